This is an optimization exercise on Yosys and OpenROAD, whose aim is small area and a short achievable clock period, not a production implementation.
At most, simulation tests tie the RTL to the original design; equivalence was not proved.
Order is by start time. A run may have started before the one above it ended, and the first run may already hold edits.
The series may have gaps, and a smaller design here may also do less where the tests do not look.
Only the layout flow was run in runs 5 to 11 and 15; the RTL was not checked for function there.
The clock cells of runs 8 to 25 come from the design's own scripts or RTL, not from TritonCTS.
No driver is modelled on the clock port, so clock power and skew are understated where the tree is cut down; a real chip needs a root buffer or a tree.
Power is estimated from default activity; no workload was simulated.

==> design/flow/design.v <==
`default_nettype none
package sump_cmd_pkg;
  typedef enum logic [7:0] {
    OPC_SOFT_RESET  = 8'h00,
    OPC_RUN         = 8'h01,
    OPC_ID          = 8'h02,
    OPC_XON         = 8'h11,
    OPC_XOFF        = 8'h13,
    OPC_SET_DIV     = 8'h80,
    OPC_SET_CNT     = 8'h81,   
    OPC_SET_FLAGS   = 8'h82,
    OPC_SET_TRG_MSK = 8'hC0,   
    OPC_SET_TRG_VAL = 8'hC1,
    OPC_SET_TRG_CFG = 8'hC2
  } opcode_e;
  typedef enum logic [3:0] {
    ACT_NONE,
    ACT_SOFT_RESET,
    ACT_RUN,
    ACT_ID,
    ACT_XON,
    ACT_XOFF,
    ACT_SET_MASK,
    ACT_SET_VAL,
    ACT_SET_CFG,
    ACT_SET_DIV,
    ACT_SET_CNT,
    ACT_SET_FLAGS
  } action_e;
  typedef logic [1:0]  stage_t;
  typedef logic [31:0] param_t;   
endpackage
`default_nettype wire
`default_nettype none
package sump_cfg_pkg;
  typedef struct packed {
    logic [31:0] mask;
    logic [31:0] value;
    logic [31:0] cfg;    
  } trig_stage_t;
  typedef struct packed {
    trig_stage_t [4-1:0] trig;
    logic [23:0]                    divider;
    logic [15:0]                    read_cnt;
    logic [15:0]                    delay_cnt;
    logic [31:0]                    flags;
  } sump_cfg_t;
endpackage
`default_nettype wire
`default_nettype none
module sump_cmd_assembler (
  input  logic                 clk_i,
  input  logic                 rst_n_i,
  input  logic                 rx_valid_i,
  input  logic [7:0]           rx_data_i,
  output logic                 cmd_stb_o,
  output logic [7:0]           cmd_opc_o,
  output sump_cmd_pkg::param_t cmd_param_o
);
  logic [2:0] byte_cnt_q;   
  logic [7:0] opc_q;
  sump_cmd_pkg::param_t     param_q;
  logic       stb_q;
  logic       last_byte;
  assign last_byte = rx_valid_i &&
                     (((byte_cnt_q == 3'd0) && !rx_data_i[7]) || (byte_cnt_q == 3'd4));
  always_ff @(posedge clk_i or negedge rst_n_i) begin
    if (!rst_n_i) begin
      byte_cnt_q <= 3'd0;
      stb_q      <= 1'b0;
    end else begin
      stb_q <= last_byte;
      if (rx_valid_i) begin
        if (byte_cnt_q == 3'd0) begin
          byte_cnt_q <= rx_data_i[7] ? 3'd1 : 3'd0;   
        end else if (byte_cnt_q == 3'd4) begin
          byte_cnt_q <= 3'd0;
        end else begin
          byte_cnt_q <= byte_cnt_q + 3'd1;
        end
      end
    end
  end
  always_ff @(posedge clk_i) begin
    if (rx_valid_i) begin
      if (byte_cnt_q == 3'd0) begin
        opc_q <= rx_data_i;
      end else begin
        param_q <= {rx_data_i, param_q[31:8]};   
      end
    end
  end
  assign cmd_stb_o   = stb_q;
  assign cmd_opc_o   = opc_q;
  assign cmd_param_o = param_q;
endmodule
`default_nettype wire
`default_nettype none
module sump_indec (
  input  logic                 cmd_stb_i,
  input  logic [7:0]           cmd_opc_i,
  input  sump_cmd_pkg::param_t cmd_param_i,
  output logic                 dec_stb_o,
  output sump_cmd_pkg::action_e dec_action_o,
  output sump_cmd_pkg::stage_t  dec_stage_o,
  output sump_cmd_pkg::param_t  dec_param_o
);
  sump_cmd_pkg::opcode_e opc_full;
  sump_cmd_pkg::opcode_e opc_stg;   
  assign opc_full = sump_cmd_pkg::opcode_e'(cmd_opc_i);
  assign opc_stg  = sump_cmd_pkg::opcode_e'(cmd_opc_i & 8'hF3);
  assign dec_stb_o   = cmd_stb_i;
  assign dec_stage_o = sump_cmd_pkg::stage_t'(cmd_opc_i[3:2]);
  assign dec_param_o = cmd_param_i;
  always_comb begin
    dec_action_o = sump_cmd_pkg::ACT_NONE;
    if (cmd_opc_i[7:6] == 2'b11) begin
      case (opc_stg)
        sump_cmd_pkg::OPC_SET_TRG_MSK: dec_action_o = sump_cmd_pkg::ACT_SET_MASK;
        sump_cmd_pkg::OPC_SET_TRG_VAL: dec_action_o = sump_cmd_pkg::ACT_SET_VAL;
        sump_cmd_pkg::OPC_SET_TRG_CFG: dec_action_o = sump_cmd_pkg::ACT_SET_CFG;
        default:         dec_action_o = sump_cmd_pkg::ACT_NONE;
      endcase
    end else begin
      case (opc_full)
        sump_cmd_pkg::OPC_SOFT_RESET: dec_action_o = sump_cmd_pkg::ACT_SOFT_RESET;
        sump_cmd_pkg::OPC_RUN:        dec_action_o = sump_cmd_pkg::ACT_RUN;
        sump_cmd_pkg::OPC_ID:         dec_action_o = sump_cmd_pkg::ACT_ID;
        sump_cmd_pkg::OPC_XON:        dec_action_o = sump_cmd_pkg::ACT_XON;
        sump_cmd_pkg::OPC_XOFF:       dec_action_o = sump_cmd_pkg::ACT_XOFF;
        sump_cmd_pkg::OPC_SET_DIV:    dec_action_o = sump_cmd_pkg::ACT_SET_DIV;
        sump_cmd_pkg::OPC_SET_CNT:    dec_action_o = sump_cmd_pkg::ACT_SET_CNT;
        sump_cmd_pkg::OPC_SET_FLAGS:  dec_action_o = sump_cmd_pkg::ACT_SET_FLAGS;
        default:        dec_action_o = sump_cmd_pkg::ACT_NONE;   
      endcase
    end
  end
endmodule
`default_nettype wire
`default_nettype none
module sump_cfg_regs (
  input  logic                   clk_i,
  input  logic                   rst_n_i,
  input  logic                   dec_stb_i,
  input  sump_cmd_pkg::action_e  dec_action_i,
  input  sump_cmd_pkg::stage_t   dec_stage_i,
  input  sump_cmd_pkg::param_t   dec_param_i,
  output logic [471:0]           cfg_o,   
  output logic                   armed_o
);
  logic [4-1:0][31:0] mask_q;
  logic [4-1:0][31:0] value_q;
  logic [4-1:0][31:0] tcfg_q;
  logic [23:0]                   divider_q;
  logic [15:0]                   read_cnt_q;
  logic [15:0]                   delay_cnt_q;
  logic [31:0]                   flags_q;
  logic                          armed_q;
  always_ff @(posedge clk_i or negedge rst_n_i) begin
    if (!rst_n_i) begin
      mask_q      <= '0;
      value_q     <= '0;
      tcfg_q      <= '0;
      divider_q   <= '0;
      read_cnt_q  <= '0;
      delay_cnt_q <= '0;
      flags_q     <= '0;
      armed_q     <= 1'b0;
    end else if (dec_stb_i) begin
      case (dec_action_i)
        sump_cmd_pkg::ACT_SOFT_RESET: begin
          mask_q      <= '0;
          value_q     <= '0;
          tcfg_q      <= '0;
          divider_q   <= '0;
          read_cnt_q  <= '0;
          delay_cnt_q <= '0;
          flags_q     <= '0;
          armed_q     <= 1'b0;
        end
        sump_cmd_pkg::ACT_RUN: begin
          armed_q <= 1'b1;
        end
        sump_cmd_pkg::ACT_SET_MASK: begin
          mask_q[dec_stage_i] <= dec_param_i;
        end
        sump_cmd_pkg::ACT_SET_VAL: begin
          value_q[dec_stage_i] <= dec_param_i;
        end
        sump_cmd_pkg::ACT_SET_CFG: begin
          tcfg_q[dec_stage_i] <= dec_param_i;
        end
        sump_cmd_pkg::ACT_SET_DIV: begin
          divider_q <= dec_param_i[23:0];
        end
        sump_cmd_pkg::ACT_SET_CNT: begin
          read_cnt_q  <= dec_param_i[15:0];
          delay_cnt_q <= dec_param_i[31:16];
        end
        sump_cmd_pkg::ACT_SET_FLAGS: begin
          flags_q <= dec_param_i;
        end
        default: begin
          armed_q <= armed_q;
        end
      endcase
    end
  end
  always_comb begin
    for (int s = 0; s < 4; s++) begin
      cfg_o[(s*96+88)+:96] = {mask_q[s], value_q[s], tcfg_q[s]};
    end
    cfg_o[87:0] = {divider_q, read_cnt_q, delay_cnt_q, flags_q};
  end
  assign armed_o = armed_q;
endmodule
`default_nettype wire
`default_nettype none
module sump_reply_tx (
  input  logic         clk_i,
  input  logic         rst_n_i,
  input  logic                   dec_stb_i,
  input  sump_cmd_pkg::action_e  dec_action_i,
  input  sump_cmd_pkg::stage_t   dec_stage_i,
  input  sump_cmd_pkg::param_t   dec_param_i,
  input  logic         tx_credit_i,
  output logic         tx_valid_o,
  output logic [7:0]   tx_data_o
);
  localparam int unsigned       CRED_W   = $clog2(4 + 1);
  localparam logic [CRED_W-1:0] CRED_MAX = CRED_W'(4);
  logic [1:0]        idx_q;       
  logic              pending_q;
  logic              xoff_q;
  logic [CRED_W-1:0] credit_q;
  logic              send;
  assign send       = pending_q && !xoff_q && (credit_q != '0);
  assign tx_valid_o = send;
  always_comb begin
    case (idx_q)
      2'd0:    tx_data_o = 8'h31;
      2'd1:    tx_data_o = 8'h41;
      2'd2:    tx_data_o = 8'h4C;
      default: tx_data_o = 8'h53;
    endcase
  end
  always_ff @(posedge clk_i or negedge rst_n_i) begin
    if (!rst_n_i) begin
      idx_q     <= 2'd0;
      pending_q <= 1'b0;
      xoff_q    <= 1'b0;
    end else begin
      if (send) begin
        idx_q <= idx_q + 2'd1;   
        if (idx_q == 2'd3) begin
          pending_q <= 1'b0;
        end
      end
      if (dec_stb_i) begin
        case (dec_action_i)
          sump_cmd_pkg::ACT_ID: begin
            if (!pending_q) begin   
              pending_q <= 1'b1;
              idx_q     <= 2'd0;
            end
          end
          sump_cmd_pkg::ACT_XON:  xoff_q <= 1'b0;
          sump_cmd_pkg::ACT_XOFF: xoff_q <= 1'b1;
          sump_cmd_pkg::ACT_SOFT_RESET: begin
            pending_q <= 1'b0;
            idx_q     <= 2'd0;
            xoff_q    <= 1'b0;
          end
          default: xoff_q <= xoff_q;
        endcase
      end
    end
  end
  always_ff @(posedge clk_i or negedge rst_n_i) begin
    if (!rst_n_i) begin
      credit_q <= CRED_MAX;
    end else if (tx_credit_i && !send) begin
      if (credit_q != CRED_MAX) begin
        credit_q <= credit_q + 1'b1;
      end
    end else if (send && !tx_credit_i) begin
      credit_q <= credit_q - 1'b1;
    end
  end
endmodule
`default_nettype wire
`default_nettype none
module sump_ctrl_top (
  input  logic                    clk_i,
  input  logic                    rst_n_i,
  input  logic                    rx_valid_i,
  input  logic [7:0]              rx_data_i,
  output logic [471:0]            cfg_o,     
  output logic                    armed_o,
  input  logic                    tx_credit_i,
  output logic                    tx_valid_o,
  output logic [7:0]              tx_data_o
);
  logic       cmd_stb;
  logic [7:0] cmd_opc;
  sump_cmd_pkg::param_t     cmd_param;
  logic    dec_stb;
  sump_cmd_pkg::action_e dec_action;
  sump_cmd_pkg::stage_t  dec_stage;
  sump_cmd_pkg::param_t  dec_param;
  sump_cmd_assembler asm0 (
    .clk_i       (clk_i),
    .rst_n_i     (rst_n_i),
    .rx_valid_i  (rx_valid_i),
    .rx_data_i   (rx_data_i),
    .cmd_stb_o   (cmd_stb),
    .cmd_opc_o   (cmd_opc),
    .cmd_param_o (cmd_param)
  );
  sump_indec indec0 (
    .cmd_stb_i   (cmd_stb),
    .cmd_opc_i   (cmd_opc),
    .cmd_param_i (cmd_param),
    .dec_stb_o    (dec_stb),
    .dec_action_o (dec_action),
    .dec_stage_o  (dec_stage),
    .dec_param_o  (dec_param)
  );
  sump_cfg_regs regs0 (
    .clk_i   (clk_i),
    .rst_n_i (rst_n_i),
    .dec_stb_i    (dec_stb),
    .dec_action_i (dec_action),
    .dec_stage_i  (dec_stage),
    .dec_param_i  (dec_param),
    .cfg_o   (cfg_o),
    .armed_o (armed_o)
  );
  sump_reply_tx tx0 (
    .clk_i       (clk_i),
    .rst_n_i     (rst_n_i),
    .dec_stb_i    (dec_stb),
    .dec_action_i (dec_action),
    .dec_stage_i  (dec_stage),
    .dec_param_i  (dec_param),
    .tx_credit_i (tx_credit_i),
    .tx_valid_o  (tx_valid_o),
    .tx_data_o   (tx_data_o)
  );
endmodule
`default_nettype wire
==> design/flow/run.sh <==
#!/bin/bash
# synth_recipe.tcl (not shown) runs the flow's synth.tcl, then flattens the netlist and writes it again
# the make line also repeats each setting of config.mk as NAME=value (left out here)
make -C /OpenROAD-flow-scripts/flow DESIGN_CONFIG=/design/flow/config.mk WORK_HOME=/design/flow/orfs CLKGATE_MAP_FILE= SYNTH_SCRIPT=/design/flow/synth_recipe.tcl finish
==> design/flow/config.mk <==
export PLATFORM = sky130hd
export DESIGN_NAME = sump_ctrl_top
export DESIGN_NICKNAME = sump_ctrl_top
export VERILOG_FILES = /design/flow/design.v
export SDC_FILE = /design/flow/constraint.sdc
export NUM_CORES = 4
export LEC_CHECK = 0
export CAP_MARGIN = 20
export CORE_MARGIN = 2
export CORE_UTILIZATION = 40
export SETUP_SLACK_MARGIN = 0.1
export SLEW_MARGIN = 20
==> design/flow/constraint.sdc <==
create_clock -name core_clock -period 3.0 [get_ports {clk_i}]
set_input_delay 0.6000 -clock core_clock [delete_from_list [all_inputs] [get_ports {clk_i}]]
set_output_delay 0.6000 -clock core_clock [all_outputs]
set_load 0.01 [all_outputs]
==> results.toml, run 1 <==
[run_status]
status = "complete, no violations"

[logic_synthesis]
syn_area_per_cell_um2 = 9.72
synth_fp_nets = 2418
synth-main-ff-cell = "dfrtp_1"
synthCells = 2393
ys_ff_latch = 524
yosys_warnings = 4
synth.distinct_cells = 58
synth-edff-count = 40
seq_area_frac_synth_pct = 57.2
synth_area_um2 = 23300
synth_async_sr_flop_share_pct = 92.4

[critical_path]
path_buf_inv = 2
worst_setup_path_end_kind = "register"
worstPathMaxFanout = 154
critPathSlowestCell = "a2111o_1"
cp-start-kind = "register"
crit_required_ns = 3.52
startpoint = "asm0.opc_q[3]$_DFFE_PP_"
crit_chain = "inv_1 > ha_2 > nand3b_1 > a2111o_1 > nand2_1 > nor3_4 > clkbuf_16 > o22ai_1"
rr_startpoint = "asm0.opc_q[3]$_DFFE_PP_"
crit_family = "compound AO/OA/AOI/OAI gates"
cp_num_cells = 8
worst-r2r-setup-slack_ns = 0.18
reg2regPathDepth = 8
path_class = "reg2reg"
rr_endpoint = "regs0.tcfg_q[13]$_DFFE_PN0P_"
endpoint = "regs0.tcfg_q[13]$_DFFE_PN0P_"
cpPeakStageDelay_ns = 0.51
cp.arrival_ns = 3.34

[finish]
nets = 2798
drive_gt1_share_pct = 6.98
fin_cells = 3587
diodes = 0
mostFrequentLayoutCell = "clkdlybuf4s50_1"
utilization_pct = 53.8
final_cell_mix = "clkdlybuf4s50_1, dfrtp_1, nand2_1"
syn_to_final_growth_pct = 33.2
fillers = 5037

[clock_network]
clockBufferDepth = 3
clk_latency_ns = 0.62
root_buffer = "clkbuf_16"
cts.sinks = 524
cts_buffers = 57
cts.clk_slew.worst_paths_ns = 0.06
cts.htree.levels = 2
cts_tree = "done"

[drt]
routed_wl_um = 92700
ant_nets = 0
wl_per_cell_um = 25.8
drt_iter0_markers = 2038
route.detailed.drc = 0
vias = 20626
vias_per_cell = 5.75
dr.pass1.iters = 5

[pwr]
switching_share_pct = 29.7
p_clk_share_pct = 39.1
leakagePower_nw = 12.5
max-vdd-ir-drop_mv = 0.439
p_seq_share_pct = 45.4
comb_power_share_pct = 15.5
p_int_mw = 13.2
p_per_area_nw_per_um2 = 606
p_sw_mw = 5.56

[sta]
hold_viol = 0
max_freq_mhz = 355
slew_headroom_pct = 19.5
tightest_slew_ns = 1.21
whs_ns = 0.498
fin_crit_sh_pct = 94.0
rsz0062_at_grt = "true"
setup_violations = 0
fin_skew_ns = 0.0208
slew_violations = 0
layout_setup_ws_ns = 0.180
post-route-min-period_ns = 2.82
setup_tns_ns = 0

[grt]
grt_max_degree = 155
antenna_found_initial = 3
grt_overflow = 0
grt_usage_pct = 30.1
grt_util_met3_pct = 7.30
grt_use_met1_pct = 41.3
gr-usage-met2_pct = 45.9
grt_pass1_vias = 20062
busiest_layer = "met2"
grt_pass1_wl_um = 136000

[place]
port_buffers = 492
post-place-ws_ns = 0.267
dp.cells = 3475
place.gp.congestion = 0.871
hpwl_um = 57900

[floorplanning]
coreArea_um2 = 57600
start_util_pct = 40.4
dieWidth_um = 245
die_area_um2 = 60100
io_pins = 494
die_h_um = 245
rows = 88

[min_path]
hold_path.class = "reg2reg"

[run]
drv_cap = 0
==> per-stage QoR <==
| step | cell area (um2) | power, mW |
|---|---|---|
| final | 31000 | 18.8 |
| after global routing | 31000 | 19.4 |
| after CTS | 30900 | 18.8 |
| after detailed placement | 28900 | 11.5 |
| after global placement | 28900 | 11.4 |
| after floorplan | 23300 | 9.60 |
==> cells in the mapped netlist (40+ instances only) <==
cell | number | share of area [%]
edfxtp_1 | 40 | 5.2
a21oi_1 | 266 | 5.7
nand2_1 | 394 | 6.4
a2bb2oi_1 | 64 | 2.4
inv_1 | 143 | 2.3
and2_1 | 65 | 1.7
a32oi_1 | 64 | 2.4
o22ai_1 | 324 | 8.7
clkbuf_1 | 194 | 3.1
dfrtp_1 | 483 | 52
nor2b_1 | 68 | 1.8
o21ai_0 | 131 | 2.8
==> cell families after synthesis <==
| kind of cell | Yosys count | share of synthesized area (%) |
|---|---|---|
| buf+inv | 388 | 7.00 |
| simple gates | 574 | 11.2 |
| flops | 524 | 57.2 |
| compound gates | 887 | 23.5 |
| other cells | 1 | 0.0161 |
| mux | 5 | 0.226 |
| xor+xnor | 1 | 0.0377 |
| fa+ha+maj | 13 | 0.732 |
==> worst min-delay path by stage <==
| stage | startpoint | endpoint | slack (ns) | cells past startpoint |
|---|---|---|---|---|
| floorplan | rst_n_i | asm0.byte_cnt_q[0]$_DFFE_PN0P_ | 0.30 | 0 |
| global placement | regs0.divider_q[13]$_DFFE_PN0P_ | regs0.divider_q[13]$_DFFE_PN0P_ | 0.48 | 1 |
| detailed placement | regs0.divider_q[2]$_DFFE_PN0P_ | regs0.divider_q[2]$_DFFE_PN0P_ | 0.48 | 1 |
| CTS | regs0.divider_q[13]$_DFFE_PN0P_ | regs0.divider_q[13]$_DFFE_PN0P_ | 0.50 | 1 |
| global route | regs0.divider_q[8]$_DFFE_PN0P_ | regs0.divider_q[8]$_DFFE_PN0P_ | 0.52 | 1 |
| finish | regs0.divider_q[13]$_DFFE_PN0P_ | regs0.divider_q[13]$_DFFE_PN0P_ | 0.50 | 1 |
==> flip-flops by register name, summed over array words and instances (netlist names), 8 cells and up <==
name               count
regs0.divider_q       24
regs0.flags_q         32
asm0.opc_q             8
regs0.delay_cnt_q     16
regs0.value_q        128
regs0.mask_q         128
regs0.tcfg_q         128
regs0.read_cnt_q      16
asm0.param_q          32
==> layer usage <==
layer,part of all wire (%),up-vias
met1,42,10352
met5,0,-
met2,45,915
li1,-,9196
met3,8.7,163
met4,3.9,0
==> worst register-to-register path: cells and delay by family (launching register included) <==
kind                     cells  cell delay, ns
flip-flops                   1            0.46
adder cells (fa/ha/maj)      1            0.28
AO/OA/AOI/OAI                2            1.01
buffers and inverters        2            0.48
AND/OR/NAND/NOR              3            0.49
==> power groups by stage <==
| stage | Combinational (mW) | Sequential (mW) | Clock [mW] |
|---|---|---|---|
| 2_1_floorplan | 1.55 | 8.05 | 0 |
| 3_3_place_gp | 2.72 | 8.65 | 0 |
| 3_5_place_dp | 2.88 | 8.63 | 0 |
| 4_1_cts | 2.89 | 8.51 | 7.44 |
| 5_1_grt | 3.14 | 8.54 | 7.71 |
| 6_report | 2.91 | 8.51 | 7.34 |
==> timing repair <==
| action | 4_1_cts | 5_1_grt |
|---|---|---|
| setup buffers | 0 | 3 |
| hold endpoints to repair | 7 | 0 |
| hold buffers | 1 | 0 |
| gates resized for setup | 0 | 8 |
| setup endpoints to repair | 0 | 136 |
==> layout make-up <==
class / instances / area (um2) / area share [%]
flip-flops and latches: 524 / 13300 / 43.0
well taps: 765 / 957 / 3.09
repair buffers: 564 / 5760 / 18.6
inverters: 145 / 544 / 1.76
clock buffers: 93 / 1810 / 5.83
clock inverters: 15 / 156 / 0.505
multi-input cells: 1481 / 8440 / 27.3
==> run 2: changes to the inputs <==
==> design/flow/design.v (replaced) <==
`default_nettype none
package sump_cmd_pkg;
  typedef enum logic [7:0] {
    OPC_SOFT_RESET  = 8'h00,
    OPC_RUN         = 8'h01,
    OPC_ID          = 8'h02,
    OPC_XON         = 8'h11,
    OPC_XOFF        = 8'h13,
    OPC_SET_DIV     = 8'h80,
    OPC_SET_CNT     = 8'h81,   
    OPC_SET_FLAGS   = 8'h82,
    OPC_SET_TRG_MSK = 8'hC0,   
    OPC_SET_TRG_VAL = 8'hC1,
    OPC_SET_TRG_CFG = 8'hC2
  } opcode_e;
  typedef enum logic [3:0] {
    ACT_NONE,
    ACT_SOFT_RESET,
    ACT_RUN,
    ACT_ID,
    ACT_XON,
    ACT_XOFF,
    ACT_SET_MASK,
    ACT_SET_VAL,
    ACT_SET_CFG,
    ACT_SET_DIV,
    ACT_SET_CNT,
    ACT_SET_FLAGS
  } action_e;
  typedef logic [1:0]  stage_t;
  typedef logic [31:0] param_t;   
endpackage
`default_nettype wire
`default_nettype none
package sump_cfg_pkg;
  typedef struct packed {
    logic [31:0] mask;
    logic [31:0] value;
    logic [31:0] cfg;    
  } trig_stage_t;
  typedef struct packed {
    trig_stage_t [4-1:0] trig;
    logic [23:0]                    divider;
    logic [15:0]                    read_cnt;
    logic [15:0]                    delay_cnt;
    logic [31:0]                    flags;
  } sump_cfg_t;
endpackage
`default_nettype wire
`default_nettype none
module sump_ctrl_top (
  input  logic                    clk_i,
  input  logic                    rst_n_i,
  input  logic                    rx_valid_i,
  input  logic [7:0]              rx_data_i,
  output logic [471:0]            cfg_o,     
  output logic                    armed_o,
  input  logic                    tx_credit_i,
  output logic                    tx_valid_o,
  output logic [7:0]              tx_data_o
);
  logic [2:0]  cnt_q;
  logic [3:0]  code_q;
  logic        stb_s_q;    
  logic        stb_l_q;    
  logic [31:0] param_q;
  logic [3:0]  code_d;
  always_comb begin
    code_d = 4'b1111;
    if (!rx_data_i[7]) begin
      if (rx_data_i[7:2] == 6'b000000 && rx_data_i[1:0] != 2'b11)
        code_d = {2'b00, rx_data_i[1:0]};
      else if (rx_data_i[7:2] == 6'b000100 && rx_data_i[0])
        code_d = {2'b01, rx_data_i[1:0]};
    end else begin
      if (rx_data_i[6:4] == 3'b100 && rx_data_i[1:0] != 2'b11)
        code_d = rx_data_i[3:0];
      else if (rx_data_i[6:2] == 5'b00000 && rx_data_i[1:0] != 2'b11)
        code_d = {rx_data_i[1:0], 2'b11};
    end
  end
  always_ff @(posedge clk_i or negedge rst_n_i) begin
    if (!rst_n_i) begin
      cnt_q   <= 3'd0;
      stb_s_q <= 1'b0;
      stb_l_q <= 1'b0;
    end else begin
      stb_s_q <= rx_valid_i && (cnt_q == 3'd0) && !rx_data_i[7];
      stb_l_q <= rx_valid_i && (cnt_q == 3'd4);
      if (rx_valid_i) begin
        if (cnt_q == 3'd0)      cnt_q <= rx_data_i[7] ? 3'd1 : 3'd0;
        else if (cnt_q == 3'd4) cnt_q <= 3'd0;
        else                    cnt_q <= cnt_q + 3'd1;
      end
    end
  end
  always_ff @(posedge clk_i) begin
    if (rx_valid_i) begin
      if (cnt_q == 3'd0) code_q  <= code_d;
      else               param_q <= {rx_data_i, param_q[31:8]};   
    end
  end
  logic c_soft, c_run, c_id, c_xon, c_xoff;
  assign c_soft = stb_s_q && (code_q == 4'b0000);
  assign c_run  = stb_s_q && (code_q == 4'b0001);
  assign c_id   = stb_s_q && (code_q == 4'b0010);
  assign c_xon  = stb_s_q && (code_q == 4'b0101);
  assign c_xoff = stb_s_q && (code_q == 4'b0111);
  logic [14:0] we;
  logic [14:0] hold;
  always_comb begin
    for (int w = 0; w < 15; w++) begin
      if (w < 12) we[w] = stb_l_q && (code_q == 4'((w / 3) * 4 + (w % 3)));
      else        we[w] = stb_l_q && (code_q == 4'((w - 12) * 4 + 3));
      hold[w] = !(we[w] || c_soft);
    end
  end
  logic [3:0][31:0] mask_q, value_q, tcfg_q;
  logic [23:0]      divider_q;
  logic [31:0]      cnts_q;    
  logic [31:0]      flags_q;
  logic             armed_q;
  always_ff @(posedge clk_i or negedge rst_n_i) begin
    if (!rst_n_i) begin
      mask_q    <= '0;
      value_q   <= '0;
      tcfg_q    <= '0;
      divider_q <= '0;
      cnts_q    <= '0;
      flags_q   <= '0;
      armed_q   <= 1'b0;
    end else begin
      for (int s = 0; s < 4; s++) begin
        mask_q[s]  <= (param_q & {32{we[s*3+0]}}) | (mask_q[s]  & {32{hold[s*3+0]}});
        value_q[s] <= (param_q & {32{we[s*3+1]}}) | (value_q[s] & {32{hold[s*3+1]}});
        tcfg_q[s]  <= (param_q & {32{we[s*3+2]}}) | (tcfg_q[s]  & {32{hold[s*3+2]}});
      end
      divider_q <= (param_q[23:0] & {24{we[12]}}) | (divider_q & {24{hold[12]}});
      cnts_q    <= (param_q & {32{we[13]}}) | (cnts_q  & {32{hold[13]}});
      flags_q   <= (param_q & {32{we[14]}}) | (flags_q & {32{hold[14]}});
      armed_q   <= c_run || (armed_q && !c_soft);
    end
  end
  always_comb begin
    for (int s = 0; s < 4; s++) begin
      cfg_o[(s*96+88)+:96] = {mask_q[s], value_q[s], tcfg_q[s]};
    end
    cfg_o[87:0] = {divider_q, cnts_q[15:0], cnts_q[31:16], flags_q};
  end
  assign armed_o = armed_q;
  logic       pend_q, xoff_q, valid_q;
  logic [2:0] used_q;
  logic [6:0] txd_q;
  logic       send, id_acc;
  logic       pend_d, xoff_d;
  logic [2:0] used_d;
  assign send   = valid_q;
  assign id_acc = c_id && !pend_q;
  always_comb begin
    pend_d = pend_q;
    if (send && txd_q[1]) pend_d = 1'b0;
    if (id_acc)           pend_d = 1'b1;
    if (c_soft)             pend_d = 1'b0;
    xoff_d = xoff_q;
    if (c_xon || c_soft) xoff_d = 1'b0;
    if (c_xoff)        xoff_d = 1'b1;
    used_d = used_q;
    if (tx_credit_i && !send && (used_q != 3'd0)) used_d = used_q - 3'd1;
    else if (send && !tx_credit_i)                 used_d = used_q + 3'd1;
  end
  always_ff @(posedge clk_i or negedge rst_n_i) begin
    if (!rst_n_i) begin
      pend_q  <= 1'b0;
      xoff_q  <= 1'b0;
      valid_q <= 1'b0;
      used_q  <= 3'd0;
    end else begin
      pend_q  <= pend_d;
      xoff_q  <= xoff_d;
      used_q  <= used_d;
      valid_q <= pend_d && !xoff_d && (used_d != 3'd4);
    end
  end
  always_ff @(posedge clk_i) begin
    if (id_acc) begin
      txd_q <= 7'(8'h31);
    end else if (send) begin
      if (txd_q[5])      txd_q <= 7'(8'h41);
      else if (txd_q[2]) txd_q <= 7'(8'h53);
      else               txd_q <= 7'(8'h4C);
    end
  end
  assign tx_valid_o = valid_q;
  assign tx_data_o  = {1'b0, txd_q};
endmodule
`default_nettype wire
==> results.toml, run 2 <==
[run_status]
status = "complete, no violations"

[drt]
drt_iter0_markers = 1088
ant_nets = 0
routed_wl_um = 71000
dr.pass1.iters = 5
vias_per_cell = 5.85
vias = 13996
route.detailed.drc = 0
wl_per_cell_um = 29.7

[floorplanning]
rows = 79
die_h_um = 221
coreArea_um2 = 46500
start_util_pct = 40.4
die_area_um2 = 48700
dieWidth_um = 221
io_pins = 494

[pwr]
totalPowerFinal_mw = 20.7
p_per_area_nw_per_um2 = 780
max-vdd-ir-drop_mv = 0.448
leakagePower_nw = 12.1

[logic_synthesis]
syn_area_per_cell_um2 = 14.9
seq_area_frac_synth_pct = 70.9
synth_fp_nets = 1278
synth.area.mux_share_pct = 0.173
synthXorXnorAreaFrac_pct = 0.0466
synth_compound_area_share_pct = 22.9
synth_area_um2 = 18800
synth_async_sr_flop_share_pct = 92.0
synth_top_area_share_pct = 64.5
yosys_warnings = 1
synth_top_cell_by_area = "dfrtp_1"
synth.top_cells.by_count = "dfrtp_1, a22o_1, clkbuf_1, edfxtp_1, nor2_1"
synth-main-ff-cell = "dfrtp_1"
synth-adder-area-share_pct = 0.333
synth.distinct_cells = 44
ys_ff_latch = 526
synthSimpleGateAreaFrac_pct = 2.63
synth_comb_area_leader = "compound AO/OA/AOI/OAI gates"
synthCells = 1261
synth_area_leaders = "dfrtp_1, a22o_1, edfxtp_1"
synth-edff-count = 36
synth.most_common_cell = "dfrtp_1"

[critical_path]
cp-start-kind = "register"
crit_chain = "clkdlybuf4s50_1"
startpoint = "valid_q$_DFF_PN0_"
path_buf_inv = 1
critPathSlowestCell = "dfrtp_1"
crit_required_ns = 2.40
path_class = "reg2out"
cpPeakStageDelay_ns = 0.68
cp.arrival_ns = 1.93
worstPathMaxFanout = 18
worst_setup_path_end_kind = "output port"
crit_family = "flip-flops"
rr_startpoint = "code_q[1]$_DFFE_PN_"

[sta]
rsz0062_at_grt = "false"
max_freq_mhz = 395
post-route-min-period_ns = 2.53
slew_headroom_pct = 21.8
tightest_slew_ns = 1.17
fin_skew_ns = 0.0161
setup_violations = 0
slew_violations = 0
hold_viol = 0
setup_tns_ns = 0
fin_crit_sh_pct = 84.3

[clock_network]
clockBufferDepth = 3
cts.htree.levels = 2
cts_setup_buffers = 0
cts.sinks = 526
cts.clk_slew.worst_paths_ns = 0.06
clk_latency_ns = 0.60
cts_buffers = 54
root_buffer = "clkbuf_16"
cts_tree = "done"

[min_path]
hold_path.class = "reg2reg"
hp-start = "txd_q[6]$_SDFFE_PP0P_"

[finish]
drive_gt1_share_pct = 10.4
top_regs = "mask_q x128, tcfg_q x128, value_q x128"
mostFrequentLayoutCell = "clkdlybuf4s50_1"
diodes = 0
nets = 1760
final_cell_mix = "clkdlybuf4s50_1, dfrtp_1, a22o_1"
syn_to_final_growth_pct = 41.4

[grt]
grt_pass1_wl_um = 102000
grt_max_degree = 74
grt_pass1_vias = 14145
grt_usage_pct = 29.1
grt_overflow = 0
antenna_found_initial = 0

[place]
place.gp.congestion = 0.811
port_buffers = 492
hpwl_um = 45600

[run]
drv_cap = 0
run 2: report_power, final:
part / internal, mW / total [mW] / switching, mW
Combinational: 2.26 / 3.98 / 1.72
Clock: 4.09 / 6.93 / 2.85
Sequential: 8.27 / 9.81 / 1.54
run 2: kinds of logic after synthesis:
family / count (synthesis)
DFF: 526
other: 1
and+or+nand+nor: 84
buffers and inverters: 143
adders and majority gates: 5
AOI/OAI and AO/OA: 498
muxes: 3
xor gates and xnor gates: 1
run 2: per-layer routing:
| layer | up-vias | track usage [%] | routed length, um |
|---|---|---|---|
| met5 | - | 0 | 0 |
| met4 | 0 | 10.6 | 2500 |
| met3 | 152 | 8.29 | 6370 |
| met2 | 718 | 43.7 | 32500 |
| met1 | 7333 | 40.3 | 29600 |
| li1 | 5793 | - | - |
run 2: repair_timing:
action                                 CTS  global route
hold buffers                             1             0
endpoints found under the hold margin   54             0
resized for setup                        0             0
run 2: worst paths after layout:
kind | endpoint | slack (ns) | cells past startpoint
min in group asynchronous | flags_q[29]$_DFF_PN0_ | 0.53 | 2
min reg2reg | txd_q[6]$_SDFFE_PP0P_ | 0.46 | 2
max in group asynchronous | tcfg_q[78]$_DFF_PN0_ | 1.46 | 4
min | txd_q[6]$_SDFFE_PP0P_ | 0.46 | 2
max | tx_valid_o | 0.47 | 1
max reg2reg | tcfg_q[83]$_DFF_PN0_ | 0.72 | 5
run 2: layout make-up:
class                      instances  area, um2
multi-input combinational        592       5090
timing repair buffer             556       5530
clock buffer                      76       1580
clock inverter                    21        246
inverter                          13       48.8
sequential                       526      13300
tap                              607        759
fill                            3758      19900
run 2: stage by stage:
step | instances | utilization (%) | instance area, um2 | setup WS, ns | hold slack, ns
2_1_floorplan | 1261 | - | 18800 | 0.248 | 0.304
3_3_place_gp | 2292 | 53.2 | 24700 | 0.583 | 0.451
3_5_place_dp | 2293 | 53.2 | 24700 | 0.573 | 0.457
4_1_cts | 2391 | 57.2 | 26600 | 0.428 | 0.471
5_1_grt | 2391 | 57.2 | 26600 | 0.403 | 0.508
6_report | 2391 | 57.2 | 26600 | 0.470 | 0.463
==> run 3: changes to the inputs <==
--- a/design/flow/config.mk
+++ b/design/flow/config.mk
@@ -8,5 +8,5 @@
 export CAP_MARGIN = 20
 export CORE_MARGIN = 2
 export CORE_UTILIZATION = 40
-export SETUP_SLACK_MARGIN = 0.1
+export SETUP_SLACK_MARGIN = 1.6
 export SLEW_MARGIN = 20
==> results.toml, run 3 <==
[run]
drv_cap = 0

[clock_network]
clk_latency_ns = 0.60
clockBufferDepth = 3
cts.sinks = 526
root_buffer = "clkbuf_16"
cts.clk_slew.worst_paths_ns = 0.06
cts_buffers = 52
cts.htree.levels = 2
cts_tree = "done"

[logic_synthesis]
synth.top_cells.by_count = "dfrtp_1, a22o_1, clkbuf_1, edfxtp_1, nor2_1"
synth_area_leaders = "dfrtp_1, a22o_1, edfxtp_1"
synth.most_common_cell = "dfrtp_1"
synth-edff-count = 36
yosys_warnings = 1
synthCells = 1261
synth_async_sr_flop_share_pct = 92.0
seq_area_frac_synth_pct = 70.9
synth-main-ff-cell = "dfrtp_1"
synth_top_area_share_pct = 64.5
synth_fp_nets = 1278
synth.distinct_cells = 44
ys_ff_latch = 526
synth_top_cell_by_area = "dfrtp_1"
syn_area_per_cell_um2 = 14.9
synth_area_um2 = 18800

[floorplanning]
coreArea_um2 = 46500
die_area_um2 = 48700
start_util_pct = 40.4
rows = 79
dieWidth_um = 221
io_pins = 494
die_h_um = 221

[critical_path]
path_class = "reg2reg"
crit_required_ns = 3.48
cpPeakStageDelay_ns = 0.47
crit_chain = "buf_8 > or3b_4 > nor2_4 > buf_12 > nor2_4 > clkbuf_16 > a22o_1"
worst_setup_path_end_kind = "register"
cp.arrival_ns = 2.35
path_buf_inv = 3
worstPathMaxFanout = 8
crit_path_frequent_cell = "nor2_4"
critPathSlowestCell = "edfxtp_1"
cp-start-kind = "register"
crit_family = "simple AND/OR/NAND/NOR gates"

[grt]
grt_overflow = 0
grt_usage_pct = 29.9
grt_max_degree = 80
grt_pass1_vias = 15567
antenna_found_initial = 0
grt_pass1_wl_um = 106000

[run_status]
violations = "negative hold slack"
status = "failed layout checks"

[pwr]
p_per_area_nw_per_um2 = 713
max-vdd-ir-drop_mv = 0.484
leakagePower_nw = 16.2

[sta]
tightest_slew_ns = 1.09
rsz0062_at_grt = "true"
slew_headroom_pct = 27.2
setup_tns_ns = 0
hold_viol = 49
fin_skew_ns = 0.0165
whs_ns = -0.0462
fin_crit_sh_pct = 62.4
max_freq_mhz = 534
post-route-min-period_ns = 1.87
setup_violations = 0
slew_violations = 0

[finish]
top_regs = "mask_q x128, tcfg_q x128, value_q x128"
syn_to_final_growth_pct = 62.2
post-route-cell-area_um2 = 30500
final_cell_mix = "dfrtp_1, a22o_1, buf_4"
fillers = 3412
mostFrequentLayoutCell = "dfrtp_1"
utilization_pct = 65.6
diodes = 0
nets = 2231
drive_gt1_share_pct = 52.1

[place]
place.gp.congestion = 0.809
hpwl_um = 43300
dpl-instance-area_um2 = 24700
port_buffers = 492

[drt]
dr.pass1.iters = 6
drt_iter0_markers = 1453
vias_per_cell = 5.75
route.detailed.drc = 0
vias = 16440
ant_nets = 0
routed_wl_um = 80700
wl_per_cell_um = 28.2

[min_path]
hold_path.class = "in2async"
[run 3: changes by cell type in the layout (fill, tap and decap cells not counted), moves of 6 or more]
| cell | before | now |
|---|---|---|
| buf_6 | 0 | 285 |
| clkdlybuf4s50_1 | 491 | 3 |
| clkbuf_1 | 10 | 18 |
| buf_8 | 2 | 11 |
| buf_16 | 0 | 9 |
| clkbuf_16 | 56 | 67 |
| buf_12 | 9 | 48 |
| dfxtp_1 | 6 | 0 |
| buf_2 | 0 | 217 |
| buf_4 | 53 | 432 |
[run 3: what timing repair did]
item                                   4_1_cts  5_1_grt
gates resized for setup                   2381       94
setup buffers                              302      156
gates cloned                                14       17
pin swaps                                   28       24
setup endpoints to repair                 1010     1006
endpoints found under the hold margin       52       23
[run 3: cell type report]
class                      instances  area, um2  area share (%)
inverter                          13       48.8           0.160
tap                              607        759            2.49
clock buffer                      86       1610            5.29
multi-input combinational        598       5340            17.5
clock inverter                     8       65.1           0.214
sequential                       526      13300            43.7
timing repair buffer            1023       9320            30.6
[run 3: kinds of logic after synthesis]
logic type               after synthesis  synth area share (%)
multiplexers                           3                 0.173
AO/OA/AOI/OAI                        498                  22.9
AND/OR/NAND/NOR                       84                  2.63
other                                  1                0.0200
buffers and inverters                143                  3.08
XOR/XNOR                               1                0.0466
adder cells (fa/ha/maj)                5                 0.333
flip-flops                           526                  70.9
[run 3: metal layers]
metal | GRT usage [%] | wire length [um]
met1 | 41.6 | 32900
met2 | 44.4 | 36300
met3 | 7.90 | 8030
met4 | 12.8 | 3510
met5 | 0 | 0
[run 3: path summary, 6_finish.rpt]
path                                           start                     to  depth (start not counted)  slack, ns
min in group core_clock                 rx_data_i[3]  param_q[27]$_DFFE_PP_                          1       0.23
worst max register to register   code_q[1]$_DFFE_PN_  value_q[62]$_DFF_PN0_                          7       1.13
worst max-delay path             code_q[1]$_DFFE_PN_  value_q[62]$_DFF_PN0_                          7       1.13
worst min-delay path                         rst_n_i   value_q[6]$_DFF_PN0_                          1      -0.05
worst min register to register  cnts_q[27]$_DFF_PN0_   cnts_q[27]$_DFF_PN0_                          1       0.50
max in group asynchronous                    rst_n_i  tcfg_q[101]$_DFF_PN0_                          3       2.07
[run 3: report_power, final]
part           internal, mW  leakage [nW]  switching [mW]
logic                  3.21          8.24            2.31
registers              8.28          7.09            1.44
clock network          3.73         0.829            2.76
total                  15.2          16.2            6.51
[run 3: through the flow]
step | hold WS (ns) | power, mW | worst slack (ns) | std cells
final | -0.0462 | 21.7 | 1.13 | 2861
after global routing | -0.0263 | 22.5 | 1.06 | 2861
after CTS | -0.0404 | 21.0 | 1.20 | 2688
after detailed placement | 0.463 | 13.8 | 0.663 | 2278
after global placement | 0.454 | 13.7 | 0.706 | 2278
after floorplan | 0.304 | 10.8 | 1.29 | 1261
==> run 4: changes to the inputs <==
--- a/design/flow/config.mk
+++ b/design/flow/config.mk
@@ -7,6 +7,7 @@
 export LEC_CHECK = 0
 export CAP_MARGIN = 20
 export CORE_MARGIN = 2
-export CORE_UTILIZATION = 40
+export CORE_UTILIZATION = 60
+export CTS_BUF_LIST = sky130_fd_sc_hd__clkbuf_8
 export SETUP_SLACK_MARGIN = 1.6
 export SLEW_MARGIN = 20
==> results.toml, run 4 <==
[run_status]
status = "aborted with a tool error"
lastStage = "global routing (5_1_grt)"
stop_error = "[ERROR GRT-0232] Routing congestion too high. Check the congestion heatmap in the GUI."

[place]
hpwl_um = 42000
port_buffers = 492
place.gp.congestion = 0.884
dp.cells = 2065
post-place-ws_ns = 0.700

[floorplanning]
rows = 64
die_h_um = 181
dieWidth_um = 181
start_util_pct = 61.1
io_pins = 494

[clock_network]
root_buffer = "clkbuf_8"
cts_buffers = 80
cts.htree.levels = 3
cts.sinks = 526
clockBufferDepth = 3

[grt]
grt_usage_pct = 76.2
grt_max_degree = 75
grt_overflow = 8

[logic_synthesis]
synth_async_sr_flop_share_pct = 92.0
synth.distinct_cells = 44
synth.top_cells.by_count = "dfrtp_1, a22o_1, clkbuf_1, edfxtp_1, nor2_1"
synthCells = 1261
synth_area_leaders = "dfrtp_1, a22o_1, edfxtp_1"
yosys_warnings = 1
synth_top_area_share_pct = 64.5
synth.most_common_cell = "dfrtp_1"
synth_area_um2 = 18800
synth_fp_nets = 1278
synth-main-ff-cell = "dfrtp_1"
ys_ff_latch = 526
syn_area_per_cell_um2 = 14.9
synth-edff-count = 36
synth_top_cell_by_area = "dfrtp_1"
seq_area_frac_synth_pct = 70.9
[run 4: cell counts after synthesis]
Identical to the previous run, type by type.
[run 4: worst max-delay path by stage]
stage	from	end	slack, ns	cells after the start
floorplan	rx_data_i[5]	code_q[1]$_DFFE_PN_	1.29	4
global placement	rx_data_i[5]	code_q[1]$_DFFE_PN_	0.72	5
detailed placement	rx_data_i[5]	code_q[1]$_DFFE_PN_	0.70	5
CTS	valid_q$_DFF_PN0_	tx_valid_o	1.11	1
[run 4: power by group through the flow]
stage	logic [mW]	registers [mW]	clock network (mW)
CTS	4.86	9.72	5.72
floorplan	1.37	9.40	0
global placement	3.75	9.79	0
detailed placement	3.85	9.81	0
[run 4: cells by family after synthesis]
family                     share of synthesized area [%]
and+or+nand+nor                                     2.63
muxes                                              0.173
AOI/OAI and AO/OA                                   22.9
other                                             0.0200
xor gates and xnor gates                          0.0466
DFF                                                 70.9
buffers and inverters                               3.08
adders and majority gates                          0.333
[run 4: repair_timing]
action | 4_1_cts
gates cloned | 41
endpoints found under the hold margin | 35
pin swaps | 27
resized for setup | 2494
endpoints found under the setup margin | 1006
setup buffers | 375
[run 4: metrics by stage]
stage / area [um2] / utilization, %
3_3_place_gp: 24300 / 79.2
2_1_floorplan: 19300 / -
3_5_place_dp: 24300 / 79.2
4_1_cts: 29400 / 95.7
[run 4: metal layers]
layer / GRT overflow / GRT usage (%)
met4: 5 / 74.4
met3: 0 / 63.3
met5: 0 / 15.7
met2: 3 / 93.5
met1: 0 / 76.0
==> run 5: changes to the inputs <==
--- a/design/flow/design.v
+++ b/design/flow/design.v
@@ -61,37 +61,25 @@
 );
   logic [2:0]  cnt_q;
   logic [3:0]  code_q;
-  logic        stb_s_q;    
-  logic        stb_l_q;    
   logic [31:0] param_q;
   logic [3:0]  code_d;
   always_comb begin
     code_d = 4'b1111;
-    if (!rx_data_i[7]) begin
-      if (rx_data_i[7:2] == 6'b000000 && rx_data_i[1:0] != 2'b11)
-        code_d = {2'b00, rx_data_i[1:0]};
-      else if (rx_data_i[7:2] == 6'b000100 && rx_data_i[0])
-        code_d = {2'b01, rx_data_i[1:0]};
-    end else begin
-      if (rx_data_i[6:4] == 3'b100 && rx_data_i[1:0] != 2'b11)
-        code_d = rx_data_i[3:0];
-      else if (rx_data_i[6:2] == 5'b00000 && rx_data_i[1:0] != 2'b11)
-        code_d = {rx_data_i[1:0], 2'b11};
-    end
+    if (rx_data_i[6:4] == 3'b100 && rx_data_i[1:0] != 2'b11)
+      code_d = rx_data_i[3:0];
+    else if (rx_data_i[6:2] == 5'b00000 && rx_data_i[1:0] != 2'b11)
+      code_d = {rx_data_i[1:0], 2'b11};
   end
+  logic take_opc, last_par;
+  assign take_opc = rx_valid_i && (cnt_q == 3'd0);
+  assign last_par = rx_valid_i && (cnt_q == 3'd4);
   always_ff @(posedge clk_i or negedge rst_n_i) begin
     if (!rst_n_i) begin
-      cnt_q   <= 3'd0;
-      stb_s_q <= 1'b0;
-      stb_l_q <= 1'b0;
-    end else begin
-      stb_s_q <= rx_valid_i && (cnt_q == 3'd0) && !rx_data_i[7];
-      stb_l_q <= rx_valid_i && (cnt_q == 3'd4);
-      if (rx_valid_i) begin
-        if (cnt_q == 3'd0)      cnt_q <= rx_data_i[7] ? 3'd1 : 3'd0;
-        else if (cnt_q == 3'd4) cnt_q <= 3'd0;
-        else                    cnt_q <= cnt_q + 3'd1;
-      end
+      cnt_q <= 3'd0;
+    end else if (rx_valid_i) begin
+      if (cnt_q == 3'd0)      cnt_q <= rx_data_i[7] ? 3'd1 : 3'd0;
+      else if (cnt_q == 3'd4) cnt_q <= 3'd0;
+      else                    cnt_q <= cnt_q + 3'd1;
     end
   end
   always_ff @(posedge clk_i) begin
@@ -101,19 +89,30 @@
     end
   end
   logic c_soft, c_run, c_id, c_xon, c_xoff;
-  assign c_soft = stb_s_q && (code_q == 4'b0000);
-  assign c_run  = stb_s_q && (code_q == 4'b0001);
-  assign c_id   = stb_s_q && (code_q == 4'b0010);
-  assign c_xon  = stb_s_q && (code_q == 4'b0101);
-  assign c_xoff = stb_s_q && (code_q == 4'b0111);
   logic [14:0] we;
   logic [14:0] hold;
+  always_ff @(posedge clk_i or negedge rst_n_i) begin
+    if (!rst_n_i) begin
+      c_soft <= 1'b0;
+      c_run  <= 1'b0;
+      c_id   <= 1'b0;
+      c_xon  <= 1'b0;
+      c_xoff <= 1'b0;
+      we     <= '0;
+    end else begin
+      c_soft <= take_opc && (rx_data_i == 8'h00);
+      c_run  <= take_opc && (rx_data_i == 8'h01);
+      c_id   <= take_opc && (rx_data_i == 8'h02);
+      c_xon  <= take_opc && (rx_data_i == 8'h11);
+      c_xoff <= take_opc && (rx_data_i == 8'h13);
+      for (int w = 0; w < 15; w++) begin
+        if (w < 12) we[w] <= last_par && (code_q == 4'((w / 3) * 4 + (w % 3)));
+        else        we[w] <= last_par && (code_q == 4'((w - 12) * 4 + 3));
+      end
+    end
+  end
   always_comb begin
-    for (int w = 0; w < 15; w++) begin
-      if (w < 12) we[w] = stb_l_q && (code_q == 4'((w / 3) * 4 + (w % 3)));
-      else        we[w] = stb_l_q && (code_q == 4'((w - 12) * 4 + 3));
-      hold[w] = !(we[w] || c_soft);
-    end
+    for (int w = 0; w < 15; w++) hold[w] = !(we[w] || c_soft);
   end
   logic [3:0][31:0] mask_q, value_q, tcfg_q;
   logic [23:0]      divider_q;
@@ -154,7 +153,7 @@
   logic       send, id_acc;
   logic       pend_d, xoff_d;
   logic [2:0] used_d;
-  assign send   = valid_q;
+  assign send   = pend_q && !xoff_q && (used_q != 3'd4);
   assign id_acc = c_id && !pend_q;
   always_comb begin
     pend_d = pend_q;
==> design/flow/flow/run.sh (new file) <==
#!/bin/bash
# Standard ORFS layout with port buffers, clock tree and repair settings of our own.
set -euo pipefail
bash standard.sh 'BUFFER_PORTS_ARGS=-buffer_cell sky130_fd_sc_hd__buf_1' SETUP_SLACK_MARGIN=1.4 finish > make_finish.log 2>&1
==> design/flow/standard.sh (new file) <==
#!/bin/bash
# synth_recipe.tcl (not shown) runs the flow's synth.tcl, then flattens the netlist and writes it again
# the make line also repeats each setting of config.mk as NAME=value (left out here)
make -C /OpenROAD-flow-scripts/flow DESIGN_CONFIG=/design/flow/config.mk WORK_HOME=/design/flow/orfs CLKGATE_MAP_FILE= SYNTH_SCRIPT=/design/flow/synth_recipe.tcl "${@:-finish}"
--- a/design/flow/config.mk
+++ b/design/flow/config.mk
@@ -7,7 +7,6 @@
 export LEC_CHECK = 0
 export CAP_MARGIN = 20
 export CORE_MARGIN = 2
-export CORE_UTILIZATION = 60
-export CTS_BUF_LIST = sky130_fd_sc_hd__clkbuf_8
-export SETUP_SLACK_MARGIN = 1.6
+export CORE_UTILIZATION = 40
+export SETUP_SLACK_MARGIN = 0.1
 export SLEW_MARGIN = 20
removed: design/flow/run.sh
==> results.toml, run 5 <==
[clock_network]
cts.sinks = 544
root_buffer = "clkbuf_16"
cts_tree = "done"
clk_latency_ns = 0.60
cts_buffers = 55
cts.clk_slew.worst_paths_ns = 0.06
clockBufferDepth = 3
cts.htree.levels = 2

[logic_synthesis]
yosys_warnings = 1
synth_async_sr_flop_share_pct = 92.3
synth_top_area_share_pct = 65.5
synth_area_um2 = 19200
synth.distinct_cells = 42
synth.most_common_cell = "dfrtp_1"
synth_area_leaders = "dfrtp_1, a22o_1, edfxtp_1"
synth-main-ff-cell = "dfrtp_1"
synth_top_cell_by_area = "dfrtp_1"
synth.top_cells.by_count = "dfrtp_1, a22o_1, clkbuf_1, nor2_1, edfxtp_1"
synth-edff-count = 36
synth_fp_nets = 1301
syn_area_per_cell_um2 = 14.9
ys_ff_latch = 544
seq_area_frac_synth_pct = 71.8
synthCells = 1284

[min_path]
hold_path.class = "in2reg"
holdPathStages = 2

[floorplanning]
die_h_um = 223
io_pins = 494
start_util_pct = 40.3
die_area_um2 = 49700
rows = 80
coreArea_um2 = 47500
dieWidth_um = 223

[pwr]
p_per_area_nw_per_um2 = 874
comb_power_share_pct = 28.6
p_clk_share_pct = 27.6
leakagePower_nw = 15.2
p_sw_mw = 7.54
switching_share_pct = 30.2
p_int_mw = 17.4
p_seq_share_pct = 43.9
max-vdd-ir-drop_mv = 0.446

[critical_path]
path_class = "reg2out"
cp.arrival_ns = 1.18
crit_required_ns = 2.40
worst_setup_path_end_kind = "output port"
crit_family = "flip-flops"
worstPathMaxFanout = 2
path_buf_inv = 1
critPathSlowestCell = "dfrtp_1"
reg2regPathDepth = 6
crit_chain = "buf_2"
cp-start-kind = "register"
cpPeakStageDelay_ns = 0.42
cp_num_cells = 1

[sta]
fin_skew_ns = 0.0182
rsz0062_at_grt = "true"
slew_headroom_pct = 28.1
setup_violations = 0
fin_crit_sh_pct = 59.2
whs_ns = 0.277
post-route-min-period_ns = 1.78
hold_viol = 0
max_freq_mhz = 563
tightest_slew_ns = 1.08
slew_violations = 0
setup_tns_ns = 0

[grt]
grt_max_degree = 123
grt_usage_pct = 25.8
grt_overflow = 0
grt_pass1_wl_um = 97000
grt_util_met3_pct = 5.98
grt_use_met1_pct = 34.4
grt_pass1_vias = 15017
gr-usage-met2_pct = 41.9
antenna_found_initial = 0
busiest_layer = "met2"

[finish]
nets = 2138
syn_to_final_growth_pct = 48.7
multi_input_area_um2 = 4940
final_cell_mix = "dfrtp_1, a22o_1, buf_4"
fillers = 3692
drive_gt1_share_pct = 47.7
diodes = 0
top_regs = "mask_q x128, tcfg_q x128, value_q x128"
layout.area.seq_um2 = 13800
mostFrequentLayoutCell = "dfrtp_1"

[drt]
vias_per_cell = 5.57
route.detailed.drc = 0
dr.pass1.iters = 5
vias = 15478
drt_iter0_markers = 1267
ant_nets = 0
wl_per_cell_um = 24.3
routed_wl_um = 67600

[place]
place.gp.congestion = 0.807
port_buffers = 492
hpwl_um = 41200

[run_status]
status = "complete, no violations"

[run]
drv_cap = 0
run 5: logic make-up (layout without fill, tap and decap cells):
| family | Yosys count | in the layout | synth area share [%] |
|---|---|---|---|
| buf+inv | 154 | 1034 | 3.22 |
| simple gates | 83 | 83 | 2.07 |
| flops | 544 | 544 | 71.8 |
| compound gates | 490 | 490 | 22.2 |
| mux | 6 | 6 | 0.333 |
| other cells | 1 | 1 | 0.0195 |
| fa+ha+maj | 5 | 5 | 0.326 |
| xor+xnor | 1 | 1 | 0.0457 |
run 5: worst paths after layout:
kind,slack [ns],start,to
min in group asynchronous,0.49,rst_n_i,used_q[2]$_DFF_PN0_
setup reg to reg,1.27,used_q[0]$_DFF_PN0_,valid_q$_DFF_PN0_
max in group asynchronous,1.55,rst_n_i,tcfg_q[47]$_DFF_PN0_
hold / removal,0.28,rx_data_i[2],c_xon$_DFF_PN0_
hold reg to reg,0.43,c_run$_DFF_PN0_,armed_q$_DFF_PN0_
setup / recovery,1.22,cnts_q[27]$_DFF_PN0_,cfg_o[43]
run 5: timing repair:
action	4_1_cts	5_1_grt
resized for setup	634	196
pin swaps	1	2
setup buffers	222	160
hold buffers	1	0
hold endpoints to repair	14	0
endpoints found under the setup margin	790	728
run 5: power groups by stage:
stage          Combinational (mW)  Clock, mW  Sequential [mW]
6_report                     7.12       6.87             10.9
5_1_grt                      7.53       7.27             11.1
4_1_cts                      6.14       6.95             10.9
3_5_place_dp                 4.01          0             10.9
3_3_place_gp                 3.93          0             10.9
2_1_floorplan                1.71          0             10.8
run 5: routing by layer:
metal / part of all wire, % / up-vias
li1: - / 6527
met4: 3.3 / 0
met5: 0 / -
met1: 40 / 8077
met3: 8.1 / 125
met2: 49 / 749
run 5: cell type report:
| class | instances | area share, % |
|---|---|---|
| Multi-Input combinational cell | 586 | 17.3 |
| Clock buffer | 83 | 5.73 |
| Clock inverter | 17 | 0.583 |
| Tap cell | 615 | 2.70 |
| Sequential cell | 544 | 48.3 |
| Inverter | 13 | 0.171 |
| Timing Repair Buffer | 921 | 25.2 |
run 5: per-stage QoR:
step	utilization [%]	total power [mW]	instance area, um2	std cells	worst slack [ns]
after floorplan	-	12.5	19200	1284	1.27
after global placement	45.6	14.8	21700	2296	1.17
after detailed placement	45.6	14.9	21700	2296	1.10
after CTS	56.5	23.9	26900	2619	1.20
after global routing	60.0	25.9	28500	2779	1.19
final	60.0	24.9	28500	2779	1.22
==> run 6: changes to the inputs <==
==> design/flow/flow/run.sh (replaced) <==
#!/bin/bash
# Standard ORFS layout with port buffers, clock tree and repair settings of our own.
set -euo pipefail
bash standard.sh 'BUFFER_PORTS_ARGS=-buffer_cell sky130_fd_sc_hd__buf_2' SETUP_SLACK_MARGIN=1.2 RECOVER_POWER=100 finish > make_finish.log 2>&1
==> results.toml, run 6 <==
[logic_synthesis]
synth_fp_nets = 1301
synth_async_sr_flop_share_pct = 92.3
synth-main-ff-cell = "dfrtp_1"
synth_area_leaders = "dfrtp_1, a22o_1, edfxtp_1"
synth_top_cell_by_area = "dfrtp_1"
synth_top_area_share_pct = 65.5
yosys_warnings = 1
ys_ff_latch = 544
syn_area_per_cell_um2 = 14.9
synth.distinct_cells = 42
synth-edff-count = 36
synthCells = 1284
synth.most_common_cell = "dfrtp_1"
synth.top_cells.by_count = "dfrtp_1, a22o_1, clkbuf_1, nor2_1, edfxtp_1"
seq_area_frac_synth_pct = 71.8
synth_area_um2 = 19200

[clock_network]
cts_setup_buffers = 0
cts_tree = "done"
cts.sinks = 544
clockBufferDepth = 3
cts.clk_slew.worst_paths_ns = 0.06
cts.htree.levels = 2
cts_buffers = 56
clk_latency_ns = 0.59
root_buffer = "clkbuf_16"

[sta]
fin_crit_sh_pct = 79.1
setup_tns_ns = 0
fin_skew_ns = 0.0120
slew_headroom_pct = -4.34
post-route-min-period_ns = 2.37
slew_violations = 33
max_freq_mhz = 422
hold_viol = 0
rsz0062_at_grt = "true"
setup_violations = 0
tightest_slew_ns = 1.56

[finish]
drive_gt1_share_pct = 8.16
fillers = 4347
final_cell_mix = "clkbuf_1, dfrtp_1, a22o_1"
top_regs = "mask_q x128, tcfg_q x128, value_q x128"
multi_input_area_um2 = 4840
post-route-cell-area_um2 = 23500
utilization_pct = 49.4
mostFrequentLayoutCell = "clkbuf_1"
syn_to_final_growth_pct = 22.5
nets = 1753
layout.area.seq_um2 = 13800

[drt]
vias = 13751
routed_wl_um = 61900
dr.pass1.iters = 5
drt_iter0_markers = 1234
ant_nets = 0
wl_per_cell_um = 25.9
vias_per_cell = 5.75
route.detailed.drc = 0

[grt]
grt_usage_pct = 24.2
grt_pass1_wl_um = 90500
grt_max_degree = 80
grt_overflow = 0
grt_pass1_vias = 13470
antenna_found_initial = 1

[critical_path]
cp-start-kind = "register"
worstPathMaxFanout = 33
path_class = "reg2reg"
crit_required_ns = 3.46
worst_setup_path_end_kind = "register"
cp.arrival_ns = 2.84
worst-r2r-setup-slack_ns = 0.63

[place]
port_buffers = 492
place.gp.congestion = 0.828
dpl-instance-area_um2 = 22300
hpwl_um = 41200

[floorplanning]
rows = 80
start_util_pct = 40.3
io_pins = 494
coreArea_um2 = 47500
dieWidth_um = 223
die_area_um2 = 49700
die_h_um = 223

[run_status]
status = "failed layout checks"
violations = "max-capacitance violations, max-slew violations"

[pwr]
max-vdd-ir-drop_mv = 0.433
leakagePower_nw = 11.0
p_per_area_nw_per_um2 = 934

[min_path]
hold_path.class = "in2reg"

[run]
drv_cap = 1
[run 6: cell types whose count changed in the layout (fill, tap and decap cells not counted), moves of 4 or more]
cell       previous run  this run
buf_2               105         3
buf_6               235         0
clkinv_2             12         7
bufinv_16             3         7
clkbuf_2            148         9
buf_4               413        23
dfxtp_1               0         6
buf_1                13         0
dfxtp_2               5         0
clkbuf_1             16       505
[run 6: kinds of logic after synthesis]
| logic type | Yosys count | synth area share (%) |
|---|---|---|
| AND/OR/NAND/NOR | 83 | 2.07 |
| XOR/XNOR | 1 | 0.0457 |
| AO/OA/AOI/OAI | 490 | 22.2 |
| flip-flops | 544 | 71.8 |
| adder cells (fa/ha/maj) | 5 | 0.326 |
| other | 1 | 0.0195 |
| buffers and inverters | 154 | 3.22 |
| multiplexers | 6 | 0.333 |
[run 6: cell type report]
cell class | count | area share [%]
diodes | 1 | 0.0107
clock buffers | 78 | 6.88
clock inverters | 21 | 1.22
inverters | 13 | 0.208
multi-input cells | 586 | 20.6
flip-flops and latches | 544 | 58.6
well taps | 615 | 3.28
repair buffers | 535 | 9.21
[run 6: layer usage]
layer / vias up / global-route usage, % / wire (um)
met1: 7202 / 32.8 / 25600
met3: 123 / 5.74 / 4640
met5: - / 0 / 0
li1: 5774 / - / -
met2: 652 / 38.4 / 29700
met4: 0 / 8.57 / 2040
[run 6: worst max-delay path: stages, from the launching register on]
cell and delay, ns:
dfrtp_1 1.31, nor2_2 0, clkbuf_2 0.53, a22o_1 0.39
[run 6: path summary, 6_finish.rpt]
kind                                   from                     end  cells past startpoint
max                        we[10]$_DFF_PN0_  value_q[103]$_DFF_PN0_                      3
min                            rx_data_i[2]         c_xon$_DFF_PN0_                      2
max reg2reg                we[10]$_DFF_PN0_  value_q[103]$_DFF_PN0_                      3
min reg2reg                 c_run$_DFF_PN0_       armed_q$_DFF_PN0_                      1
max in group asynchronous           rst_n_i   tcfg_q[107]$_DFF_PN0_                      3
min in group asynchronous           rst_n_i     used_q[2]$_DFF_PN0_                      2
[run 6: repair_timing]
action                                  CTS  global route
hold buffers                              1             0
gates resized for setup                   2             8
endpoints found under the setup margin   62            47
endpoints found under the hold margin    14             0
[run 6: per-stage QoR]
step / power (mW) / hold WS, ns / worst slack, ns / instances
floorplan: 12.5 / 0.304 / 1.22 / 1284
global placement: 15.2 / 0.417 / 1.01 / 2292
detailed placement: 15.3 / 0.427 / 1.04 / 2292
CTS: 22.5 / 0.176 / 1.09 / 2392
global route: 22.9 / 0.266 / 0.578 / 2392
finish: 21.9 / 0.266 / 0.628 / 2393
[run 6: where the power goes]
| group | internal (mW) | switching [mW] | total [mW] |
|---|---|---|---|
| logic | 1.65 | 2.30 | 3.94 |
| clock network | 4.33 | 2.82 | 7.15 |
| registers | 9.09 | 1.75 | 10.8 |
==> run 7: changes to the inputs <==
==> design/flow/flow/run.sh (replaced) <==
#!/bin/bash
# Standard ORFS layout with port buffers, clock tree and repair settings of our own.
set -euo pipefail
bash standard.sh 'BUFFER_PORTS_ARGS=-buffer_cell sky130_fd_sc_hd__buf_1' SETUP_SLACK_MARGIN=1.2 finish > make_finish.log 2>&1
==> results.toml, run 7 <==
[critical_path]
critPathSlowestCell = "dfrtp_1"
crit_required_ns = 2.40
crit_chain = "buf_1"
reg2regPathDepth = 6
cp-start-kind = "register"
crit_family = "flip-flops"
cp.arrival_ns = 1.18
worstPathMaxFanout = 2
path_buf_inv = 1
path_class = "reg2out"
cpPeakStageDelay_ns = 0.35
rr_startpoint = "used_q[0]$_DFF_PN0_"
worst_setup_path_end_kind = "output port"
rr_endpoint = "valid_q$_DFF_PN0_"
worst-r2r-setup-slack_ns = 1.24

[logic_synthesis]
synth.distinct_cells = 42
synth-edff-count = 36
synth_async_sr_flop_share_pct = 92.3
synth_top_area_share_pct = 65.5
ys_ff_latch = 544
synth_area_um2 = 19200
synth_area_leaders = "dfrtp_1, a22o_1, edfxtp_1"
synth.most_common_cell = "dfrtp_1"
synth.top_cells.by_count = "dfrtp_1, a22o_1, clkbuf_1, nor2_1, edfxtp_1"
seq_area_frac_synth_pct = 71.8
yosys_warnings = 1
synth-main-ff-cell = "dfrtp_1"
synthCells = 1284
synth_fp_nets = 1301
syn_area_per_cell_um2 = 14.9
synth_top_cell_by_area = "dfrtp_1"

[grt]
grt_pass1_wl_um = 91900
grt_usage_pct = 24.6
grt_overflow = 0
grt_max_degree = 67
antenna_found_initial = 0
grt_pass1_vias = 13554

[min_path]
hp-start = "rx_data_i[2]"
hold_path.class = "in2reg"
hold_end = "c_xon$_DFF_PN0_"
holdPathStages = 2

[sta]
fin_skew_ns = 0.0134
whs_ns = 0.248
hold_viol = 0
max_freq_mhz = 561
post-route-min-period_ns = 1.78
rsz0062_at_grt = "true"
setup_violations = 0
tightest_slew_ns = 1.04
layout_setup_ws_ns = 1.22
slew_violations = 0
setup_tns_ns = 0
fin_crit_sh_pct = 59.4
slew_headroom_pct = 30.5

[run_status]
status = "complete, no violations"

[drt]
ant_nets = 0
drt_iter0_markers = 1202
wl_per_cell_um = 26.0
routed_wl_um = 62300
route.detailed.drc = 0
dr.pass1.iters = 5
vias = 13852
vias_per_cell = 5.78

[run]
drv_cap = 0

[place]
hpwl_um = 40900
post-place-ws_ns = 1.06
place.gp.congestion = 0.822
dp.cells = 2298
port_buffers = 492

[clock_network]
clk_latency_ns = 0.60
cts.sinks = 544
root_buffer = "clkbuf_16"
cts.clk_slew.worst_paths_ns = 0.06
cts.htree.levels = 2
cts_tree = "done"
clockBufferDepth = 3
cts_buffers = 55

[floorplanning]
dieWidth_um = 223
start_util_pct = 40.3
die_h_um = 223
io_pins = 494
die_area_um2 = 49700
coreArea_um2 = 47500
rows = 80

[finish]
nets = 1761
diodes = 0
mostFrequentLayoutCell = "dfrtp_1"
fillers = 4152
drive_gt1_share_pct = 13.9
top_regs = "mask_q x128, tcfg_q x128, value_q x128"
layout.area.seq_um2 = 13800
final_cell_mix = "dfrtp_1, a22o_1, buf_1"
multi_input_area_um2 = 4890
syn_to_final_growth_pct = 23.6
fin_cells = 2395

[pwr]
p_per_area_nw_per_um2 = 913
max-vdd-ir-drop_mv = 0.449
leakagePower_nw = 11.4
totalPowerFinal_mw = 21.7
==> run 7: cell counts after synthesis <==
No cell type changed its count.
==> run 7: layer usage <==
| metal | GRT usage (%) | wire length (um) | up-vias |
|---|---|---|---|
| li1 | - | - | 5772 |
| met1 | 33.9 | 26300 | 7304 |
| met2 | 38.6 | 29500 | 641 |
| met3 | 5.24 | 4400 | 135 |
| met4 | 8.88 | 2150 | 0 |
| met5 | 0 | 0 | - |
==> run 7: power breakdown <==
part | internal (mW) | leakage, nW | switching (mW) | total [mW]
clock network | 3.96 | 0.879 | 2.82 | 6.78
logic | 1.76 | 3.24 | 2.27 | 4.03
registers | 9.08 | 7.27 | 1.76 | 10.8
==> run 7: timing repair <==
| action | in CTS | in global routing |
|---|---|---|
| setup buffers | 1 | 2 |
| gates resized for setup | 28 | 69 |
| endpoints found under the hold margin | 1 | 0 |
| endpoints found under the setup margin | 92 | 93 |
| cloned | 0 | 0 |
| hold buffers | 1 | 0 |
==> run 7: metrics by stage <==
| stage | instance area, um2 | util [%] |
|---|---|---|
| after global placement | 21800 | 45.8 |
| final | 23700 | 49.9 |
| after floorplan | 19200 | - |
| after CTS | 23600 | 49.7 |
| after detailed placement | 21800 | 45.8 |
| after global routing | 23700 | 49.9 |
==> run 7: cell type report <==
class	count	share of cell area [%]
clock buffers	80	6.98
clock inverters	13	0.496
inverters	13	0.206
multi-input cells	586	20.6
flip-flops and latches	544	58.0
well taps	615	3.24
repair buffers	544	10.4
==> run 7: how the worst max path moves through the flow <==
| stage | depth (start not counted) | start | slack [ns] | to |
|---|---|---|---|---|
| 2_1_floorplan | 2 | rx_valid_i | 1.22 | param_q[0]$_DFFE_PP_ |
| 3_3_place_gp | 5 | c_soft$_DFF_PN0_ | 1.01 | valid_q$_DFF_PN0_ |
| 3_5_place_dp | 5 | c_soft$_DFF_PN0_ | 1.06 | valid_q$_DFF_PN0_ |
| 4_1_cts | 6 | used_q[1]$_DFF_PN0_ | 1.17 | valid_q$_DFF_PN0_ |
| 5_1_grt | 7 | used_q[0]$_DFF_PN0_ | 1.16 | valid_q$_DFF_PN0_ |
| 6_report | 1 | tcfg_q[50]$_DFF_PN0_ | 1.22 | cfg_o[202] |
==> run 7: cells by family after synthesis <==
family | count (synthesis) | share of synthesized area, %
other | 1 | 0.0195
multiplexers | 6 | 0.333
XOR/XNOR | 1 | 0.0457
AO/OA/AOI/OAI | 490 | 22.2
adder cells (fa/ha/maj) | 5 | 0.326
flip-flops | 544 | 71.8
AND/OR/NAND/NOR | 83 | 2.07
buffers and inverters | 154 | 3.22
==> run 8: changes to the inputs <==
==> design/flow/flow/run.sh (replaced) <==
#!/bin/bash
# ORFS layout with port buffers of our choice and a two-level clock tree
# (flow/ctree.tcl) in place of TritonCTS; every other step is the standard one.
set -euo pipefail
W=$PWD
K=( "BUFFER_PORTS_ARGS=-buffer_cell sky130_fd_sc_hd__buf_1"
    SETUP_SLACK_MARGIN=1.35
    CTREE_TCL=$W/flow/ctree.tcl CTREE_TOP_DEPTH=2 CTREE_LEAF_DEPTH=3
    CTREE_TOP_CELL=sky130_fd_sc_hd__clkbuf_16 CTREE_LEAF_CELL=sky130_fd_sc_hd__clkbuf_16 )
bash standard.sh "${K[@]}" place > make_place.log 2>&1
bash standard.sh "${K[@]}" run RUN_SCRIPT=$W/flow/mycts.tcl RUN_LOG_NAME_STEM=4_1_cts > make_cts.log 2>&1
bash standard.sh "${K[@]}" finish > make_finish.log 2>&1
==> design/flow/flow/ctree.tcl (new file) <==
# Two-level clock tree: the clock port drives NTOP top buffers directly, each
# top buffer drives the leaf buffers of its part of the die, and each leaf
# buffer drives one compact group of flip-flop clock pins. Groups come from
# recursive bisection of the clock pins by position, so they are equal in size.

proc ctree_split { pts depth } {
  # pts: list of {iterm x y}
  if { $depth == 0 || [llength $pts] < 2 } { return [list $pts] }
  set xs [lmap p $pts { lindex $p 1 }]
  set ys [lmap p $pts { lindex $p 2 }]
  set xs [lsort -integer $xs]; set ys [lsort -integer $ys]
  set w [expr { [lindex $xs end] - [lindex $xs 0] }]
  set h [expr { [lindex $ys end] - [lindex $ys 0] }]
  set k [expr { $w >= $h ? 1 : 2 }]
  set s [lsort -integer -index $k $pts]
  set n [expr { [llength $s] / 2 }]
  return [concat [ctree_split [lrange $s 0 [expr { $n - 1 }]] [expr { $depth - 1 }]] \
                 [ctree_split [lrange $s $n end] [expr { $depth - 1 }]]]
}

proc ctree_centroid { pts } {
  set sx 0; set sy 0
  foreach p $pts { set sx [expr { $sx + [lindex $p 1] }]; set sy [expr { $sy + [lindex $p 2] }] }
  set n [llength $pts]
  return [list [expr { int($sx / $n) }] [expr { int($sy / $n) }]]
}

proc ctree_buf { block master name in_net x y } {
  set inst [odb::dbInst_create $block $master $name]
  set net [odb::dbNet_create $block "${name}_net"]
  $net setSigType CLOCK
  [$inst findITerm A] connect $in_net
  [$inst findITerm X] connect $net
  set bb [$master getWidth]
  set bh [$master getHeight]
  $inst setLocation [expr { $x - $bb / 2 }] [expr { $y - $bh / 2 }]
  $inst setPlacementStatus PLACED
  return $net
}

proc ctree_build { clk_port top_depth leaf_depth top_cell leaf_cell } {
  set block [ord::get_db_block]
  set db [ord::get_db]
  set bterm [$block findBTerm $clk_port]
  set clk_net [$bterm getNet]
  $clk_net setSigType CLOCK
  set pts {}
  foreach it [$clk_net getITerms] {
    set xy [$it getAvgXY]
    if { ![lindex $xy 0] } {
      set bb [[$it getInst] getBBox]
      set xy [list 1 [expr { ([$bb xMin] + [$bb xMax]) / 2 }] [expr { ([$bb yMin] + [$bb yMax]) / 2 }]]
    }
    lappend pts [list $it [lindex $xy 1] [lindex $xy 2]]
  }
  puts "ctree: [llength $pts] clock pins on $clk_port"
  set topm [$db findMaster $top_cell]
  set leafm [$db findMaster $leaf_cell]
  set parts [ctree_split $pts $top_depth]
  set ti 0
  set li 0
  foreach part $parts {
    set groups [ctree_split $part $leaf_depth]
    set cents {}
    foreach g $groups { lappend cents [concat x [ctree_centroid $g]] }
    set tc [ctree_centroid $cents]
    set tnet [ctree_buf $block $topm "ctree_top_$ti" $clk_net [lindex $tc 0] [lindex $tc 1]]
    incr ti
    foreach g $groups c $cents {
      set lnet [ctree_buf $block $leafm "ctree_leaf_$li" $tnet [lindex $c 1] [lindex $c 2]]
      incr li
      foreach p $g {
        set it [lindex $p 0]
        $it disconnect
        $it connect $lnet
      }
      puts "ctree: leaf $li drives [llength $g] pins"
    }
  }
  puts "ctree: $ti top buffers, $li leaf buffers"
}
==> design/flow/flow/mycts.tcl (new file) <==
# Clock tree step in place of ORFS's TritonCTS step: builds the two-level tree of
# ctree.tcl on the placed design, legalizes, repairs timing as ORFS's cts step
# does, and writes the results the rest of the ORFS flow reads.
source $::env(SCRIPTS_DIR)/load.tcl
erase_non_stage_variables cts
load_design 3_place.odb 3_place.sdc
set_dont_use $::env(DONT_USE_CELLS)

source $::env(CTREE_TCL)
ctree_build clk_i $::env(CTREE_TOP_DEPTH) $::env(CTREE_LEAF_DEPTH) \
  $::env(CTREE_TOP_CELL) $::env(CTREE_LEAF_CELL)
set_propagated_clock [all_clocks]

set_placement_padding -global \
  -left $::env(CELL_PAD_IN_SITES_DETAIL_PLACEMENT) \
  -right $::env(CELL_PAD_IN_SITES_DETAIL_PLACEMENT)
detailed_placement
estimate_parasitics -placement
report_clock_latency

repair_timing_helper
detailed_placement
check_placement -verbose
estimate_parasitics -placement
report_clock_latency
report_checks -path_delay max -group_path_count 5 -digits 3
report_worst_slack -max
report_worst_slack -min

orfs_write_db $::env(RESULTS_DIR)/4_1_cts.odb
orfs_write_sdc $::env(RESULTS_DIR)/4_cts.sdc
==> results.toml, run 8 <==
[run_status]
status = "complete, no violations"

[critical_path]
cp-start-kind = "register"
crit_path_frequent_cell = "mux2_4"
cpPeakStageDelay_ns = 0.40
reg2regPathDepth = 6
path_class = "reg2reg"
worst_setup_path_end_kind = "register"
cp.arrival_ns = 1.98
worstPathMaxFanout = 4
critPathSlowestCell = "dfrtp_1"
crit_required_ns = 3.28
crit_chain = "inv_2 > ha_4 > mux2i_4 > mux2_4 > mux2_4 > a31oi_1"

[grt]
grt_max_degree = 123
antenna_found_initial = 0
grt_overflow = 0
grt_pass1_vias = 13495
grt_usage_pct = 24.0
grt_pass1_wl_um = 91400

[logic_synthesis]
synth-edff-count = 36
synth_fp_nets = 1301
synth.distinct_cells = 42
synth_area_leaders = "dfrtp_1, a22o_1, edfxtp_1"
synth-main-ff-cell = "dfrtp_1"
synth_top_area_share_pct = 65.5
seq_area_frac_synth_pct = 71.8
synth.top_cells.by_count = "dfrtp_1, a22o_1, clkbuf_1, nor2_1, edfxtp_1"
ys_ff_latch = 544
synth_async_sr_flop_share_pct = 92.3
syn_area_per_cell_um2 = 14.9
synthCells = 1284
yosys_warnings = 1
synth_top_cell_by_area = "dfrtp_1"
synth_area_um2 = 19200
synth.most_common_cell = "dfrtp_1"

[finish]
mostFrequentLayoutCell = "dfrtp_1"
diodes = 0
drive_gt1_share_pct = 7.23
top_regs = "mask_q x128, tcfg_q x128, value_q x128"
final_cell_mix = "dfrtp_1, buf_1, a22o_1"
nets = 1747
fin_cells = 2343
syn_to_final_growth_pct = 18.6

[sta]
setup_violations = 0
fin_skew_ns = 0.0153
rsz0062_at_grt = "true"
post-route-min-period_ns = 1.71
slew_headroom_pct = 30.9
fin_crit_sh_pct = 56.9
hold_viol = 0
max_freq_mhz = 586
tightest_slew_ns = 1.04
setup_tns_ns = 0
slew_violations = 0

[min_path]
hold_path.class = "in2async"

[drt]
top_layer_used = "met4"
route.detailed.drc = 0
wl_per_cell_um = 26.5
wl_met2_um = 29800
wl_met3_um = 4450
vias = 13534
ant_nets = 0
drt_iter0_markers = 1291
dr.pass1.iters = 5
wl_met1_um = 26100
routed_wl_um = 62000
vias_per_cell = 5.78

[floorplanning]
io_pins = 494
coreArea_um2 = 47500
start_util_pct = 40.3
die_h_um = 223
rows = 80
die_area_um2 = 49700
dieWidth_um = 223

[pwr]
max-vdd-ir-drop_mv = 0.426
p_per_area_nw_per_um2 = 849
leakagePower_nw = 10.7

[place]
dp.cells = 2296
port_buffers = 492
place.gp.congestion = 0.807
hpwl_um = 41200

[clock_network]
cts.clk_slew.worst_paths_ns = 0.07
clk_latency_ns = 0.37

[run]
drv_cap = 0
==> run 8: cell counts after synthesis <==
No cell type changed its count.
==> run 8: layout make-up <==
type | instances | area, um2
well taps | 615 | 769
flip-flops and latches | 544 | 13800
repair buffers | 549 | 2360
inverters | 13 | 48.8
plain buffers | 36 | 901
fillers | 4241 | 24800
multi-input cells | 586 | 4900
==> run 8: worst max-delay path: cells and delay by family (launching register included) <==
family                     cells  cell delay [ns]
adders and majority gates      1             0.16
DFF                            1             0.40
muxes                          3             0.83
AOI/OAI and AO/OA              1             0.14
buffers and inverters          1             0.09
==> run 8: stage by stage <==
step                cell area, um2  util, %  power [mW]  setup WS [ns]  hold slack [ns]
floorplan                    19200        -        12.5           1.27            0.304
global placement             21700     45.6        14.8           1.17            0.413
detailed placement           21700     45.6        14.9           1.10            0.417
global route                 22700     47.8        20.2           1.19            0.181
finish                       22700     47.8        19.3           1.29            0.177
==> run 8: per-layer routing <==
metal	track usage, %	vias to the layer above
met5	0	-
met4	6.06	0
met2	39.0	581
met1	33.7	7155
met3	4.02	100
li1	-	5698
==> run 8: where the power goes <==
part / total [mW] / internal [mW] / switching, mW
combinational: 4.10 / 1.77 / 2.33
clock: 4.42 / 2.14 / 2.29
sequential: 10.8 / 9.07 / 1.74
total: 19.3 / 13.0 / 6.35
==> run 8: worst paths after layout <==
path	startpoint	endpoint	slack (ns)
worst max-delay path	used_q[0]$_DFF_PN0_	valid_q$_DFF_PN0_	1.29
max in group asynchronous	rst_n_i	tcfg_q[58]$_DFF_PN0_	1.82
worst max register to register	used_q[0]$_DFF_PN0_	valid_q$_DFF_PN0_	1.29
worst min-delay path	rst_n_i	used_q[2]$_DFF_PN0_	0.18
min in group core_clock	c_run$_DFF_PN0_	armed_q$_DFF_PN0_	0.43
worst min register to register	c_run$_DFF_PN0_	armed_q$_DFF_PN0_	0.43
==> run 8: logic make-up (layout without fill, tap and decap cells) <==
family | Yosys count | count (layout) | synth area share (%)
buf+inv | 154 | 598 | 3.22
other cells | 1 | 1 | 0.0195
compound gates | 490 | 490 | 22.2
mux | 6 | 6 | 0.333
flops | 544 | 544 | 71.8
simple gates | 83 | 83 | 2.07
fa+ha+maj | 5 | 5 | 0.326
xor+xnor | 1 | 1 | 0.0457
==> run 8: what timing repair did <==
item	in CTS	in global routing
hold buffers	0	0
pin swaps	1	1
setup buffers	6	5
resized for setup	10	10
setup endpoints to repair	273	157
endpoints found under the hold margin	0	0
==> run 9: changes to the inputs <==
--- a/design/flow/flow/run.sh
+++ b/design/flow/flow/run.sh
@@ -6,7 +6,7 @@
 K=( "BUFFER_PORTS_ARGS=-buffer_cell sky130_fd_sc_hd__buf_1"
     SETUP_SLACK_MARGIN=1.35
     CTREE_TCL=$W/flow/ctree.tcl CTREE_TOP_DEPTH=2 CTREE_LEAF_DEPTH=3
-    CTREE_TOP_CELL=sky130_fd_sc_hd__clkbuf_16 CTREE_LEAF_CELL=sky130_fd_sc_hd__clkbuf_16 )
+    CTREE_TOP_CELL=sky130_fd_sc_hd__clkbuf_16 CTREE_LEAF_CELL=sky130_fd_sc_hd__clkbuf_8 )
 bash standard.sh "${K[@]}" place > make_place.log 2>&1
 bash standard.sh "${K[@]}" run RUN_SCRIPT=$W/flow/mycts.tcl RUN_LOG_NAME_STEM=4_1_cts > make_cts.log 2>&1
 bash standard.sh "${K[@]}" finish > make_finish.log 2>&1
==> results.toml, run 9 <==
[critical_path]
cp.arrival_ns = 1.99
crit_path_frequent_cell = "mux2_4"
cpPeakStageDelay_ns = 0.42
reg2regPathDepth = 6
cp-start-kind = "register"
rr_startpoint = "used_q[0]$_DFF_PN0_"
crit_chain = "inv_2 > ha_4 > mux2i_4 > mux2_4 > mux2_4 > a31oi_1"
critPathSlowestCell = "dfrtp_1"
path_class = "reg2reg"
worstPathMaxFanout = 4
crit_family = "multiplexers"
crit_required_ns = 3.27
worst_setup_path_end_kind = "register"
rr_endpoint = "valid_q$_DFF_PN0_"
worst-r2r-setup-slack_ns = 1.28
path_buf_inv = 1

[place]
hpwl_um = 41200
port_buffers = 492
dp.cells = 2296
place.gp.congestion = 0.807

[logic_synthesis]
synth_top_area_share_pct = 65.5
seq_area_frac_synth_pct = 71.8
synth_top_cell_by_area = "dfrtp_1"
syn_area_per_cell_um2 = 14.9
synth_fp_nets = 1301
synth_area_um2 = 19200
synth_area_leaders = "dfrtp_1, a22o_1, edfxtp_1"
synth-main-ff-cell = "dfrtp_1"
synth.distinct_cells = 42
synth_async_sr_flop_share_pct = 92.3
synth-edff-count = 36
synthCells = 1284
ys_ff_latch = 544
yosys_warnings = 1
synth.most_common_cell = "dfrtp_1"
synth.top_cells.by_count = "dfrtp_1, a22o_1, clkbuf_1, nor2_1, edfxtp_1"

[clock_network]
clk_latency_ns = 0.36
cts.clk_slew.worst_paths_ns = 0.11
cts-hold-fix-buffers = 0

[grt]
grt_overflow = 0
grt_usage_pct = 23.9
grt_max_degree = 123
antenna_found_initial = 0
grt_pass1_vias = 13401
grt_pass1_wl_um = 91000

[floorplanning]
dieWidth_um = 223
rows = 80
coreArea_um2 = 47500
start_util_pct = 40.3
die_area_um2 = 49700
die_h_um = 223
io_pins = 494

[sta]
max_freq_mhz = 583
hold_viol = 0
setup_violations = 0
rsz0062_at_grt = "true"
slew_headroom_pct = 29.7
tightest_slew_ns = 1.05
fin_crit_sh_pct = 57.2
post-route-min-period_ns = 1.72
fin_skew_ns = 0.0137
slew_violations = 0
setup_tns_ns = 0

[run_status]
status = "complete, no violations"

[finish]
diodes = 0
syn_to_final_growth_pct = 16.7
nets = 1747
fin_cells = 2343
drive_gt1_share_pct = 7.29
utilization_pct = 47.1
mostFrequentLayoutCell = "dfrtp_1"
final_cell_mix = "dfrtp_1, buf_1, a22o_1"
top_regs = "mask_q x128, tcfg_q x128, value_q x128"

[pwr]
p_per_area_nw_per_um2 = 815
max-vdd-ir-drop_mv = 0.403
leakagePower_nw = 10.5
totalPowerFinal_mw = 18.3

[drt]
wl_per_cell_um = 26.3
ant_nets = 0
vias_per_cell = 5.80
vias = 13593
dr.pass1.iters = 7
drt_iter0_markers = 1366
route.detailed.drc = 0
routed_wl_um = 61700

[run]
drv_cap = 0

[min_path]
hold_path.class = "in2async"
run 9: cell counts after synthesis:
No cell type changed its count.
run 9: kinds of logic after synthesis:
kind of cell    synth area share [%]
compound gates                  22.2
xor+xnor                      0.0457
mux                            0.333
fa+ha+maj                      0.326
other cells                   0.0195
simple gates                    2.07
flops                           71.8
buf+inv                         3.22
run 9: worst max path at each step:
stage / startpoint / to / slack, ns / depth (start not counted)
2_1_floorplan: rx_valid_i / param_q[0]$_DFFE_PP_ / 1.27 / 2
3_3_place_gp: rx_valid_i / param_q[0]$_DFFE_PP_ / 1.17 / 3
3_5_place_dp: rx_valid_i / param_q[5]$_DFFE_PP_ / 1.10 / 3
5_1_grt: used_q[0]$_DFF_PN0_ / valid_q$_DFF_PN0_ / 1.17 / 7
6_report: used_q[0]$_DFF_PN0_ / valid_q$_DFF_PN0_ / 1.28 / 6
run 9: area by class of cell:
cell class	instances	area (um2)
plain buffers	36	541
repair buffers	549	2360
well taps	615	769
flip-flops and latches	544	13800
multi-input cells	586	4900
fillers	4288	25200
inverters	13	48.8
run 9: per-layer routing:
layer  GRT usage (%)  part of all wire, %
met3            4.11                  7.8
met5               0                    0
met4            6.08                  2.9
met2            38.8                   48
met1            33.6                   41
run 9: stage by stage:
step,cell area [um2],setup slack [ns],hold WS [ns]
6_report,22400,1.28,0.177
3_5_place_dp,21700,1.10,0.417
3_3_place_gp,21700,1.17,0.413
2_1_floorplan,19200,1.27,0.304
5_1_grt,22400,1.17,0.171
run 9: timing repair:
action,4_1_cts,5_1_grt
pin swaps,1,1
resized for setup,10,12
endpoints found under the setup margin,273,217
setup buffers,6,5
run 9: power by group:
part | leakage (nW) | total [mW] | internal, mW | switching [mW]
clock | 0.279 | 3.36 | 1.22 | 2.15
sequential | 7.27 | 10.8 | 9.06 | 1.74
combinational | 2.94 | 4.11 | 1.77 | 2.34
total | 10.5 | 18.3 | 12.0 | 6.22
==> run 10: changes to the inputs <==
--- a/design/flow/design.v
+++ b/design/flow/design.v
@@ -148,36 +148,38 @@
   end
   assign armed_o = armed_q;
   logic       pend_q, xoff_q, valid_q;
-  logic [2:0] used_q;
+  logic [3:0] used_q;
   logic [6:0] txd_q;
   logic       send, id_acc;
   logic       pend_d, xoff_d;
-  logic [2:0] used_d;
-  assign send   = pend_q && !xoff_q && (used_q != 3'd4);
+  logic [3:0] used_send, used_idle, used_d;
+  logic       full_nocredit;
+  assign send   = pend_q && !xoff_q && !used_q[3];
   assign id_acc = c_id && !pend_q;
   always_comb begin
     pend_d = pend_q;
     if (send && txd_q[1]) pend_d = 1'b0;
     if (id_acc)           pend_d = 1'b1;
-    if (c_soft)             pend_d = 1'b0;
+    if (c_soft)           pend_d = 1'b0;
     xoff_d = xoff_q;
     if (c_xon || c_soft) xoff_d = 1'b0;
-    if (c_xoff)        xoff_d = 1'b1;
-    used_d = used_q;
-    if (tx_credit_i && !send && (used_q != 3'd0)) used_d = used_q - 3'd1;
-    else if (send && !tx_credit_i)                 used_d = used_q + 3'd1;
+    if (c_xoff)          xoff_d = 1'b1;
+    used_send = send ? {used_q[2:0], 1'b1} : used_q;
+    used_idle = send ? used_q : {1'b0, used_q[3:1]};
+    used_d    = tx_credit_i ? used_idle : used_send;
+    full_nocredit = send ? used_q[2] : used_q[3];
   end
   always_ff @(posedge clk_i or negedge rst_n_i) begin
     if (!rst_n_i) begin
       pend_q  <= 1'b0;
       xoff_q  <= 1'b0;
       valid_q <= 1'b0;
-      used_q  <= 3'd0;
+      used_q  <= 4'd0;
     end else begin
       pend_q  <= pend_d;
       xoff_q  <= xoff_d;
       used_q  <= used_d;
-      valid_q <= pend_d && !xoff_d && (used_d != 3'd4);
+      valid_q <= pend_d && !xoff_d && (tx_credit_i || !full_nocredit);
     end
   end
   always_ff @(posedge clk_i) begin
--- a/design/flow/flow/run.sh
+++ b/design/flow/flow/run.sh
@@ -6,7 +6,7 @@
 K=( "BUFFER_PORTS_ARGS=-buffer_cell sky130_fd_sc_hd__buf_1"
     SETUP_SLACK_MARGIN=1.35
     CTREE_TCL=$W/flow/ctree.tcl CTREE_TOP_DEPTH=2 CTREE_LEAF_DEPTH=3
-    CTREE_TOP_CELL=sky130_fd_sc_hd__clkbuf_16 CTREE_LEAF_CELL=sky130_fd_sc_hd__clkbuf_8 )
+    CTREE_TOP_CELL=sky130_fd_sc_hd__clkbuf_16 CTREE_LEAF_CELL=sky130_fd_sc_hd__clkbuf_16 )
 bash standard.sh "${K[@]}" place > make_place.log 2>&1
 bash standard.sh "${K[@]}" run RUN_SCRIPT=$W/flow/mycts.tcl RUN_LOG_NAME_STEM=4_1_cts > make_cts.log 2>&1
 bash standard.sh "${K[@]}" finish > make_finish.log 2>&1
==> results.toml, run 10 <==
[logic_synthesis]
syn_area_per_cell_um2 = 15.0
synth-main-ff-cell = "dfrtp_1"
synth.most_common_cell = "dfrtp_1"
yosys_warnings = 1
synth_top_area_share_pct = 65.7
synth.top_cells.by_count = "dfrtp_1, a22o_1, clkbuf_1, buf_2, nor2_1"
synth_top_cell_by_area = "dfrtp_1"
seq_area_frac_synth_pct = 71.9
ys_ff_latch = 545
synth_area_um2 = 19200
synth.distinct_cells = 40
synthCells = 1278
synth_fp_nets = 1292
synth_area_leaders = "dfrtp_1, a22o_1, edfxtp_1"
synth_async_sr_flop_share_pct = 92.3
synth-edff-count = 36

[critical_path]
crit_required_ns = 3.28
cp.arrival_ns = 1.99
startpoint = "c_soft$_DFF_PN0_"
rr_startpoint = "c_soft$_DFF_PN0_"
worst-r2r-setup-slack_ns = 1.30
path_class = "reg2reg"
worst_setup_path_end_kind = "register"
worstPathMaxFanout = 32
cp-start-kind = "register"

[pwr]
max-vdd-ir-drop_mv = 0.520
totalPowerFinal_mw = 21.6
p_per_area_nw_per_um2 = 953
leakagePower_nw = 10.6

[sta]
tightest_slew_ns = 1.06
max_freq_mhz = 587
layout_setup_ws_ns = 1.30
fin_crit_sh_pct = 56.7
rsz0062_at_grt = "true"
slew_headroom_pct = 29.3
slew_violations = 0
post-route-min-period_ns = 1.70
hold_viol = 0
fin_skew_ns = 0.0140
setup_tns_ns = 0
setup_violations = 0

[run_status]
status = "complete, no violations"

[finish]
syn_to_final_growth_pct = 18.0
drive_gt1_share_pct = 6.43
fillers = 4234
final_cell_mix = "dfrtp_1, buf_1, a22o_1"
fin_cells = 2326
nets = 1727
diodes = 0
top_regs = "mask_q x128, tcfg_q x128, value_q x128"
layout.area.seq_um2 = 13800
multi_input_area_um2 = 4840
mostFrequentLayoutCell = "dfrtp_1"

[grt]
grt_overflow = 0
grt_pass1_vias = 13263
grt_usage_pct = 23.9
antenna_found_initial = 0
grt_pass1_wl_um = 90600
grt_max_degree = 80

[min_path]
hold_path.class = "in2async"

[place]
place.gp.congestion = 0.807
hpwl_um = 41000
post-place-ws_ns = 1.03
port_buffers = 492
dp.cells = 2289

[floorplanning]
coreArea_um2 = 47500
start_util_pct = 40.3
rows = 80
die_area_um2 = 49700
dieWidth_um = 223
io_pins = 494
die_h_um = 223

[drt]
ant_nets = 0
wl_per_cell_um = 26.5
vias = 13610
dr.pass1.iters = 5
drt_iter0_markers = 1230
routed_wl_um = 61600
route.detailed.drc = 0
vias_per_cell = 5.85

[clock_network]
cts-hold-fix-buffers = 0
clk_latency_ns = 0.36
cts_setup_buffers = 0
cts.clk_slew.worst_paths_ns = 0.07

[run]
drv_cap = 0
[run 10: cell count changes after synthesis, moves of 3 or more]
cell      previous run  this run
a21oi_1              2         7
buf_2               24        47
clkbuf_1           114        92
ha_1                 5         2
inv_1               13         9
nand3_1              6         2
nor3b_1              0         4
nor4_1               3         0
[run 10: metrics by stage]
stage	util [%]	hold WS, ns	area, um2
finish	47.6	0.262	22600
global route	47.6	0.288	22600
detailed placement	45.6	0.412	21700
global placement	45.6	0.416	21700
floorplan	-	0.304	19200
[run 10: metal layers]
metal	wire [um]	vias up	track usage, %
met5	0	-	0
met4	2160	0	7.32
met3	3980	111	2.96
met2	29900	639	39.0
met1	25500	7189	33.6
li1	-	5671	-
[run 10: critical path: stages, from the launching register on]
cell and delay, ns:
dfrtp_4 0.61, nor2_4 0.75, a22o_1 0.26
[run 10: repair_timing]
action / 4_1_cts / 5_1_grt
cloned: 0 / 1
setup endpoints to repair: 214 / 128
pin swaps: 2 / 0
resized for setup: 4 / 6
[run 10: area by class of cell]
| cell class | count | area share [%] |
|---|---|---|
| repair buffers | 538 | 10.1 |
| inverters | 9 | 0.149 |
| flip-flops and latches | 545 | 61.0 |
| multi-input cells | 583 | 21.4 |
| plain buffers | 36 | 3.98 |
| well taps | 615 | 3.40 |
[run 10: where the power goes]
part / internal (mW) / switching [mW]
clock: 2.14 / 2.29
sequential: 9.70 / 2.02
combinational: 2.32 / 3.09
[run 10: worst paths after layout]
kind	end	cells after the start
min in group core_clock	armed_q$_DFF_PN0_	1
worst max-delay path	value_q[120]$_DFF_PN0_	2
max in group asynchronous	mask_q[101]$_DFF_PN0_	3
worst max register to register	value_q[120]$_DFF_PN0_	2
worst min-delay path	cnts_q[28]$_DFF_PN0_	1
worst min register to register	armed_q$_DFF_PN0_	1
[run 10: cell families after synthesis]
group / synth area share [%]
AOI/OAI and AO/OA: 22.3
xor gates and xnor gates: 0.0457
adders and majority gates: 0.131
buffers and inverters: 3.30
DFF: 71.9
muxes: 0.111
other: 0.0196
and+or+nand+nor: 2.15
==> run 11: changes to the inputs <==
--- a/design/flow/design.v
+++ b/design/flow/design.v
@@ -91,6 +91,15 @@
   logic c_soft, c_run, c_id, c_xon, c_xoff;
   logic [14:0] we;
   logic [14:0] hold;
+  logic [14:0] we_d;
+  logic        soft_d;
+  assign soft_d = take_opc && (rx_data_i == 8'h00);
+  always_comb begin
+    for (int w = 0; w < 15; w++) begin
+      if (w < 12) we_d[w] = last_par && (code_q == 4'((w / 3) * 4 + (w % 3)));
+      else        we_d[w] = last_par && (code_q == 4'((w - 12) * 4 + 3));
+    end
+  end
   always_ff @(posedge clk_i or negedge rst_n_i) begin
     if (!rst_n_i) begin
       c_soft <= 1'b0;
@@ -99,20 +108,16 @@
       c_xon  <= 1'b0;
       c_xoff <= 1'b0;
       we     <= '0;
+      hold   <= '0;
     end else begin
-      c_soft <= take_opc && (rx_data_i == 8'h00);
+      c_soft <= soft_d;
       c_run  <= take_opc && (rx_data_i == 8'h01);
       c_id   <= take_opc && (rx_data_i == 8'h02);
       c_xon  <= take_opc && (rx_data_i == 8'h11);
       c_xoff <= take_opc && (rx_data_i == 8'h13);
-      for (int w = 0; w < 15; w++) begin
-        if (w < 12) we[w] <= last_par && (code_q == 4'((w / 3) * 4 + (w % 3)));
-        else        we[w] <= last_par && (code_q == 4'((w - 12) * 4 + 3));
-      end
-    end
-  end
-  always_comb begin
-    for (int w = 0; w < 15; w++) hold[w] = !(we[w] || c_soft);
+      we     <= we_d;
+      hold   <= ~(we_d | {15{soft_d}});
+    end
   end
   logic [3:0][31:0] mask_q, value_q, tcfg_q;
   logic [23:0]      divider_q;
==> design/flow/flow/run.sh (replaced) <==
#!/bin/bash
# ORFS layout with port buffers of our choice and a two-level clock tree
# (flow/ctree.tcl) in place of TritonCTS; every other step is the standard one.
set -euo pipefail
W=$PWD
K=( "BUFFER_PORTS_ARGS=-buffer_cell sky130_fd_sc_hd__buf_1"
    SETUP_SLACK_MARGIN=1.55
    CTREE_TCL=$W/flow/ctree.tcl CTREE_TOP_DEPTH=2 CTREE_LEAF_DEPTH=3
    CTREE_TOP_CELL=sky130_fd_sc_hd__inv_16 CTREE_LEAF_CELL=sky130_fd_sc_hd__inv_8 )
bash standard.sh "${K[@]}" place > make_place.log 2>&1
bash standard.sh "${K[@]}" run RUN_SCRIPT=$W/flow/mycts.tcl RUN_LOG_NAME_STEM=4_1_cts > make_cts.log 2>&1
bash standard.sh "${K[@]}" finish > make_finish.log 2>&1
--- a/design/flow/flow/ctree.tcl
+++ b/design/flow/flow/ctree.tcl
@@ -1,4 +1,4 @@
-# Two-level clock tree: the clock port drives NTOP top buffers directly, each
+# Two-level clock tree of inverters (an even number on every path, so the
 # top buffer drives the leaf buffers of its part of the die, and each leaf
 # buffer drives one compact group of flip-flop clock pins. Groups come from
 # recursive bisection of the clock pins by position, so they are equal in size.
@@ -29,8 +29,10 @@
   set inst [odb::dbInst_create $block $master $name]
   set net [odb::dbNet_create $block "${name}_net"]
   $net setSigType CLOCK
-  [$inst findITerm A] connect $in_net
-  [$inst findITerm X] connect $net
+  foreach it [$inst getITerms] {
+    if { [$it isInputSignal] } { $it connect $in_net }
+    if { [$it isOutputSignal] } { $it connect $net }
+  }
   set bb [$master getWidth]
   set bh [$master getHeight]
   $inst setLocation [expr { $x - $bb / 2 }] [expr { $y - $bh / 2 }]
==> results.toml, run 11 <==
[finish]
final_cell_mix = "dfrtp_1, buf_1, a22o_1"
diodes = 0
drive_gt1_share_pct = 7.50
syn_to_final_growth_pct = 16.8
mostFrequentLayoutCell = "dfrtp_1"
top_regs = "mask_q x128, tcfg_q x128, value_q x128"
post-route-cell-area_um2 = 22800
nets = 1762

[logic_synthesis]
synth_top_cell_by_area = "dfrtp_1"
synth.top_cells.by_count = "dfrtp_1, a22o_1, clkbuf_1, edfxtp_1, nor2_1"
synth_area_um2 = 19500
yosys_warnings = 1
seq_area_frac_synth_pct = 72.5
ys_ff_latch = 560
synthCells = 1288
synth.distinct_cells = 44
synth_async_sr_flop_share_pct = 92.5
synth_area_leaders = "dfrtp_1, a22o_1, edfxtp_1"
syn_area_per_cell_um2 = 15.2
synth_fp_nets = 1302
synth-edff-count = 36
synth_top_area_share_pct = 66.4
synth.most_common_cell = "dfrtp_1"
synth-main-ff-cell = "dfrtp_1"

[pwr]
leakagePower_nw = 10.6
p_per_area_nw_per_um2 = 919
p_int_mw = 13.0
p_clk_share_pct = 15.1
p_sw_mw = 7.97
comb_power_share_pct = 27.6
switching_share_pct = 38.0
max-vdd-ir-drop_mv = 0.431
p_seq_share_pct = 57.3

[sta]
slew_headroom_pct = 30.5
max_freq_mhz = 559
setup_tns_ns = 0
slew_violations = 0
setup_violations = 0
fin_skew_ns = 0.0171
post-route-min-period_ns = 1.79
fin_crit_sh_pct = 59.7
tightest_slew_ns = 1.04
rsz0062_at_grt = "true"
hold_viol = 0

[critical_path]
reg2regPathDepth = 2
endpoint = "hold[2]$_DFF_PN0_"
crit_family = "simple AND/OR/NAND/NOR gates"
rr_endpoint = "mask_q[52]$_DFF_PN0_"
cp-start-kind = "primary input"
cp_num_cells = 6
path_buf_inv = 3
cp.arrival_ns = 1.84
worst-r2r-setup-slack_ns = 1.44
rr_startpoint = "hold[3]$_DFF_PN0_"
cpPeakStageDelay_ns = 0.55
path_class = "in2reg"
startpoint = "rx_data_i[6]"
worst_setup_path_end_kind = "register"
crit_required_ns = 3.05
worstPathMaxFanout = 8
crit_chain = "buf_8 > or4_4 > nor4_4 > buf_4 > clkbuf_16 > a21oi_2"
critPathSlowestCell = "or4_4"

[place]
place.gp.congestion = 0.804
hpwl_um = 41800
dpl-instance-area_um2 = 22100
port_buffers = 492

[run_status]
status = "complete, no violations"

[grt]
antenna_found_initial = 0
grt_pass1_vias = 13320
grt_overflow = 0
grt_usage_pct = 24.0
grt_max_degree = 88
grt_pass1_wl_um = 91800

[drt]
ant_nets = 0
vias = 13747
route.detailed.drc = 0
routed_wl_um = 63200
wl_per_cell_um = 26.8
drt_iter0_markers = 1064
vias_per_cell = 5.82
dr.pass1.iters = 5

[clock_network]
cts.clk_slew.worst_paths_ns = 0.09
clk_latency_ns = 0.18

[min_path]
hold_path.class = "in2async"

[floorplanning]
start_util_pct = 40.7
rows = 80
die_area_um2 = 50600
io_pins = 494
dieWidth_um = 225
die_h_um = 225
coreArea_um2 = 47900

[run]
drv_cap = 0
run 11: changes by cell type in the layout (fill, tap and decap cells not counted), sizes merged, moves of 4 or more:
cell,delta
inv,+35
nand3b,+4
dfrtp,+15
buf,+9
a21oi,+11
nor2,-13
clkbuf,-32
run 11: per-stage QoR:
stage	worst slack [ns]	instances	power (mW)	util, %	hold WS (ns)
6_report	1.21	2361	21.0	47.6	0.335
5_1_grt	1.19	2361	22.1	47.6	0.344
3_5_place_dp	0.804	2314	17.9	46.1	0.430
3_3_place_gp	0.875	2314	17.7	46.1	0.409
2_1_floorplan	1.23	1288	14.7	-	0.304
run 11: how the worst min path moves through the flow:
stage                              to  depth (start not counted)            start  slack (ns)
2_1_floorplan       armed_q$_DFF_PN0_                          0          rst_n_i        0.30
3_3_place_gp        armed_q$_DFF_PN0_                          1  c_run$_DFF_PN0_        0.41
3_5_place_dp        armed_q$_DFF_PN0_                          1  c_run$_DFF_PN0_        0.43
5_1_grt        value_q[106]$_DFF_PN0_                          1          rst_n_i        0.34
6_report       value_q[106]$_DFF_PN0_                          1          rst_n_i        0.34
run 11: logic make-up (layout without fill, tap and decap cells):
logic type | after synthesis | after routing | share of synthesized area (%)
flip-flops | 560 | 560 | 72.5
XOR/XNOR | 1 | 1 | 0.0449
buffers and inverters | 137 | 595 | 2.71
AND/OR/NAND/NOR | 78 | 78 | 2.24
other | 1 | 1 | 0.0192
adder cells (fa/ha/maj) | 2 | 2 | 0.128
AO/OA/AOI/OAI | 507 | 507 | 22.2
multiplexers | 2 | 2 | 0.109
run 11: area by class of cell:
cell class,instances,area (um2)
fillers,4325,25100
inverters,44,470
multi-input cells,591,4930
flip-flops and latches,560,14200
well taps,615,769
repair buffers,551,2480
run 11: repair_timing:
action / CTS / global route
resized for setup: 9 / 38
setup buffers: 3 / 6
setup endpoints to repair: 121 / 264
pin swaps: 2 / 3
hold buffers: 0 / 0
gates cloned: 0 / 2
run 11: routing by layer:
metal  global-route usage, %  part of all wire [%]
met1                    33.8                    42
met2                    38.9                    48
met3                    3.82                   6.8
met4                    6.45                   3.3
met5                       0                     0
run 11: power groups by stage:
stage                     clock (mW)  sequential, mW  combinational (mW)
after floorplan                    0            12.4                2.28
after global placement             0            12.0                5.70
after detailed placement           0            12.1                5.77
after global routing            3.53            12.3                6.27
final                           3.17            12.0                5.79
==> run 12: changes to the inputs <==
--- a/design/flow/design.v
+++ b/design/flow/design.v
@@ -59,7 +59,8 @@
   output logic                    tx_valid_o,
   output logic [7:0]              tx_data_o
 );
-  logic [2:0]  cnt_q;
+  logic        busy_q;
+  logic [3:0]  pos_q;
   logic [3:0]  code_q;
   logic [31:0] param_q;
   logic [3:0]  code_d;
@@ -70,23 +71,27 @@
     else if (rx_data_i[6:2] == 5'b00000 && rx_data_i[1:0] != 2'b11)
       code_d = {rx_data_i[1:0], 2'b11};
   end
-  logic take_opc, last_par;
-  assign take_opc = rx_valid_i && (cnt_q == 3'd0);
-  assign last_par = rx_valid_i && (cnt_q == 3'd4);
-  always_ff @(posedge clk_i or negedge rst_n_i) begin
-    if (!rst_n_i) begin
-      cnt_q <= 3'd0;
+  logic take_opc, take_par, last_par;
+  assign take_opc = rx_valid_i && !busy_q;
+  assign take_par = rx_valid_i && busy_q;
+  assign last_par = rx_valid_i && pos_q[3];
+  always_ff @(posedge clk_i or negedge rst_n_i) begin
+    if (!rst_n_i) begin
+      busy_q <= 1'b0;
+      pos_q  <= 4'd0;
     end else if (rx_valid_i) begin
-      if (cnt_q == 3'd0)      cnt_q <= rx_data_i[7] ? 3'd1 : 3'd0;
-      else if (cnt_q == 3'd4) cnt_q <= 3'd0;
-      else                    cnt_q <= cnt_q + 3'd1;
+      if (!busy_q) begin
+        busy_q <= rx_data_i[7];
+        pos_q  <= {3'd0, rx_data_i[7]};
+      end else begin
+        busy_q <= !pos_q[3];
+        pos_q  <= {pos_q[2:0], 1'b0};
+      end
     end
   end
   always_ff @(posedge clk_i) begin
-    if (rx_valid_i) begin
-      if (cnt_q == 3'd0) code_q  <= code_d;
-      else               param_q <= {rx_data_i, param_q[31:8]};   
-    end
+    if (take_opc) code_q  <= code_d;
+    if (take_par) param_q <= {rx_data_i, param_q[31:8]};   
   end
   logic c_soft, c_run, c_id, c_xon, c_xoff;
   logic [14:0] we;
--- a/design/flow/flow/ctree.tcl
+++ b/design/flow/flow/ctree.tcl
@@ -1,7 +1,3 @@
-# Two-level clock tree of inverters (an even number on every path, so the
-# top buffer drives the leaf buffers of its part of the die, and each leaf
-# buffer drives one compact group of flip-flop clock pins. Groups come from
-# recursive bisection of the clock pins by position, so they are equal in size.
 
 proc ctree_split { pts depth } {
   # pts: list of {iterm x y}
==> results.toml, run 12 <==
[run_status]
status = "complete, no violations"

[logic_synthesis]
ys_ff_latch = 562
synthCells = 1274
synth_top_cell_by_area = "dfrtp_1"
synth.most_common_cell = "dfrtp_1"
synth-main-ff-cell = "dfrtp_1"
synth_area_leaders = "dfrtp_1, a22o_1, edfxtp_1"
synth-edff-count = 36
synth.distinct_cells = 40
yosys_warnings = 1
synth.top_cells.by_count = "dfrtp_1, a22o_1, clkbuf_1, nor2_1, edfxtp_1"
synth_fp_nets = 1286
syn_area_per_cell_um2 = 15.3
seq_area_frac_synth_pct = 73.0
synth_top_area_share_pct = 66.9
synth_async_sr_flop_share_pct = 92.5
synth_area_um2 = 19500

[sta]
post-route-min-period_ns = 1.76
rsz0062_at_grt = "true"
setup_violations = 0
max_freq_mhz = 570
fin_skew_ns = 0.0223
slew_violations = 0
tightest_slew_ns = 1.08
setup_tns_ns = 0
fin_crit_sh_pct = 58.5
slew_headroom_pct = 27.9
hold_viol = 0

[critical_path]
rr_startpoint = "busy_q$_DFFE_PN0P_"
startpoint = "rx_data_i[0]"
worst_setup_path_end_kind = "register"
endpoint = "hold[3]$_DFF_PN0_"
worstPathMaxFanout = 16
cp-start-kind = "primary input"
path_class = "in2reg"
worst-r2r-setup-slack_ns = 1.37
cp.arrival_ns = 1.80
crit_required_ns = 3.05
rr_endpoint = "hold[3]$_DFF_PN0_"
reg2regPathDepth = 4

[finish]
final_cell_mix = "dfrtp_1, buf_1, a22o_1"
layout.area.seq_um2 = 14200
multi_input_area_um2 = 4770
top_regs = "mask_q x128, tcfg_q x128, value_q x128"
fillers = 4318
nets = 1743
diodes = 0
fin_cells = 2344
post-route-cell-area_um2 = 22600
mostFrequentLayoutCell = "dfrtp_1"
syn_to_final_growth_pct = 16.3
drive_gt1_share_pct = 6.36

[pwr]
p_int_mw = 9.81
comb_power_share_pct = 13.8
switching_share_pct = 33.3
totalPowerFinal_mw = 14.7
max-vdd-ir-drop_mv = 0.346
p_sw_mw = 4.90
p_seq_share_pct = 64.7
leakagePower_nw = 10.5
p_clk_share_pct = 21.5
p_per_area_nw_per_um2 = 649

[floorplanning]
start_util_pct = 40.7
rows = 80
die_area_um2 = 50400
die_h_um = 225
dieWidth_um = 225
io_pins = 494
coreArea_um2 = 47800

[place]
place.gp.congestion = 0.831
dpl-instance-area_um2 = 22000
dp.cells = 2299
hpwl_um = 41800
port_buffers = 492

[clock_network]
clk_latency_ns = 0.18
cts-hold-fix-buffers = 0
cts.clk_slew.worst_paths_ns = 0.09

[grt]
grt_max_degree = 104
grt_pass1_wl_um = 92800
antenna_found_initial = 0
grt_pass1_vias = 13429
grt_overflow = 0
grt_usage_pct = 24.3

[run]
drv_cap = 0

[drt]
vias_per_cell = 5.83
vias = 13669
ant_nets = 0
drt_iter0_markers = 1188
routed_wl_um = 63300
dr.pass1.iters = 5
wl_per_cell_um = 27.0
route.detailed.drc = 0

[min_path]
hold_path.class = "in2async"
run 12: changes by cell type after synthesis, moves of 4 or more:
cell,change
o21ai_0,+4
nand3b_1,-5
nor2_1,+10
a21oi_1,-11
a31oi_1,-4
run 12: cell type report:
class | count | share of cell area (%)
sequential | 562 | 62.8
multi-input combinational | 579 | 21.1
inverter | 43 | 2.06
tap | 615 | 3.40
timing repair buffer | 545 | 10.6
run 12: stage by stage:
step	hold slack [ns]	setup WS, ns	util (%)
floorplan	0.304	1.16	-
global placement	0.412	0.874	46.0
detailed placement	0.426	0.819	46.0
global route	0.317	1.24	47.3
finish	0.310	1.24	47.3
run 12: worst min path at each step:
stage                                 endpoint  slack [ns]  depth (start not counted)
after floorplan              armed_q$_DFF_PN0_        0.30                          0
after global placement       armed_q$_DFF_PN0_        0.41                          1
after detailed placement     armed_q$_DFF_PN0_        0.43                          1
after global routing      cnts_q[23]$_DFF_PN0_        0.32                          1
final                         c_xoff$_DFF_PN0_        0.31                          1
run 12: critical path, stage by stage:
cell    delay, ns
buf_8        0.09
or4_4        0.56
nor4_4       0.26
buf_6        0.21
nor2_1       0.07
run 12: power by group through the flow:
stage / logic, mW / registers (mW) / clock network (mW)
3_3_place_gp: 1.96 / 9.65 / 0
6_report: 2.02 / 9.51 / 3.17
5_1_grt: 2.20 / 9.62 / 3.54
3_5_place_dp: 2.00 / 9.67 / 0
2_1_floorplan: 0.886 / 9.41 / 0
run 12: kinds of logic (layout without fill, tap and decap cells):
family,Yosys count,after routing,synth area share (%)
and+or+nand+nor,82,82,2.23
muxes,1,1,0.0514
other,1,1,0.0193
AOI/OAI and AO/OA,494,494,22.0
buffers and inverters,133,588,2.64
DFF,562,562,73.0
xor gates and xnor gates,1,1,0.0450
run 12: repair_timing:
item / in CTS / in global routing
endpoints found under the setup margin: 60 / 235
setup buffers: 4 / 5
gates resized for setup: 22 / 11
cloned: 0 / 0
pin swaps: 3 / 2
run 12: per-layer routing:
| layer | part of all wire, % | global-route usage (%) | vias to the layer above |
|---|---|---|---|
| li1 | - | - | 5728 |
| met1 | 42 | 34.9 | 7130 |
| met2 | 47 | 38.3 | 687 |
| met3 | 7.2 | 3.62 | 124 |
| met4 | 3.7 | 8.12 | 0 |
| met5 | 0 | 0 | - |
==> run 13: changes to the inputs <==
--- a/design/flow/flow/run.sh
+++ b/design/flow/flow/run.sh
@@ -5,6 +5,7 @@
 W=$PWD
 K=( "BUFFER_PORTS_ARGS=-buffer_cell sky130_fd_sc_hd__buf_1"
     SETUP_SLACK_MARGIN=1.55
+    "DONT_USE_CELLS=sky130_fd_sc_hd__probe_p_8 sky130_fd_sc_hd__probec_p_8 sky130_fd_sc_hd__lpflow_bleeder_1 sky130_fd_sc_hd__lpflow_clkbufkapwr_1 sky130_fd_sc_hd__lpflow_clkbufkapwr_16 sky130_fd_sc_hd__lpflow_clkbufkapwr_2 sky130_fd_sc_hd__lpflow_clkbufkapwr_4 sky130_fd_sc_hd__lpflow_clkbufkapwr_8 sky130_fd_sc_hd__lpflow_clkinvkapwr_1 sky130_fd_sc_hd__lpflow_clkinvkapwr_16 sky130_fd_sc_hd__lpflow_clkinvkapwr_2 sky130_fd_sc_hd__lpflow_clkinvkapwr_4 sky130_fd_sc_hd__lpflow_clkinvkapwr_8 sky130_fd_sc_hd__lpflow_decapkapwr_12 sky130_fd_sc_hd__lpflow_decapkapwr_3 sky130_fd_sc_hd__lpflow_decapkapwr_4 sky130_fd_sc_hd__lpflow_decapkapwr_6 sky130_fd_sc_hd__lpflow_decapkapwr_8 sky130_fd_sc_hd__lpflow_inputiso0n_1 sky130_fd_sc_hd__lpflow_inputiso0p_1 sky130_fd_sc_hd__lpflow_inputiso1n_1 sky130_fd_sc_hd__lpflow_inputiso1p_1 sky130_fd_sc_hd__lpflow_inputisolatch_1 sky130_fd_sc_hd__lpflow_isobufsrc_1 sky130_fd_sc_hd__lpflow_isobufsrc_16 sky130_fd_sc_hd__lpflow_isobufsrc_2 sky130_fd_sc_hd__lpflow_isobufsrc_4 sky130_fd_sc_hd__lpflow_isobufsrc_8 sky130_fd_sc_hd__lpflow_isobufsrckapwr_16 sky130_fd_sc_hd__lpflow_lsbuf_lh_hl_isowell_tap_1 sky130_fd_sc_hd__lpflow_lsbuf_lh_hl_isowell_tap_2 sky130_fd_sc_hd__lpflow_lsbuf_lh_hl_isowell_tap_4 sky130_fd_sc_hd__lpflow_lsbuf_lh_isowell_4 sky130_fd_sc_hd__lpflow_lsbuf_lh_isowell_tap_1 sky130_fd_sc_hd__lpflow_lsbuf_lh_isowell_tap_2 sky130_fd_sc_hd__lpflow_lsbuf_lh_isowell_tap_4 sky130_fd_sc_hd__or4_1 sky130_fd_sc_hd__or4_2 sky130_fd_sc_hd__or4_4 sky130_fd_sc_hd__or4b_1 sky130_fd_sc_hd__or4b_2 sky130_fd_sc_hd__or4b_4 sky130_fd_sc_hd__or4bb_1 sky130_fd_sc_hd__or4bb_2 sky130_fd_sc_hd__or4bb_4 sky130_fd_sc_hd__nor4_1 sky130_fd_sc_hd__nor4_2 sky130_fd_sc_hd__nor4_4 sky130_fd_sc_hd__nor4b_1 sky130_fd_sc_hd__nor4b_2 sky130_fd_sc_hd__nor4b_4 sky130_fd_sc_hd__nor4bb_1 sky130_fd_sc_hd__nor4bb_2 sky130_fd_sc_hd__nor4bb_4"
     CTREE_TCL=$W/flow/ctree.tcl CTREE_TOP_DEPTH=2 CTREE_LEAF_DEPTH=3
     CTREE_TOP_CELL=sky130_fd_sc_hd__inv_16 CTREE_LEAF_CELL=sky130_fd_sc_hd__inv_8 )
 bash standard.sh "${K[@]}" place > make_place.log 2>&1
==> results.toml, run 13 <==
[run_status]
status = "complete, no violations"

[sta]
fin_crit_sh_pct = 47.0
post-route-min-period_ns = 1.41
hold_viol = 0
max_freq_mhz = 709
setup_violations = 0
rsz0062_at_grt = "false"
tightest_slew_ns = 1.03
slew_headroom_pct = 31.2
whs_ns = 0.412
setup_tns_ns = 0
fin_skew_ns = 0.0179
slew_violations = 0

[critical_path]
critPathSlowestCell = "nor2_1"
cpPeakStageDelay_ns = 0.34
cp-start-kind = "primary input"
path_class = "in2reg"
crit_required_ns = 3.12
crit_chain = "buf_1 > nor2_1 > and3_4 > and3_1"
cp.arrival_ns = 1.53
worstPathMaxFanout = 8
worst_setup_path_end_kind = "register"

[drt]
vias_per_cell = 5.87
wl_per_cell_um = 27.0
drt_iter0_markers = 1290
routed_wl_um = 63500
route.detailed.drc = 0
ant_nets = 0
vias = 13802
dr.pass1.iters = 5

[finish]
diodes = 0
fillers = 4372
top_regs = "mask_q x128, tcfg_q x128, value_q x128"
mostFrequentLayoutCell = "dfrtp_1"
drive_gt1_share_pct = 6.33
syn_to_final_growth_pct = 16.4
nets = 1752
final_cell_mix = "dfrtp_1, buf_1, a22o_1"

[grt]
grt_pass1_wl_um = 92900
grt_overflow = 0
grt_usage_pct = 24.3
grt_max_degree = 57
grt_pass1_vias = 13577
antenna_found_initial = 0

[logic_synthesis]
synth-adder-area-share_pct = 0
synth_area_leaders = "dfrtp_1, a22o_1, edfxtp_1"
synth-main-ff-cell = "dfrtp_1"
synthSimpleGateAreaFrac_pct = 1.91
synth_comb_area_leader = "compound AO/OA/AOI/OAI gates"
syn_area_per_cell_um2 = 15.2
ys_ff_latch = 562
synth_fp_nets = 1292
seq_area_frac_synth_pct = 72.9
synth.most_common_cell = "dfrtp_1"
synth_top_cell_by_area = "dfrtp_1"
synth.distinct_cells = 41
synth_top_area_share_pct = 66.8
synthCells = 1280
synth.area.mux_share_pct = 0.0514
synthXorXnorAreaFrac_pct = 0.0449
yosys_warnings = 1
synth_compound_area_share_pct = 22.4
synth.top_cells.by_count = "dfrtp_1, a22o_1, clkbuf_1, edfxtp_1, nor2_1"
synth-edff-count = 36
synth_async_sr_flop_share_pct = 92.5
synth_area_um2 = 19500

[pwr]
leakagePower_nw = 10.5
max-vdd-ir-drop_mv = 0.304
p_per_area_nw_per_um2 = 650

[clock_network]
cts.clk_slew.worst_paths_ns = 0.09
clk_latency_ns = 0.18
cts-hold-fix-buffers = 0

[floorplanning]
rows = 80
die_area_um2 = 50500
dieWidth_um = 225
coreArea_um2 = 47900
io_pins = 494
start_util_pct = 40.6
die_h_um = 225

[place]
port_buffers = 492
place.gp.congestion = 0.811
hpwl_um = 41700

[run]
drv_cap = 0

[min_path]
hold_path.class = "in2async"
## run 13: changes by cell type after synthesis, sizes merged, moves of 3 or more
| cell | previous run | this run |
|---|---|---|
| or3 | 0 | 3 |
| nor2 | 39 | 30 |
| a21oi | 7 | 22 |
| nor4 | 3 | 0 |
## run 13: power breakdown
group / switching, mW / internal, mW / total, mW
Sequential: 1.07 / 8.47 / 9.54
Clock: 2.68 / 0.488 / 3.16
Combinational: 1.17 / 0.857 / 2.03
Total: 4.91 / 9.82 / 14.7
## run 13: worst max-delay path: cells and delay by family
kind	cells	cell delay, ns
buffers and inverters	1	0.10
AND/OR/NAND/NOR	3	0.83
## run 13: routing by layer
| metal | GRT usage, % | vias up | part of all wire [%] |
|---|---|---|---|
| met1 | 34.7 | 7217 | 42 |
| met4 | 7.43 | 0 | 3.1 |
| met3 | 3.84 | 103 | 7.2 |
| met2 | 38.6 | 716 | 48 |
| met5 | 0 | - | 0 |
| li1 | - | 5766 | - |
## run 13: worst paths after layout
kind | startpoint | endpoint | slack, ns | cells past startpoint
max in group asynchronous | rst_n_i | mask_q[90]$_DFF_PN0_ | 1.86 | 2
max reg2reg | param_q[16]$_DFFE_PP_ | value_q[112]$_DFF_PN0_ | 1.60 | 1
min | rst_n_i | used_q[0]$_DFFE_PN0P_ | 0.41 | 1
max | rx_data_i[6] | c_run$_DFF_PN0_ | 1.59 | 4
min reg2reg | c_xoff$_DFF_PN0_ | xoff_q$_DFF_PN0_ | 0.45 | 2
min in group core_clock | c_xoff$_DFF_PN0_ | xoff_q$_DFF_PN0_ | 0.45 | 2
## run 13: logic make-up after synthesis
| kind of cell | count (synthesis) |
|---|---|
| flops | 562 |
| compound gates | 509 |
| buf+inv | 135 |
| simple gates | 71 |
| xor+xnor | 1 |
| mux | 1 |
| other cells | 1 |
## run 13: stage by stage
stage	area [um2]	worst slack, ns	util (%)	power (mW)	std cells
global route	22700	1.56	47.3	15.4	2353
detailed placement	22100	1.03	46.1	11.7	2307
global placement	22100	1.05	46.1	11.6	2307
floorplan	19500	1.54	-	10.3	1280
finish	22700	1.59	47.3	14.7	2353
## run 13: layout make-up
class / instances / area, um2 / area share, %
timing repair buffer: 548 / 2420 / 10.7
multi-input combinational: 585 / 4800 / 21.2
inverter: 43 / 467 / 2.06
sequential: 562 / 14200 / 62.7
tap: 615 / 769 / 3.39
## run 13: what timing repair did
item                                    CTS  global route
setup buffers                             3             4
gates cloned                              2             1
pin swaps                                 2             2
gates resized for setup                   5             7
endpoints found under the setup margin  131            17
==> run 14: changes to the inputs <==
--- a/design/flow/flow/run.sh
+++ b/design/flow/flow/run.sh
@@ -4,7 +4,7 @@
 set -euo pipefail
 W=$PWD
 K=( "BUFFER_PORTS_ARGS=-buffer_cell sky130_fd_sc_hd__buf_1"
-    SETUP_SLACK_MARGIN=1.55
+    SETUP_SLACK_MARGIN=1.65
     "DONT_USE_CELLS=sky130_fd_sc_hd__probe_p_8 sky130_fd_sc_hd__probec_p_8 sky130_fd_sc_hd__lpflow_bleeder_1 sky130_fd_sc_hd__lpflow_clkbufkapwr_1 sky130_fd_sc_hd__lpflow_clkbufkapwr_16 sky130_fd_sc_hd__lpflow_clkbufkapwr_2 sky130_fd_sc_hd__lpflow_clkbufkapwr_4 sky130_fd_sc_hd__lpflow_clkbufkapwr_8 sky130_fd_sc_hd__lpflow_clkinvkapwr_1 sky130_fd_sc_hd__lpflow_clkinvkapwr_16 sky130_fd_sc_hd__lpflow_clkinvkapwr_2 sky130_fd_sc_hd__lpflow_clkinvkapwr_4 sky130_fd_sc_hd__lpflow_clkinvkapwr_8 sky130_fd_sc_hd__lpflow_decapkapwr_12 sky130_fd_sc_hd__lpflow_decapkapwr_3 sky130_fd_sc_hd__lpflow_decapkapwr_4 sky130_fd_sc_hd__lpflow_decapkapwr_6 sky130_fd_sc_hd__lpflow_decapkapwr_8 sky130_fd_sc_hd__lpflow_inputiso0n_1 sky130_fd_sc_hd__lpflow_inputiso0p_1 sky130_fd_sc_hd__lpflow_inputiso1n_1 sky130_fd_sc_hd__lpflow_inputiso1p_1 sky130_fd_sc_hd__lpflow_inputisolatch_1 sky130_fd_sc_hd__lpflow_isobufsrc_1 sky130_fd_sc_hd__lpflow_isobufsrc_16 sky130_fd_sc_hd__lpflow_isobufsrc_2 sky130_fd_sc_hd__lpflow_isobufsrc_4 sky130_fd_sc_hd__lpflow_isobufsrc_8 sky130_fd_sc_hd__lpflow_isobufsrckapwr_16 sky130_fd_sc_hd__lpflow_lsbuf_lh_hl_isowell_tap_1 sky130_fd_sc_hd__lpflow_lsbuf_lh_hl_isowell_tap_2 sky130_fd_sc_hd__lpflow_lsbuf_lh_hl_isowell_tap_4 sky130_fd_sc_hd__lpflow_lsbuf_lh_isowell_4 sky130_fd_sc_hd__lpflow_lsbuf_lh_isowell_tap_1 sky130_fd_sc_hd__lpflow_lsbuf_lh_isowell_tap_2 sky130_fd_sc_hd__lpflow_lsbuf_lh_isowell_tap_4 sky130_fd_sc_hd__or4_1 sky130_fd_sc_hd__or4_2 sky130_fd_sc_hd__or4_4 sky130_fd_sc_hd__or4b_1 sky130_fd_sc_hd__or4b_2 sky130_fd_sc_hd__or4b_4 sky130_fd_sc_hd__or4bb_1 sky130_fd_sc_hd__or4bb_2 sky130_fd_sc_hd__or4bb_4 sky130_fd_sc_hd__nor4_1 sky130_fd_sc_hd__nor4_2 sky130_fd_sc_hd__nor4_4 sky130_fd_sc_hd__nor4b_1 sky130_fd_sc_hd__nor4b_2 sky130_fd_sc_hd__nor4b_4 sky130_fd_sc_hd__nor4bb_1 sky130_fd_sc_hd__nor4bb_2 sky130_fd_sc_hd__nor4bb_4"
     CTREE_TCL=$W/flow/ctree.tcl CTREE_TOP_DEPTH=2 CTREE_LEAF_DEPTH=3
     CTREE_TOP_CELL=sky130_fd_sc_hd__inv_16 CTREE_LEAF_CELL=sky130_fd_sc_hd__inv_8 )
==> results.toml, run 14 <==
[sta]
rsz0062_at_grt = "true"
slew_headroom_pct = 40.0
max_freq_mhz = 722
hold_viol = 0
setup_violations = 0
fin_crit_sh_pct = 46.2
tightest_slew_ns = 0.900
slew_violations = 0
setup_tns_ns = 0
post-route-min-period_ns = 1.38
fin_skew_ns = 0.0243

[grt]
grt_pass1_vias = 13483
grt_max_degree = 58
grt_pass1_wl_um = 92700
grt_overflow = 0
grt_usage_pct = 24.2
antenna_found_initial = 0

[logic_synthesis]
synth_top_cell_by_area = "dfrtp_1"
synth_area_um2 = 19500
syn_area_per_cell_um2 = 15.2
synth.top_cells.by_count = "dfrtp_1, a22o_1, clkbuf_1, edfxtp_1, nor2_1"
synth.most_common_cell = "dfrtp_1"
synth_fp_nets = 1292
synth-edff-count = 36
synth.distinct_cells = 41
synth_top_area_share_pct = 66.8
synth_async_sr_flop_share_pct = 92.5
synth-main-ff-cell = "dfrtp_1"
ys_ff_latch = 562
synthCells = 1280
yosys_warnings = 1
seq_area_frac_synth_pct = 72.9
synth_area_leaders = "dfrtp_1, a22o_1, edfxtp_1"

[pwr]
totalPowerFinal_mw = 15.3
leakagePower_nw = 12.2
p_per_area_nw_per_um2 = 629
max-vdd-ir-drop_mv = 0.382

[critical_path]
crit_family = "simple AND/OR/NAND/NOR gates"
critPathSlowestCell = "or2_4"
path_class = "in2reg"
cpPeakStageDelay_ns = 0.27
worst_setup_path_end_kind = "register"
crit_required_ns = 3.07
cp.arrival_ns = 1.45
cp-start-kind = "primary input"
path_buf_inv = 3
worstPathMaxFanout = 7
crit_chain = "buf_6 > or2_4 > nor3_4 > buf_4 > clkbuf_16 > a21oi_1"

[clock_network]
cts-hold-fix-buffers = 0
cts.clk_slew.worst_paths_ns = 0.09
clk_latency_ns = 0.20

[floorplanning]
die_area_um2 = 50500
io_pins = 494
coreArea_um2 = 47900
dieWidth_um = 225
die_h_um = 225
start_util_pct = 40.6
rows = 80

[run]
drv_cap = 0

[min_path]
hold_path.class = "in2async"

[finish]
mostFrequentLayoutCell = "dfrtp_1"
syn_to_final_growth_pct = 24.6
nets = 1863
diodes = 0
final_cell_mix = "dfrtp_1, a22o_1, buf_1"
top_regs = "mask_q x128, tcfg_q x128, value_q x128"
drive_gt1_share_pct = 26.7

[drt]
vias_per_cell = 5.77
vias = 14206
wl_per_cell_um = 26.0
routed_wl_um = 64000
ant_nets = 0
drt_iter0_markers = 1411
route.detailed.drc = 0
dr.pass1.iters = 5

[run_status]
status = "complete, no violations"

[place]
hpwl_um = 41000
port_buffers = 492
place.gp.congestion = 0.817
-- run 14: cell counts after synthesis --
No cell type changed its count.
-- run 14: timing repair --
action / in CTS / in global routing
gates resized for setup: 102 / 283
pin swaps: 4 / 4
setup endpoints to repair: 527 / 406
setup buffers: 29 / 89
gates cloned: 4 / 2
-- run 14: power by group --
group	switching, mW	leakage, nW	internal [mW]
registers	0.860	7.51	8.47
clock network	2.70	0.233	0.486
logic	1.46	4.43	1.30
-- run 14: routing by layer --
metal  track usage [%]  wire, um  vias to the layer above
met3              3.75      4530                       93
met1              34.5     26800                     7444
met5                 0         0                        -
met2              39.0     31000                      687
met4              6.02      1710                        0
li1                  -         -                     5982
-- run 14: path summary, 6_finish.rpt --
check	startpoint	to	slack, ns	cells past startpoint
hold reg to reg	c_xoff$_DFF_PN0_	xoff_q$_DFF_PN0_	0.46	2
setup reg to reg	pend_q$_DFF_PN0_	txd_q[3]$_SDFFE_PP0P_	1.68	3
hold / removal	rst_n_i	tcfg_q[38]$_DFF_PN0_	0.29	1
setup / recovery	rx_data_i[5]	hold[5]$_DFF_PN0_	1.62	6
min in group core_clock	c_xoff$_DFF_PN0_	xoff_q$_DFF_PN0_	0.46	2
max in group asynchronous	rst_n_i	flags_q[25]$_DFF_PN0_	1.71	3
-- run 14: area by class of cell --
cell class	count	area (um2)
sequential	562	14200
timing repair buffer	659	4000
fill	4177	23700
tap	615	769
multi-input combinational	585	4820
inverter	43	467
-- run 14: cell families (layout without fill, tap and decap cells) --
| family | after synthesis | in the layout | share of synthesized area (%) |
|---|---|---|---|
| simple gates | 71 | 73 | 1.91 |
| xor+xnor | 1 | 1 | 0.0450 |
| compound gates | 509 | 509 | 22.4 |
| flops | 562 | 562 | 72.9 |
| other cells | 1 | 1 | 0.0192 |
| buf+inv | 135 | 702 | 2.67 |
| mux | 1 | 1 | 0.0514 |
-- run 14: per-stage QoR --
stage / worst slack [ns] / hold slack (ns) / std cells / instance area (um2) / utilization, %
finish: 1.62 / 0.293 / 2464 / 24300 / 50.6
global route: 1.59 / 0.299 / 2464 / 24300 / 50.6
detailed placement: 1.02 / 0.454 / 2304 / 22000 / 45.9
global placement: 1.07 / 0.440 / 2304 / 22000 / 45.9
floorplan: 1.54 / 0.304 / 1280 / 19500 / -
-- run 14: worst register-to-register path: cells and delay by family (launching register included) --
kind             cells  cell delay (ns)
AND/OR/NAND/NOR      2             0.64
flip-flops           1             0.44
AO/OA/AOI/OAI        1             0.16
==> run 15: changes to the inputs <==
--- a/design/flow/design.v
+++ b/design/flow/design.v
@@ -105,6 +105,7 @@
       else        we_d[w] = last_par && (code_q == 4'((w - 12) * 4 + 3));
     end
   end
+  assign hold = ~(we | {15{c_soft}});
   always_ff @(posedge clk_i or negedge rst_n_i) begin
     if (!rst_n_i) begin
       c_soft <= 1'b0;
@@ -113,7 +114,6 @@
       c_xon  <= 1'b0;
       c_xoff <= 1'b0;
       we     <= '0;
-      hold   <= '0;
     end else begin
       c_soft <= soft_d;
       c_run  <= take_opc && (rx_data_i == 8'h01);
@@ -121,7 +121,6 @@
       c_xon  <= take_opc && (rx_data_i == 8'h11);
       c_xoff <= take_opc && (rx_data_i == 8'h13);
       we     <= we_d;
-      hold   <= ~(we_d | {15{soft_d}});
     end
   end
   logic [3:0][31:0] mask_q, value_q, tcfg_q;
--- a/design/flow/flow/run.sh
+++ b/design/flow/flow/run.sh
@@ -4,7 +4,7 @@
 set -euo pipefail
 W=$PWD
 K=( "BUFFER_PORTS_ARGS=-buffer_cell sky130_fd_sc_hd__buf_1"
-    SETUP_SLACK_MARGIN=1.65
+    SETUP_SLACK_MARGIN=1.55
     "DONT_USE_CELLS=sky130_fd_sc_hd__probe_p_8 sky130_fd_sc_hd__probec_p_8 sky130_fd_sc_hd__lpflow_bleeder_1 sky130_fd_sc_hd__lpflow_clkbufkapwr_1 sky130_fd_sc_hd__lpflow_clkbufkapwr_16 sky130_fd_sc_hd__lpflow_clkbufkapwr_2 sky130_fd_sc_hd__lpflow_clkbufkapwr_4 sky130_fd_sc_hd__lpflow_clkbufkapwr_8 sky130_fd_sc_hd__lpflow_clkinvkapwr_1 sky130_fd_sc_hd__lpflow_clkinvkapwr_16 sky130_fd_sc_hd__lpflow_clkinvkapwr_2 sky130_fd_sc_hd__lpflow_clkinvkapwr_4 sky130_fd_sc_hd__lpflow_clkinvkapwr_8 sky130_fd_sc_hd__lpflow_decapkapwr_12 sky130_fd_sc_hd__lpflow_decapkapwr_3 sky130_fd_sc_hd__lpflow_decapkapwr_4 sky130_fd_sc_hd__lpflow_decapkapwr_6 sky130_fd_sc_hd__lpflow_decapkapwr_8 sky130_fd_sc_hd__lpflow_inputiso0n_1 sky130_fd_sc_hd__lpflow_inputiso0p_1 sky130_fd_sc_hd__lpflow_inputiso1n_1 sky130_fd_sc_hd__lpflow_inputiso1p_1 sky130_fd_sc_hd__lpflow_inputisolatch_1 sky130_fd_sc_hd__lpflow_isobufsrc_1 sky130_fd_sc_hd__lpflow_isobufsrc_16 sky130_fd_sc_hd__lpflow_isobufsrc_2 sky130_fd_sc_hd__lpflow_isobufsrc_4 sky130_fd_sc_hd__lpflow_isobufsrc_8 sky130_fd_sc_hd__lpflow_isobufsrckapwr_16 sky130_fd_sc_hd__lpflow_lsbuf_lh_hl_isowell_tap_1 sky130_fd_sc_hd__lpflow_lsbuf_lh_hl_isowell_tap_2 sky130_fd_sc_hd__lpflow_lsbuf_lh_hl_isowell_tap_4 sky130_fd_sc_hd__lpflow_lsbuf_lh_isowell_4 sky130_fd_sc_hd__lpflow_lsbuf_lh_isowell_tap_1 sky130_fd_sc_hd__lpflow_lsbuf_lh_isowell_tap_2 sky130_fd_sc_hd__lpflow_lsbuf_lh_isowell_tap_4 sky130_fd_sc_hd__or4_1 sky130_fd_sc_hd__or4_2 sky130_fd_sc_hd__or4_4 sky130_fd_sc_hd__or4b_1 sky130_fd_sc_hd__or4b_2 sky130_fd_sc_hd__or4b_4 sky130_fd_sc_hd__or4bb_1 sky130_fd_sc_hd__or4bb_2 sky130_fd_sc_hd__or4bb_4 sky130_fd_sc_hd__nor4_1 sky130_fd_sc_hd__nor4_2 sky130_fd_sc_hd__nor4_4 sky130_fd_sc_hd__nor4b_1 sky130_fd_sc_hd__nor4b_2 sky130_fd_sc_hd__nor4b_4 sky130_fd_sc_hd__nor4bb_1 sky130_fd_sc_hd__nor4bb_2 sky130_fd_sc_hd__nor4bb_4"
     CTREE_TCL=$W/flow/ctree.tcl CTREE_TOP_DEPTH=2 CTREE_LEAF_DEPTH=3
     CTREE_TOP_CELL=sky130_fd_sc_hd__inv_16 CTREE_LEAF_CELL=sky130_fd_sc_hd__inv_8 )
==> results.toml, run 15 <==
[logic_synthesis]
synth_top_cell_by_area = "dfrtp_1"
synth.distinct_cells = 40
synth_area_leaders = "dfrtp_1, a22o_1, edfxtp_1"
synth_async_sr_flop_share_pct = 92.3
synth_area_um2 = 19100
synth_fp_nets = 1284
synth-main-ff-cell = "dfrtp_1"
seq_area_frac_synth_pct = 72.3
synth.top_cells.by_count = "dfrtp_1, a22o_1, clkbuf_1, nor2_1, edfxtp_1"
synthCells = 1272
synth-edff-count = 36
yosys_warnings = 1
syn_area_per_cell_um2 = 15.0
synth_top_area_share_pct = 66.0
ys_ff_latch = 547
synth.most_common_cell = "dfrtp_1"

[sta]
layout_setup_ws_ns = 1.52
slew_violations = 0
tightest_slew_ns = 1.07
hold_viol = 0
fin_skew_ns = 0.0173
rsz0062_at_grt = "true"
slew_headroom_pct = 28.8
max_freq_mhz = 676
setup_tns_ns = 0
post-route-min-period_ns = 1.48
setup_violations = 0
fin_crit_sh_pct = 49.3

[floorplanning]
die_h_um = 223
dieWidth_um = 223
rows = 80
die_area_um2 = 49600
coreArea_um2 = 47400
io_pins = 494
start_util_pct = 40.3

[finish]
layout.area.seq_um2 = 13800
mostFrequentLayoutCell = "dfrtp_1"
diodes = 0
multi_input_area_um2 = 4890
fillers = 4276
syn_to_final_growth_pct = 19.7
final_cell_mix = "dfrtp_1, buf_1, a22o_1"
nets = 1758
drive_gt1_share_pct = 8.60
top_regs = "mask_q x128, tcfg_q x128, value_q x128"

[critical_path]
worst-r2r-setup-slack_ns = 1.55
crit_chain = "buf_8 > or3b_4 > a211o_1 > o21a_1"
crit_required_ns = 2.94
critPathSlowestCell = "or3b_4"
rr_startpoint = "xoff_q$_DFF_PN0_"
path_class = "in2reg"
cp-start-kind = "primary input"
worst_setup_path_end_kind = "register"
cpPeakStageDelay_ns = 0.38
worstPathMaxFanout = 2
reg2regPathDepth = 3
path_buf_inv = 1
crit_family = "simple AND/OR/NAND/NOR gates"
cp.arrival_ns = 1.42
rr_endpoint = "txd_q[0]$_SDFFE_PP1P_"

[grt]
grt_usage_pct = 25.0
grt_pass1_vias = 13525
grt_overflow = 0
antenna_found_initial = 0
grt_max_degree = 58
grt_pass1_wl_um = 93900

[run_status]
status = "complete, no violations"

[pwr]
totalPowerFinal_mw = 14.5
p_per_area_nw_per_um2 = 632
max-vdd-ir-drop_mv = 0.315
leakagePower_nw = 10.7

[run]
drv_cap = 0

[clock_network]
cts.clk_slew.worst_paths_ns = 0.09
clk_latency_ns = 0.19

[drt]
vias = 13807
vias_per_cell = 5.85
wl_per_cell_um = 27.7
routed_wl_um = 65300
route.detailed.drc = 0
ant_nets = 0
drt_iter0_markers = 1145
dr.pass1.iters = 5

[min_path]
hold_path.class = "in2async"

[place]
port_buffers = 492
post-place-ws_ns = 0.999
hpwl_um = 41000
place.gp.congestion = 0.814
[run 15: changes by cell type after synthesis, moves of 3 or more]
cell | previous run | this run
clkbuf_1 | 122 | 115
dfrtp_1 | 520 | 505
o21ai_0 | 6 | 3
nor2_1 | 30 | 38
buf_2 | 2 | 23
a21oi_1 | 22 | 5
[run 15: worst max path at each step]
stage | startpoint | end | slack, ns | cells past startpoint
after floorplan | rx_data_i[5] | code_q[2]$_DFFE_PP_ | 1.42 | 3
after detailed placement | rx_valid_i | c_soft$_DFF_PN0_ | 1.0 | 4
final | rx_data_i[4] | code_q[2]$_DFFE_PP_ | 1.52 | 4
after global routing | rx_data_i[6] | code_q[2]$_DFFE_PP_ | 1.48 | 4
after global placement | rx_valid_i | c_soft$_DFF_PN0_ | 1.01 | 4
[run 15: stage by stage]
| step | std cells | utilization, % | hold slack [ns] | area (um2) |
|---|---|---|---|---|
| detailed placement | 2283 | 45.7 | 0.422 | 21700 |
| global placement | 2283 | 45.7 | 0.414 | 21700 |
| finish | 2359 | 48.3 | 0.390 | 22900 |
| floorplan | 1272 | - | 0.304 | 19100 |
| global route | 2359 | 48.3 | 0.395 | 22900 |
[run 15: power breakdown]
group	internal, mW	switching (mW)	leakage (nW)
Sequential	8.26	1.01	7.38
Clock	0.488	2.67	0.233
Combinational	0.842	1.21	3.11
[run 15: cell families after synthesis]
kind of cell / Yosys count / share of synthesized area (%)
other cells: 1 / 0.0196
xor+xnor: 1 / 0.0458
flops: 547 / 72.3
compound gates: 494 / 22.4
simple gates: 79 / 2.03
mux: 1 / 0.0523
buf+inv: 149 / 3.12
[run 15: repair_timing]
item	4_1_cts	5_1_grt
gates resized for setup	33	23
gates cloned	6	4
setup buffers	24	6
hold buffers	0	0
setup endpoints to repair	559	320
pin swaps	13	4
[run 15: worst reg2reg max path: stages (launching register included)]
cell and delay (ns):
dfrtp_1 0.43, or3b_4 0.42, or3_4 0.34, a21o_1 0.16
[run 15: per-layer routing]
metal / track usage, % / share of wire [%] / vias to the layer above
li1: - / - / 5751
met1: 35.2 / 42 / 7286
met2: 40.3 / 48 / 664
met3: 4.32 / 7.1 / 106
met4: 6.49 / 2.8 / 0
met5: 0 / 0 / -
[run 15: cell type report]
| class | instances | share of cell area [%] |
|---|---|---|
| flip-flops and latches | 547 | 60.4 |
| multi-input cells | 583 | 21.3 |
| repair buffers | 571 | 12.8 |
| well taps | 615 | 3.36 |
| inverters | 43 | 2.04 |
==> run 16: changes to the inputs <==
--- a/design/flow/design.v
+++ b/design/flow/design.v
@@ -105,7 +105,6 @@
       else        we_d[w] = last_par && (code_q == 4'((w - 12) * 4 + 3));
     end
   end
-  assign hold = ~(we | {15{c_soft}});
   always_ff @(posedge clk_i or negedge rst_n_i) begin
     if (!rst_n_i) begin
       c_soft <= 1'b0;
@@ -114,6 +113,7 @@
       c_xon  <= 1'b0;
       c_xoff <= 1'b0;
       we     <= '0;
+      hold   <= '0;
     end else begin
       c_soft <= soft_d;
       c_run  <= take_opc && (rx_data_i == 8'h01);
@@ -121,6 +121,7 @@
       c_xon  <= take_opc && (rx_data_i == 8'h11);
       c_xoff <= take_opc && (rx_data_i == 8'h13);
       we     <= we_d;
+      hold   <= ~(we_d | {15{soft_d}});
     end
   end
   logic [3:0][31:0] mask_q, value_q, tcfg_q;
--- a/design/flow/flow/run.sh
+++ b/design/flow/flow/run.sh
@@ -3,8 +3,8 @@
 # (flow/ctree.tcl) in place of TritonCTS; every other step is the standard one.
 set -euo pipefail
 W=$PWD
-K=( "BUFFER_PORTS_ARGS=-buffer_cell sky130_fd_sc_hd__buf_1"
-    SETUP_SLACK_MARGIN=1.55
+K=( "BUFFER_PORTS_ARGS=-buffer_cell sky130_fd_sc_hd__buf_2"
+    SETUP_SLACK_MARGIN=1.62
     "DONT_USE_CELLS=sky130_fd_sc_hd__probe_p_8 sky130_fd_sc_hd__probec_p_8 sky130_fd_sc_hd__lpflow_bleeder_1 sky130_fd_sc_hd__lpflow_clkbufkapwr_1 sky130_fd_sc_hd__lpflow_clkbufkapwr_16 sky130_fd_sc_hd__lpflow_clkbufkapwr_2 sky130_fd_sc_hd__lpflow_clkbufkapwr_4 sky130_fd_sc_hd__lpflow_clkbufkapwr_8 sky130_fd_sc_hd__lpflow_clkinvkapwr_1 sky130_fd_sc_hd__lpflow_clkinvkapwr_16 sky130_fd_sc_hd__lpflow_clkinvkapwr_2 sky130_fd_sc_hd__lpflow_clkinvkapwr_4 sky130_fd_sc_hd__lpflow_clkinvkapwr_8 sky130_fd_sc_hd__lpflow_decapkapwr_12 sky130_fd_sc_hd__lpflow_decapkapwr_3 sky130_fd_sc_hd__lpflow_decapkapwr_4 sky130_fd_sc_hd__lpflow_decapkapwr_6 sky130_fd_sc_hd__lpflow_decapkapwr_8 sky130_fd_sc_hd__lpflow_inputiso0n_1 sky130_fd_sc_hd__lpflow_inputiso0p_1 sky130_fd_sc_hd__lpflow_inputiso1n_1 sky130_fd_sc_hd__lpflow_inputiso1p_1 sky130_fd_sc_hd__lpflow_inputisolatch_1 sky130_fd_sc_hd__lpflow_isobufsrc_1 sky130_fd_sc_hd__lpflow_isobufsrc_16 sky130_fd_sc_hd__lpflow_isobufsrc_2 sky130_fd_sc_hd__lpflow_isobufsrc_4 sky130_fd_sc_hd__lpflow_isobufsrc_8 sky130_fd_sc_hd__lpflow_isobufsrckapwr_16 sky130_fd_sc_hd__lpflow_lsbuf_lh_hl_isowell_tap_1 sky130_fd_sc_hd__lpflow_lsbuf_lh_hl_isowell_tap_2 sky130_fd_sc_hd__lpflow_lsbuf_lh_hl_isowell_tap_4 sky130_fd_sc_hd__lpflow_lsbuf_lh_isowell_4 sky130_fd_sc_hd__lpflow_lsbuf_lh_isowell_tap_1 sky130_fd_sc_hd__lpflow_lsbuf_lh_isowell_tap_2 sky130_fd_sc_hd__lpflow_lsbuf_lh_isowell_tap_4 sky130_fd_sc_hd__or4_1 sky130_fd_sc_hd__or4_2 sky130_fd_sc_hd__or4_4 sky130_fd_sc_hd__or4b_1 sky130_fd_sc_hd__or4b_2 sky130_fd_sc_hd__or4b_4 sky130_fd_sc_hd__or4bb_1 sky130_fd_sc_hd__or4bb_2 sky130_fd_sc_hd__or4bb_4 sky130_fd_sc_hd__nor4_1 sky130_fd_sc_hd__nor4_2 sky130_fd_sc_hd__nor4_4 sky130_fd_sc_hd__nor4b_1 sky130_fd_sc_hd__nor4b_2 sky130_fd_sc_hd__nor4b_4 sky130_fd_sc_hd__nor4bb_1 sky130_fd_sc_hd__nor4bb_2 sky130_fd_sc_hd__nor4bb_4"
     CTREE_TCL=$W/flow/ctree.tcl CTREE_TOP_DEPTH=2 CTREE_LEAF_DEPTH=3
     CTREE_TOP_CELL=sky130_fd_sc_hd__inv_16 CTREE_LEAF_CELL=sky130_fd_sc_hd__inv_8 )
==> results.toml, run 16 <==
[place]
port_buffers = 492
dp.cells = 2300
dpl-instance-area_um2 = 22600
hpwl_um = 41200
place.gp.congestion = 0.807
post-place-ws_ns = 1.08

[sta]
hold_viol = 0
tightest_slew_ns = 0.944
post-route-min-period_ns = 1.39
slew_violations = 0
rsz0062_at_grt = "true"
fin_crit_sh_pct = 46.2
layout_setup_ws_ns = 1.61
slew_headroom_pct = 37.1
max_freq_mhz = 722
setup_tns_ns = 0
fin_skew_ns = 0.0155
setup_violations = 0

[grt]
grt_pass1_vias = 13344
grt_pass1_wl_um = 92300
grt_usage_pct = 24.2
antenna_found_initial = 0
grt_overflow = 0
grt_max_degree = 100

[clock_network]
cts.clk_slew.worst_paths_ns = 0.09
clk_latency_ns = 0.18
cts-hold-fix-buffers = 0

[logic_synthesis]
synth.distinct_cells = 41
synth_top_cell_by_area = "dfrtp_1"
ys_ff_latch = 562
synth_area_leaders = "dfrtp_1, a22o_1, edfxtp_1"
synth_area_um2 = 19500
synth.top_cells.by_count = "dfrtp_1, a22o_1, clkbuf_1, edfxtp_1, nor2_1"
synth.most_common_cell = "dfrtp_1"
synth_async_sr_flop_share_pct = 92.5
yosys_warnings = 1
synthCells = 1280
syn_area_per_cell_um2 = 15.2
seq_area_frac_synth_pct = 72.9
synth-edff-count = 36
synth_fp_nets = 1292
synth_top_area_share_pct = 66.8
synth-main-ff-cell = "dfrtp_1"

[drt]
routed_wl_um = 63300
vias = 13757
drt_iter0_markers = 1061
ant_nets = 0
route.detailed.drc = 0
dr.pass1.iters = 5
wl_per_cell_um = 26.8
vias_per_cell = 5.84

[critical_path]
cpPeakStageDelay_ns = 0.32
startpoint = "rx_data_i[5]"
cp.arrival_ns = 1.31
reg2regPathDepth = 1
rr_startpoint = "param_q[5]$_DFFE_PP_"
critPathSlowestCell = "or3_1"
path_class = "in2reg"
worst-r2r-setup-slack_ns = 1.67
worstPathMaxFanout = 6
crit_chain = "buf_2 > or2_4 > or3_1"
crit_required_ns = 2.93
worst_setup_path_end_kind = "register"
endpoint = "code_q[1]$_SDFFCE_PN1P_"
rr_endpoint = "mask_q[69]$_DFF_PN0_"
cp-start-kind = "primary input"

[finish]
top_regs = "mask_q x128, tcfg_q x128, value_q x128"
post-route-cell-area_um2 = 23400
diodes = 0
syn_to_final_growth_pct = 20.0
drive_gt1_share_pct = 34.9
fillers = 4232
layout.area.seq_um2 = 14200
mostFrequentLayoutCell = "dfrtp_1"
multi_input_area_um2 = 4810
final_cell_mix = "dfrtp_1, buf_2, a22o_1"
fin_cells = 2357
nets = 1756

[floorplanning]
start_util_pct = 40.6
coreArea_um2 = 47900
rows = 80
io_pins = 494
die_area_um2 = 50500
die_h_um = 225
dieWidth_um = 225

[pwr]
p_sw_mw = 4.93
p_per_area_nw_per_um2 = 642
comb_power_share_pct = 16.6
switching_share_pct = 32.9
max-vdd-ir-drop_mv = 0.388
leakagePower_nw = 12.7
p_int_mw = 10.1
p_seq_share_pct = 62.2
totalPowerFinal_mw = 15.0
p_clk_share_pct = 21.2

[min_path]
hold_path.class = "in2async"

[run]
drv_cap = 0

[run_status]
status = "complete, no violations"
## run 16: final cells by class
type	instances	area share (%)
sequential	562	60.8
multi-input combinational	585	20.6
timing repair buffer	552	13.3
tap	615	3.29
inverter	43	2.00
## run 16: cells by family after synthesis
family,after synthesis,share of synthesized area [%]
simple gates,71,1.91
compound gates,509,22.4
flops,562,72.9
mux,1,0.0514
xor+xnor,1,0.0450
other cells,1,0.0192
buf+inv,135,2.67
## run 16: power groups by stage
stage	logic (mW)	clock network (mW)	registers (mW)
2_1_floorplan	0.895	0	9.42
3_3_place_gp	2.17	0	9.64
3_5_place_dp	2.20	0	9.65
5_1_grt	2.67	3.56	9.44
6_report	2.49	3.18	9.34
## run 16: critical path, delay by kind of cell
kind	cells	cell delay [ns]
buf+inv	1	0.12
simple gates	2	0.60
## run 16: repair_timing
| item | CTS | global route |
|---|---|---|
| setup buffers | 11 | 7 |
| pin swaps | 3 | 2 |
| cloned | 2 | 1 |
| gates resized for setup | 7 | 16 |
| setup endpoints to repair | 145 | 214 |
## run 16: layer usage
| metal | vias up | global-route usage [%] | part of all wire [%] |
|---|---|---|---|
| met1 | 7265 | 34.7 | 42 |
| met5 | - | 0 | 0 |
| met4 | 0 | 5.32 | 2.4 |
| met3 | 86 | 3.47 | 6.8 |
| li1 | 5782 | - | - |
| met2 | 624 | 39.2 | 49 |
## run 16: worst min path at each step
stage,start,endpoint
after floorplan,rst_n_i,armed_q$_DFF_PN0_
after global placement,c_xoff$_DFF_PN0_,xoff_q$_DFF_PN0_
after detailed placement,c_run$_DFF_PN0_,armed_q$_DFF_PN0_
after global routing,rst_n_i,tcfg_q[36]$_DFF_PN0_
final,rst_n_i,tcfg_q[36]$_DFF_PN0_
## run 16: per-stage QoR
| stage | hold slack (ns) | util (%) |
|---|---|---|
| final | 0.318 | 48.8 |
| after global placement | 0.442 | 47.2 |
| after global routing | 0.328 | 48.8 |
| after floorplan | 0.304 | - |
| after detailed placement | 0.451 | 47.2 |
==> run 17: changes to the inputs <==
--- a/design/flow/flow/run.sh
+++ b/design/flow/flow/run.sh
@@ -3,8 +3,8 @@
 # (flow/ctree.tcl) in place of TritonCTS; every other step is the standard one.
 set -euo pipefail
 W=$PWD
-K=( "BUFFER_PORTS_ARGS=-buffer_cell sky130_fd_sc_hd__buf_2"
-    SETUP_SLACK_MARGIN=1.62
+K=( "BUFFER_PORTS_ARGS=-buffer_cell sky130_fd_sc_hd__buf_1"
+    SETUP_SLACK_MARGIN=1.55
     "DONT_USE_CELLS=sky130_fd_sc_hd__probe_p_8 sky130_fd_sc_hd__probec_p_8 sky130_fd_sc_hd__lpflow_bleeder_1 sky130_fd_sc_hd__lpflow_clkbufkapwr_1 sky130_fd_sc_hd__lpflow_clkbufkapwr_16 sky130_fd_sc_hd__lpflow_clkbufkapwr_2 sky130_fd_sc_hd__lpflow_clkbufkapwr_4 sky130_fd_sc_hd__lpflow_clkbufkapwr_8 sky130_fd_sc_hd__lpflow_clkinvkapwr_1 sky130_fd_sc_hd__lpflow_clkinvkapwr_16 sky130_fd_sc_hd__lpflow_clkinvkapwr_2 sky130_fd_sc_hd__lpflow_clkinvkapwr_4 sky130_fd_sc_hd__lpflow_clkinvkapwr_8 sky130_fd_sc_hd__lpflow_decapkapwr_12 sky130_fd_sc_hd__lpflow_decapkapwr_3 sky130_fd_sc_hd__lpflow_decapkapwr_4 sky130_fd_sc_hd__lpflow_decapkapwr_6 sky130_fd_sc_hd__lpflow_decapkapwr_8 sky130_fd_sc_hd__lpflow_inputiso0n_1 sky130_fd_sc_hd__lpflow_inputiso0p_1 sky130_fd_sc_hd__lpflow_inputiso1n_1 sky130_fd_sc_hd__lpflow_inputiso1p_1 sky130_fd_sc_hd__lpflow_inputisolatch_1 sky130_fd_sc_hd__lpflow_isobufsrc_1 sky130_fd_sc_hd__lpflow_isobufsrc_16 sky130_fd_sc_hd__lpflow_isobufsrc_2 sky130_fd_sc_hd__lpflow_isobufsrc_4 sky130_fd_sc_hd__lpflow_isobufsrc_8 sky130_fd_sc_hd__lpflow_isobufsrckapwr_16 sky130_fd_sc_hd__lpflow_lsbuf_lh_hl_isowell_tap_1 sky130_fd_sc_hd__lpflow_lsbuf_lh_hl_isowell_tap_2 sky130_fd_sc_hd__lpflow_lsbuf_lh_hl_isowell_tap_4 sky130_fd_sc_hd__lpflow_lsbuf_lh_isowell_4 sky130_fd_sc_hd__lpflow_lsbuf_lh_isowell_tap_1 sky130_fd_sc_hd__lpflow_lsbuf_lh_isowell_tap_2 sky130_fd_sc_hd__lpflow_lsbuf_lh_isowell_tap_4 sky130_fd_sc_hd__or4_1 sky130_fd_sc_hd__or4_2 sky130_fd_sc_hd__or4_4 sky130_fd_sc_hd__or4b_1 sky130_fd_sc_hd__or4b_2 sky130_fd_sc_hd__or4b_4 sky130_fd_sc_hd__or4bb_1 sky130_fd_sc_hd__or4bb_2 sky130_fd_sc_hd__or4bb_4 sky130_fd_sc_hd__nor4_1 sky130_fd_sc_hd__nor4_2 sky130_fd_sc_hd__nor4_4 sky130_fd_sc_hd__nor4b_1 sky130_fd_sc_hd__nor4b_2 sky130_fd_sc_hd__nor4b_4 sky130_fd_sc_hd__nor4bb_1 sky130_fd_sc_hd__nor4bb_2 sky130_fd_sc_hd__nor4bb_4"
     CTREE_TCL=$W/flow/ctree.tcl CTREE_TOP_DEPTH=2 CTREE_LEAF_DEPTH=3
     CTREE_TOP_CELL=sky130_fd_sc_hd__inv_16 CTREE_LEAF_CELL=sky130_fd_sc_hd__inv_8 )
--- a/design/flow/config.mk
+++ b/design/flow/config.mk
@@ -7,6 +7,5 @@
 export LEC_CHECK = 0
 export CAP_MARGIN = 20
 export CORE_MARGIN = 2
-export CORE_UTILIZATION = 40
-export SETUP_SLACK_MARGIN = 0.1
+export CORE_UTILIZATION = 50
 export SLEW_MARGIN = 20
==> results.toml, run 17 <==
[pwr]
totalPowerFinal_mw = 14.7
p_per_area_nw_per_um2 = 654
p_sw_mw = 4.90
switching_share_pct = 33.3
p_int_mw = 9.82
p_seq_share_pct = 64.6
p_clk_share_pct = 21.4
comb_power_share_pct = 14.1
max-vdd-ir-drop_mv = 0.375
leakagePower_nw = 10.5

[critical_path]
worst_setup_path_end_kind = "output port"
path_class = "reg2out"
cpPeakStageDelay_ns = 0.40
cp-start-kind = "register"
crit_family = "flip-flops"
worstPathMaxFanout = 2
cp.arrival_ns = 0.82
crit_chain = "buf_1"
path_buf_inv = 1
crit_required_ns = 2.40
critPathSlowestCell = "dfrtp_1"

[floorplanning]
dieWidth_um = 201
die_h_um = 201
coreArea_um2 = 38600
die_area_um2 = 40600
start_util_pct = 50.5
io_pins = 494
rows = 72

[logic_synthesis]
synth-edff-count = 36
synth_area_leaders = "dfrtp_1, a22o_1, edfxtp_1"
synthCells = 1280
synth.top_cells.by_count = "dfrtp_1, a22o_1, clkbuf_1, edfxtp_1, nor2_1"
synth-main-ff-cell = "dfrtp_1"
synth_fp_nets = 1292
yosys_warnings = 1
synth_top_area_share_pct = 66.8
synth_async_sr_flop_share_pct = 92.5
syn_area_per_cell_um2 = 15.2
seq_area_frac_synth_pct = 72.9
ys_ff_latch = 562
synth.most_common_cell = "dfrtp_1"
synth_area_um2 = 19500
synth_top_cell_by_area = "dfrtp_1"
synth.distinct_cells = 41

[drt]
wl_per_cell_um = 27.6
dr.pass1.iters = 5
drt_iter0_markers = 872
routed_wl_um = 62200
vias = 13875
route.detailed.drc = 0
ant_nets = 0
vias_per_cell = 6.16

[grt]
grt_pass1_vias = 13535
grt_max_degree = 107
antenna_found_initial = 0
grt_overflow = 0
grt_pass1_wl_um = 92600
grt_usage_pct = 30.1

[sta]
post-route-min-period_ns = 1.42
fin_crit_sh_pct = 47.5
setup_tns_ns = 0
slew_headroom_pct = 31.7
whs_ns = 0.355
hold_viol = 0
fin_skew_ns = 0.0104
max_freq_mhz = 702
setup_violations = 0
slew_violations = 0
rsz0062_at_grt = "false"
tightest_slew_ns = 1.02
layout_setup_ws_ns = 1.58

[place]
port_buffers = 492
hpwl_um = 40400
post-place-ws_ns = 1.00
place.gp.congestion = 0.809

[run]
drv_cap = 0

[finish]
mostFrequentLayoutCell = "dfrtp_1"
syn_to_final_growth_pct = 15.6
utilization_pct = 58.4
diodes = 0
fillers = 3275
top_regs = "mask_q x128, tcfg_q x128, value_q x128"
nets = 1750
drive_gt1_share_pct = 6.16
final_cell_mix = "dfrtp_1, buf_1, a22o_1"

[clock_network]
cts.clk_slew.worst_paths_ns = 0.09
clk_latency_ns = 0.17
cts-hold-fix-buffers = 0

[run_status]
status = "complete, no violations"

[min_path]
hold_path.class = "in2async"
## run 17: path summary, 6_finish.rpt
kind,start,endpoint,slack (ns),cells past startpoint
max reg2reg,param_q[28]$_DFFE_PP_,cnts_q[28]$_DFF_PN0_,1.62,1
min reg2reg,txd_q[5]$_SDFFE_PP1P_,txd_q[5]$_SDFFE_PP1P_,0.47,2
max in group asynchronous,rst_n_i,tcfg_q[73]$_DFF_PN0_,1.72,3
min in group core_clock,txd_q[5]$_SDFFE_PP1P_,txd_q[5]$_SDFFE_PP1P_,0.47,2
max,flags_q[14]$_DFF_PN0_,cfg_o[14],1.58,1
min,rst_n_i,cnts_q[11]$_DFF_PN0_,0.35,1
## run 17: logic make-up after synthesis
family                 after synthesis  synth area share (%)
other                                1                0.0192
XOR/XNOR                             1                0.0450
buffers and inverters              135                  2.67
AO/OA/AOI/OAI                      509                  22.4
flip-flops                         562                  72.9
multiplexers                         1                0.0514
AND/OR/NAND/NOR                     71                  1.91
## run 17: cell type report
| class | count | area [um2] | share of cell area, % |
|---|---|---|---|
| Tap cell | 518 | 648 | 2.88 |
| Multi-Input combinational cell | 585 | 4800 | 21.3 |
| Sequential cell | 562 | 14200 | 63.1 |
| Timing Repair Buffer | 546 | 2380 | 10.6 |
| Inverter | 43 | 467 | 2.07 |
## run 17: routing by layer
layer / wire length [um] / global-route usage, %
met3: 5420 / 6.01
met2: 28300 / 45.9
met5: 0 / 0
met4: 2630 / 10.9
met1: 25800 / 43.4
## run 17: power groups by stage
stage          clock network (mW)  registers [mW]  logic, mW
6_report                     3.15            9.51       2.07
3_5_place_dp                    0            9.64       2.02
2_1_floorplan                   0            9.42      0.894
5_1_grt                      3.53            9.61       2.25
3_3_place_gp                    0            9.64       1.99
## run 17: per-stage QoR
step,cells,area [um2]
2_1_floorplan,1280,19500
3_3_place_gp,2208,21900
6_report,2254,22500
3_5_place_dp,2208,21900
5_1_grt,2254,22500
## run 17: repair_timing
item | CTS | global route
setup endpoints to repair | 60 | 103
setup buffers | 3 | 4
resized for setup | 4 | 9
cloned | 2 | 1
pin swaps | 2 | 2
==> run 18: changes to the inputs <==
--- a/design/flow/flow/run.sh
+++ b/design/flow/flow/run.sh
@@ -4,7 +4,7 @@
 set -euo pipefail
 W=$PWD
 K=( "BUFFER_PORTS_ARGS=-buffer_cell sky130_fd_sc_hd__buf_1"
-    SETUP_SLACK_MARGIN=1.55
+    SETUP_SLACK_MARGIN=1.6 CAP_MARGIN=0 SLEW_MARGIN=0
     "DONT_USE_CELLS=sky130_fd_sc_hd__probe_p_8 sky130_fd_sc_hd__probec_p_8 sky130_fd_sc_hd__lpflow_bleeder_1 sky130_fd_sc_hd__lpflow_clkbufkapwr_1 sky130_fd_sc_hd__lpflow_clkbufkapwr_16 sky130_fd_sc_hd__lpflow_clkbufkapwr_2 sky130_fd_sc_hd__lpflow_clkbufkapwr_4 sky130_fd_sc_hd__lpflow_clkbufkapwr_8 sky130_fd_sc_hd__lpflow_clkinvkapwr_1 sky130_fd_sc_hd__lpflow_clkinvkapwr_16 sky130_fd_sc_hd__lpflow_clkinvkapwr_2 sky130_fd_sc_hd__lpflow_clkinvkapwr_4 sky130_fd_sc_hd__lpflow_clkinvkapwr_8 sky130_fd_sc_hd__lpflow_decapkapwr_12 sky130_fd_sc_hd__lpflow_decapkapwr_3 sky130_fd_sc_hd__lpflow_decapkapwr_4 sky130_fd_sc_hd__lpflow_decapkapwr_6 sky130_fd_sc_hd__lpflow_decapkapwr_8 sky130_fd_sc_hd__lpflow_inputiso0n_1 sky130_fd_sc_hd__lpflow_inputiso0p_1 sky130_fd_sc_hd__lpflow_inputiso1n_1 sky130_fd_sc_hd__lpflow_inputiso1p_1 sky130_fd_sc_hd__lpflow_inputisolatch_1 sky130_fd_sc_hd__lpflow_isobufsrc_1 sky130_fd_sc_hd__lpflow_isobufsrc_16 sky130_fd_sc_hd__lpflow_isobufsrc_2 sky130_fd_sc_hd__lpflow_isobufsrc_4 sky130_fd_sc_hd__lpflow_isobufsrc_8 sky130_fd_sc_hd__lpflow_isobufsrckapwr_16 sky130_fd_sc_hd__lpflow_lsbuf_lh_hl_isowell_tap_1 sky130_fd_sc_hd__lpflow_lsbuf_lh_hl_isowell_tap_2 sky130_fd_sc_hd__lpflow_lsbuf_lh_hl_isowell_tap_4 sky130_fd_sc_hd__lpflow_lsbuf_lh_isowell_4 sky130_fd_sc_hd__lpflow_lsbuf_lh_isowell_tap_1 sky130_fd_sc_hd__lpflow_lsbuf_lh_isowell_tap_2 sky130_fd_sc_hd__lpflow_lsbuf_lh_isowell_tap_4 sky130_fd_sc_hd__or4_1 sky130_fd_sc_hd__or4_2 sky130_fd_sc_hd__or4_4 sky130_fd_sc_hd__or4b_1 sky130_fd_sc_hd__or4b_2 sky130_fd_sc_hd__or4b_4 sky130_fd_sc_hd__or4bb_1 sky130_fd_sc_hd__or4bb_2 sky130_fd_sc_hd__or4bb_4 sky130_fd_sc_hd__nor4_1 sky130_fd_sc_hd__nor4_2 sky130_fd_sc_hd__nor4_4 sky130_fd_sc_hd__nor4b_1 sky130_fd_sc_hd__nor4b_2 sky130_fd_sc_hd__nor4b_4 sky130_fd_sc_hd__nor4bb_1 sky130_fd_sc_hd__nor4bb_2 sky130_fd_sc_hd__nor4bb_4"
     CTREE_TCL=$W/flow/ctree.tcl CTREE_TOP_DEPTH=2 CTREE_LEAF_DEPTH=3
     CTREE_TOP_CELL=sky130_fd_sc_hd__inv_16 CTREE_LEAF_CELL=sky130_fd_sc_hd__inv_8 )
--- a/design/flow/config.mk
+++ b/design/flow/config.mk
@@ -7,5 +7,6 @@
 export LEC_CHECK = 0
 export CAP_MARGIN = 20
 export CORE_MARGIN = 2
-export CORE_UTILIZATION = 50
+export CORE_UTILIZATION = 40
+export SETUP_SLACK_MARGIN = 0.1
 export SLEW_MARGIN = 20
==> results.toml, run 18 <==
[run_status]
status = "complete, no violations"

[drt]
route.detailed.drc = 0
vias_per_cell = 5.86
dr.pass1.iters = 5
ant_nets = 0
wl_per_cell_um = 26.9
routed_wl_um = 63400
drt_iter0_markers = 1185
vias = 13819

[critical_path]
path_buf_inv = 1
crit_chain = "buf_1"
rr_startpoint = "param_q[15]$_DFFE_PP_"
critPathSlowestCell = "dfrtp_1"
reg2regPathDepth = 1
cpPeakStageDelay_ns = 0.36
cp_num_cells = 1
path_class = "reg2out"
cp.arrival_ns = 0.79
worst_setup_path_end_kind = "output port"
rr_endpoint = "mask_q[111]$_DFF_PN0_"
worstPathMaxFanout = 2
worst-r2r-setup-slack_ns = 1.66
crit_family = "flip-flops"
cp-start-kind = "register"
crit_required_ns = 2.40

[finish]
drive_gt1_share_pct = 8.78
final_cell_mix = "dfrtp_1, a22o_1, buf_1"
diodes = 0
syn_to_final_growth_pct = 16.9
nets = 1757
post-route-cell-area_um2 = 22800
mostFrequentLayoutCell = "dfrtp_1"
top_regs = "mask_q x128, tcfg_q x128, value_q x128"

[logic_synthesis]
synth_area_um2 = 19500
synth_fp_nets = 1292
synthCells = 1280
synth_top_area_share_pct = 66.8
synth-main-ff-cell = "dfrtp_1"
synth_async_sr_flop_share_pct = 92.5
synth-edff-count = 36
yosys_warnings = 1
seq_area_frac_synth_pct = 72.9
ys_ff_latch = 562
syn_area_per_cell_um2 = 15.2
synth.most_common_cell = "dfrtp_1"
synth.top_cells.by_count = "dfrtp_1, a22o_1, clkbuf_1, edfxtp_1, nor2_1"
synth_top_cell_by_area = "dfrtp_1"
synth_area_leaders = "dfrtp_1, a22o_1, edfxtp_1"
synth.distinct_cells = 41

[sta]
setup_violations = 0
rsz0062_at_grt = "true"
tightest_slew_ns = 0.966
slew_violations = 0
setup_tns_ns = 0
slew_headroom_pct = 35.6
max_freq_mhz = 722
hold_viol = 0
fin_crit_sh_pct = 46.2
post-route-min-period_ns = 1.39
fin_skew_ns = 0.0155

[pwr]
p_per_area_nw_per_um2 = 649
leakagePower_nw = 10.7
max-vdd-ir-drop_mv = 0.375

[place]
hpwl_um = 41600
dpl-instance-area_um2 = 22100
port_buffers = 492
place.gp.congestion = 0.826

[grt]
grt_max_degree = 87
grt_pass1_wl_um = 92600
grt_overflow = 0
antenna_found_initial = 1
grt_usage_pct = 24.2
grt_pass1_vias = 13511

[clock_network]
cts.clk_slew.worst_paths_ns = 0.09
clk_latency_ns = 0.18
cts-hold-fix-buffers = 0

[run]
drv_cap = 0

[floorplanning]
coreArea_um2 = 47900
dieWidth_um = 225
die_h_um = 225
io_pins = 494
die_area_um2 = 50500
start_util_pct = 40.6
rows = 80

[min_path]
hold_path.class = "in2async"
## run 18: cell counts after synthesis
No cell type changed its count.
## run 18: what timing repair did
item / CTS / global route
resized for setup: 11 / 43
pin swaps: 3 / 2
setup buffers: 9 / 4
setup endpoints to repair: 116 / 96
cloned: 2 / 2
## run 18: power breakdown
part | switching [mW] | internal, mW
logic | 1.26 | 0.895
registers | 0.985 | 8.47
clock network | 2.69 | 0.488
## run 18: worst max path at each step
stage | start | endpoint
6_report | tcfg_q[84]$_DFF_PN0_ | cfg_o[300]
5_1_grt | rst_n_i | we[13]$_DFF_PN0_
2_1_floorplan | rx_data_i[5] | hold[6]$_DFF_PN0_
3_5_place_dp | rx_valid_i | c_run$_DFF_PN0_
3_3_place_gp | rx_valid_i | c_run$_DFF_PN0_
## run 18: cells by family (layout without fill, tap and decap cells)
family | after synthesis | count (layout) | synth area share (%)
buffers and inverters | 135 | 596 | 2.67
XOR/XNOR | 1 | 1 | 0.0450
AND/OR/NAND/NOR | 71 | 73 | 1.91
other | 1 | 1 | 0.0192
flip-flops | 562 | 562 | 72.9
multiplexers | 1 | 1 | 0.0514
AO/OA/AOI/OAI | 509 | 509 | 22.4
## run 18: metal layers
| layer | GRT usage [%] | wire (um) |
|---|---|---|
| met1 | 34.2 | 26500 |
| met2 | 38.7 | 30200 |
| met3 | 3.97 | 4470 |
| met4 | 7.46 | 2210 |
| met5 | 0 | 13 |
## run 18: final cells by class
| cell class | count | area [um2] |
|---|---|---|
| inverters | 43 | 467 |
| multi-input cells | 585 | 4820 |
| well taps | 615 | 769 |
| repair buffers | 553 | 2500 |
| fillers | 4341 | 25200 |
| flip-flops and latches | 562 | 14200 |
## run 18: through the flow
step | setup WS [ns] | power, mW | std cells | hold slack, ns | util (%)
floorplan | 1.54 | 10.3 | 1280 | 0.304 | -
global placement | 1.04 | 11.6 | 2305 | 0.428 | 46.0
detailed placement | 0.976 | 11.7 | 2305 | 0.425 | 46.0
global route | 1.60 | 15.4 | 2358 | 0.379 | 47.5
finish | 1.61 | 14.8 | 2358 | 0.365 | 47.5
==> run 19: changes to the inputs <==
--- a/design/flow/flow/run.sh
+++ b/design/flow/flow/run.sh
@@ -4,7 +4,7 @@
 set -euo pipefail
 W=$PWD
 K=( "BUFFER_PORTS_ARGS=-buffer_cell sky130_fd_sc_hd__buf_1"
-    SETUP_SLACK_MARGIN=1.6 CAP_MARGIN=0 SLEW_MARGIN=0
+    SETUP_SLACK_MARGIN=1.6
     "DONT_USE_CELLS=sky130_fd_sc_hd__probe_p_8 sky130_fd_sc_hd__probec_p_8 sky130_fd_sc_hd__lpflow_bleeder_1 sky130_fd_sc_hd__lpflow_clkbufkapwr_1 sky130_fd_sc_hd__lpflow_clkbufkapwr_16 sky130_fd_sc_hd__lpflow_clkbufkapwr_2 sky130_fd_sc_hd__lpflow_clkbufkapwr_4 sky130_fd_sc_hd__lpflow_clkbufkapwr_8 sky130_fd_sc_hd__lpflow_clkinvkapwr_1 sky130_fd_sc_hd__lpflow_clkinvkapwr_16 sky130_fd_sc_hd__lpflow_clkinvkapwr_2 sky130_fd_sc_hd__lpflow_clkinvkapwr_4 sky130_fd_sc_hd__lpflow_clkinvkapwr_8 sky130_fd_sc_hd__lpflow_decapkapwr_12 sky130_fd_sc_hd__lpflow_decapkapwr_3 sky130_fd_sc_hd__lpflow_decapkapwr_4 sky130_fd_sc_hd__lpflow_decapkapwr_6 sky130_fd_sc_hd__lpflow_decapkapwr_8 sky130_fd_sc_hd__lpflow_inputiso0n_1 sky130_fd_sc_hd__lpflow_inputiso0p_1 sky130_fd_sc_hd__lpflow_inputiso1n_1 sky130_fd_sc_hd__lpflow_inputiso1p_1 sky130_fd_sc_hd__lpflow_inputisolatch_1 sky130_fd_sc_hd__lpflow_isobufsrc_1 sky130_fd_sc_hd__lpflow_isobufsrc_16 sky130_fd_sc_hd__lpflow_isobufsrc_2 sky130_fd_sc_hd__lpflow_isobufsrc_4 sky130_fd_sc_hd__lpflow_isobufsrc_8 sky130_fd_sc_hd__lpflow_isobufsrckapwr_16 sky130_fd_sc_hd__lpflow_lsbuf_lh_hl_isowell_tap_1 sky130_fd_sc_hd__lpflow_lsbuf_lh_hl_isowell_tap_2 sky130_fd_sc_hd__lpflow_lsbuf_lh_hl_isowell_tap_4 sky130_fd_sc_hd__lpflow_lsbuf_lh_isowell_4 sky130_fd_sc_hd__lpflow_lsbuf_lh_isowell_tap_1 sky130_fd_sc_hd__lpflow_lsbuf_lh_isowell_tap_2 sky130_fd_sc_hd__lpflow_lsbuf_lh_isowell_tap_4 sky130_fd_sc_hd__or4_1 sky130_fd_sc_hd__or4_2 sky130_fd_sc_hd__or4_4 sky130_fd_sc_hd__or4b_1 sky130_fd_sc_hd__or4b_2 sky130_fd_sc_hd__or4b_4 sky130_fd_sc_hd__or4bb_1 sky130_fd_sc_hd__or4bb_2 sky130_fd_sc_hd__or4bb_4 sky130_fd_sc_hd__nor4_1 sky130_fd_sc_hd__nor4_2 sky130_fd_sc_hd__nor4_4 sky130_fd_sc_hd__nor4b_1 sky130_fd_sc_hd__nor4b_2 sky130_fd_sc_hd__nor4b_4 sky130_fd_sc_hd__nor4bb_1 sky130_fd_sc_hd__nor4bb_2 sky130_fd_sc_hd__nor4bb_4"
     CTREE_TCL=$W/flow/ctree.tcl CTREE_TOP_DEPTH=2 CTREE_LEAF_DEPTH=3
     CTREE_TOP_CELL=sky130_fd_sc_hd__inv_16 CTREE_LEAF_CELL=sky130_fd_sc_hd__inv_8 )
--- a/design/flow/config.mk
+++ b/design/flow/config.mk
@@ -7,6 +7,5 @@
 export LEC_CHECK = 0
 export CAP_MARGIN = 20
 export CORE_MARGIN = 2
-export CORE_UTILIZATION = 40
-export SETUP_SLACK_MARGIN = 0.1
+export CORE_UTILIZATION = 33
 export SLEW_MARGIN = 20
==> results.toml, run 19 <==
[place]
place.gp.congestion = 0.823
dpl-instance-area_um2 = 22300
port_buffers = 492
dp.cells = 2466
hpwl_um = 43600
post-place-ws_ns = 1.04

[floorplanning]
die_h_um = 247
start_util_pct = 33.2
die_area_um2 = 61000
coreArea_um2 = 58700
io_pins = 494
rows = 89
dieWidth_um = 247

[finish]
post-route-cell-area_um2 = 23100
top_regs = "mask_q x128, tcfg_q x128, value_q x128"
layout.area.seq_um2 = 14200
final_cell_mix = "dfrtp_1, a22o_1, buf_1"
fillers = 5591
nets = 1770
multi_input_area_um2 = 4800
fin_cells = 2529
diodes = 0
drive_gt1_share_pct = 8.71
mostFrequentLayoutCell = "dfrtp_1"
syn_to_final_growth_pct = 18.6
utilization_pct = 39.4

[grt]
grt_max_degree = 75
grt_usage_pct = 20.5
antenna_found_initial = 0
grt_overflow = 0
grt_pass1_vias = 13692
grt_pass1_wl_um = 94500

[logic_synthesis]
synthCells = 1280
synth_top_cell_by_area = "dfrtp_1"
seq_area_frac_synth_pct = 72.9
synth-main-ff-cell = "dfrtp_1"
synth-edff-count = 36
synth.top_cells.by_count = "dfrtp_1, a22o_1, clkbuf_1, edfxtp_1, nor2_1"
synth_area_leaders = "dfrtp_1, a22o_1, edfxtp_1"
synth.distinct_cells = 41
synth_area_um2 = 19500
synth_top_area_share_pct = 66.8
synth_async_sr_flop_share_pct = 92.5
synth_fp_nets = 1292
synth.most_common_cell = "dfrtp_1"
ys_ff_latch = 562
yosys_warnings = 1
syn_area_per_cell_um2 = 15.2

[drt]
routed_wl_um = 65300
wl_per_cell_um = 25.8
dr.pass1.iters = 6
vias_per_cell = 5.50
vias = 13920
drt_iter0_markers = 1135
ant_nets = 0
route.detailed.drc = 0

[sta]
rsz0062_at_grt = "true"
setup_violations = 0
hold_viol = 0
slew_violations = 0
layout_setup_ws_ns = 1.62
max_freq_mhz = 724
setup_tns_ns = 0
post-route-min-period_ns = 1.38
slew_headroom_pct = 35.9
whs_ns = 0.317
fin_skew_ns = 0.0164
tightest_slew_ns = 0.962
fin_crit_sh_pct = 46.0

[clock_network]
cts.clk_slew.worst_paths_ns = 0.09
clk_latency_ns = 0.18
cts-hold-fix-buffers = 0

[min_path]
hold_path.class = "in2async"

[pwr]
p_seq_share_pct = 62.6
p_per_area_nw_per_um2 = 645
comb_power_share_pct = 15.9
switching_share_pct = 33.4
p_int_mw = 9.93
max-vdd-ir-drop_mv = 0.329
p_clk_share_pct = 21.5
totalPowerFinal_mw = 14.9
leakagePower_nw = 10.7
p_sw_mw = 4.99

[critical_path]
path_class = "in2reg"
cp.arrival_ns = 1.31
reg2regPathDepth = 1
worst_setup_path_end_kind = "register"
worstPathMaxFanout = 6
cp-start-kind = "primary input"
crit_required_ns = 2.93

[run]
drv_cap = 0

[run_status]
status = "complete, no violations"
run 19: worst max-delay path, stage by stage:
cell and delay (ns):
clkbuf_2 0.11, or2_4 0.29, or3_1 0.31
run 19: final timing paths:
path | startpoint | to | slack (ns)
hold reg to reg | c_xoff$_DFF_PN0_ | xoff_q$_DFF_PN0_ | 0.47
hold / removal | rst_n_i | mask_q[96]$_DFF_PN0_ | 0.32
max in group asynchronous | rst_n_i | value_q[56]$_DFF_PN0_ | 1.83
setup / recovery | rx_data_i[5] | code_q[0]$_SDFFCE_PN1P_ | 1.62
min in group core_clock | c_xoff$_DFF_PN0_ | xoff_q$_DFF_PN0_ | 0.47
setup reg to reg | param_q[23]$_DFFE_PP_ | tcfg_q[119]$_DFF_PN0_ | 1.65
run 19: power by group through the flow:
stage	Combinational [mW]	Clock, mW	Sequential, mW
final	2.36	3.21	9.34
after global routing	2.57	3.61	9.44
after detailed placement	2.01	0	9.70
after global placement	1.98	0	9.67
after floorplan	0.895	0	9.42
run 19: layout make-up:
cell class	instances	share of cell area, %
multi-input combinational	585	20.8
inverter	43	2.02
sequential	562	61.5
timing repair buffer	566	11.5
tap	773	4.18
run 19: metal layers:
layer  global-route usage, %  vias to the layer above  wire, um
li1                        -                     5803         -
met1                    28.6                     7280     27100
met2                    33.5                      732     31400
met3                    2.93                      105      4870
met4                    5.83                        0      1930
met5                       0                        -         0
run 19: what timing repair did:
action,4_1_cts,5_1_grt
pin swaps,4,1
cloned,2,1
resized for setup,13,26
setup buffers,20,4
endpoints found under the setup margin,241,290
run 19: kinds of logic (layout without fill, tap and decap cells):
family / after synthesis / in the layout / synth area share (%)
DFF: 562 / 562 / 72.9
and+or+nand+nor: 71 / 73 / 1.91
buffers and inverters: 135 / 609 / 2.67
xor gates and xnor gates: 1 / 1 / 0.0450
other: 1 / 1 / 0.0192
AOI/OAI and AO/OA: 509 / 509 / 22.4
muxes: 1 / 1 / 0.0514
==> run 20: changes to the inputs <==
--- a/design/flow/config.mk
+++ b/design/flow/config.mk
@@ -7,5 +7,6 @@
 export LEC_CHECK = 0
 export CAP_MARGIN = 20
 export CORE_MARGIN = 2
-export CORE_UTILIZATION = 33
+export CORE_UTILIZATION = 40
+export PLACE_DENSITY = 0.45
 export SLEW_MARGIN = 20
==> results.toml, run 20 <==
[critical_path]
cpPeakStageDelay_ns = 0.36
crit_chain = "buf_1"
worstPathMaxFanout = 2
path_buf_inv = 1
cp_num_cells = 1
cp.arrival_ns = 0.78
cp-start-kind = "register"
rr_startpoint = "param_q[30]$_DFFE_PP_"
critPathSlowestCell = "dfrtp_1"
rr_endpoint = "value_q[94]$_DFF_PN0_"
worst-r2r-setup-slack_ns = 1.63
reg2regPathDepth = 1
crit_required_ns = 2.40
worst_setup_path_end_kind = "output port"
crit_family = "flip-flops"
path_class = "reg2out"

[clock_network]
cts-hold-fix-buffers = 0
cts.clk_slew.worst_paths_ns = 0.10
clk_latency_ns = 0.18

[pwr]
p_per_area_nw_per_um2 = 653
max-vdd-ir-drop_mv = 0.281
leakagePower_nw = 10.9
totalPowerFinal_mw = 15.0

[drt]
vias = 13644
wl_per_cell_um = 28.8
dr.pass1.iters = 5
vias_per_cell = 5.77
ant_nets = 0
route.detailed.drc = 0
drt_iter0_markers = 1042
routed_wl_um = 68100

[finish]
top_regs = "mask_q x128, tcfg_q x128, value_q x128"
diodes = 0
fillers = 4376
mostFrequentLayoutCell = "dfrtp_1"
drive_gt1_share_pct = 12.2
final_cell_mix = "dfrtp_1, a22o_1, buf_1"
nets = 1762
syn_to_final_growth_pct = 17.8
fin_cells = 2363

[grt]
grt_pass1_vias = 13461
grt_overflow = 0
grt_pass1_wl_um = 98600
grt_usage_pct = 26.4
antenna_found_initial = 0
grt_max_degree = 71

[logic_synthesis]
synth_fp_nets = 1292
synth_compound_area_share_pct = 22.4
syn_area_per_cell_um2 = 15.2
synth.area.mux_share_pct = 0.0514
ys_ff_latch = 562
synth_top_cell_by_area = "dfrtp_1"
synthSimpleGateAreaFrac_pct = 1.91
seq_area_frac_synth_pct = 72.9
synth-adder-area-share_pct = 0
synth_area_leaders = "dfrtp_1, a22o_1, edfxtp_1"
synth_comb_area_leader = "compound AO/OA/AOI/OAI gates"
synthCells = 1280
synth.top_cells.by_count = "dfrtp_1, a22o_1, clkbuf_1, edfxtp_1, nor2_1"
synth_area_um2 = 19500
yosys_warnings = 1
synthXorXnorAreaFrac_pct = 0.0449
synth-edff-count = 36
synth.distinct_cells = 41
synth_top_area_share_pct = 66.8
synth_async_sr_flop_share_pct = 92.5
synth.most_common_cell = "dfrtp_1"
synth-main-ff-cell = "dfrtp_1"

[floorplanning]
dieWidth_um = 225
die_h_um = 225
io_pins = 494
rows = 80
die_area_um2 = 50500
start_util_pct = 40.6
coreArea_um2 = 47900

[sta]
tightest_slew_ns = 1.02
fin_crit_sh_pct = 46.1
slew_violations = 0
max_freq_mhz = 723
fin_skew_ns = 0.0130
post-route-min-period_ns = 1.38
slew_headroom_pct = 32.3
rsz0062_at_grt = "true"
setup_violations = 0
whs_ns = 0.333
hold_viol = 0
layout_setup_ws_ns = 1.62
setup_tns_ns = 0

[place]
port_buffers = 492
post-place-ws_ns = 0.981
hpwl_um = 45000
place.gp.congestion = 0.798
dp.cells = 2306

[min_path]
hold_path.class = "in2async"

[run_status]
status = "complete, no violations"

[run]
drv_cap = 0
run 20: cell count changes in the layout (fill, tap and decap cells not counted), sizes merged:
cell / previous run / this run
buf: 551 / 491
clkbuf: 15 / 67
run 20: how the worst max path moves through the flow:
stage                          startpoint           endpoint
floorplan                    rx_data_i[5]  hold[6]$_DFF_PN0_
global placement               rx_valid_i    c_run$_DFF_PN0_
detailed placement             rx_valid_i    c_run$_DFF_PN0_
global route        txd_q[3]$_SDFFE_PP0P_       tx_data_o[3]
finish               value_q[6]$_DFF_PN0_         cfg_o[126]
run 20: where the power goes:
group	internal (mW)	leakage, nW	switching [mW]	total, mW
sequential	8.47	7.51	0.984	9.45
clock	0.490	0.233	2.73	3.22
combinational	0.949	3.15	1.36	2.30
run 20: cells by family after synthesis:
group / after synthesis
AO/OA/AOI/OAI: 509
XOR/XNOR: 1
buffers and inverters: 135
flip-flops: 562
multiplexers: 1
other: 1
AND/OR/NAND/NOR: 71
run 20: timing repair:
item / in CTS / in global routing
gates resized for setup: 25 / 84
cloned: 2 / 1
pin swaps: 3 / 1
setup buffers: 12 / 6
endpoints found under the setup margin: 220 / 209
run 20: per-stage QoR:
| step | utilization, % | area (um2) |
|---|---|---|
| floorplan | - | 19500 |
| global placement | 46.1 | 22100 |
| detailed placement | 46.1 | 22100 |
| global route | 47.9 | 23000 |
| finish | 47.9 | 23000 |
run 20: area by class of cell:
| class | count | area, um2 | share of cell area, % |
|---|---|---|---|
| Inverter | 43 | 467 | 2.03 |
| Multi-Input combinational cell | 585 | 4820 | 21.0 |
| Sequential cell | 562 | 14200 | 62.0 |
| Tap cell | 615 | 769 | 3.35 |
| Timing Repair Buffer | 558 | 2670 | 11.6 |
run 20: per-layer routing:
metal | global-route usage [%] | vias to the layer above | share of wire [%]
met5 | 0 | - | 0
met3 | 5.67 | 78 | 7.1
met2 | 41.3 | 515 | 46
li1 | - | 5786 | -
met4 | 4.91 | 0 | 2.3
met1 | 38.3 | 7265 | 44
==> run 21: changes to the inputs <==
--- a/design/flow/flow/run.sh
+++ b/design/flow/flow/run.sh
@@ -4,9 +4,9 @@
 set -euo pipefail
 W=$PWD
 K=( "BUFFER_PORTS_ARGS=-buffer_cell sky130_fd_sc_hd__buf_1"
-    SETUP_SLACK_MARGIN=1.6
+    SETUP_SLACK_MARGIN=1.64
     "DONT_USE_CELLS=sky130_fd_sc_hd__probe_p_8 sky130_fd_sc_hd__probec_p_8 sky130_fd_sc_hd__lpflow_bleeder_1 sky130_fd_sc_hd__lpflow_clkbufkapwr_1 sky130_fd_sc_hd__lpflow_clkbufkapwr_16 sky130_fd_sc_hd__lpflow_clkbufkapwr_2 sky130_fd_sc_hd__lpflow_clkbufkapwr_4 sky130_fd_sc_hd__lpflow_clkbufkapwr_8 sky130_fd_sc_hd__lpflow_clkinvkapwr_1 sky130_fd_sc_hd__lpflow_clkinvkapwr_16 sky130_fd_sc_hd__lpflow_clkinvkapwr_2 sky130_fd_sc_hd__lpflow_clkinvkapwr_4 sky130_fd_sc_hd__lpflow_clkinvkapwr_8 sky130_fd_sc_hd__lpflow_decapkapwr_12 sky130_fd_sc_hd__lpflow_decapkapwr_3 sky130_fd_sc_hd__lpflow_decapkapwr_4 sky130_fd_sc_hd__lpflow_decapkapwr_6 sky130_fd_sc_hd__lpflow_decapkapwr_8 sky130_fd_sc_hd__lpflow_inputiso0n_1 sky130_fd_sc_hd__lpflow_inputiso0p_1 sky130_fd_sc_hd__lpflow_inputiso1n_1 sky130_fd_sc_hd__lpflow_inputiso1p_1 sky130_fd_sc_hd__lpflow_inputisolatch_1 sky130_fd_sc_hd__lpflow_isobufsrc_1 sky130_fd_sc_hd__lpflow_isobufsrc_16 sky130_fd_sc_hd__lpflow_isobufsrc_2 sky130_fd_sc_hd__lpflow_isobufsrc_4 sky130_fd_sc_hd__lpflow_isobufsrc_8 sky130_fd_sc_hd__lpflow_isobufsrckapwr_16 sky130_fd_sc_hd__lpflow_lsbuf_lh_hl_isowell_tap_1 sky130_fd_sc_hd__lpflow_lsbuf_lh_hl_isowell_tap_2 sky130_fd_sc_hd__lpflow_lsbuf_lh_hl_isowell_tap_4 sky130_fd_sc_hd__lpflow_lsbuf_lh_isowell_4 sky130_fd_sc_hd__lpflow_lsbuf_lh_isowell_tap_1 sky130_fd_sc_hd__lpflow_lsbuf_lh_isowell_tap_2 sky130_fd_sc_hd__lpflow_lsbuf_lh_isowell_tap_4 sky130_fd_sc_hd__or4_1 sky130_fd_sc_hd__or4_2 sky130_fd_sc_hd__or4_4 sky130_fd_sc_hd__or4b_1 sky130_fd_sc_hd__or4b_2 sky130_fd_sc_hd__or4b_4 sky130_fd_sc_hd__or4bb_1 sky130_fd_sc_hd__or4bb_2 sky130_fd_sc_hd__or4bb_4 sky130_fd_sc_hd__nor4_1 sky130_fd_sc_hd__nor4_2 sky130_fd_sc_hd__nor4_4 sky130_fd_sc_hd__nor4b_1 sky130_fd_sc_hd__nor4b_2 sky130_fd_sc_hd__nor4b_4 sky130_fd_sc_hd__nor4bb_1 sky130_fd_sc_hd__nor4bb_2 sky130_fd_sc_hd__nor4bb_4"
-    CTREE_TCL=$W/flow/ctree.tcl CTREE_TOP_DEPTH=2 CTREE_LEAF_DEPTH=3
+    CTREE_TCL=$W/flow/ctree.tcl ECO_TCL=$W/flow/eco.tcl CTREE_TOP_DEPTH=2 CTREE_LEAF_DEPTH=3
     CTREE_TOP_CELL=sky130_fd_sc_hd__inv_16 CTREE_LEAF_CELL=sky130_fd_sc_hd__inv_8 )
 bash standard.sh "${K[@]}" place > make_place.log 2>&1
 bash standard.sh "${K[@]}" run RUN_SCRIPT=$W/flow/mycts.tcl RUN_LOG_NAME_STEM=4_1_cts > make_cts.log 2>&1
==> design/flow/flow/eco.tcl (new file) <==
# Pulls each output port's buffer next to its pin, and the register that
# drives the buffer (with the cell driving that register's D) right behind it.
proc eco_pull_outputs { inset } {
  set block [ord::get_db_block]
  set die [$block getCoreArea]
  set x0 [$die xMin]; set y0 [$die yMin]; set x1 [$die xMax]; set y1 [$die yMax]
  set moved 0
  foreach bt [$block getBTerms] {
    if { [$bt getIoType] ne "OUTPUT" } { continue }
    set net [$bt getNet]
    if { $net eq "NULL" } { continue }
    set its [$net getITerms]
    if { [llength $its] != 1 } { continue }
    set buf [[lindex $its 0] getInst]
    set a [$buf findITerm A]
    if { $a eq "NULL" } { continue }
    set in [$a getNet]
    if { $in eq "NULL" } { continue }
    set flop ""
    foreach j [$in getITerms] { if { [$j isOutputSignal] } { set flop [$j getInst] } }
    if { $flop eq "" } { continue }
    set bb [$bt getBBox]
    set px [expr { ([$bb xMin] + [$bb xMax]) / 2 }]
    set py [expr { ([$bb yMin] + [$bb yMax]) / 2 }]
    # inward direction from the nearest core edge
    set dl [expr { $px - $x0 }]; set dr [expr { $x1 - $px }]
    set db [expr { $py - $y0 }]; set dt [expr { $y1 - $py }]
    set m [lindex [lsort -integer [list $dl $dr $db $dt]] 0]
    if { $m == $dl } { set dx 1; set dy 0 } elseif { $m == $dr } { set dx -1; set dy 0 } \
      elseif { $m == $db } { set dx 0; set dy 1 } else { set dx 0; set dy -1 }
    set cx [expr { min(max($px, $x0 + $inset), $x1 - $inset) }]
    set cy [expr { min(max($py, $y0 + $inset), $y1 - $inset) }]
    set off 0
    set chain [list $buf $flop]
    set dpin [$flop findITerm D]
    if { $dpin ne "NULL" && [$dpin getNet] ne "NULL" } {
      foreach j [[$dpin getNet] getITerms] {
        if { [$j isOutputSignal] } { lappend chain [$j getInst] }
      }
    }
    foreach inst $chain {
      set w [[$inst getMaster] getWidth]
      set h [[$inst getMaster] getHeight]
      set d [expr { $dx != 0 ? $w : $h }]
      set x [expr { $cx + $dx * ($off + $d / 2) - $w / 2 }]
      set y [expr { $cy + $dy * ($off + $d / 2) - $h / 2 }]
      $inst setLocation [expr { int($x) }] [expr { int($y) }]
      set off [expr { $off + $d }]
      incr moved
    }
  }
  puts "eco: moved $moved cells"
}
--- a/design/flow/flow/mycts.tcl
+++ b/design/flow/flow/mycts.tcl
@@ -1,5 +1,6 @@
 # Clock tree step in place of ORFS's TritonCTS step: builds the two-level tree of
-# ctree.tcl on the placed design, legalizes, repairs timing as ORFS's cts step
+# ctree.tcl on the placed design (after pulling the output registers to
+# their pins, eco.tcl), legalizes, repairs timing as ORFS's cts step
 # does, and writes the results the rest of the ORFS flow reads.
 source $::env(SCRIPTS_DIR)/load.tcl
 erase_non_stage_variables cts
@@ -7,13 +8,19 @@
 set_dont_use $::env(DONT_USE_CELLS)
 
 source $::env(CTREE_TCL)
+source $::env(ECO_TCL)
+
+# Output ports: buffer at the pin, its register and that register's input
+# cell right behind it; then legalize before the clock tree is built
+set_placement_padding -global \
+  -left $::env(CELL_PAD_IN_SITES_DETAIL_PLACEMENT) \
+  -right $::env(CELL_PAD_IN_SITES_DETAIL_PLACEMENT)
+eco_pull_outputs 3000
+detailed_placement
+
 ctree_build clk_i $::env(CTREE_TOP_DEPTH) $::env(CTREE_LEAF_DEPTH) \
   $::env(CTREE_TOP_CELL) $::env(CTREE_LEAF_CELL)
 set_propagated_clock [all_clocks]
-
-set_placement_padding -global \
-  -left $::env(CELL_PAD_IN_SITES_DETAIL_PLACEMENT) \
-  -right $::env(CELL_PAD_IN_SITES_DETAIL_PLACEMENT)
 detailed_placement
 estimate_parasitics -placement
 report_clock_latency
--- a/design/flow/config.mk
+++ b/design/flow/config.mk
@@ -8,5 +8,5 @@
 export CAP_MARGIN = 20
 export CORE_MARGIN = 2
 export CORE_UTILIZATION = 40
-export PLACE_DENSITY = 0.45
+export SETUP_SLACK_MARGIN = 0.1
 export SLEW_MARGIN = 20
==> results.toml, run 21 <==
[place]
dpl-instance-area_um2 = 22000
place.gp.congestion = 0.817
hpwl_um = 41000
port_buffers = 492

[grt]
busiest_layer = "met2"
grt_overflow = 0
gr-usage-met2_pct = 42.2
grt_max_degree = 83
grt_use_met1_pct = 33.3
grt_pass1_vias = 16007
grt_util_met3_pct = 15.1
grt_pass1_wl_um = 107000
grt_usage_pct = 29.2
antenna_found_initial = 10

[finish]
fillers = 3772
mostFrequentLayoutCell = "dfrtp_1"
top_regs = "mask_q x128, tcfg_q x128, value_q x128"
syn_to_final_growth_pct = 22.3
drive_gt1_share_pct = 17.9
diodes = 0
post-route-cell-area_um2 = 23800
final_cell_mix = "dfrtp_1, a22o_1, buf_1"
nets = 1827

[critical_path]
path_class = "reg2out"
crit_family = "flip-flops"
critPathSlowestCell = "dfrtp_2"
endpoint = "cfg_o[389]"
worstPathMaxFanout = 2
reg2regPathDepth = 1
worst_setup_path_end_kind = "output port"
crit_required_ns = 2.40
cp_num_cells = 1
rr_endpoint = "value_q[68]$_DFF_PN0_"
cp.arrival_ns = 0.82
cpPeakStageDelay_ns = 0.49
startpoint = "tcfg_q[109]$_DFF_PN0_"
crit_chain = "buf_6"
cp-start-kind = "register"
rr_startpoint = "param_q[4]$_DFFE_PP_"
path_buf_inv = 1
worst-r2r-setup-slack_ns = 1.63

[floorplanning]
die_h_um = 225
start_util_pct = 40.6
io_pins = 494
rows = 80
dieWidth_um = 225
coreArea_um2 = 47900
die_area_um2 = 50500

[drt]
route.detailed.drc = 0
drt_iter0_markers = 2887
vias = 16060
vias_per_cell = 6.61
ant_nets = 0
routed_wl_um = 75200
wl_per_cell_um = 31.0
dr.pass1.iters = 17

[logic_synthesis]
yosys_warnings = 1
synth_async_sr_flop_share_pct = 92.5
synth_area_um2 = 19500
synth.distinct_cells = 41
synth_fp_nets = 1292
synth_top_area_share_pct = 66.8
synth-main-ff-cell = "dfrtp_1"
synth.most_common_cell = "dfrtp_1"
synth-edff-count = 36
synth.top_cells.by_count = "dfrtp_1, a22o_1, clkbuf_1, edfxtp_1, nor2_1"
synth_top_cell_by_area = "dfrtp_1"
ys_ff_latch = 562
synthCells = 1280
seq_area_frac_synth_pct = 72.9
syn_area_per_cell_um2 = 15.2
synth_area_leaders = "dfrtp_1, a22o_1, edfxtp_1"

[sta]
fin_skew_ns = 0.0205
setup_tns_ns = 0
post-route-min-period_ns = 1.42
max_freq_mhz = 706
slew_violations = 0
hold_viol = 0
tightest_slew_ns = 0.973
setup_violations = 0
rsz0062_at_grt = "true"
fin_crit_sh_pct = 47.2
slew_headroom_pct = 35.2

[clock_network]
clk_latency_ns = 0.18
cts-hold-fix-buffers = 0
cts.clk_slew.worst_paths_ns = 0.09

[pwr]
leakagePower_nw = 11.4
max-vdd-ir-drop_mv = 0.506
p_per_area_nw_per_um2 = 649

[run_status]
status = "complete, no violations"

[min_path]
hold_path.class = "in2async"

[run]
drv_cap = 0
## run 21: cell counts after synthesis
No cell type changed its count.
## run 21: cells by family (layout without fill, tap and decap cells)
family	Yosys count	count (layout)	share of synthesized area, %
xor+xnor	1	1	0.0450
other cells	1	1	0.0192
buf+inv	135	665	2.67
compound gates	509	509	22.4
simple gates	71	74	1.91
flops	562	562	72.9
mux	1	1	0.0514
## run 21: worst min-delay path by stage
stage                startpoint                    end  slack (ns)  depth (start not counted)
2_1_floorplan           rst_n_i      armed_q$_DFF_PN0_        0.30                          0
3_3_place_gp   c_xoff$_DFF_PN0_       xoff_q$_DFF_PN0_        0.44                          2
3_5_place_dp   c_xoff$_DFF_PN0_       xoff_q$_DFF_PN0_        0.45                          2
5_1_grt                 rst_n_i  value_q[35]$_DFF_PN0_        0.30                          1
6_report                rst_n_i  value_q[39]$_DFF_PN0_        0.29                          1
## run 21: metrics by stage
stage | total power, mW | cells | utilization, % | hold WS (ns) | worst slack, ns
6_report | 15.5 | 2428 | 49.7 | 0.293 | 1.58
5_1_grt | 16.0 | 2428 | 49.7 | 0.302 | 1.47
3_5_place_dp | 11.7 | 2304 | 45.9 | 0.454 | 1.02
3_3_place_gp | 11.6 | 2304 | 45.9 | 0.440 | 1.07
2_1_floorplan | 10.3 | 1280 | - | 0.304 | 1.54
## run 21: cell type report
| type | instances | area (um2) | area share (%) |
|---|---|---|---|
| multi-input cells | 586 | 4890 | 20.5 |
| inverters | 43 | 467 | 1.96 |
| flip-flops and latches | 562 | 14200 | 59.8 |
| well taps | 615 | 769 | 3.23 |
| repair buffers | 622 | 3470 | 14.5 |
## run 21: power breakdown
part           total, mW  switching, mW  internal, mW
clock network       3.12           2.63         0.486
registers           9.22          0.749          8.48
logic               3.13           1.90          1.23
## run 21: routing by layer
| metal | part of all wire [%] | wire [um] |
|---|---|---|
| met2 | 44 | 33200 |
| met5 | 0.22 | 163 |
| met4 | 8.8 | 6650 |
| met3 | 14 | 10500 |
| met1 | 33 | 24800 |
## run 21: what timing repair did
| item | CTS | global route |
|---|---|---|
| gates cloned | 3 | 3 |
| endpoints found under the hold margin | 0 | 0 |
| setup endpoints to repair | 510 | 540 |
| setup buffers | 34 | 48 |
| gates resized for setup | 24 | 168 |
| pin swaps | 3 | 5 |
==> run 22: changes to the inputs <==
--- a/design/flow/flow/run.sh
+++ b/design/flow/flow/run.sh
@@ -4,9 +4,9 @@
 set -euo pipefail
 W=$PWD
 K=( "BUFFER_PORTS_ARGS=-buffer_cell sky130_fd_sc_hd__buf_1"
-    SETUP_SLACK_MARGIN=1.64
+    SETUP_SLACK_MARGIN=1.6
     "DONT_USE_CELLS=sky130_fd_sc_hd__probe_p_8 sky130_fd_sc_hd__probec_p_8 sky130_fd_sc_hd__lpflow_bleeder_1 sky130_fd_sc_hd__lpflow_clkbufkapwr_1 sky130_fd_sc_hd__lpflow_clkbufkapwr_16 sky130_fd_sc_hd__lpflow_clkbufkapwr_2 sky130_fd_sc_hd__lpflow_clkbufkapwr_4 sky130_fd_sc_hd__lpflow_clkbufkapwr_8 sky130_fd_sc_hd__lpflow_clkinvkapwr_1 sky130_fd_sc_hd__lpflow_clkinvkapwr_16 sky130_fd_sc_hd__lpflow_clkinvkapwr_2 sky130_fd_sc_hd__lpflow_clkinvkapwr_4 sky130_fd_sc_hd__lpflow_clkinvkapwr_8 sky130_fd_sc_hd__lpflow_decapkapwr_12 sky130_fd_sc_hd__lpflow_decapkapwr_3 sky130_fd_sc_hd__lpflow_decapkapwr_4 sky130_fd_sc_hd__lpflow_decapkapwr_6 sky130_fd_sc_hd__lpflow_decapkapwr_8 sky130_fd_sc_hd__lpflow_inputiso0n_1 sky130_fd_sc_hd__lpflow_inputiso0p_1 sky130_fd_sc_hd__lpflow_inputiso1n_1 sky130_fd_sc_hd__lpflow_inputiso1p_1 sky130_fd_sc_hd__lpflow_inputisolatch_1 sky130_fd_sc_hd__lpflow_isobufsrc_1 sky130_fd_sc_hd__lpflow_isobufsrc_16 sky130_fd_sc_hd__lpflow_isobufsrc_2 sky130_fd_sc_hd__lpflow_isobufsrc_4 sky130_fd_sc_hd__lpflow_isobufsrc_8 sky130_fd_sc_hd__lpflow_isobufsrckapwr_16 sky130_fd_sc_hd__lpflow_lsbuf_lh_hl_isowell_tap_1 sky130_fd_sc_hd__lpflow_lsbuf_lh_hl_isowell_tap_2 sky130_fd_sc_hd__lpflow_lsbuf_lh_hl_isowell_tap_4 sky130_fd_sc_hd__lpflow_lsbuf_lh_isowell_4 sky130_fd_sc_hd__lpflow_lsbuf_lh_isowell_tap_1 sky130_fd_sc_hd__lpflow_lsbuf_lh_isowell_tap_2 sky130_fd_sc_hd__lpflow_lsbuf_lh_isowell_tap_4 sky130_fd_sc_hd__or4_1 sky130_fd_sc_hd__or4_2 sky130_fd_sc_hd__or4_4 sky130_fd_sc_hd__or4b_1 sky130_fd_sc_hd__or4b_2 sky130_fd_sc_hd__or4b_4 sky130_fd_sc_hd__or4bb_1 sky130_fd_sc_hd__or4bb_2 sky130_fd_sc_hd__or4bb_4 sky130_fd_sc_hd__nor4_1 sky130_fd_sc_hd__nor4_2 sky130_fd_sc_hd__nor4_4 sky130_fd_sc_hd__nor4b_1 sky130_fd_sc_hd__nor4b_2 sky130_fd_sc_hd__nor4b_4 sky130_fd_sc_hd__nor4bb_1 sky130_fd_sc_hd__nor4bb_2 sky130_fd_sc_hd__nor4bb_4"
-    CTREE_TCL=$W/flow/ctree.tcl ECO_TCL=$W/flow/eco.tcl CTREE_TOP_DEPTH=2 CTREE_LEAF_DEPTH=3
+    CTREE_TCL=$W/flow/ctree.tcl CTREE_TOP_DEPTH=2 CTREE_LEAF_DEPTH=3
     CTREE_TOP_CELL=sky130_fd_sc_hd__inv_16 CTREE_LEAF_CELL=sky130_fd_sc_hd__inv_8 )
 bash standard.sh "${K[@]}" place > make_place.log 2>&1
 bash standard.sh "${K[@]}" run RUN_SCRIPT=$W/flow/mycts.tcl RUN_LOG_NAME_STEM=4_1_cts > make_cts.log 2>&1
==> design/flow/flow/mycts.tcl (replaced) <==
# Clock tree step in place of ORFS's TritonCTS step: builds the two-level tree of
# ctree.tcl on the placed design, legalizes, repairs timing as ORFS's cts step
# does, and writes the results the rest of the ORFS flow reads.
source $::env(SCRIPTS_DIR)/load.tcl
erase_non_stage_variables cts
load_design 3_place.odb 3_place.sdc
set_dont_use $::env(DONT_USE_CELLS)

source $::env(CTREE_TCL)
ctree_build clk_i $::env(CTREE_TOP_DEPTH) $::env(CTREE_LEAF_DEPTH) \
  $::env(CTREE_TOP_CELL) $::env(CTREE_LEAF_CELL)
set_propagated_clock [all_clocks]

set_placement_padding -global \
  -left $::env(CELL_PAD_IN_SITES_DETAIL_PLACEMENT) \
  -right $::env(CELL_PAD_IN_SITES_DETAIL_PLACEMENT)
detailed_placement
estimate_parasitics -placement
report_clock_latency

repair_timing_helper
detailed_placement
check_placement -verbose
estimate_parasitics -placement
report_clock_latency
report_checks -path_delay max -group_path_count 5 -digits 3
report_worst_slack -max
report_worst_slack -min

orfs_write_db $::env(RESULTS_DIR)/4_1_cts.odb
orfs_write_sdc $::env(RESULTS_DIR)/4_cts.sdc
removed: design/flow/flow/eco.tcl
==> results.toml, run 22 <==
[sta]
setup_tns_ns = 0
fin_crit_sh_pct = 46.2
layout_setup_ws_ns = 1.62
setup_violations = 0
tightest_slew_ns = 1.01
max_freq_mhz = 722
hold_viol = 0
fin_skew_ns = 0.0155
post-route-min-period_ns = 1.38
slew_violations = 0
slew_headroom_pct = 32.5
rsz0062_at_grt = "true"

[critical_path]
worstPathMaxFanout = 2
path_class = "reg2out"
path_buf_inv = 1
rr_startpoint = "hold[12]$_DFF_PN0_"
startpoint = "mask_q[110]$_DFF_PN0_"
cpPeakStageDelay_ns = 0.37
crit_required_ns = 2.40
cp.arrival_ns = 0.78
critPathSlowestCell = "dfrtp_1"
worst_setup_path_end_kind = "output port"
crit_family = "flip-flops"
crit_chain = "buf_1"
cp-start-kind = "register"

[run]
drv_cap = 0

[logic_synthesis]
synthSimpleGateAreaFrac_pct = 1.91
synthCells = 1280
synth_async_sr_flop_share_pct = 92.5
ys_ff_latch = 562
synth_comb_area_leader = "compound AO/OA/AOI/OAI gates"
seq_area_frac_synth_pct = 72.9
synth_area_um2 = 19500
synth-adder-area-share_pct = 0
synth.top_cells.by_count = "dfrtp_1, a22o_1, clkbuf_1, edfxtp_1, nor2_1"
synth.area.mux_share_pct = 0.0514
synthXorXnorAreaFrac_pct = 0.0449
synth.most_common_cell = "dfrtp_1"
synth_fp_nets = 1292
synth-main-ff-cell = "dfrtp_1"
synth_top_area_share_pct = 66.8
yosys_warnings = 1
synth_area_leaders = "dfrtp_1, a22o_1, edfxtp_1"
synth-edff-count = 36
synth.distinct_cells = 41
synth_compound_area_share_pct = 22.4
synth_top_cell_by_area = "dfrtp_1"
syn_area_per_cell_um2 = 15.2

[finish]
top_regs = "mask_q x128, tcfg_q x128, value_q x128"
drive_gt1_share_pct = 8.33
diodes = 0
final_cell_mix = "dfrtp_1, a22o_1, buf_1"
fillers = 4341
syn_to_final_growth_pct = 16.7
mostFrequentLayoutCell = "dfrtp_1"
post-route-cell-area_um2 = 22700
nets = 1754

[run_status]
status = "complete, no violations"

[grt]
grt_max_degree = 87
antenna_found_initial = 0
grt_usage_pct = 24.3
grt_pass1_vias = 13397
grt_pass1_wl_um = 92600
grt_overflow = 0

[pwr]
p_per_area_nw_per_um2 = 651
totalPowerFinal_mw = 14.8
max-vdd-ir-drop_mv = 0.365
leakagePower_nw = 10.6

[drt]
routed_wl_um = 63300
vias_per_cell = 5.85
vias = 13785
wl_per_cell_um = 26.9
drt_iter0_markers = 1268
route.detailed.drc = 0
ant_nets = 0
dr.pass1.iters = 5

[place]
hpwl_um = 41600
port_buffers = 492
place.gp.congestion = 0.826
dpl-instance-area_um2 = 22100
post-place-ws_ns = 0.987

[clock_network]
cts-hold-fix-buffers = 0
clk_latency_ns = 0.18
cts.clk_slew.worst_paths_ns = 0.09

[floorplanning]
io_pins = 494
die_area_um2 = 50500
rows = 80
coreArea_um2 = 47900
die_h_um = 225
start_util_pct = 40.6
dieWidth_um = 225

[min_path]
hold_path.class = "in2async"
-- run 22: cell counts after synthesis --
Identical to the previous run, type by type.
-- run 22: final timing paths --
kind	endpoint	slack, ns	cells past startpoint
max	cfg_o[454]	1.62	1
min	cnts_q[13]$_DFF_PN0_	0.36	1
max reg2reg	divider_q[22]$_DFF_PN0_	1.66	1
min reg2reg	armed_q$_DFF_PN0_	0.44	1
max in group asynchronous	hold[10]$_DFF_PN0_	1.73	3
min in group core_clock	armed_q$_DFF_PN0_	0.44	1
-- run 22: cells by family after synthesis --
kind of cell | after synthesis
other | 1
buffers and inverters | 135
xor gates and xnor gates | 1
AOI/OAI and AO/OA | 509
DFF | 562
muxes | 1
and+or+nand+nor | 71
-- run 22: per-stage QoR --
stage | instances | utilization (%) | hold slack [ns]
after floorplan | 1280 | - | 0.304
after global placement | 2305 | 46.0 | 0.428
after detailed placement | 2307 | 46.1 | 0.425
after global routing | 2355 | 47.4 | 0.379
final | 2355 | 47.4 | 0.361
-- run 22: layout make-up --
type / count / area, um2 / share of cell area [%]
Multi-Input combinational cell: 585 / 4800 / 21.1
Inverter: 43 / 467 / 2.05
Tap cell: 615 / 769 / 3.38
Sequential cell: 562 / 14200 / 62.5
Timing Repair Buffer: 550 / 2480 / 10.9
-- run 22: layer usage --
metal	global-route usage [%]	share of wire (%)	up-vias
met4	6.07	2.7	0
met2	39.2	48	647
li1	-	-	5752
met5	0	0	-
met3	4.15	7.2	93
met1	34.3	42	7293
-- run 22: repair_timing --
item                                    CTS  global route
setup buffers                             5             4
cloned                                    2             1
gates resized for setup                   6            40
endpoints found under the setup margin   68           103
pin swaps                                 3             2
-- run 22: where the power goes --
group | internal, mW | switching [mW] | total, mW
sequential | 8.47 | 0.989 | 9.46
combinational | 0.889 | 1.24 | 2.13
clock | 0.489 | 2.71 | 3.20
==> run 23: changes to the inputs <==
==> design/flow/flow/run.sh (replaced) <==
#!/bin/bash
# ORFS layout with port buffers of our choice and a two-level clock tree
# (flow/ctree.tcl) in place of TritonCTS; every other step is the standard one.
set -euo pipefail
W=$PWD
K=( "BUFFER_PORTS_ARGS=-buffer_cell sky130_fd_sc_hd__buf_1"
    SETUP_SLACK_MARGIN=1.6
    "DONT_USE_CELLS=sky130_fd_sc_hd__probe_p_8 sky130_fd_sc_hd__probec_p_8 sky130_fd_sc_hd__lpflow_bleeder_1 sky130_fd_sc_hd__lpflow_clkbufkapwr_1 sky130_fd_sc_hd__lpflow_clkbufkapwr_16 sky130_fd_sc_hd__lpflow_clkbufkapwr_2 sky130_fd_sc_hd__lpflow_clkbufkapwr_4 sky130_fd_sc_hd__lpflow_clkbufkapwr_8 sky130_fd_sc_hd__lpflow_clkinvkapwr_1 sky130_fd_sc_hd__lpflow_clkinvkapwr_16 sky130_fd_sc_hd__lpflow_clkinvkapwr_2 sky130_fd_sc_hd__lpflow_clkinvkapwr_4 sky130_fd_sc_hd__lpflow_clkinvkapwr_8 sky130_fd_sc_hd__lpflow_decapkapwr_12 sky130_fd_sc_hd__lpflow_decapkapwr_3 sky130_fd_sc_hd__lpflow_decapkapwr_4 sky130_fd_sc_hd__lpflow_decapkapwr_6 sky130_fd_sc_hd__lpflow_decapkapwr_8 sky130_fd_sc_hd__lpflow_inputiso0n_1 sky130_fd_sc_hd__lpflow_inputiso0p_1 sky130_fd_sc_hd__lpflow_inputiso1n_1 sky130_fd_sc_hd__lpflow_inputiso1p_1 sky130_fd_sc_hd__lpflow_inputisolatch_1 sky130_fd_sc_hd__lpflow_isobufsrc_1 sky130_fd_sc_hd__lpflow_isobufsrc_16 sky130_fd_sc_hd__lpflow_isobufsrc_2 sky130_fd_sc_hd__lpflow_isobufsrc_4 sky130_fd_sc_hd__lpflow_isobufsrc_8 sky130_fd_sc_hd__lpflow_isobufsrckapwr_16 sky130_fd_sc_hd__lpflow_lsbuf_lh_hl_isowell_tap_1 sky130_fd_sc_hd__lpflow_lsbuf_lh_hl_isowell_tap_2 sky130_fd_sc_hd__lpflow_lsbuf_lh_hl_isowell_tap_4 sky130_fd_sc_hd__lpflow_lsbuf_lh_isowell_4 sky130_fd_sc_hd__lpflow_lsbuf_lh_isowell_tap_1 sky130_fd_sc_hd__lpflow_lsbuf_lh_isowell_tap_2 sky130_fd_sc_hd__lpflow_lsbuf_lh_isowell_tap_4 sky130_fd_sc_hd__or4_1 sky130_fd_sc_hd__or4_2 sky130_fd_sc_hd__or4_4 sky130_fd_sc_hd__or4b_1 sky130_fd_sc_hd__or4b_2 sky130_fd_sc_hd__or4b_4 sky130_fd_sc_hd__or4bb_1 sky130_fd_sc_hd__or4bb_2 sky130_fd_sc_hd__or4bb_4 sky130_fd_sc_hd__nor4_1 sky130_fd_sc_hd__nor4_2 sky130_fd_sc_hd__nor4_4 sky130_fd_sc_hd__nor4b_1 sky130_fd_sc_hd__nor4b_2 sky130_fd_sc_hd__nor4b_4 sky130_fd_sc_hd__nor4bb_1 sky130_fd_sc_hd__nor4bb_2 sky130_fd_sc_hd__nor4bb_4 sky130_fd_sc_hd__or2_0 sky130_fd_sc_hd__or2_1 sky130_fd_sc_hd__or2_2 sky130_fd_sc_hd__or2_4 sky130_fd_sc_hd__or2b_0 sky130_fd_sc_hd__or2b_1 sky130_fd_sc_hd__or2b_2 sky130_fd_sc_hd__or2b_4 sky130_fd_sc_hd__or3_0 sky130_fd_sc_hd__or3_1 sky130_fd_sc_hd__or3_2 sky130_fd_sc_hd__or3_4 sky130_fd_sc_hd__or3b_0 sky130_fd_sc_hd__or3b_1 sky130_fd_sc_hd__or3b_2 sky130_fd_sc_hd__or3b_4 sky130_fd_sc_hd__and3_0 sky130_fd_sc_hd__and3_1 sky130_fd_sc_hd__and3_2 sky130_fd_sc_hd__and3_4 sky130_fd_sc_hd__and3b_0 sky130_fd_sc_hd__and3b_1 sky130_fd_sc_hd__and3b_2 sky130_fd_sc_hd__and3b_4 sky130_fd_sc_hd__and4_0 sky130_fd_sc_hd__and4_1 sky130_fd_sc_hd__and4_2 sky130_fd_sc_hd__and4_4 sky130_fd_sc_hd__and4b_0 sky130_fd_sc_hd__and4b_1 sky130_fd_sc_hd__and4b_2 sky130_fd_sc_hd__and4b_4 sky130_fd_sc_hd__and4bb_0 sky130_fd_sc_hd__and4bb_1 sky130_fd_sc_hd__and4bb_2 sky130_fd_sc_hd__and4bb_4"
    CTREE_TCL=$W/flow/ctree.tcl CTREE_TOP_DEPTH=2 CTREE_LEAF_DEPTH=3
    CTREE_TOP_CELL=sky130_fd_sc_hd__inv_16 CTREE_LEAF_CELL=sky130_fd_sc_hd__inv_8 )
bash standard.sh "${K[@]}" place > make_place.log 2>&1
bash standard.sh "${K[@]}" run RUN_SCRIPT=$W/flow/mycts.tcl RUN_LOG_NAME_STEM=4_1_cts > make_cts.log 2>&1
bash standard.sh "${K[@]}" finish > make_finish.log 2>&1
==> results.toml, run 23 <==
[pwr]
p_per_area_nw_per_um2 = 657
totalPowerFinal_mw = 15.2
max-vdd-ir-drop_mv = 0.372
leakagePower_nw = 10.8

[drt]
vias = 13973
routed_wl_um = 64400
dr.pass1.iters = 6
vias_per_cell = 5.85
wl_per_cell_um = 27.0
ant_nets = 0
route.detailed.drc = 0
drt_iter0_markers = 1199

[grt]
grt_overflow = 0
antenna_found_initial = 0
grt_usage_pct = 24.5
grt_pass1_vias = 13539
grt_max_degree = 54
grt_pass1_wl_um = 93300

[critical_path]
worstPathMaxFanout = 10
path_class = "in2reg"
cp.arrival_ns = 1.48
cp-start-kind = "primary input"
worst_setup_path_end_kind = "register"
crit_required_ns = 3.07

[sta]
setup_violations = 0
slew_headroom_pct = 35.3
hold_viol = 0
fin_crit_sh_pct = 47.0
slew_violations = 0
setup_tns_ns = 0
tightest_slew_ns = 0.971
rsz0062_at_grt = "true"
fin_skew_ns = 0.0192
max_freq_mhz = 709
post-route-min-period_ns = 1.41

[place]
port_buffers = 492
dp.cells = 2320
hpwl_um = 41900
dpl-instance-area_um2 = 22200
place.gp.congestion = 0.837

[logic_synthesis]
synth_top_cell_by_area = "dfrtp_1"
synth.top_cells.by_count = "dfrtp_1, a22o_1, clkbuf_1, edfxtp_1, nor2_1"
synth-main-ff-cell = "dfrtp_1"
synth_area_um2 = 19600
syn_area_per_cell_um2 = 15.3
synthCells = 1281
ys_ff_latch = 562
yosys_warnings = 1
synth_area_leaders = "dfrtp_1, a22o_1, edfxtp_1"
seq_area_frac_synth_pct = 72.6
synth_top_area_share_pct = 66.5
synth_async_sr_flop_share_pct = 92.5
synth.most_common_cell = "dfrtp_1"
synth-edff-count = 36
synth.distinct_cells = 36
synth_fp_nets = 1293

[run_status]
status = "complete, no violations"

[finish]
top_regs = "mask_q x128, tcfg_q x128, value_q x128"
post-route-cell-area_um2 = 23100
drive_gt1_share_pct = 9.85
fillers = 4449
multi_input_area_um2 = 4910
syn_to_final_growth_pct = 18.2
fin_cells = 2388
diodes = 0
final_cell_mix = "dfrtp_1, a22o_1, buf_1"
layout.area.seq_um2 = 14200
mostFrequentLayoutCell = "dfrtp_1"
nets = 1780

[clock_network]
cts-hold-fix-buffers = 0
clk_latency_ns = 0.18
cts.clk_slew.worst_paths_ns = 0.09

[run]
drv_cap = 0

[floorplanning]
start_util_pct = 40.2
rows = 81
die_area_um2 = 50700
coreArea_um2 = 48600
io_pins = 494
die_h_um = 225
dieWidth_um = 225

[min_path]
hold_path.class = "in2async"
## run 23: worst max-delay path, stage by stage
cell and delay, ns:
clkbuf_4 0.19, nand4b_1 0.28, buf_4 0.24, o22a_1 0.16
## run 23: metal layers
metal | wire length [um] | GRT usage, % | share of wire (%)
met5 | 0 | 0 | 0
met4 | 2420 | 8.01 | 3.8
met3 | 4780 | 3.23 | 7.4
met2 | 30400 | 39.0 | 47
met1 | 26800 | 34.9 | 42
## run 23: area by class of cell
cell class              count  area share (%)
repair buffers            577            11.9
well taps                 622            3.37
flip-flops and latches    562            61.5
multi-input cells         582            21.2
inverters                  45            2.07
## run 23: what timing repair did
action / in CTS / in global routing
cloned: 1 / 0
pin swaps: 1 / 3
setup buffers: 18 / 13
gates resized for setup: 14 / 33
endpoints found under the setup margin: 243 / 84
## run 23: stage by stage
stage / setup WS (ns) / hold slack, ns / util [%]
after floorplan: 1.36 / 0.304 / -
final: 1.59 / 0.307 / 47.5
after global placement: 1.06 / 0.453 / 45.7
after global routing: 1.55 / 0.315 / 47.5
after detailed placement: 1.05 / 0.449 / 45.7
## run 23: worst paths after layout
kind	cells past startpoint	slack, ns	to	startpoint
setup reg to reg	1	1.64	tcfg_q[123]$_DFF_PN0_	param_q[27]$_DFFE_PP_
min in group core_clock	1	0.47	xoff_q$_DFF_PN0_	c_xoff$_DFF_PN0_
max in group asynchronous	3	1.78	mask_q[61]$_DFF_PN0_	rst_n_i
setup / recovery	4	1.59	hold[14]$_DFF_PN0_	rx_valid_i
hold / removal	1	0.31	tcfg_q[39]$_DFF_PN0_	rst_n_i
hold reg to reg	1	0.47	xoff_q$_DFF_PN0_	c_xoff$_DFF_PN0_
## run 23: logic make-up (layout without fill, tap and decap cells)
group	Yosys count	in the layout	share of synthesized area [%]
AOI/OAI and AO/OA	507	507	22.5
buffers and inverters	138	622	2.76
and+or+nand+nor	71	72	1.98
DFF	562	562	72.6
xor gates and xnor gates	1	1	0.0448
muxes	1	1	0.0512
other	1	1	0.0192
## run 23: power breakdown
part           internal (mW)  switching (mW)
Sequential              8.55           0.944
Combinational           1.05            1.48
Clock                  0.489            2.69
==> run 24: changes to the inputs <==
==> design/flow/flow/run.sh: back to that of run 19 <==
--- a/design/flow/config.mk
+++ b/design/flow/config.mk
@@ -8,5 +8,5 @@
 export CAP_MARGIN = 20
 export CORE_MARGIN = 2
 export CORE_UTILIZATION = 40
-export SETUP_SLACK_MARGIN = 0.1
+export PLACE_DENSITY = 0.75
 export SLEW_MARGIN = 20
==> results.toml, run 24 <==
[run_status]
status = "complete, no violations"

[logic_synthesis]
ys_ff_latch = 562
synth.top_cells.by_count = "dfrtp_1, a22o_1, clkbuf_1, edfxtp_1, nor2_1"
synth_async_sr_flop_share_pct = 92.5
synthCells = 1280
synth.distinct_cells = 41
yosys_warnings = 1
synth_top_cell_by_area = "dfrtp_1"
synth-edff-count = 36
synth_fp_nets = 1292
synth_top_area_share_pct = 66.8
seq_area_frac_synth_pct = 72.9
synth-main-ff-cell = "dfrtp_1"
synth_area_leaders = "dfrtp_1, a22o_1, edfxtp_1"
syn_area_per_cell_um2 = 15.2
synth_area_um2 = 19500
synth.most_common_cell = "dfrtp_1"

[finish]
mostFrequentLayoutCell = "dfrtp_1"
final_cell_mix = "dfrtp_1, buf_1, a22o_1"
top_regs = "mask_q x128, tcfg_q x128, value_q x128"
fillers = 4254
nets = 1762
syn_to_final_growth_pct = 17.3
multi_input_area_um2 = 4810
drive_gt1_share_pct = 8.01
layout.area.seq_um2 = 14200
diodes = 0
fin_cells = 2363

[critical_path]
rr_startpoint = "param_q[22]$_DFFE_PP_"
cp.arrival_ns = 1.49
worst_setup_path_end_kind = "register"
path_buf_inv = 3
reg2regPathDepth = 1
cp-start-kind = "primary input"
crit_chain = "buf_6 > or2_4 > nor3_4 > buf_6 > clkbuf_16 > a21oi_1"
crit_family = "simple AND/OR/NAND/NOR gates"
cpPeakStageDelay_ns = 0.27
crit_required_ns = 3.06
path_class = "in2reg"
critPathSlowestCell = "or2_4"
crit_path_frequent_cell = "buf_6"
worst-r2r-setup-slack_ns = 1.60
rr_endpoint = "value_q[118]$_DFF_PN0_"
worstPathMaxFanout = 7

[place]
port_buffers = 492
post-place-ws_ns = 0.746
hpwl_um = 40500
dp.cells = 2304
place.gp.congestion = 0.828

[sta]
rsz0062_at_grt = "true"
fin_skew_ns = 0.0238
layout_setup_ws_ns = 1.56
max_freq_mhz = 696
setup_tns_ns = 0
hold_viol = 0
slew_violations = 0
tightest_slew_ns = 1.02
setup_violations = 0
fin_crit_sh_pct = 47.9
whs_ns = 0.329
post-route-min-period_ns = 1.44
slew_headroom_pct = 31.8

[drt]
wl_per_cell_um = 26.2
vias_per_cell = 5.98
dr.pass1.iters = 5
drt_iter0_markers = 1318
routed_wl_um = 62000
ant_nets = 0
vias = 14125
route.detailed.drc = 0

[floorplanning]
io_pins = 494
rows = 80
start_util_pct = 40.6
dieWidth_um = 225
die_area_um2 = 50500
die_h_um = 225
coreArea_um2 = 47900

[clock_network]
cts-hold-fix-buffers = 0
clk_latency_ns = 0.19
cts.clk_slew.worst_paths_ns = 0.08

[pwr]
p_per_area_nw_per_um2 = 648
totalPowerFinal_mw = 14.8
max-vdd-ir-drop_mv = 0.392
leakagePower_nw = 10.6

[grt]
grt_usage_pct = 23.6
grt_max_degree = 72
grt_pass1_wl_um = 90600
grt_overflow = 0
antenna_found_initial = 0
grt_pass1_vias = 13811

[run]
drv_cap = 0

[min_path]
hold_path.class = "in2async"
[run 24: per-layer routing]
layer	global-route usage, %	vias up	routed length (um)
met3	3.75	140	5080
met4	7.31	0	2060
li1	-	5785	-
met5	0	-	0
met1	32.4	7332	24400
met2	38.9	868	30400
[run 24: worst max-delay path by stage]
| stage | from | endpoint | slack [ns] | cells past startpoint |
|---|---|---|---|---|
| final | rx_data_i[5] | hold[12]$_DFF_PN0_ | 1.56 | 6 |
| after floorplan | rx_data_i[5] | hold[6]$_DFF_PN0_ | 1.54 | 4 |
| after global placement | rx_valid_i | c_run$_DFF_PN0_ | 0.82 | 4 |
| after detailed placement | rx_valid_i | hold[11]$_DFF_PN0_ | 0.75 | 4 |
| after global routing | rx_data_i[5] | hold[12]$_DFF_PN0_ | 1.55 | 6 |
[run 24: cell families (layout without fill, tap and decap cells)]
| group | Yosys count | after routing | synth area share, % |
|---|---|---|---|
| AOI/OAI and AO/OA | 509 | 509 | 22.4 |
| xor gates and xnor gates | 1 | 1 | 0.0450 |
| buffers and inverters | 135 | 601 | 2.67 |
| DFF | 562 | 562 | 72.9 |
| muxes | 1 | 1 | 0.0514 |
| other | 1 | 1 | 0.0192 |
| and+or+nand+nor | 71 | 73 | 1.91 |
[run 24: what timing repair did]
action,CTS,global route
setup buffers,14,6
gates cloned,2,1
endpoints found under the setup margin,263,112
gates resized for setup,12,26
pin swaps,3,0
[run 24: where the power goes]
part | total [mW] | internal (mW) | switching [mW]
Clock | 3.17 | 0.489 | 2.68
Combinational | 2.25 | 0.938 | 1.31
Sequential | 9.40 | 8.47 | 0.933
Total | 14.8 | 9.90 | 4.92
[run 24: stage by stage]
step,utilization (%),instance area [um2]
after floorplan,-,19500
after global placement,46.0,22000
after detailed placement,46.0,22000
after global routing,47.7,22900
final,47.7,22900
[run 24: area by class of cell]
class                           count  share of cell area, %
Inverter                           43                   2.04
Multi-Input combinational cell    585                   21.0
Sequential cell                   562                   62.2
Tap cell                          615                   3.37
Timing Repair Buffer              558                   11.3
==> run 25: changes to the inputs <==
--- a/design/flow/flow/run.sh
+++ b/design/flow/flow/run.sh
@@ -4,7 +4,7 @@
 set -euo pipefail
 W=$PWD
 K=( "BUFFER_PORTS_ARGS=-buffer_cell sky130_fd_sc_hd__buf_1"
-    SETUP_SLACK_MARGIN=1.6
+    SETUP_SLACK_MARGIN=1.62
     "DONT_USE_CELLS=sky130_fd_sc_hd__probe_p_8 sky130_fd_sc_hd__probec_p_8 sky130_fd_sc_hd__lpflow_bleeder_1 sky130_fd_sc_hd__lpflow_clkbufkapwr_1 sky130_fd_sc_hd__lpflow_clkbufkapwr_16 sky130_fd_sc_hd__lpflow_clkbufkapwr_2 sky130_fd_sc_hd__lpflow_clkbufkapwr_4 sky130_fd_sc_hd__lpflow_clkbufkapwr_8 sky130_fd_sc_hd__lpflow_clkinvkapwr_1 sky130_fd_sc_hd__lpflow_clkinvkapwr_16 sky130_fd_sc_hd__lpflow_clkinvkapwr_2 sky130_fd_sc_hd__lpflow_clkinvkapwr_4 sky130_fd_sc_hd__lpflow_clkinvkapwr_8 sky130_fd_sc_hd__lpflow_decapkapwr_12 sky130_fd_sc_hd__lpflow_decapkapwr_3 sky130_fd_sc_hd__lpflow_decapkapwr_4 sky130_fd_sc_hd__lpflow_decapkapwr_6 sky130_fd_sc_hd__lpflow_decapkapwr_8 sky130_fd_sc_hd__lpflow_inputiso0n_1 sky130_fd_sc_hd__lpflow_inputiso0p_1 sky130_fd_sc_hd__lpflow_inputiso1n_1 sky130_fd_sc_hd__lpflow_inputiso1p_1 sky130_fd_sc_hd__lpflow_inputisolatch_1 sky130_fd_sc_hd__lpflow_isobufsrc_1 sky130_fd_sc_hd__lpflow_isobufsrc_16 sky130_fd_sc_hd__lpflow_isobufsrc_2 sky130_fd_sc_hd__lpflow_isobufsrc_4 sky130_fd_sc_hd__lpflow_isobufsrc_8 sky130_fd_sc_hd__lpflow_isobufsrckapwr_16 sky130_fd_sc_hd__lpflow_lsbuf_lh_hl_isowell_tap_1 sky130_fd_sc_hd__lpflow_lsbuf_lh_hl_isowell_tap_2 sky130_fd_sc_hd__lpflow_lsbuf_lh_hl_isowell_tap_4 sky130_fd_sc_hd__lpflow_lsbuf_lh_isowell_4 sky130_fd_sc_hd__lpflow_lsbuf_lh_isowell_tap_1 sky130_fd_sc_hd__lpflow_lsbuf_lh_isowell_tap_2 sky130_fd_sc_hd__lpflow_lsbuf_lh_isowell_tap_4 sky130_fd_sc_hd__or4_1 sky130_fd_sc_hd__or4_2 sky130_fd_sc_hd__or4_4 sky130_fd_sc_hd__or4b_1 sky130_fd_sc_hd__or4b_2 sky130_fd_sc_hd__or4b_4 sky130_fd_sc_hd__or4bb_1 sky130_fd_sc_hd__or4bb_2 sky130_fd_sc_hd__or4bb_4 sky130_fd_sc_hd__nor4_1 sky130_fd_sc_hd__nor4_2 sky130_fd_sc_hd__nor4_4 sky130_fd_sc_hd__nor4b_1 sky130_fd_sc_hd__nor4b_2 sky130_fd_sc_hd__nor4b_4 sky130_fd_sc_hd__nor4bb_1 sky130_fd_sc_hd__nor4bb_2 sky130_fd_sc_hd__nor4bb_4"
     CTREE_TCL=$W/flow/ctree.tcl CTREE_TOP_DEPTH=2 CTREE_LEAF_DEPTH=3
     CTREE_TOP_CELL=sky130_fd_sc_hd__inv_16 CTREE_LEAF_CELL=sky130_fd_sc_hd__inv_8 )
--- a/design/flow/config.mk
+++ b/design/flow/config.mk
@@ -8,5 +8,5 @@
 export CAP_MARGIN = 20
 export CORE_MARGIN = 2
 export CORE_UTILIZATION = 40
-export PLACE_DENSITY = 0.75
+export SETUP_SLACK_MARGIN = 0.1
 export SLEW_MARGIN = 20
==> results.toml, run 25 <==
[run_status]
status = "complete, no violations"

[clock_network]
clk_latency_ns = 0.20
cts.clk_slew.worst_paths_ns = 0.09

[pwr]
leakagePower_nw = 11.0
p_per_area_nw_per_um2 = 644
totalPowerFinal_mw = 14.9
max-vdd-ir-drop_mv = 0.374

[logic_synthesis]
ys_ff_latch = 562
synthCells = 1280
synth.distinct_cells = 41
synth_top_cell_by_area = "dfrtp_1"
synth_top_area_share_pct = 66.8
synth_area_um2 = 19500
synth_fp_nets = 1292
syn_area_per_cell_um2 = 15.2
synth_async_sr_flop_share_pct = 92.5
seq_area_frac_synth_pct = 72.9
synth.top_cells.by_count = "dfrtp_1, a22o_1, clkbuf_1, edfxtp_1, nor2_1"
synth-main-ff-cell = "dfrtp_1"
synth-edff-count = 36
synth.most_common_cell = "dfrtp_1"
synth_area_leaders = "dfrtp_1, a22o_1, edfxtp_1"
yosys_warnings = 1

[sta]
post-route-min-period_ns = 1.42
max_freq_mhz = 705
fin_skew_ns = 0.0209
rsz0062_at_grt = "true"
layout_setup_ws_ns = 1.58
setup_violations = 0
whs_ns = 0.290
slew_violations = 0
slew_headroom_pct = 37.2
tightest_slew_ns = 0.941
setup_tns_ns = 0
hold_viol = 0
fin_crit_sh_pct = 47.3

[critical_path]
cp.arrival_ns = 1.49
crit_required_ns = 3.07
path_class = "in2reg"
worst_setup_path_end_kind = "register"
cp-start-kind = "primary input"
worstPathMaxFanout = 7

[finish]
nets = 1773
drive_gt1_share_pct = 12.9
fillers = 4269
utilization_pct = 48.2
diodes = 0
mostFrequentLayoutCell = "dfrtp_1"
top_regs = "mask_q x128, tcfg_q x128, value_q x128"
post-route-cell-area_um2 = 23100
fin_cells = 2374
syn_to_final_growth_pct = 18.6
final_cell_mix = "dfrtp_1, a22o_1, buf_1"

[min_path]
hold_path.class = "in2async"

[place]
dp.cells = 2304
port_buffers = 492
post-place-ws_ns = 1.02
hpwl_um = 41000
dpl-instance-area_um2 = 22000
place.gp.congestion = 0.817

[grt]
grt_max_degree = 83
grt_usage_pct = 24.1
grt_pass1_wl_um = 92200
antenna_found_initial = 0
grt_pass1_vias = 13367
grt_overflow = 0

[floorplanning]
die_area_um2 = 50500
io_pins = 494
start_util_pct = 40.6
dieWidth_um = 225
die_h_um = 225
coreArea_um2 = 47900
rows = 80

[drt]
ant_nets = 0
wl_per_cell_um = 26.6
vias_per_cell = 5.84
dr.pass1.iters = 5
routed_wl_um = 63100
vias = 13876
drt_iter0_markers = 1263
route.detailed.drc = 0

[run]
drv_cap = 0
[run 25: metal layers]
metal / part of all wire, % / GRT usage, %
met1: 42 / 34.2
met2: 49 / 39.0
met3: 7.1 / 3.80
met4: 2.5 / 5.68
met5: 0 / 0
[run 25: logic make-up after synthesis]
logic type | Yosys count | share of synthesized area, %
flip-flops | 562 | 72.9
buffers and inverters | 135 | 2.67
XOR/XNOR | 1 | 0.0450
AND/OR/NAND/NOR | 71 | 1.91
other | 1 | 0.0192
AO/OA/AOI/OAI | 509 | 22.4
multiplexers | 1 | 0.0514
[run 25: timing repair]
action / in CTS / in global routing
hold buffers: 0 / 0
setup buffers: 12 / 16
setup endpoints to repair: 335 / 308
gates resized for setup: 25 / 102
pin swaps: 3 / 4
cloned: 3 / 3
[run 25: worst paths after layout]
path / slack [ns] / endpoint / start / depth (start not counted)
setup / recovery: 1.58 / hold[5]$_DFF_PN0_ / rx_data_i[4] / 6
min in group core_clock: 0.44 / armed_q$_DFF_PN0_ / c_run$_DFF_PN0_ / 1
hold reg to reg: 0.44 / armed_q$_DFF_PN0_ / c_run$_DFF_PN0_ / 1
hold / removal: 0.29 / tcfg_q[38]$_DFF_PN0_ / rst_n_i / 1
setup reg to reg: 1.66 / txd_q[3]$_SDFFE_PP0P_ / used_q[3]$_DFFE_PN0P_ / 3
max in group asynchronous: 1.73 / tcfg_q[14]$_DFF_PN0_ / rst_n_i / 3
[run 25: final cells by class]
cell class | count | area (um2) | area share, %
Timing Repair Buffer | 569 | 2820 | 12.2
Inverter | 43 | 467 | 2.02
Tap cell | 615 | 769 | 3.33
Sequential cell | 562 | 14200 | 61.5
Multi-Input combinational cell | 585 | 4840 | 20.9
[run 25: report_power, final]
part	total [mW]	switching (mW)	internal (mW)
combinational	2.35	1.36	0.990
clock	3.17	2.68	0.486
sequential	9.37	0.895	8.47
total	14.9	4.93	9.95
[run 25: worst max-delay path: stages]
cell and delay (ns):
buf_6 0.10, or2_4 0.27, nor3_4 0.18, buf_6 0.14, clkbuf_16 0.14, a21oi_1 0.06

## separate check: timing with driven ports
The flow's constraints put no driver on any port. The routed layouts listed below were extracted and timed again, unchanged, in two steps. Step 1 assumes that a clkbuf_16 drives the clock port and a buf_2 every other input. Step 2, shift: input delay + t, output delay - t, t = (earliest + latest rising clock arrival at the registers) / 2. This alone moves slack from input paths to output paths. a / b / c = no drivers / after step 1 / after step 2; a / b = the first two.
run | t (ns) | setup WS [ns] | worst hold slack (ns) | worst setup path at the end | pins driven straight from the clock port
run 1 | 0.671 | 0.180 / 0.143 / 0.180 | 0.498 / 0.498 / 0.498 | register to register | 1
run 2 | 0.648 | 0.470 / 0.414 / 0.500 | 0.463 / 0.463 / 0.463 | input to register | 1
run 3 | 0.645 | 1.128 / 1.128 / 0.791 | -0.046 / -0.050 / 0.499 | input to register | 1
run 5 | 0.650 | 1.224 / 1.170 / 0.935 | 0.277 / 0.277 / 0.432 | input, reset recovery | 1
run 6 | 0.641 | 0.628 / 0.628 / 0.248 | 0.266 / 0.267 / 0.435 | input, reset recovery | 1
run 7 | 0.649 | 1.218 / 1.163 / 0.895 | 0.248 / 0.245 / 0.432 | input, reset recovery | 1
run 8 | 0.483 | 1.294 / 1.276 / 1.077 | 0.177 / 0.079 / 0.433 | input to register | 4
run 9 | 0.472 | 1.284 / 1.279 / 1.083 | 0.177 / 0.082 / 0.441 | input to register | 4
run 10 | 0.480 | 1.298 / 1.297 / 1.075 | 0.262 / 0.160 / 0.433 | input to register | 4
run 11 | 0.402 | 1.210 / 1.380 / 0.995 | 0.335 / 0.136 / 0.439 | input to register | 4
run 12 | 0.396 | 1.244 / 1.372 / 1.037 | 0.310 / 0.120 / 0.440 | input to register | 4
run 13 | 0.398 | 1.589 / 1.384 / 1.372 | 0.412 / 0.221 / 0.451 | input to register | 4
run 14 | 0.405 | 1.615 / 1.418 / 1.376 | 0.293 / 0.098 / 0.464 | input to register | 4
run 15 | 0.405 | 1.521 / 1.386 / 1.284 | 0.390 / 0.195 / 0.439 | input to register | 4
run 16 | 0.402 | 1.615 / 1.411 / 1.394 | 0.318 / 0.152 / 0.453 | input to register | 4
run 17 | 0.395 | 1.575 / 1.349 / 1.407 | 0.355 / 0.158 / 0.474 | input to register | 4
run 18 | 0.402 | 1.614 / 1.386 / 1.409 | 0.365 / 0.164 / 0.441 | input to register | 4
run 19 | 0.404 | 1.620 / 1.405 / 1.409 | 0.317 / 0.144 / 0.474 | input to register | 4
run 20 | 0.402 | 1.616 / 1.388 / 1.413 | 0.333 / 0.142 / 0.426 | input to register | 4
run 21 | 0.400 | 1.584 / 1.356 / 1.385 | 0.293 / 0.091 / 0.492 | input to register | 4
run 22 | 0.401 | 1.615 / 1.388 / 1.424 | 0.361 / 0.161 / 0.443 | input to register | 4
run 23 | 0.404 | 1.589 / 1.389 / 1.363 | 0.307 / 0.111 / 0.472 | input to register | 4
run 24 | 0.406 | 1.564 / 1.394 / 1.355 | 0.329 / 0.135 / 0.451 | input to register | 4
run 25 | 0.402 | 1.581 / 1.396 / 1.358 | 0.290 / 0.096 / 0.441 | input to register | 4
For run 6, which loses most, drivers alone change the setup slack by 0.000 ns; drivers and shift together by -0.380 ns. The worst setup slack also covers recovery checks on asynchronous resets.
